Background: an optimization exercise with open tools, aiming at small area and few clock cycles per item. Do not read the settings as production practice.
RTL that was checked went through simulation tests only; none was proved equivalent to the original.
Order is by start time. A run may have started before the one above it ended, and the first run may already hold edits.
The series may have gaps, and a smaller design here may also do less where the tests do not look.
Only the layout flow was run in runs 3, 4, 7 and 8; the RTL was not checked for function there.
Power and IR drop assume default switching activity.

==> flow/design.v <==
package php_pkg;
    localparam int unsigned MAX_FRAME_DEF = 2048;
    localparam int unsigned RESULT_W = 80;
endpackage
import php_pkg::*;
module packet_header_parser #(
    parameter int unsigned MAX_FRAME = php_pkg::MAX_FRAME_DEF
) (
    input  logic                         aclk,
    input  logic                         aresetn,
    input  logic                         s_axis_tvalid,
    output logic                         s_axis_tready,
    input  logic [7:0]                   s_axis_tdata,
    input  logic                         s_axis_tlast,
    output logic                         m_axis_tvalid,
    input  logic                         m_axis_tready,
    output logic [php_pkg::RESULT_W-1:0] m_axis_tdata
);
    localparam int unsigned IDX_W = $clog2(MAX_FRAME + 1);
    logic pend_reg;    
    logic fresh_reg;   
    logic [IDX_W-1:0] n_reg;        
    logic             e08_reg;      
    logic             ip_reg;       
    logic             arp_reg;      
    logic [3:0]       ver_reg;
    logic [3:0]       ihl_reg;
    logic [15:0]      len_reg;      
    logic [1:0]       pc_reg;       
    logic             ipok_reg;     
    logic [15:0]      p1_reg;       
    logic [15:0]      p2_reg;       
    logic [15:0]      tsum_reg;     
    logic [3:0]       off_reg;
    logic [7:0]       flg_reg;
    logic go, last_go;
    assign s_axis_tready = !pend_reg || m_axis_tready;
    assign go            = s_axis_tvalid && s_axis_tready;
    assign last_go       = go && s_axis_tlast;
    assign m_axis_tvalid = pend_reg;
    logic [5:0]       start;
    logic [IDX_W-1:0] k, t;
    logic             t_neg;        
    logic             t_lt_len;     
    logic [7:0]       b;
    assign b     = s_axis_tdata;
    assign start = (ihl_reg < 4'd5) ? 6'd20 : {ihl_reg, 2'b00};
    assign k     = n_reg - IDX_W'(14);
    assign {t_neg, t} = {1'b0, n_reg} - {1'b0, IDX_W'(14) + IDX_W'(start)};
    assign t_lt_len   = ({{(16 - IDX_W){1'b0}}, t} < len_reg);
    function automatic logic [15:0] add_byte(input logic [15:0] acc, input logic [7:0] v,
                                             input logic lo);
        logic [16:0] s;
        s = {1'b0, acc} + (lo ? {9'b0, v} : {1'b0, v, 8'b0});
        add_byte = s[15:0] + {15'b0, s[16]};
    endfunction
    logic        capped, lane_lo;
    logic        ip_add, t_add;
    logic [7:0]  t_opnd;
    logic [15:0] ip_sum, t_sum;
    assign capped  = (n_reg == IDX_W'(MAX_FRAME));
    assign lane_lo = n_reg[0];
    assign ip_add  = ip_reg && (k < {{(IDX_W - 6){1'b0}}, ihl_reg, 2'b00} || k == '0);
    assign ip_sum  = add_byte(p1_reg, b, lane_lo);
    always_comb begin
        t_opnd = b;
        t_add  = 1'b0;
        if (ip_reg) begin
            if (k == IDX_W'(4)) begin
                t_opnd = len_reg[15:8];
                t_add  = 1'b1;
            end else if (k == IDX_W'(5)) begin
                t_opnd = len_reg[7:0];
                t_add  = 1'b1;
            end else if (k >= IDX_W'(12) && k <= IDX_W'(19)) begin
                t_add = 1'b1;
            end else if (!t_neg && t_lt_len) begin
                t_add = 1'b1;
            end
        end
    end
    assign t_sum = add_byte(tsum_reg, t_opnd, lane_lo);
    always_ff @(posedge aclk) begin
        if (!aresetn) begin
            pend_reg  <= 1'b0;
            fresh_reg <= 1'b1;
        end else begin
            if (last_go) pend_reg <= 1'b1;
            else if (m_axis_tready) pend_reg <= 1'b0;
            if (go) fresh_reg <= s_axis_tlast;
        end
    end
    always_ff @(posedge aclk) begin
        if (go) begin
            if (fresh_reg) begin
                n_reg    <= IDX_W'(1);
                e08_reg  <= 1'b0;
                ip_reg   <= 1'b0;
                arp_reg  <= 1'b0;
                ver_reg  <= '0;
                ihl_reg  <= '0;
                len_reg  <= '0;
                pc_reg   <= '0;
                ipok_reg <= 1'b0;
                p1_reg   <= '0;
                p2_reg   <= '0;
                tsum_reg <= 16'd6;
                off_reg  <= '0;
                flg_reg  <= '0;
            end else if (!capped) begin
                n_reg <= n_reg + IDX_W'(1);
                if (n_reg == IDX_W'(12)) e08_reg <= (b == 8'h08);
                if (n_reg == IDX_W'(13)) begin
                    ip_reg  <= e08_reg && (b == 8'h00);
                    arp_reg <= e08_reg && (b == 8'h06);
                end
                if (arp_reg) begin
                    if (k == IDX_W'(6)) p1_reg[15:8] <= b;
                    if (k == IDX_W'(7)) p1_reg[7:0] <= b;
                end
                if (ip_reg) begin
                    if (k == IDX_W'(0)) begin
                        ver_reg <= b[7:4];
                        ihl_reg <= b[3:0];
                    end
                    if (k == IDX_W'(2)) len_reg[15:8] <= b;
                    if (k == IDX_W'(3)) len_reg <= {len_reg[15:8], b} - {10'b0, start};
                    if (k == IDX_W'(9)) begin
                        case (b)
                            8'd1:    pc_reg <= 2'd1;
                            8'd6:    pc_reg <= 2'd2;
                            8'd17:   pc_reg <= 2'd3;
                            default: pc_reg <= 2'd0;
                        endcase
                    end
                    if (ip_add) begin
                        p1_reg   <= ip_sum;
                        ipok_reg <= (ip_sum == 16'hFFFF);
                    end
                    if (!t_neg) begin
                        if (t == IDX_W'(0)) p1_reg[15:8] <= b;
                        if (t == IDX_W'(1)) p1_reg[7:0] <= b;
                        if (t == IDX_W'(2)) p2_reg[15:8] <= b;
                        if (t == IDX_W'(3)) p2_reg[7:0] <= b;
                        if (t == IDX_W'(12)) off_reg <= b[7:4];
                        if (t == IDX_W'(13)) flg_reg <= b;
                    end
                    if (t_add) tsum_reg <= t_sum;
                end
            end
        end
    end
    logic is_tcp, is_udp, is_icmp, trunc, t_ge2, t_ge4;
    assign is_tcp  = (pc_reg == 2'd2);
    assign is_udp  = (pc_reg == 2'd3);
    assign is_icmp = (pc_reg == 2'd1);
    assign t_ge2   = !t_neg && (t >= IDX_W'(2));
    assign t_ge4   = !t_neg && (t >= IDX_W'(4));
    always_comb begin
        if (ip_reg) begin
            trunc = t_neg
                 || ((is_icmp || is_udp) && t < IDX_W'(8))
                 || (is_tcp && (t < IDX_W'(20) || t_lt_len));
        end else if (arp_reg) begin
            trunc = n_reg < IDX_W'(42);
        end else begin
            trunc = n_reg < IDX_W'(14);
        end
        m_axis_tdata        = '0;
        m_axis_tdata[1:0]   = ip_reg ? 2'd0 : arp_reg ? 2'd1 : 2'd2;
        m_axis_tdata[4:2]   = ip_reg ? {pc_reg == 2'd0, pc_reg} : 3'd0;
        m_axis_tdata[8:5]   = ver_reg;
        m_axis_tdata[14:9]  = {ihl_reg, 2'b00};
        m_axis_tdata[15]    = ipok_reg && !trunc;
        m_axis_tdata[16]    = is_tcp && !trunc && (tsum_reg == 16'hFFFF);
        if ((is_tcp || is_udp) && t_ge2) m_axis_tdata[32:17] = p1_reg;
        if ((is_tcp || is_udp) && t_ge4) m_axis_tdata[48:33] = p2_reg;
        if (is_tcp) begin
            m_axis_tdata[56:49] = flg_reg;
            m_axis_tdata[62:57] = {off_reg, 2'b00};
        end
        if (arp_reg && n_reg >= IDX_W'(22)) m_axis_tdata[78:63] = p1_reg;
        if (is_icmp && t_ge2) m_axis_tdata[78:63] = {8'h00, p1_reg[15:8]};
        m_axis_tdata[79]    = trunc;
    end
endmodule
==> flow/run.sh <==
#!/bin/bash
# synth_recipe.tcl (not shown) runs the flow's synth.tcl, then flattens the netlist and writes it again
# the make line also repeats each setting of config.mk as NAME=value (left out here)
make -C /OpenROAD-flow-scripts/flow DESIGN_CONFIG=/design/flow/config.mk WORK_HOME=/design/flow/orfs CLKGATE_MAP_FILE= SYNTH_SCRIPT=/design/flow/synth_recipe.tcl finish
==> flow/config.mk <==
export PLATFORM = sky130hd
export DESIGN_NAME = packet_header_parser
export DESIGN_NICKNAME = packet_header_parser
export VERILOG_FILES = /design/flow/design.v
export SDC_FILE = /design/flow/constraint.sdc
export NUM_CORES = 4
export LEC_CHECK = 0
export CAP_MARGIN = 20
export CORE_MARGIN = 2
export CORE_UTILIZATION = 40
export SLEW_MARGIN = 20
==> flow/constraint.sdc <==
create_clock -name core_clock -period 7.0 [get_ports {aclk}]
set_input_delay 1.4000 -clock core_clock [delete_from_list [all_inputs] [get_ports {aclk}]]
set_output_delay 1.4000 -clock core_clock [all_outputs]
set_load 0.01 [all_outputs]
==> results of run 1 <==
-- cell type report --
cell class	count	area (um2)	share of cell area
multi-input cells	843	5720	0.527
flip-flops and latches	104	3100	0.286
repair buffers	123	1150	0.106
well taps	285	357	0.0328
clock buffers	9	225	0.0207
inverters	58	218	0.0200
clock inverters	7	91.3	0.00841
-- path summary, 6_finish.rpt --
| path | end | from | cells after the start | slack, ps |
|---|---|---|---|---|
| max | m_axis_tdata[79] | ihl_reg[3]$_SDFFCE_PP0P_ | 20 | 360 |
| min | pend_reg$_SDFFE_PN0P_ | pend_reg$_SDFFE_PN0P_ | 2 | 580 |
| max reg2reg | tsum_reg[14]$_SDFFCE_PP0P_ | n_reg[2]$_SDFFCE_PP0P_ | 31 | 420 |
| min reg2reg | pend_reg$_SDFFE_PN0P_ | pend_reg$_SDFFE_PN0P_ | 2 | 580 |
-- worst max-delay path: cells and delay by family (launching register included) --
| kind | cells | cell delay [ps] |
|---|---|---|
| flip-flops | 1 | 530 |
| AND/OR/NAND/NOR | 9 | 1170 |
| AO/OA/AOI/OAI | 6 | 1530 |
| XOR/XNOR | 1 | 200 |
| adder cells (fa/ha/maj) | 3 | 910 |
| buffers and inverters | 1 | 540 |
-- power breakdown --
part           internal [mW]  switching [mW]
sequential             0.739          0.0474
clock                  0.260           0.284
combinational          0.238           0.365
total                   1.24           0.697
-- synthesized netlist by cell type, types with 4 or more instances --
library cell / instances / area, um2
o21bai_1: 6 / 45.0
nor3_1: 43 / 215
a31oi_1: 16 / 100
o21ai_1: 8 / 40.0
nand2_1: 56 / 210
buf_1: 4 / 15.0
xnor2_1: 36 / 315
clkbuf_1: 40 / 150
edfxtp_1: 102 / 3060
or3_1: 7 / 43.8
nor2b_1: 23 / 144
o221ai_1: 6 / 52.6
nand3_1: 34 / 170
nand2b_1: 8 / 50.1
buf_4: 5 / 37.5
nand4_1: 17 / 106
a211oi_1: 7 / 52.6
ha_1: 69 / 863
buf_2: 8 / 40.0
or2_2: 8 / 50.1
nor2_1: 121 / 454
a21oi_1: 53 / 265
nor4_1: 13 / 81.3
o211ai_1: 7 / 52.6
inv_1: 56 / 210
xor2_1: 36 / 315
a22oi_1: 5 / 37.5
and3_1: 27 / 169
mux2i_1: 13 / 130
o21a_1: 9 / 67.6
nor4b_1: 4 / 35.0
o21ai_0: 46 / 230
a21o_1: 19 / 143
a21boi_0: 4 / 30.0
and2_1: 48 / 300
o311ai_0: 4 / 35.0
a31o_2: 7 / 61.3
o22ai_1: 8 / 50.1
and4_1: 5 / 43.8
-- per-layer routing --
layer / vias up / GRT usage / share of wire
li1: 4040 / - / -
met1: 3966 / 0.346 / 0.45
met2: 343 / 0.385 / 0.45
met3: 68 / 0.0269 / 0.069
met4: 0 / 0.0882 / 0.031
met5: - / 0 / 0
-- stage by stage --
step | area, um2 | instances
after detailed placement | 10500 | 1411
after CTS | 10800 | 1427
after floorplan | 9230 | 1062
after global placement | 10500 | 1411
final | 10900 | 1429
after global routing | 10900 | 1429
-- kinds of logic after synthesis --
group / share of synthesized area
compound gates: 0.182
xor+xnor: 0.0702
fa+ha+maj: 0.100
buf+inv: 0.0500
flops: 0.337
mux: 0.0153
other cells: 0.000407
simple gates: 0.245
-- repair_timing --
item,CTS,global route
hold buffers,0,0
pin swaps,0,1
gates resized for setup,1,12
setup buffers,0,2
endpoints found under the setup margin,3,12
==> results.py, run 1 <==
metrics = {
    "clocking": {
        "cts.path.max_buffers": 2,
        "clock_latency_ps": 370,
        "clock-root-buffer": "clkbuf_16",
        "cts.htree.levels": 3,
        "cts_buffers": 9,
        "cts_tree": "built",
        "clk_pin_slew_ps": 80,
        "clock_sinks": 104,
    },
    "timing": {
        "min_period_ps": 6640,
        "fmax_ghz": 0.151,
        "finalSetupTns_ps": 0,
        "finalMaxSlewViolations": 0,
        "slew_headroom": 0.289,
        "period_share": 0.949,
        "worst_slack_ps": 360,
        "fin_skew_ps": 10.2,
        "setup_violations": 0,
        "worstMarginPinSlew_ps": 1070,
        "fin_hold_ws_ps": 582,
        "hold_viol": 0,
    },
    "power_and_ir_drop": {
        "power_density_nw_per_um2": 178,
        "vdd_drop_max_v": 0.000118,
        "p_leak_nw": 4.21,
        "p_total_mw": 1.94,
    },
    "floorplanning": {
        "die-area_um2": 24300,
        "rows": 55,
        "initial_core_util": 0.407,
        "die_h_um": 156,
        "coreArea_um2": 22600,
        "ios": 95,
        "die_w_um": 156,
    },
    "setup_path": {
        "cp.required_ps": 5600,
        "crit_path_frequent_cell": "ha_1",
        "worst_setup_path_start_kind": "register",
        "cpMaxStageDelayCell": "clkdlybuf4s50_1",
        "crit_path_end_kind": "output pin",
        "worstPathCellList": "o21ai_1 > ha_1 > ha_1 > nor2b_1 > o21a_1 > o21a_1 > o21ai_2 > nor2b_1 > nand3_1 > xnor2_1 > ha_1 > nand4_1 > nor2_1 > nor2_1 > nand2_1 > a211oi_2 > nor3_1 > o211ai_1 > and2_1 > clkdlybuf4s50_1",
        "cp_max_fo": 6,
        "critical_path_arrival_ps": 5240,
        "max_stage_delay_ps": 540,
        "critical_path_class": "reg -> out",
    },
    "detailed_routing": {
        "drtPass1Iterations": 5,
        "drt_iter0_markers": 735,
        "postRouteAntennaNets": 0,
        "drc": 0,
        "wl_per_cell_um": 20.6,
        "vias": 8417,
        "via_per_inst": 5.89,
        "routed_wl_um": 29400,
    },
    "min_path": {
        "hold_path.class": "reg -> reg",
    },
    "yosys": {
        "syn_area_um2": 9220,
        "ys_types": 85,
        "async_flop_share": 0,
        "synth-main-ff-cell": "edfxtp_1",
        "synth_seq_area_share": 0.337,
        "synth_edf_count": 102,
        "ys_warn_count": 1,
        "avgSynthCellArea_um2": 8.70,
        "yosys_register_bits": 104,
        "syn_inst": 1059,
    },
    "grt": {
        "grt_max_degree": 36,
        "overflow": 0,
        "grt_pass1_wl_um": 45500,
        "antenna_found_initial": 0,
        "first_global_vias": 7828,
        "grtUsageTotal": 0.244,
    },
    "outcome": {
        "status": "complete, no violations",
    },
    "finish": {
        "diodes": 0,
        "postLayoutCoreUtil": 0.480,
        "nets": 1224,
        "syn_to_final_growth_pct": 17.9,
        "mostFrequentLayoutCell": "nor2_1",
        "fillers": 2181,
        "drive_gt1_frac": 0.0804,
        "layout_common_cells": "nor2_1, edfxtp_1, clkdlybuf4s50_1",
    },
    "placement": {
        "io_buffers": 90,
        "routabilityCongestion": 0.939,
        "place_ws_ps": 210,
        "hpwl_um": 22300,
    },
    "run": {
        "drv_cap": 0,
    },
}
Testbench counts, summed over its fixed seeds: cycles 135,206, frames 2,400.
==> run 2: changes to the inputs <==
==> flow/design.v (replaced) <==
package php_pkg;
    localparam int unsigned MAX_FRAME_DEF = 2048;
    localparam int unsigned RESULT_W = 80;
endpackage
import php_pkg::*;
module packet_header_parser #(
    parameter int unsigned MAX_FRAME = php_pkg::MAX_FRAME_DEF
) (
    input  logic                         aclk,
    input  logic                         aresetn,
    input  logic                         s_axis_tvalid,
    output logic                         s_axis_tready,
    input  logic [7:0]                   s_axis_tdata,
    input  logic                         s_axis_tlast,
    output logic                         m_axis_tvalid,
    input  logic                         m_axis_tready,
    output logic [php_pkg::RESULT_W-1:0] m_axis_tdata
);
    logic pend_reg;    
    logic fresh_reg;   
    logic [11:0] k_reg;         
    logic        ip_reg;        
    logic        arp_reg;       
    logic [3:0]  ver_reg;
    logic [3:0]  ihl_reg;
    logic        big_reg;       
    logic [10:0] tot_reg;       
    logic [1:0]  pc_reg;        
    logic        ipok_reg;      
    logic [7:0]  acur_reg, aoth_reg;   
    logic        ac_reg;
    logic [7:0]  bcur_reg, both_reg;   
    logic        bc_reg;
    logic [15:0] p2_reg;        
    logic [3:0]  off_reg;
    logic [7:0]  flg_reg;       
    localparam logic [11:0] K_LAST = 12'(MAX_FRAME - 15);    
    logic go;
    assign s_axis_tready = !pend_reg || m_axis_tready;
    assign go            = s_axis_tvalid && s_axis_tready;
    assign m_axis_tvalid = pend_reg;
    logic [3:0] m;
    logic [8:0] d;
    logic       t_neg;        
    logic       k_lt_tot;     
    logic       wrap;         
    logic [7:0] b;
    assign b        = s_axis_tdata;
    assign m        = (ihl_reg < 4'd5) ? 4'd5 : ihl_reg;
    assign {t_neg, d} = {1'b0, k_reg[10:2]} - {6'b0, m};
    assign k_lt_tot = big_reg || (k_reg[10:0] < tot_reg);
    assign wrap     = !big_reg && (tot_reg < {5'b0, m, 2'b00});
    logic t0, t1, t2, t3, t12, t13;
    assign t0  = !t_neg && d == 9'd0 && k_reg[1:0] == 2'd0;
    assign t1  = !t_neg && d == 9'd0 && k_reg[1:0] == 2'd1;
    assign t2  = !t_neg && d == 9'd0 && k_reg[1:0] == 2'd2;
    assign t3  = !t_neg && d == 9'd0 && k_reg[1:0] == 2'd3;
    assign t12 = !t_neg && d == 9'd3 && k_reg[1:0] == 2'd0;
    assign t13 = !t_neg && d == 9'd3 && k_reg[1:0] == 2'd1;
    logic       ip_add, t_add;
    logic [7:0] t_opnd;
    logic [8:0] a_sum, b_sum;
    assign ip_add = ip_reg && (k_reg[10:2] < {5'b0, ihl_reg} || k_reg == 12'd0);
    assign a_sum  = {1'b0, acur_reg} + {1'b0, b} + {8'b0, ac_reg};
    always_comb begin
        t_opnd = b;
        t_add  = 1'b0;
        if (ip_reg) begin
            if (k_reg == 12'd2 || k_reg == 12'd3) begin
                t_add = 1'b1;                          
            end else if (k_reg == 12'd4) begin
                t_opnd = 8'hFF;                        
                t_add  = 1'b1;
            end else if (k_reg == 12'd5) begin
                t_opnd = {2'b11, ~m, 2'b11};           
                t_add  = 1'b1;
            end else if (k_reg >= 12'd12 && k_reg <= 12'd19) begin
                t_add = 1'b1;                          
            end else if (!t_neg && k_lt_tot) begin
                t_add = 1'b1;                          
            end
        end
    end
    assign b_sum = {1'b0, bcur_reg} + {1'b0, t_opnd} + {8'b0, bc_reg};
    always_ff @(posedge aclk) begin
        if (!aresetn) begin
            pend_reg  <= 1'b0;
            fresh_reg <= 1'b1;
        end else begin
            if (go && s_axis_tlast) pend_reg <= 1'b1;
            else if (m_axis_tready) pend_reg <= 1'b0;
            if (go) fresh_reg <= s_axis_tlast;
        end
    end
    always_ff @(posedge aclk) begin
        if (go) begin
            if (fresh_reg) begin
                k_reg    <= 12'hFF3;
                ip_reg   <= 1'b0;
                arp_reg  <= 1'b0;
                ver_reg  <= '0;
                ihl_reg  <= '0;
                pc_reg   <= '0;
                ipok_reg <= 1'b0;
                acur_reg <= '0;
                aoth_reg <= '0;
                ac_reg   <= 1'b0;
                bcur_reg <= '0;
                both_reg <= 8'd6;
                bc_reg   <= 1'b0;
                p2_reg   <= '0;
                off_reg  <= '0;
            end else if (k_reg != K_LAST + 12'd1) begin
                k_reg <= k_reg + 12'd1;
                if (k_reg == 12'hFFE) flg_reg <= b;
                if (k_reg == 12'hFFF) begin
                    ip_reg  <= ({flg_reg, b} == 16'h0800);
                    arp_reg <= ({flg_reg, b} == 16'h0806);
                end
                if (arp_reg) begin
                    if (k_reg == 12'd6) flg_reg <= b;
                    if (k_reg == 12'd7) {acur_reg, aoth_reg} <= {flg_reg, b};
                end
                if (ip_reg) begin
                    if (k_reg == 12'd0) begin
                        ver_reg <= b[7:4];
                        ihl_reg <= b[3:0];
                    end
                    if (k_reg == 12'd2) begin
                        big_reg       <= |b[7:3];
                        tot_reg[10:8] <= b[2:0];
                    end
                    if (k_reg == 12'd3) tot_reg[7:0] <= b;
                    if (k_reg == 12'd9) begin
                        case (b)
                            8'd1:    pc_reg <= 2'd1;
                            8'd6:    pc_reg <= 2'd2;
                            8'd17:   pc_reg <= 2'd3;
                            default: pc_reg <= 2'd0;
                        endcase
                    end
                    if (ip_add) begin
                        acur_reg <= aoth_reg;
                        aoth_reg <= a_sum[7:0];
                        ac_reg   <= a_sum[8];
                        ipok_reg <= (&a_sum[7:0]) && (&aoth_reg[7:1]) && (aoth_reg[0] ^ a_sum[8]);
                    end
                    if (t_add) begin
                        bcur_reg <= both_reg;
                        both_reg <= b_sum[7:0];
                        bc_reg   <= b_sum[8];
                    end
                    if (t0 || t2 || t13) flg_reg <= b;
                    if (t1) {acur_reg, aoth_reg} <= {flg_reg, b};
                    if (t3 && pc_reg[1]) p2_reg <= {flg_reg, b};
                    if (t12) off_reg <= b[7:4];
                end
            end
        end
    end
    logic is_tcp, is_udp, is_icmp, trunc, t_ge2, t_ge14, t_lt8, t_lt20;
    assign is_tcp  = (pc_reg == 2'd2);
    assign is_udp  = (pc_reg == 2'd3);
    assign is_icmp = (pc_reg == 2'd1);
    assign t_ge2   = !t_neg && (d != 9'd0 || k_reg[1]);
    assign t_ge14  = !t_neg && (d > 9'd3 || (d == 9'd3 && k_reg[1]));
    assign t_lt8   = t_neg || d < 9'd2;
    assign t_lt20  = t_neg || d < 9'd5;
    always_comb begin
        if (ip_reg) begin
            trunc = t_neg
                 || ((is_icmp || is_udp) && t_lt8)
                 || (is_tcp && (t_lt20 || wrap || k_lt_tot));
        end else if (arp_reg) begin
            trunc = k_reg[11] || k_reg < 12'd28;
        end else begin
            trunc = k_reg[11];
        end
        m_axis_tdata        = '0;
        m_axis_tdata[1:0]   = ip_reg ? 2'd0 : arp_reg ? 2'd1 : 2'd2;
        m_axis_tdata[4:2]   = ip_reg ? {pc_reg == 2'd0, pc_reg} : 3'd0;
        m_axis_tdata[8:5]   = ver_reg;
        m_axis_tdata[14:9]  = {ihl_reg, 2'b00};
        m_axis_tdata[15]    = ipok_reg && !trunc;
        m_axis_tdata[16]    = is_tcp && !trunc && (&both_reg) && (&bcur_reg[7:1])
                              && (bcur_reg[0] ^ bc_reg);
        if (pc_reg[1] && t_ge2) m_axis_tdata[32:17] = {acur_reg, aoth_reg};
        m_axis_tdata[48:33] = p2_reg;
        if (is_tcp && t_ge14) m_axis_tdata[56:49] = flg_reg;
        if (is_tcp) m_axis_tdata[62:57] = {off_reg, 2'b00};
        if (arp_reg) m_axis_tdata[78:63] = {acur_reg, aoth_reg};
        if (is_icmp && t_ge2) m_axis_tdata[78:63] = {8'h00, acur_reg};
        m_axis_tdata[79]    = trunc;
    end
endmodule
==> run 2 against run 1 <==
- count of clock-buffer cells in the layout did not move
- first-iteration DRC count shrank 33%
- hold slack got worse by 15 ps
- synthesized cell count decreased by 35%
- final cell count is 30% lower
- fmax grew 9.3%
- non-clock buffer count down 21
- synthesized area is 25% lower
- clock power is about 10% lower
- core utilization is 0.44 points higher
- critical endpoint is now m_axis_tdata[24]
- largest power group unchanged
==> results.py, run 2 <==
metrics = {
    "setup_path": {
        "critical_path_class": "reg -> out",
        "critical_path_arrival_ps": 4680,
        "crit_path_end_kind": "output pin",
        "cp_max_fo": 16,
        "worstPathCellList": "a21oi_1 > or2_2 > ha_1 > fa_1 > and2b_1 > o21ai_0 > and3_1 > a211oi_1 > nor4b_4 > a211oi_2 > and2_1 > clkdlybuf4s50_1",
        "worst_setup_path_start_kind": "register",
        "path_delay_family": "compound AO/OA/AOI/OAI gates",
        "path_buf_inv": 1,
        "crit_start": "ihl_reg[2]$_SDFFCE_PP0P_",
        "cp.required_ps": 5600,
        "cpMaxStageDelayCell": "a211oi_2",
        "max_stage_delay_ps": 680,
        "regToRegStartpoint": "k_reg[8]$_SDFFCE_PP1P_",
    },
    "grt": {
        "grt_max_degree": 77,
        "grtUsageTotal": 0.219,
        "first_global_vias": 5297,
        "antenna_found_initial": 0,
        "grt_pass1_wl_um": 30400,
        "overflow": 0,
    },
    "power_and_ir_drop": {
        "internal_power_mw": 1.07,
        "p_sw_uw": 433,
        "power_density_nw_per_um2": 182,
        "swShare": 0.288,
        "clkPwrFrac": 0.325,
        "comb_power_share": 0.189,
        "p_seq_frac": 0.486,
        "vdd_drop_max_v": 0.000208,
        "p_leak_nw": 3.21,
        "p_total_mw": 1.51,
    },
    "yosys": {
        "yosys.area.top_type_share": 0.429,
        "synth.most_common_cell": "edfxtp_1",
        "yosys-top-cells-count": "edfxtp_1, nor2_1, nand2_1, ha_1, inv_1",
        "synth_compound_area_frac": 0.120,
        "async_flop_share": 0,
        "synth_xor_area_frac": 0.0266,
        "synth_top_area_cell": "edfxtp_1",
        "synthMuxAreaShare": 0.0513,
        "synth_comb_area_leader": "simple AND/OR/NAND/NOR gates",
        "ys_types": 67,
        "syn_area_um2": 6920,
        "yosys_register_bits": 101,
        "syn_inst": 687,
        "avgSynthCellArea_um2": 10.1,
        "synth-main-ff-cell": "edfxtp_1",
        "synth_seq_area_share": 0.435,
        "ys_top_cells_by_area": "edfxtp_1, ha_1, nor2_1",
        "synth_edf_count": 99,
        "yosys.area_share.simple": 0.236,
        "ys_warn_count": 1,
        "synth_fa_ha_area_frac": 0.0813,
    },
    "detailed_routing": {
        "postRouteAntennaNets": 0,
        "wl_per_cell_um": 20.0,
        "drc": 0,
        "routed_wl_um": 19900,
        "drtPass1Iterations": 5,
        "vias": 5628,
        "via_per_inst": 5.65,
        "drt_iter0_markers": 490,
    },
    "placement": {
        "hpwl_um": 14300,
        "dp.cells": 980,
        "io_buffers": 90,
        "dpl_cell_area_um2": 8010,
        "routabilityCongestion": 0.952,
    },
    "finish": {
        "largest_reg_flops": 16,
        "mostFrequentLayoutCell": "edfxtp_1",
        "syn_to_final_growth_pct": 19.7,
        "post-route-cell-area_um2": 8290,
        "nets": 821,
        "instances_no_fill": 996,
        "fillers": 1602,
        "diodes": 0,
        "drive_gt1_frac": 0.0830,
        "layout_common_cells": "edfxtp_1, clkdlybuf4s50_1, nor2_1",
    },
    "timing": {
        "rsz0062_at_grt": "no",
        "finalSetupTns_ps": 0,
        "finalMaxSlewViolations": 0,
        "hold_viol": 0,
        "setup_violations": 0,
        "fin_skew_ps": 9.35,
        "min_period_ps": 6080,
        "period_share": 0.868,
        "slew_headroom": 0.440,
        "fin_hold_ws_ps": 567,
        "worstMarginPinSlew_ps": 832,
        "fmax_ghz": 0.165,
    },
    "outcome": {
        "status": "complete, no violations",
    },
    "floorplanning": {
        "ios": 95,
        "die_h_um": 136,
        "rows": 48,
        "initial_core_util": 0.405,
        "die_w_um": 136,
        "die-area_um2": 18400,
        "coreArea_um2": 17100,
    },
    "min_path": {
        "hold_path.class": "reg -> reg",
        "hp-start": "both_reg[6]$_SDFFCE_PP0P_",
    },
    "clocking": {
        "postCtsHoldBufs": 0,
        "cts_tree": "built",
        "cts.path.max_buffers": 2,
        "clock_latency_ps": 360,
        "clock-root-buffer": "clkbuf_16",
        "cts_buffers": 9,
        "clk_pin_slew_ps": 80,
        "clock_sinks": 101,
        "cts.htree.levels": 3,
        "postCtsSetupRepairBufs": 0,
        "cts-resized-gates": 0,
    },
    "run": {
        "drv_cap": 0,
    },
}
## run 2: worst paths after layout
path	endpoint	slack, ps	cells after the start
setup reg to reg	both_reg[6]$_SDFFCE_PP0P_	2970	15
hold reg to reg	bcur_reg[6]$_SDFFCE_PP0P_	570	1
setup / recovery	m_axis_tdata[24]	920	12
hold / removal	bcur_reg[6]$_SDFFCE_PP0P_	570	1
## run 2: kinds of logic (layout without fill, tap and decap cells)
logic type | Yosys count | count (layout)
compound gates | 115 | 115
xor+xnor | 21 | 21
fa+ha+maj | 42 | 42
buf+inv | 74 | 155
flops | 101 | 101
mux | 33 | 33
other cells | 1 | 4
simple gates | 300 | 300
## run 2: area by class of cell
| type | count | area, um2 | share of cell area |
|---|---|---|---|
| timing repair buffer | 102 | 988 | 0.119 |
| tap | 225 | 282 | 0.0340 |
| clock inverter | 7 | 57.6 | 0.00694 |
| clock buffer | 9 | 225 | 0.0272 |
| sequential | 101 | 3010 | 0.364 |
| multi-input combinational | 515 | 3580 | 0.432 |
| inverter | 37 | 139 | 0.0168 |
## run 2: power groups by stage
stage | combinational [mW] | sequential, mW | clock, mW
floorplan | 0.177 | 0.738 | 0
global placement | 0.277 | 0.746 | 0
detailed placement | 0.282 | 0.747 | 0
CTS | 0.284 | 0.733 | 0.498
global route | 0.311 | 0.737 | 0.521
finish | 0.285 | 0.733 | 0.489
## run 2: per-layer routing
metal	global-route usage	share of wire	vias up
met1	0.313	0.45	2726
met4	0.0700	0.019	0
li1	-	-	2644
met5	0	0	-
met3	0.0355	0.070	23
met2	0.339	0.46	235
## run 2: per-stage QoR
| step | util | setup WS [ps] |
|---|---|---|
| 2_1_floorplan | - | 2160 |
| 5_1_grt | 0.484 | 552 |
| 6_report | 0.484 | 923 |
| 3_5_place_dp | 0.468 | 1300 |
| 4_1_cts | 0.484 | 898 |
| 3_3_place_gp | 0.467 | 1450 |
Testbench counts for the RTL of run 2, summed over its fixed seeds: cycles 135,206, frames 2,400.
==> run 3: changes to the inputs <==
--- a/flow/design.v
+++ b/flow/design.v
@@ -24,6 +24,7 @@
     logic [3:0]  ver_reg;
     logic [3:0]  ihl_reg;
     logic        big_reg;       
+    logic        past_reg;      
     logic [10:0] tot_reg;       
     logic [1:0]  pc_reg;        
     logic        ipok_reg;      
@@ -42,14 +43,12 @@
     logic [3:0] m;
     logic [8:0] d;
     logic       t_neg;        
-    logic       k_lt_tot;     
-    logic       wrap;         
+    logic       seg_in;       
     logic [7:0] b;
     assign b        = s_axis_tdata;
     assign m        = (ihl_reg < 4'd5) ? 4'd5 : ihl_reg;
     assign {t_neg, d} = {1'b0, k_reg[10:2]} - {6'b0, m};
-    assign k_lt_tot = big_reg || (k_reg[10:0] < tot_reg);
-    assign wrap     = !big_reg && (tot_reg < {5'b0, m, 2'b00});
+    assign seg_in   = !(past_reg || (!big_reg && k_reg[10:0] == tot_reg));
     logic t0, t1, t2, t3, t12, t13;
     assign t0  = !t_neg && d == 9'd0 && k_reg[1:0] == 2'd0;
     assign t1  = !t_neg && d == 9'd0 && k_reg[1:0] == 2'd1;
@@ -76,7 +75,7 @@
                 t_add  = 1'b1;
             end else if (k_reg >= 12'd12 && k_reg <= 12'd19) begin
                 t_add = 1'b1;                          
-            end else if (!t_neg && k_lt_tot) begin
+            end else if (!t_neg && seg_in) begin
                 t_add = 1'b1;                          
             end
         end
@@ -102,6 +101,7 @@
                 ihl_reg  <= '0;
                 pc_reg   <= '0;
                 ipok_reg <= 1'b0;
+                past_reg <= 1'b0;
                 acur_reg <= '0;
                 aoth_reg <= '0;
                 ac_reg   <= 1'b0;
@@ -154,6 +154,7 @@
                     if (t1) {acur_reg, aoth_reg} <= {flg_reg, b};
                     if (t3 && pc_reg[1]) p2_reg <= {flg_reg, b};
                     if (t12) off_reg <= b[7:4];
+                    if (!t_neg && !seg_in) past_reg <= 1'b1;
                 end
             end
         end
@@ -170,7 +171,7 @@
         if (ip_reg) begin
             trunc = t_neg
                  || ((is_icmp || is_udp) && t_lt8)
-                 || (is_tcp && (t_lt20 || wrap || k_lt_tot));
+                 || (is_tcp && (t_lt20 || seg_in));
         end else if (arp_reg) begin
             trunc = k_reg[11] || k_reg < 12'd28;
         end else begin
==> flow/flow/run.sh (new file) <==
#!/bin/bash
# Standard layout, with every port buffered by the smallest buffer instead of the default.
set -euo pipefail
export BUFFER_PORTS_ARGS="-buffer_cell sky130_fd_sc_hd__buf_1"
bash standard.sh > standard.log 2>&1
==> flow/standard.sh (new file) <==
#!/bin/bash
# synth_recipe.tcl (not shown) runs the flow's synth.tcl, then flattens the netlist and writes it again
# the make line also repeats each setting of config.mk as NAME=value (left out here)
make -C /OpenROAD-flow-scripts/flow DESIGN_CONFIG=/design/flow/config.mk WORK_HOME=/design/flow/orfs CLKGATE_MAP_FILE= SYNTH_SCRIPT=/design/flow/synth_recipe.tcl "${@:-finish}"
removed: flow/run.sh
==> run 3 against run 2 <==
- largest cell class unchanged
- synthesized cell count is 7.9% lower
- hold slack better by 20 ps
- final cell count is 6.7% lower
- register-to-register slack worse by 140 ps
- still clean
- clock power is 6.1% higher
==> results.py, run 3 <==
metrics = {
    "finish": {
        "syn_to_final_growth_pct": 12.1,
        "multi_input_area_um2": 3180,
        "seq_area_um2": 3040,
        "nets": 750,
        "fillers": 1532,
        "mostFrequentLayoutCell": "edfxtp_1",
        "layout_common_cells": "edfxtp_1, buf_1, nor2_1",
        "diodes": 0,
        "drive_gt1_frac": 0.0701,
        "instances_no_fill": 929,
        "post-route-cell-area_um2": 7330,
        "largest_reg_flops": 16,
    },
    "yosys": {
        "avgSynthCellArea_um2": 10.3,
        "yosys_register_bits": 102,
        "async_flop_share": 0,
        "synth_edf_count": 100,
        "yosys.area.top_type_share": 0.459,
        "syn_inst": 633,
        "syn_area_um2": 6540,
        "ys_top_cells_by_area": "edfxtp_1, ha_1, and2_1",
        "synth.most_common_cell": "edfxtp_1",
        "yosys-top-cells-count": "edfxtp_1, nor2_1, nand2_1, inv_1, and2_1",
        "synth-main-ff-cell": "edfxtp_1",
        "synth_top_area_cell": "edfxtp_1",
        "synth_seq_area_share": 0.465,
        "ys_warn_count": 1,
        "ys_types": 71,
    },
    "floorplanning": {
        "coreArea_um2": 15900,
        "initial_core_util": 0.410,
        "die_w_um": 132,
        "die-area_um2": 17400,
        "ios": 95,
        "die_h_um": 132,
        "rows": 46,
    },
    "setup_path": {
        "critPathCapture": "m_axis_tdata[53]",
        "path_delay_family": "compound AO/OA/AOI/OAI gates",
        "crit_start": "ihl_reg[2]$_SDFFCE_PP0P_",
        "cp.required_ps": 5600,
        "critical_path_class": "reg -> out",
        "cpMaxStageDelayCell": "nor3_1",
        "cp.depth": 11,
        "path_buf_inv": 2,
        "worst_setup_path_start_kind": "register",
        "cp_max_fo": 8,
        "worst-r2r-setup-slack_ps": 2830,
        "critical_path_arrival_ps": 4200,
        "max_stage_delay_ps": 570,
        "regToRegStartpoint": "k_reg[9]$_SDFFCE_PP1P_",
        "worstRegToRegCells": 13,
        "crit_path_end_kind": "output pin",
        "r2r_end": "bc_reg$_SDFFCE_PP0P_",
        "worstPathCellList": "o21ai_0 > inv_1 > fa_1 > nor2b_1 > o21a_1 > a21oi_1 > o32a_1 > nor3_1 > a31oi_1 > and2_1 > buf_1",
    },
    "power_and_ir_drop": {
        "vdd_drop_max_v": 0.000125,
        "power_density_nw_per_um2": 218,
        "p_leak_nw": 2.72,
        "p_total_mw": 1.60,
    },
    "grt": {
        "grtUsageTotal": 0.230,
        "overflow": 0,
        "grt_pass1_wl_um": 30600,
        "grt_max_degree": 47,
        "antenna_found_initial": 0,
        "first_global_vias": 5141,
    },
    "timing": {
        "finalSetupTns_ps": 0,
        "period_share": 0.801,
        "slew_headroom": 0.360,
        "setup_violations": 0,
        "fin_skew_ps": 10.4,
        "min_period_ps": 5600,
        "fin_hold_ws_ps": 587,
        "worstMarginPinSlew_ps": 954,
        "rsz0062_at_grt": "no",
        "finalMaxSlewViolations": 0,
        "hold_viol": 0,
        "fmax_ghz": 0.178,
    },
    "detailed_routing": {
        "postRouteAntennaNets": 0,
        "drc": 0,
        "via_per_inst": 5.77,
        "drt_iter0_markers": 642,
        "wl_per_cell_um": 21.4,
        "vias": 5362,
        "routed_wl_um": 19800,
        "drtPass1Iterations": 7,
    },
    "placement": {
        "io_buffers": 90,
        "dpl_cell_area_um2": 7030,
        "hpwl_um": 14300,
        "dp.cells": 913,
        "routabilityCongestion": 0.883,
    },
    "clocking": {
        "clock_sinks": 102,
        "cts_buffers": 9,
        "clock-root-buffer": "clkbuf_16",
        "cts.path.max_buffers": 2,
        "postCtsSetupRepairBufs": 0,
        "clk_pin_slew_ps": 80,
        "postCtsHoldBufs": 0,
        "cts_tree": "built",
        "clock_latency_ps": 370,
        "cts-resized-gates": 0,
        "cts.htree.levels": 3,
    },
    "min_path": {
        "hold_path.class": "reg -> reg",
        "min_path_cells": 1,
    },
    "outcome": {
        "status": "complete, no violations",
    },
    "run": {
        "drv_cap": 0,
    },
}
==> run 3: cell types whose count changed after synthesis, moves of 7 or more <==
cell / before / now
o21bai_1: 9 / 1
nor2b_1: 34 / 24
a21oi_1: 27 / 15
nor2_1: 81 / 50
nand2b_1: 20 / 7
ha_1: 37 / 24
mux2i_1: 13 / 21
a311oi_1: 11 / 1
buf_2: 0 / 7
xor2_1: 9 / 19
a222oi_1: 0 / 11
mux2_2: 20 / 5
nor3_1: 3 / 19
==> run 3: worst min-delay path by stage <==
stage	startpoint	to
2_1_floorplan	both_reg[0]$_SDFFCE_PP0P_	bcur_reg[0]$_SDFFCE_PP0P_
3_3_place_gp	both_reg[5]$_SDFFCE_PP0P_	bcur_reg[5]$_SDFFCE_PP0P_
3_5_place_dp	both_reg[5]$_SDFFCE_PP0P_	bcur_reg[5]$_SDFFCE_PP0P_
4_1_cts	both_reg[6]$_SDFFCE_PP0P_	bcur_reg[6]$_SDFFCE_PP0P_
5_1_grt	both_reg[1]$_SDFFCE_PP1P_	bcur_reg[1]$_SDFFCE_PP0P_
6_report	both_reg[5]$_SDFFCE_PP0P_	bcur_reg[5]$_SDFFCE_PP0P_
==> run 3: cell type report <==
cell class | instances | share of cell area
well taps | 216 | 0.0369
flip-flops and latches | 102 | 0.415
inverters | 38 | 0.0195
clock inverters | 7 | 0.0107
clock buffers | 9 | 0.0307
repair buffers | 98 | 0.0543
multi-input cells | 459 | 0.433
==> run 3: metrics by stage <==
step	worst slack, ps	util
after global routing	1100	0.460
after detailed placement	1900	0.441
after floorplan	2270	-
after global placement	1990	0.441
final	1400	0.460
after CTS	1480	0.460
==> run 3: per-layer routing <==
layer,vias up,track usage,part of all wire
met5,-,0,0
met4,0,0.0731,0.023
li1,2461,-,-
met1,2589,0.326,0.45
met3,31,0.0569,0.088
met2,281,0.345,0.44
==> run 3: kinds of logic after synthesis <==
family | Yosys count | synth area share
and+or+nand+nor | 266 | 0.222
AOI/OAI and AO/OA | 103 | 0.117
DFF | 102 | 0.465
buffers and inverters | 75 | 0.0518
xor gates and xnor gates | 31 | 0.0415
adders and majority gates | 29 | 0.0612
muxes | 26 | 0.0407
other | 1 | 0.000573
==> run 3: power breakdown <==
group	switching (mW)	internal [mW]	total, mW
logic	0.199	0.115	0.314
clock network	0.265	0.254	0.519
registers	0.0459	0.723	0.769
==> run 4: changes to the inputs <==
==> flow/run.sh (new file) <==
#!/bin/bash
# synth_recipe.tcl (not shown) runs the flow's synth.tcl, then flattens the netlist and writes it again
# the make line also repeats each setting of config.mk as NAME=value (left out here)
make -C /OpenROAD-flow-scripts/flow DESIGN_CONFIG=/design/flow/config.mk WORK_HOME=/design/flow/orfs CLKGATE_MAP_FILE= SYNTH_SCRIPT=/design/flow/synth_recipe.tcl finish
--- a/flow/config.mk
+++ b/flow/config.mk
@@ -8,4 +8,5 @@
 export CAP_MARGIN = 20
 export CORE_MARGIN = 2
 export CORE_UTILIZATION = 40
+export CTS_BUF_LIST = sky130_fd_sc_hd__clkbuf_8
 export SLEW_MARGIN = 20
removed: flow/flow/run.sh
removed: flow/standard.sh
==> run 4 against run 3 <==
- still clean
- setup slack worse by 410 ps
- count of clock-buffer cells in the layout stayed put
- total power is 6.0% lower
- core utilization is 2.9 points higher
- cell area is 6.3% higher
- sequential share of layout area is 2.4 points lower
- combinational power is 12% higher
- fmax is 6.8% lower
- synthesized area stayed put
- critical path depth stayed put
- first-iteration DRC count is 31% lower
- final cell count stayed put
- largest cell class unchanged
==> results.py, run 4 <==
metrics = {
    "floorplanning": {
        "die_w_um": 132,
        "ios": 95,
        "rows": 46,
        "die_h_um": 132,
        "coreArea_um2": 15900,
        "die-area_um2": 17400,
        "initial_core_util": 0.410,
    },
    "clocking": {
        "clk_pin_slew_ps": 120,
        "cts_buffers": 9,
        "clock_sinks": 102,
        "cts_tree": "built",
        "clock-root-buffer": "clkbuf_8",
        "postCtsHoldBufs": 0,
        "postCtsSetupRepairBufs": 0,
        "cts.htree.levels": 3,
        "clock_latency_ps": 410,
        "cts-resized-gates": 0,
        "cts.path.max_buffers": 2,
    },
    "finish": {
        "syn_to_final_growth_pct": 19.1,
        "diodes": 0,
        "mostFrequentLayoutCell": "edfxtp_1",
        "nets": 750,
        "layout_common_cells": "edfxtp_1, clkdlybuf4s50_1, nor2_1",
        "largest_reg_flops": 16,
        "post-route-cell-area_um2": 7790,
        "drive_gt1_frac": 0.0701,
    },
    "placement": {
        "io_buffers": 90,
        "dpl_cell_area_um2": 7590,
        "routabilityCongestion": 0.973,
        "hpwl_um": 14500,
    },
    "detailed_routing": {
        "drc": 0,
        "routed_wl_um": 20000,
        "routed.top_layer": "met4",
        "via_per_inst": 5.81,
        "drtPass1Iterations": 5,
        "postRouteAntennaNets": 0,
        "drt_iter0_markers": 445,
        "wl_per_cell_um": 21.6,
        "met3_length_um": 1370,
        "wl_met1_um": 9050,
        "vias": 5401,
        "route.met2.wl_um": 9160,
    },
    "yosys": {
        "yosys-top-cells-count": "edfxtp_1, nor2_1, nand2_1, inv_1, and2_1",
        "ys_warn_count": 1,
        "synth_top_area_cell": "edfxtp_1",
        "syn_area_um2": 6540,
        "yosys.area.top_type_share": 0.459,
        "async_flop_share": 0,
        "synth-main-ff-cell": "edfxtp_1",
        "ys_types": 71,
        "synth_seq_area_share": 0.465,
        "ys_top_cells_by_area": "edfxtp_1, ha_1, and2_1",
        "avgSynthCellArea_um2": 10.3,
        "synth_edf_count": 100,
        "synth.most_common_cell": "edfxtp_1",
        "yosys_register_bits": 102,
        "syn_inst": 633,
    },
    "setup_path": {
        "cp_max_fo": 16,
        "crit_path_end_kind": "output pin",
        "worst_setup_path_start_kind": "register",
        "critical_path_class": "reg -> out",
        "critical_path_arrival_ps": 4610,
        "cp.required_ps": 5600,
    },
    "grt": {
        "grtUsageTotal": 0.233,
        "grt_pass1_wl_um": 30900,
        "antenna_found_initial": 0,
        "grt_max_degree": 47,
        "overflow": 0,
        "first_global_vias": 5209,
    },
    "timing": {
        "slew_headroom": 0.276,
        "setup_violations": 0,
        "worstMarginPinSlew_ps": 1080,
        "hold_viol": 0,
        "rsz0062_at_grt": "no",
        "fin_skew_ps": 16.2,
        "min_period_ps": 6010,
        "finalSetupTns_ps": 0,
        "finalMaxSlewViolations": 0,
        "fmax_ghz": 0.166,
        "period_share": 0.859,
    },
    "power_and_ir_drop": {
        "p_total_mw": 1.51,
        "power_density_nw_per_um2": 193,
        "vdd_drop_max_v": 0.000107,
        "p_leak_nw": 2.90,
    },
    "outcome": {
        "status": "complete, no violations",
    },
    "min_path": {
        "hold_path.class": "reg -> reg",
    },
    "run": {
        "drv_cap": 0,
    },
}
run 4: cell counts after synthesis:
No cell type changed its count.
run 4: area by class of cell:
class | count | area (um2)
timing repair buffer | 98 | 961
tap | 216 | 270
multi-input combinational | 459 | 3180
clock inverter | 7 | 76.3
inverter | 38 | 143
fill | 1527 | 8150
clock buffer | 9 | 124
sequential | 102 | 3040
run 4: stage by stage:
| step | std cells | setup slack (ps) | hold WS (ps) | util |
|---|---|---|---|---|
| after floorplan | 636 | 2270 | 536 | - |
| after global placement | 913 | 1600 | 551 | 0.476 |
| after detailed placement | 913 | 1500 | 560 | 0.476 |
| after CTS | 929 | 1040 | 582 | 0.489 |
| after global routing | 929 | 705 | 623 | 0.489 |
| final | 929 | 986 | 575 | 0.489 |
run 4: cells by family after synthesis:
kind of cell	share of synthesized area
flops	0.465
fa+ha+maj	0.0612
compound gates	0.117
buf+inv	0.0518
mux	0.0407
xor+xnor	0.0415
other cells	0.000573
simple gates	0.222
run 4: path summary, 6_finish.rpt:
kind	from	to	slack, ps	depth (start not counted)
max reg2reg	k_reg[10]$_SDFFCE_PP1P_	bc_reg$_SDFFCE_PP0P_	2950	13
min	both_reg[5]$_SDFFCE_PP0P_	bcur_reg[5]$_SDFFCE_PP0P_	580	1
min reg2reg	both_reg[5]$_SDFFCE_PP0P_	bcur_reg[5]$_SDFFCE_PP0P_	580	1
max	k_reg[2]$_SDFFCE_PP0P_	m_axis_tdata[63]	990	11
run 4: report_power, final:
part           internal (mW)  switching [mW]
sequential             0.722          0.0448
clock                  0.140           0.247
combinational          0.152           0.199
total                   1.01           0.491
run 4: worst max-delay path: stages, from the launching register on:
cell and delay (ps):
edfxtp_1 600, inv_1 180, ha_1 260, fa_1 460, nor2b_1 240, o21a_1 140, a21oi_1 60, o32a_1 460
or4_4 580, nand4b_2 380, mux2i_1 280, clkdlybuf4s50_1 580
run 4: routing by layer:
metal,GRT usage,up-vias
li1,-,2458
met1,0.328,2682
met2,0.359,226
met3,0.0500,35
met4,0.0737,0
met5,0,-
==> run 5: changes to the inputs <==
--- a/flow/design.v
+++ b/flow/design.v
@@ -49,13 +49,15 @@
     assign m        = (ihl_reg < 4'd5) ? 4'd5 : ihl_reg;
     assign {t_neg, d} = {1'b0, k_reg[10:2]} - {6'b0, m};
     assign seg_in   = !(past_reg || (!big_reg && k_reg[10:0] == tot_reg));
-    logic t0, t1, t2, t3, t12, t13;
-    assign t0  = !t_neg && d == 9'd0 && k_reg[1:0] == 2'd0;
+    logic t1, t3, t12;
     assign t1  = !t_neg && d == 9'd0 && k_reg[1:0] == 2'd1;
-    assign t2  = !t_neg && d == 9'd0 && k_reg[1:0] == 2'd2;
     assign t3  = !t_neg && d == 9'd0 && k_reg[1:0] == 2'd3;
     assign t12 = !t_neg && d == 9'd3 && k_reg[1:0] == 2'd0;
-    assign t13 = !t_neg && d == 9'd3 && k_reg[1:0] == 2'd1;
+    logic t_ge2, t_ge14, t_lt8, t_lt20;
+    assign t_ge2   = !t_neg && (d != 9'd0 || k_reg[1]);
+    assign t_ge14  = !t_neg && (d > 9'd3 || (d == 9'd3 && k_reg[1]));
+    assign t_lt8   = t_neg || d < 9'd2;
+    assign t_lt20  = t_neg || d < 9'd5;
     logic       ip_add, t_add;
     logic [7:0] t_opnd;
     logic [8:0] a_sum, b_sum;
@@ -92,6 +94,9 @@
         end
     end
     always_ff @(posedge aclk) begin
+        if (go && !(ip_reg && t_ge14)) flg_reg <= b;
+    end
+    always_ff @(posedge aclk) begin
         if (go) begin
             if (fresh_reg) begin
                 k_reg    <= 12'hFF3;
@@ -112,13 +117,11 @@
                 off_reg  <= '0;
             end else if (k_reg != K_LAST + 12'd1) begin
                 k_reg <= k_reg + 12'd1;
-                if (k_reg == 12'hFFE) flg_reg <= b;
                 if (k_reg == 12'hFFF) begin
                     ip_reg  <= ({flg_reg, b} == 16'h0800);
                     arp_reg <= ({flg_reg, b} == 16'h0806);
                 end
                 if (arp_reg) begin
-                    if (k_reg == 12'd6) flg_reg <= b;
                     if (k_reg == 12'd7) {acur_reg, aoth_reg} <= {flg_reg, b};
                 end
                 if (ip_reg) begin
@@ -150,7 +153,6 @@
                         both_reg <= b_sum[7:0];
                         bc_reg   <= b_sum[8];
                     end
-                    if (t0 || t2 || t13) flg_reg <= b;
                     if (t1) {acur_reg, aoth_reg} <= {flg_reg, b};
                     if (t3 && pc_reg[1]) p2_reg <= {flg_reg, b};
                     if (t12) off_reg <= b[7:4];
@@ -159,14 +161,10 @@
             end
         end
     end
-    logic is_tcp, is_udp, is_icmp, trunc, t_ge2, t_ge14, t_lt8, t_lt20;
+    logic is_tcp, is_udp, is_icmp, trunc;
     assign is_tcp  = (pc_reg == 2'd2);
     assign is_udp  = (pc_reg == 2'd3);
     assign is_icmp = (pc_reg == 2'd1);
-    assign t_ge2   = !t_neg && (d != 9'd0 || k_reg[1]);
-    assign t_ge14  = !t_neg && (d > 9'd3 || (d == 9'd3 && k_reg[1]));
-    assign t_lt8   = t_neg || d < 9'd2;
-    assign t_lt20  = t_neg || d < 9'd5;
     always_comb begin
         if (ip_reg) begin
             trunc = t_neg
==> flow/flow/run.sh (new file) <==
#!/bin/bash
# Standard layout, with every port buffered by the smallest buffer and a leaner clock tree.
set -euo pipefail
export BUFFER_PORTS_ARGS="-buffer_cell sky130_fd_sc_hd__buf_1"
export CTS_ARGS="-sink_clustering_enable -repair_clock_nets -buf_list sky130_fd_sc_hd__clkbuf_8 -dont_use_dummy_load"
bash standard.sh > standard.log 2>&1
==> flow/standard.sh (new file) <==
#!/bin/bash
# synth_recipe.tcl (not shown) runs the flow's synth.tcl, then flattens the netlist and writes it again
# the make line also repeats each setting of config.mk as NAME=value (left out here)
make -C /OpenROAD-flow-scripts/flow DESIGN_CONFIG=/design/flow/config.mk WORK_HOME=/design/flow/orfs CLKGATE_MAP_FILE= SYNTH_SCRIPT=/design/flow/synth_recipe.tcl "${@:-finish}"
--- a/flow/config.mk
+++ b/flow/config.mk
@@ -8,5 +8,4 @@
 export CAP_MARGIN = 20
 export CORE_MARGIN = 2
 export CORE_UTILIZATION = 40
-export CTS_BUF_LIST = sky130_fd_sc_hd__clkbuf_8
 export SLEW_MARGIN = 20
removed: flow/run.sh
==> run 5 against run 4 <==
- register-to-register slack worse by 320 ps
- critical path type unchanged
- critical endpoint is now m_axis_tdata[78]
- synthesized area up 0.33%
- sequential power down 2.9%
- flip-flop and latch count unchanged
- fmax up 13%
- via count up 1.0%
==> results.py, run 5 <==
metrics = {
    "yosys": {
        "avgSynthCellArea_um2": 9.71,
        "yosys.area.top_type_share": 0.458,
        "ys_warn_count": 1,
        "ys_types": 66,
        "async_flop_share": 0,
        "syn_area_um2": 6560,
        "synth_edf_count": 100,
        "synth_top_area_cell": "edfxtp_1",
        "ys_top_cells_by_area": "edfxtp_1, a21oi_1, ha_1",
        "yosys_register_bits": 102,
        "yosys-top-cells-count": "edfxtp_1, nand2_1, a21oi_1, nor2_1, and2_1",
        "synth-main-ff-cell": "edfxtp_1",
        "synth.most_common_cell": "edfxtp_1",
        "syn_inst": 676,
        "synth_seq_area_share": 0.464,
    },
    "timing": {
        "worst_slack_ps": 1690,
        "period_share": 0.759,
        "fmax_ghz": 0.188,
        "fin_skew_ps": 36.4,
        "min_period_ps": 5310,
        "finalMaxSlewViolations": 0,
        "finalSetupTns_ps": 0,
        "worstMarginPinSlew_ps": 1020,
        "slew_headroom": 0.316,
        "hold_viol": 0,
        "setup_violations": 0,
        "rsz0062_at_grt": "no",
    },
    "placement": {
        "routabilityCongestion": 0.984,
        "hpwl_um": 13800,
        "place_ws_ps": 2170,
        "dpl_cell_area_um2": 7050,
        "io_buffers": 90,
    },
    "detailed_routing": {
        "wl_per_cell_um": 19.4,
        "via_per_inst": 5.68,
        "drtPass1Iterations": 5,
        "routed_wl_um": 18700,
        "drc": 0,
        "postRouteAntennaNets": 0,
        "vias": 5456,
        "drt_iter0_markers": 524,
    },
    "power_and_ir_drop": {
        "power_density_nw_per_um2": 179,
        "vdd_drop_max_v": 0.0000874,
        "p_leak_nw": 2.54,
        "p_total_mw": 1.29,
    },
    "clocking": {
        "cts_tree": "built",
        "cts-resized-gates": 0,
        "clock-root-buffer": "clkbuf_8",
        "clk_pin_slew_ps": 90,
        "clock_latency_ps": 390,
        "postCtsSetupRepairBufs": 0,
        "clock_sinks": 102,
        "cts.path.max_buffers": 2,
        "postCtsHoldBufs": 0,
        "cts.htree.levels": 3,
        "cts_buffers": 9,
    },
    "finish": {
        "postLayoutCoreUtil": 0.450,
        "syn_to_final_growth_pct": 9.25,
        "fillers": 1565,
        "diodes": 0,
        "post-route-cell-area_um2": 7170,
        "largest_reg_flops": 16,
        "drive_gt1_frac": 0.0591,
        "multi_input_area_um2": 3230,
        "seq_area_um2": 3040,
        "layout_common_cells": "edfxtp_1, buf_1, nand2_1",
        "mostFrequentLayoutCell": "edfxtp_1",
        "nets": 789,
    },
    "setup_path": {
        "cpMaxStageDelayCell": "or4b_4",
        "path_buf_inv": 2,
        "cp.required_ps": 5600,
        "cp.depth": 11,
        "critical_path_class": "reg -> out",
        "worstPathCellList": "inv_1 > ha_1 > fa_1 > nor2b_1 > o311ai_0 > mux2i_1 > o311ai_2 > nor3_2 > or4b_4 > and3_2 > buf_1",
        "critical_path_arrival_ps": 3910,
        "path_delay_family": "simple AND/OR/NAND/NOR gates",
        "cp_max_fo": 16,
        "worst_setup_path_start_kind": "register",
        "max_stage_delay_ps": 680,
        "worstRegToRegCells": 13,
        "crit_path_end_kind": "output pin",
    },
    "floorplanning": {
        "rows": 46,
        "ios": 95,
        "coreArea_um2": 15900,
        "die_h_um": 132,
        "die_w_um": 132,
        "initial_core_util": 0.412,
        "die-area_um2": 17400,
    },
    "grt": {
        "overflow": 0,
        "grt_max_degree": 47,
        "grt_pass1_wl_um": 29600,
        "grtUsageTotal": 0.218,
        "antenna_found_initial": 1,
        "first_global_vias": 5317,
    },
    "min_path": {
        "hold_path.class": "reg -> reg",
        "min_path_cells": 1,
    },
    "run": {
        "drv_cap": 0,
    },
    "outcome": {
        "status": "complete, no violations",
    },
}
run 5: changes by cell type after synthesis, moves of 9 or more:
cell / change
and3_1: -15
mux2i_1: -12
clkbuf_1: +12
inv_1: -10
nand2b_1: +9
nor3_1: -9
nand3_1: +12
a222oi_1: -11
nand2_1: +15
a21oi_1: +47
run 5: cell type report:
type | instances | area share
flip-flops and latches | 102 | 0.424
clock buffers | 9 | 0.0173
multi-input cells | 509 | 0.451
inverters | 27 | 0.0141
well taps | 216 | 0.0377
repair buffers | 98 | 0.0555
run 5: cell families (layout without fill, tap and decap cells):
family / Yosys count / count (layout) / share of synthesized area
flip-flops: 102 / 102 / 0.464
buffers and inverters: 68 / 134 / 0.0458
adder cells (fa/ha/maj): 29 / 29 / 0.0610
multiplexers: 10 / 10 / 0.0154
AO/OA/AOI/OAI: 125 / 125 / 0.117
AND/OR/NAND/NOR: 309 / 309 / 0.253
other: 1 / 4 / 0.000571
XOR/XNOR: 32 / 32 / 0.0427
run 5: path summary, 6_finish.rpt:
kind / slack (ps) / start / endpoint
worst max register to register: 2630 / k_reg[9]$_SDFFCE_PP1P_ / bc_reg$_SDFFCE_PP0P_
worst min register to register: 590 / both_reg[5]$_SDFFCE_PP0P_ / bcur_reg[5]$_SDFFCE_PP0P_
worst max-delay path: 1690 / k_reg[2]$_SDFFCE_PP0P_ / m_axis_tdata[78]
worst min-delay path: 590 / both_reg[5]$_SDFFCE_PP0P_ / bcur_reg[5]$_SDFFCE_PP0P_
run 5: worst reg2reg max path: stages, from the launching register on:
cell,delay [ps]
edfxtp_1,530
or4_1,600
nor2_1,470
nand3_1,210
nor3b_1,570
a21oi_1,250
ha_1,360
nor2b_1,150
o21ai_0,150
nand2b_1,110
a21o_1,180
a21o_1,200
a211oi_1,250
nor3_1,90
run 5: per-layer routing:
metal / GRT usage / vias up / wire (um)
met5: 0 / - / 0
met4: 0.0694 / 0 / 366
met3: 0.0361 / 32 / 1400
met2: 0.352 / 237 / 8740
met1: 0.300 / 2642 / 8150
li1: - / 2545 / -
run 5: power by group:
group | switching (mW) | internal [mW]
registers | 0.0342 | 0.711
logic | 0.150 | 0.0870
clock network | 0.187 | 0.116
run 5: stage by stage:
step / hold WS, ps / instances
floorplan: 528 / 679
global placement: 548 / 952
detailed placement: 563 / 952
CTS: 587 / 961
global route: 607 / 961
finish: 585 / 961
Testbench counts for the RTL of run 5, summed over its fixed seeds: cycles 135,206, frames 2,400.
==> run 6: changes to the inputs <==
--- a/flow/design.v
+++ b/flow/design.v
@@ -49,7 +49,8 @@
     assign m        = (ihl_reg < 4'd5) ? 4'd5 : ihl_reg;
     assign {t_neg, d} = {1'b0, k_reg[10:2]} - {6'b0, m};
     assign seg_in   = !(past_reg || (!big_reg && k_reg[10:0] == tot_reg));
-    logic t1, t3, t12;
+    logic t0, t1, t3, t12;
+    assign t0  = !t_neg && d == 9'd0 && k_reg[1:0] == 2'd0;
     assign t1  = !t_neg && d == 9'd0 && k_reg[1:0] == 2'd1;
     assign t3  = !t_neg && d == 9'd0 && k_reg[1:0] == 2'd3;
     assign t12 = !t_neg && d == 9'd3 && k_reg[1:0] == 2'd0;
@@ -62,7 +63,10 @@
     logic [7:0] t_opnd;
     logic [8:0] a_sum, b_sum;
     assign ip_add = ip_reg && (k_reg[10:2] < {5'b0, ihl_reg} || k_reg == 12'd0);
-    assign a_sum  = {1'b0, acur_reg} + {1'b0, b} + {8'b0, ac_reg};
+    logic       a_add, a_zero;
+    assign a_zero = ip_reg && t0;
+    assign a_add  = ip_add || (ip_reg && (t0 || t1)) || (arp_reg && (k_reg == 12'd6 || k_reg == 12'd7));
+    assign a_sum  = {1'b0, acur_reg & {8{!a_zero}}} + {1'b0, b} + {8'b0, ac_reg && !a_zero};
     always_comb begin
         t_opnd = b;
         t_add  = 1'b0;
@@ -121,8 +125,10 @@
                     ip_reg  <= ({flg_reg, b} == 16'h0800);
                     arp_reg <= ({flg_reg, b} == 16'h0806);
                 end
-                if (arp_reg) begin
-                    if (k_reg == 12'd7) {acur_reg, aoth_reg} <= {flg_reg, b};
+                if (a_add) begin
+                    acur_reg <= aoth_reg & {8{!a_zero}};
+                    aoth_reg <= a_sum[7:0];
+                    ac_reg   <= a_sum[8];
                 end
                 if (ip_reg) begin
                     if (k_reg == 12'd0) begin
@@ -143,9 +149,6 @@
                         endcase
                     end
                     if (ip_add) begin
-                        acur_reg <= aoth_reg;
-                        aoth_reg <= a_sum[7:0];
-                        ac_reg   <= a_sum[8];
                         ipok_reg <= (&a_sum[7:0]) && (&aoth_reg[7:1]) && (aoth_reg[0] ^ a_sum[8]);
                     end
                     if (t_add) begin
@@ -153,7 +156,6 @@
                         both_reg <= b_sum[7:0];
                         bc_reg   <= b_sum[8];
                     end
-                    if (t1) {acur_reg, aoth_reg} <= {flg_reg, b};
                     if (t3 && pc_reg[1]) p2_reg <= {flg_reg, b};
                     if (t12) off_reg <= b[7:4];
                     if (!t_neg && !seg_in) past_reg <= 1'b1;
@@ -187,7 +189,7 @@
         m_axis_tdata[48:33] = p2_reg;
         if (is_tcp && t_ge14) m_axis_tdata[56:49] = flg_reg;
         if (is_tcp) m_axis_tdata[62:57] = {off_reg, 2'b00};
-        if (arp_reg) m_axis_tdata[78:63] = {acur_reg, aoth_reg};
+        if (arp_reg && !k_reg[11] && k_reg >= 12'd8) m_axis_tdata[78:63] = {acur_reg, aoth_reg};
         if (is_icmp && t_ge2) m_axis_tdata[78:63] = {8'h00, acur_reg};
         m_axis_tdata[79]    = trunc;
     end
==> run 6 against run 5 <==
- still clean on timing, DRC and antenna
- combinational power is 4% lower
- register-to-register slack got worse by 540 ps
- routed wire length is 13% lower
- die area decreased by 7.0%
- setup slack worse by 59 ps
- synthesized area is 7.2% lower
- fmax down 1.1%
- count of clock-buffer cells in the layout is the same
- largest power group unchanged
==> results.py, run 6 <==
metrics = {
    "timing": {
        "worst_slack_ps": 1630,
        "period_share": 0.768,
        "finalMaxSlewViolations": 0,
        "finalSetupTns_ps": 0,
        "hold_viol": 0,
        "slew_headroom": 0.334,
        "fin_skew_ps": 18.1,
        "fmax_ghz": 0.186,
        "setup_violations": 0,
        "min_period_ps": 5370,
        "fin_hold_ws_ps": 539,
        "worstMarginPinSlew_ps": 997,
        "rsz0062_at_grt": "no",
    },
    "detailed_routing": {
        "drt_iter0_markers": 307,
        "wl_met1_um": 7390,
        "routed.top_layer": "met4",
        "wl_per_cell_um": 19.2,
        "postRouteAntennaNets": 0,
        "vias": 4752,
        "drc": 0,
        "routed_wl_um": 16200,
        "via_per_inst": 5.64,
        "met3_length_um": 908,
        "drtPass1Iterations": 7,
        "route.met2.wl_um": 7590,
    },
    "floorplanning": {
        "initial_core_util": 0.405,
        "die_w_um": 127,
        "die_h_um": 127,
        "rows": 45,
        "coreArea_um2": 15000,
        "ios": 95,
        "die-area_um2": 16200,
    },
    "grt": {
        "first_global_vias": 4579,
        "grt_max_degree": 56,
        "grt_pass1_wl_um": 25200,
        "overflow": 0,
        "grtUsageTotal": 0.204,
        "antenna_found_initial": 0,
    },
    "finish": {
        "drive_gt1_frac": 0.0458,
        "nets": 699,
        "instances_no_fill": 843,
        "layout_common_cells": "edfxtp_1, buf_1, nor2_1",
        "postLayoutCoreUtil": 0.445,
        "syn_to_final_growth_pct": 9.95,
        "mostFrequentLayoutCell": "edfxtp_1",
        "largest_reg_flops": 16,
        "diodes": 0,
    },
    "yosys": {
        "synth-main-ff-cell": "edfxtp_1",
        "ys_warn_count": 1,
        "ys_top_cells_by_area": "edfxtp_1, ha_1, nor2_1",
        "async_flop_share": 0,
        "yosys_register_bits": 102,
        "yosys.area.top_type_share": 0.493,
        "ys_types": 63,
        "synth_seq_area_share": 0.500,
        "syn_inst": 579,
        "synth_top_area_cell": "edfxtp_1",
        "synth_edf_count": 100,
        "synth.most_common_cell": "edfxtp_1",
        "yosys-top-cells-count": "edfxtp_1, nor2_1, nor2b_1, nand2_1",
        "syn_area_um2": 6090,
        "avgSynthCellArea_um2": 10.5,
    },
    "setup_path": {
        "max_stage_delay_ps": 840,
        "regToRegStartpoint": "k_reg[2]$_SDFFCE_PP0P_",
        "cp_max_fo": 11,
        "crit_path_end_kind": "output pin",
        "path_delay_family": "compound AO/OA/AOI/OAI gates",
        "r2r_end": "ipok_reg$_SDFFCE_PP0P_",
        "worst-r2r-setup-slack_ps": 2090,
        "cpMaxStageDelayCell": "a2111oi_2",
        "cp.required_ps": 5600,
        "critical_path_arrival_ps": 3970,
        "worst_setup_path_start_kind": "register",
        "path_buf_inv": 2,
        "crit_start": "k_reg[2]$_SDFFCE_PP0P_",
        "cp.depth": 10,
        "worstPathCellList": "inv_1 > ha_1 > fa_1 > nor2b_1 > o31ai_1 > a21oi_1 > nand4_2 > a2111oi_2 > nor2_1 > buf_1",
        "worstRegToRegCells": 17,
        "critPathCapture": "m_axis_tdata[54]",
        "critical_path_class": "reg -> out",
    },
    "power_and_ir_drop": {
        "power_density_nw_per_um2": 190,
        "vdd_drop_max_v": 0.000104,
        "p_leak_nw": 2.31,
    },
    "placement": {
        "routabilityCongestion": 0.909,
        "place_ws_ps": 2000,
        "dp.cells": 834,
        "io_buffers": 90,
        "hpwl_um": 11900,
    },
    "clocking": {
        "cts_tree": "built",
        "clk_pin_slew_ps": 90,
        "clock_latency_ps": 400,
        "clock_sinks": 102,
        "cts-resized-gates": 0,
        "cts_buffers": 9,
        "postCtsSetupRepairBufs": 0,
        "postCtsHoldBufs": 0,
        "cts.path.max_buffers": 2,
        "clock-root-buffer": "clkbuf_8",
        "cts.htree.levels": 3,
    },
    "min_path": {
        "min_path_cells": 2,
        "hold_path.class": "reg -> reg",
    },
    "run": {
        "drv_cap": 0,
    },
    "outcome": {
        "status": "complete, no violations",
    },
}
run 6: cell count changes after synthesis, moves of 8 or more:
| cell | change |
|---|---|
| clkbuf_1 | -11 |
| nand2b_1 | -11 |
| nand2_1 | -33 |
| nor2_1 | +8 |
| a21oi_1 | -50 |
| nor3b_1 | +8 |
| nor3_1 | +14 |
run 6: worst min-delay path, delay by kind of cell, from the launching register on:
| kind | cells | cell delay, ps |
|---|---|---|
| AOI/OAI and AO/OA | 1 | 80 |
| and+or+nand+nor | 1 | 90 |
| DFF | 1 | 320 |
run 6: stage by stage:
stage	power [mW]	instance area, um2
finish	1.27	6690
global route	1.33	6690
CTS	1.28	6690
detailed placement	0.983	6570
global placement	0.979	6570
floorplan	0.909	6100
run 6: cells by family after synthesis:
| logic type | count (synthesis) | share of synthesized area |
|---|---|---|
| compound gates | 90 | 0.102 |
| mux | 9 | 0.0150 |
| flops | 102 | 0.500 |
| other cells | 1 | 0.000616 |
| fa+ha+maj | 29 | 0.0658 |
| xor+xnor | 26 | 0.0374 |
| buf+inv | 60 | 0.0429 |
| simple gates | 262 | 0.236 |
run 6: worst min path at each step:
stage,start,to
after global placement,pend_reg$_SDFFE_PN0P_,pend_reg$_SDFFE_PN0P_
final,pend_reg$_SDFFE_PN0P_,pend_reg$_SDFFE_PN0P_
after global routing,pend_reg$_SDFFE_PN0P_,pend_reg$_SDFFE_PN0P_
after CTS,pend_reg$_SDFFE_PN0P_,pend_reg$_SDFFE_PN0P_
after floorplan,both_reg[0]$_SDFFCE_PP0P_,bcur_reg[0]$_SDFFCE_PP0P_
after detailed placement,pend_reg$_SDFFE_PN0P_,pend_reg$_SDFFE_PN0P_
run 6: report_power, final:
part | switching [mW] | total (mW) | internal (mW)
Clock | 0.185 | 0.301 | 0.116
Combinational | 0.145 | 0.227 | 0.0823
Sequential | 0.0286 | 0.744 | 0.715
Total | 0.359 | 1.27 | 0.913
run 6: routing by layer:
layer	vias to the layer above	global-route usage
met5	-	0
met4	0	0.0659
met3	23	0.0461
met2	168	0.330
met1	2325	0.273
li1	2236	-
run 6: final cells by class:
type	instances	area, um2
fillers	1432	8340
flip-flops and latches	102	3040
multi-input cells	420	2810
repair buffers	95	375
well taps	188	235
clock buffers	9	124
inverters	29	109
Testbench counts for the RTL of run 6, summed over its fixed seeds: cycles 135,206, frames 2,400.
==> run 7: changes to the inputs <==
--- a/flow/design.v
+++ b/flow/design.v
@@ -54,6 +54,10 @@
     assign t1  = !t_neg && d == 9'd0 && k_reg[1:0] == 2'd1;
     assign t3  = !t_neg && d == 9'd0 && k_reg[1:0] == 2'd3;
     assign t12 = !t_neg && d == 9'd3 && k_reg[1:0] == 2'd0;
+    logic is_tcp, is_udp, is_icmp;
+    assign is_tcp  = (pc_reg == 2'd2);
+    assign is_udp  = (pc_reg == 2'd3);
+    assign is_icmp = (pc_reg == 2'd1);
     logic t_ge2, t_ge14, t_lt8, t_lt20;
     assign t_ge2   = !t_neg && (d != 9'd0 || k_reg[1]);
     assign t_ge14  = !t_neg && (d > 9'd3 || (d == 9'd3 && k_reg[1]));
@@ -65,20 +69,18 @@
     assign ip_add = ip_reg && (k_reg[10:2] < {5'b0, ihl_reg} || k_reg == 12'd0);
     logic       a_add, a_zero;
     assign a_zero = ip_reg && t0;
-    assign a_add  = ip_add || (ip_reg && (t0 || t1)) || (arp_reg && (k_reg == 12'd6 || k_reg == 12'd7));
+    assign a_add  = ip_add || (ip_reg && (t0 || (t1 && !is_icmp)))
+                 || (arp_reg && (k_reg == 12'd6 || k_reg == 12'd7));
     assign a_sum  = {1'b0, acur_reg & {8{!a_zero}}} + {1'b0, b} + {8'b0, ac_reg && !a_zero};
     always_comb begin
         t_opnd = b;
         t_add  = 1'b0;
         if (ip_reg) begin
-            if (k_reg == 12'd2 || k_reg == 12'd3) begin
-                t_add = 1'b1;                          
-            end else if (k_reg == 12'd4) begin
-                t_opnd = 8'hFF;                        
-                t_add  = 1'b1;
-            end else if (k_reg == 12'd5) begin
+            if (k_reg == 12'd1) begin
                 t_opnd = {2'b11, ~m, 2'b11};           
                 t_add  = 1'b1;
+            end else if (k_reg == 12'd2 || k_reg == 12'd3) begin
+                t_add = 1'b1;                          
             end else if (k_reg >= 12'd12 && k_reg <= 12'd19) begin
                 t_add = 1'b1;                          
             end else if (!t_neg && seg_in) begin
@@ -114,8 +116,8 @@
                 acur_reg <= '0;
                 aoth_reg <= '0;
                 ac_reg   <= 1'b0;
-                bcur_reg <= '0;
-                both_reg <= 8'd6;
+                bcur_reg <= 8'h06;      
+                both_reg <= 8'hFF;
                 bc_reg   <= 1'b0;
                 p2_reg   <= '0;
                 off_reg  <= '0;
@@ -157,16 +159,13 @@
                         bc_reg   <= b_sum[8];
                     end
                     if (t3 && pc_reg[1]) p2_reg <= {flg_reg, b};
-                    if (t12) off_reg <= b[7:4];
+                    if (t12 && is_tcp) off_reg <= b[7:4];
                     if (!t_neg && !seg_in) past_reg <= 1'b1;
                 end
             end
         end
     end
-    logic is_tcp, is_udp, is_icmp, trunc;
-    assign is_tcp  = (pc_reg == 2'd2);
-    assign is_udp  = (pc_reg == 2'd3);
-    assign is_icmp = (pc_reg == 2'd1);
+    logic trunc;
     always_comb begin
         if (ip_reg) begin
             trunc = t_neg
@@ -188,9 +187,9 @@
         if (pc_reg[1] && t_ge2) m_axis_tdata[32:17] = {acur_reg, aoth_reg};
         m_axis_tdata[48:33] = p2_reg;
         if (is_tcp && t_ge14) m_axis_tdata[56:49] = flg_reg;
-        if (is_tcp) m_axis_tdata[62:57] = {off_reg, 2'b00};
-        if (arp_reg && !k_reg[11] && k_reg >= 12'd8) m_axis_tdata[78:63] = {acur_reg, aoth_reg};
-        if (is_icmp && t_ge2) m_axis_tdata[78:63] = {8'h00, acur_reg};
+        m_axis_tdata[62:57] = {off_reg, 2'b00};
+        if ((arp_reg && !k_reg[11] && k_reg >= 12'd8) || (is_icmp && t_ge2))
+            m_axis_tdata[78:63] = {acur_reg, aoth_reg};
         m_axis_tdata[79]    = trunc;
     end
 endmodule
==> flow/flow/run.sh (replaced) <==
#!/bin/bash
set -euo pipefail
export BUFFER_PORTS_ARGS="-buffer_cell sky130_fd_sc_hd__buf_1"
export CTS_ARGS="-sink_clustering_enable -repair_clock_nets -buf_list sky130_fd_sc_hd__clkbuf_8 -dont_use_dummy_load"
export REMOVE_ABC_BUFFERS=1
export RECOVER_POWER=100
bash standard.sh > standard.log 2>&1
==> run 7 against run 6 <==
- the layout now fails its checks (max-capacitance violations, max-slew violations)
- cell area is 0.13% higher
- register-to-register slack worse by 540 ps
- global-route usage is 0.59 points higher
- critical endpoint is now m_axis_tdata[78]
- largest cell class unchanged
==> results.py, run 7 <==
metrics = {
    "outcome": {
        "status": "failed layout checks",
        "violations": "max-capacitance violations, max-slew violations",
    },
    "floorplanning": {
        "die_w_um": 128,
        "initial_core_util": 0.407,
        "coreArea_um2": 15100,
        "die-area_um2": 16400,
        "die_h_um": 128,
        "ios": 95,
        "rows": 45,
    },
    "yosys": {
        "synth_edf_count": 100,
        "synth.most_common_cell": "edfxtp_1",
        "yosys-top-cells-count": "edfxtp_1, nor2_1, nand3_1, nand2_1, nor2b_1",
        "yosys_register_bits": 102,
        "avgSynthCellArea_um2": 10.1,
        "ys_warn_count": 1,
        "syn_area_um2": 6150,
        "async_flop_share": 0,
        "synth_seq_area_share": 0.495,
        "ys_types": 57,
        "syn_inst": 611,
        "yosys.area.top_type_share": 0.488,
        "synth_top_area_cell": "edfxtp_1",
        "synth-main-ff-cell": "edfxtp_1",
        "ys_top_cells_by_area": "edfxtp_1, ha_1, nor2b_1",
    },
    "clocking": {
        "cts.path.max_buffers": 2,
        "cts_buffers": 9,
        "clock_latency_ps": 400,
        "postCtsSetupRepairBufs": 0,
        "clock_sinks": 102,
        "postCtsHoldBufs": 0,
        "clock-root-buffer": "clkbuf_8",
        "cts.htree.levels": 3,
        "clk_pin_slew_ps": 90,
        "cts_tree": "built",
        "cts-resized-gates": 0,
    },
    "timing": {
        "min_period_ps": 5770,
        "fin_hold_ws_ps": 555,
        "slew_headroom": -0.822,
        "worstMarginPinSlew_ps": 2730,
        "setup_violations": 0,
        "finalMaxSlewViolations": 92,
        "period_share": 0.825,
        "fin_skew_ps": 41.2,
        "fmax_ghz": 0.173,
        "finalSetupTns_ps": 0,
        "hold_viol": 0,
        "rsz0062_at_grt": "no",
    },
    "power_and_ir_drop": {
        "vdd_drop_max_v": 0.000120,
        "power_density_nw_per_um2": 188,
        "p_leak_nw": 2.33,
        "p_total_mw": 1.26,
    },
    "setup_path": {
        "worst_setup_path_start_kind": "register",
        "cp.required_ps": 5600,
        "crit_path_end_kind": "output pin",
        "cp_max_fo": 32,
        "critical_path_arrival_ps": 4370,
        "critical_path_class": "reg -> out",
    },
    "placement": {
        "hpwl_um": 11800,
        "routabilityCongestion": 0.945,
        "dp.cells": 857,
        "io_buffers": 90,
    },
    "min_path": {
        "hold_path.class": "reg -> reg",
    },
    "finish": {
        "mostFrequentLayoutCell": "edfxtp_1",
        "diodes": 0,
        "fillers": 1498,
        "drive_gt1_frac": 0.0339,
        "instances_no_fill": 866,
        "nets": 722,
        "layout_common_cells": "edfxtp_1, buf_1, nor2_1",
        "syn_to_final_growth_pct": 9.04,
        "largest_reg_flops": 16,
    },
    "detailed_routing": {
        "routed_wl_um": 16800,
        "drt_iter0_markers": 333,
        "wl_per_cell_um": 19.4,
        "postRouteAntennaNets": 0,
        "drc": 0,
        "vias": 4912,
        "drtPass1Iterations": 5,
        "via_per_inst": 5.67,
    },
    "grt": {
        "first_global_vias": 4658,
        "grtUsageTotal": 0.210,
        "overflow": 0,
        "antenna_found_initial": 0,
        "grt_max_degree": 57,
        "grt_pass1_wl_um": 26200,
    },
    "run": {
        "drv_cap": 3,
    },
}
run 7: changes by cell type after synthesis, sizes merged, moves of 5 or more:
| cell | previous run | this run |
|---|---|---|
| mux2i | 8 | 1 |
| nor2b | 34 | 41 |
| nand3 | 22 | 47 |
| o21ai | 21 | 37 |
| clkbuf | 21 | 26 |
| and2 | 31 | 11 |
| and3 | 5 | 14 |
| nand2b | 5 | 10 |
| nor3 | 24 | 10 |
| nand2 | 31 | 45 |
| inv | 29 | 20 |
run 7: area by class of cell:
type                            instances  area (um2)  share of cell area
Sequential cell                       102        3040               0.454
Multi-Input combinational cell        452        2870               0.427
Timing Repair Buffer                   95         360              0.0538
Tap cell                              188         235              0.0351
Clock buffer                            9         124              0.0185
Inverter                               20        75.1              0.0112
run 7: worst paths after layout:
kind / startpoint / end / slack, ps / cells past startpoint
setup / recovery: k_reg[2]$_SDFFCE_PP0P_ / m_axis_tdata[78] / 1230 / 11
hold reg to reg: both_reg[1]$_SDFFCE_PP1P_ / bcur_reg[1]$_SDFFCE_PP1P_ / 560 / 1
hold / removal: both_reg[1]$_SDFFCE_PP1P_ / bcur_reg[1]$_SDFFCE_PP1P_ / 560 / 1
setup reg to reg: fresh_reg$_SDFFE_PN1P_ / p2_reg[4]$_SDFFCE_PP0P_ / 1550 / 7
run 7: cells by family after synthesis:
kind of cell / after synthesis / share of synthesized area
other: 1 / 0.000610
xor gates and xnor gates: 26 / 0.0370
and+or+nand+nor: 296 / 0.256
AOI/OAI and AO/OA: 95 / 0.0997
DFF: 102 / 0.495
buffers and inverters: 60 / 0.0432
muxes: 2 / 0.00346
adders and majority gates: 29 / 0.0651
run 7: stage by stage:
stage / util / setup slack (ps) / cell area, um2
final: 0.444 / 1230 / 6700
after global routing: 0.444 / 755 / 6700
after CTS: 0.446 / 1740 / 6730
after detailed placement: 0.438 / 1770 / 6600
after global placement: 0.438 / 2020 / 6600
after floorplan: - / 1820 / 5970
run 7: critical path, cell delays in order (launching register included):
cell and delay, ps:
edfxtp_1 600, inv_1 170, ha_1 260, fa_1 440, nor2b_1 160, o21ai_0 190, o31ai_1 300, a211oi_1 240
nor4_4 250, clkbuf_1 920, o21ai_0 270, buf_1 180
run 7: per-layer routing:
metal	wire, um	vias to the layer above	GRT usage	part of all wire
met5	0	-	0	0
met1	7830	2396	0.298	0.47
met4	309	0	0.0672	0.018
met3	1110	25	0.0430	0.066
met2	7530	179	0.323	0.45
li1	-	2312	-	-
run 7: report_power, final:
| group | switching (mW) | internal (mW) | total (mW) |
|---|---|---|---|
| combinational | 0.140 | 0.0797 | 0.220 |
| sequential | 0.0271 | 0.709 | 0.736 |
| clock | 0.190 | 0.116 | 0.306 |
==> run 8: changes to the inputs <==
==> flow/flow/run.sh (replaced) <==
#!/bin/bash
set -euo pipefail
export BUFFER_PORTS_ARGS="-buffer_cell sky130_fd_sc_hd__buf_1"
export CTS_ARGS="-sink_clustering_enable -repair_clock_nets -buf_list sky130_fd_sc_hd__clkbuf_8 -dont_use_dummy_load"
bash standard.sh > standard.log 2>&1
==> run 8 against run 7 <==
- clock skew fell by 0.81 ps
- routed wire length fell by 2.2%
- count of clock-buffer cells in the layout did not move
- the run now finishes clean
- non-clock buffer count rose by 1
- register-to-register slack improved by 200 ps
- fmax rose by 10%
- sequential power barely moved
- sequential share of layout area fell by 0.14 points
- first-iteration DRC count rose by 35%
- die area did not move
- synthesized area did not move
==> results.py, run 8 <==
metrics = {
    "setup_path": {
        "max_stage_delay_ps": 600,
        "critical_path_arrival_ps": 5420,
        "critical_path_class": "reg -> reg",
        "worst_setup_path_start_kind": "register",
        "cp_max_fo": 18,
        "crit_path_frequent_cell": "fa_1",
        "cpMaxStageDelayCell": "a2bb2oi_1",
        "worstPathCellList": "a21oi_1 > or2_2 > ha_1 > fa_1 > nor2b_1 > o21ai_0 > a21oi_1 > a2bb2oi_1 > nor4_4 > nand2b_1 > fa_1 > fa_1 > nor2b_1 > o21ai_0 > a21o_1 > nor3_1 > nand4_1 > nor4_1",
        "crit_path_end_kind": "register",
        "cp.required_ps": 7170,
    },
    "clocking": {
        "clk_pin_slew_ps": 80,
        "postCtsSetupRepairBufs": 0,
        "clock-root-buffer": "clkbuf_8",
        "cts.htree.levels": 3,
        "postCtsHoldBufs": 0,
        "cts_buffers": 9,
        "cts-resized-gates": 0,
        "clock_sinks": 102,
        "cts.path.max_buffers": 2,
        "clock_latency_ps": 400,
        "cts_tree": "built",
    },
    "floorplanning": {
        "coreArea_um2": 15100,
        "rows": 45,
        "die_h_um": 128,
        "die_w_um": 128,
        "ios": 95,
        "die-area_um2": 16400,
        "initial_core_util": 0.407,
    },
    "detailed_routing": {
        "routed_wl_um": 16400,
        "postRouteAntennaNets": 0,
        "vias": 4975,
        "drc": 0,
        "drt_iter0_markers": 451,
        "via_per_inst": 5.74,
        "wl_per_cell_um": 18.9,
        "drtPass1Iterations": 5,
    },
    "yosys": {
        "ys_warn_count": 1,
        "synth_comb_area_leader": "simple AND/OR/NAND/NOR gates",
        "ys_types": 57,
        "synth_edf_count": 100,
        "yosys.area_share.simple": 0.256,
        "async_flop_share": 0,
        "yosys-top-cells-count": "edfxtp_1, nor2_1, nand3_1, nand2_1, nor2b_1",
        "synth_xor_area_frac": 0.0370,
        "ys_top_cells_by_area": "edfxtp_1, ha_1, nor2b_1",
        "avgSynthCellArea_um2": 10.1,
        "synth-main-ff-cell": "edfxtp_1",
        "synth_seq_area_share": 0.495,
        "yosys.area.top_type_share": 0.488,
        "yosys_register_bits": 102,
        "synthMuxAreaShare": 0.00346,
        "synth_fa_ha_area_frac": 0.0651,
        "syn_inst": 611,
        "synth_top_area_cell": "edfxtp_1",
        "synth_compound_area_frac": 0.0997,
        "synth.most_common_cell": "edfxtp_1",
        "syn_area_um2": 6150,
    },
    "grt": {
        "antenna_found_initial": 0,
        "overflow": 0,
        "grt_pass1_wl_um": 25200,
        "grt_max_degree": 42,
        "grtUsageTotal": 0.201,
        "first_global_vias": 4593,
    },
    "timing": {
        "period_share": 0.750,
        "min_period_ps": 5250,
        "worst_slack_ps": 1750,
        "setup_violations": 0,
        "hold_viol": 0,
        "fin_hold_ws_ps": 550,
        "rsz0062_at_grt": "no",
        "fmax_ghz": 0.191,
        "finalMaxSlewViolations": 0,
        "worstMarginPinSlew_ps": 906,
        "slew_headroom": 0.391,
        "finalSetupTns_ps": 0,
        "fin_skew_ps": 40.4,
    },
    "power_and_ir_drop": {
        "vdd_drop_max_v": 0.0000900,
        "p_leak_nw": 2.36,
        "p_total_mw": 1.26,
        "power_density_nw_per_um2": 187,
    },
    "finish": {
        "post-route-cell-area_um2": 6730,
        "postLayoutCoreUtil": 0.446,
        "diodes": 0,
        "fillers": 1425,
        "largest_reg_flops": 16,
        "layout_common_cells": "edfxtp_1, buf_1, nor2_1",
        "mostFrequentLayoutCell": "edfxtp_1",
        "syn_to_final_growth_pct": 9.42,
        "instances_no_fill": 867,
        "drive_gt1_frac": 0.0442,
        "nets": 723,
    },
    "run": {
        "drv_cap": 0,
    },
    "placement": {
        "dpl_cell_area_um2": 6590,
        "routabilityCongestion": 0.985,
        "dp.cells": 857,
        "io_buffers": 90,
        "hpwl_um": 11900,
        "place_ws_ps": 1790,
    },
    "outcome": {
        "status": "complete, no violations",
    },
    "min_path": {
        "hold_path.class": "reg -> reg",
    },
}
run 8: logic make-up after synthesis:
family                   count (synthesis)
AO/OA/AOI/OAI                           95
XOR/XNOR                                26
adder cells (fa/ha/maj)                 29
buffers and inverters                   60
flip-flops                             102
multiplexers                             2
other                                    1
AND/OR/NAND/NOR                        296
run 8: final timing paths:
path / start / to / slack [ps] / cells after the start
setup reg to reg: ihl_reg[2]$_SDFFCE_PP0P_ / ipok_reg$_SDFFCE_PP0P_ / 1750 / 18
setup / recovery: ihl_reg[2]$_SDFFCE_PP0P_ / ipok_reg$_SDFFCE_PP0P_ / 1750 / 18
hold reg to reg: both_reg[1]$_SDFFCE_PP1P_ / bcur_reg[1]$_SDFFCE_PP1P_ / 550 / 1
hold / removal: both_reg[1]$_SDFFCE_PP1P_ / bcur_reg[1]$_SDFFCE_PP1P_ / 550 / 1
run 8: final cells by class:
type	instances	area (um2)	share of cell area
tap	188	235	0.0350
timing repair buffer	96	387	0.0575
multi-input combinational	452	2860	0.425
sequential	102	3040	0.453
inverter	20	75.1	0.0112
clock buffer	9	124	0.0184
run 8: critical path, delay by kind of cell (launching register included):
family          cells  cell delay, ps
flops               1             450
fa+ha+maj           4            1520
compound gates      6            1340
simple gates        8            1750
run 8: layer usage:
metal / global-route usage / part of all wire / vias to the layer above
li1: - / - / 2320
met1: 0.273 / 0.44 / 2392
met2: 0.317 / 0.45 / 230
met3: 0.0401 / 0.076 / 33
met4: 0.0834 / 0.028 / 0
met5: 0 / 0 / -
run 8: power breakdown:
part	internal [mW]	total, mW	leakage [nW]	switching (mW)
clock	0.116	0.305	0.0647	0.189
sequential	0.708	0.738	0.942	0.0300
combinational	0.0804	0.217	1.35	0.137
==> run 9: changes to the inputs <==
--- a/flow/design.v
+++ b/flow/design.v
@@ -25,6 +25,9 @@
     logic [3:0]  ihl_reg;
     logic        big_reg;       
     logic        past_reg;      
+    logic        tneg_reg;      
+    logic [2:0]  dq_reg;        
+    logic [11:0] k_inc;
     logic [10:0] tot_reg;       
     logic [1:0]  pc_reg;        
     logic        ipok_reg;      
@@ -41,28 +44,30 @@
     assign go            = s_axis_tvalid && s_axis_tready;
     assign m_axis_tvalid = pend_reg;
     logic [3:0] m;
-    logic [8:0] d;
+    logic [2:0] d;            
     logic       t_neg;        
     logic       seg_in;       
     logic [7:0] b;
     assign b        = s_axis_tdata;
     assign m        = (ihl_reg < 4'd5) ? 4'd5 : ihl_reg;
-    assign {t_neg, d} = {1'b0, k_reg[10:2]} - {6'b0, m};
+    assign t_neg    = tneg_reg;
+    assign k_inc    = k_reg + 12'd1;
+    assign d        = dq_reg;
     assign seg_in   = !(past_reg || (!big_reg && k_reg[10:0] == tot_reg));
     logic t0, t1, t3, t12;
-    assign t0  = !t_neg && d == 9'd0 && k_reg[1:0] == 2'd0;
-    assign t1  = !t_neg && d == 9'd0 && k_reg[1:0] == 2'd1;
-    assign t3  = !t_neg && d == 9'd0 && k_reg[1:0] == 2'd3;
-    assign t12 = !t_neg && d == 9'd3 && k_reg[1:0] == 2'd0;
+    assign t0  = !t_neg && d == 3'd0 && k_reg[1:0] == 2'd0;
+    assign t1  = !t_neg && d == 3'd0 && k_reg[1:0] == 2'd1;
+    assign t3  = !t_neg && d == 3'd0 && k_reg[1:0] == 2'd3;
+    assign t12 = !t_neg && d == 3'd3 && k_reg[1:0] == 2'd0;
     logic is_tcp, is_udp, is_icmp;
     assign is_tcp  = (pc_reg == 2'd2);
     assign is_udp  = (pc_reg == 2'd3);
     assign is_icmp = (pc_reg == 2'd1);
     logic t_ge2, t_ge14, t_lt8, t_lt20;
-    assign t_ge2   = !t_neg && (d != 9'd0 || k_reg[1]);
-    assign t_ge14  = !t_neg && (d > 9'd3 || (d == 9'd3 && k_reg[1]));
-    assign t_lt8   = t_neg || d < 9'd2;
-    assign t_lt20  = t_neg || d < 9'd5;
+    assign t_ge2   = !t_neg && (d != 3'd0 || k_reg[1]);
+    assign t_ge14  = !t_neg && (d > 3'd3 || (d == 3'd3 && k_reg[1]));
+    assign t_lt8   = t_neg || d < 3'd2;
+    assign t_lt20  = t_neg || d < 3'd5;
     logic       ip_add, t_add;
     logic [7:0] t_opnd;
     logic [8:0] a_sum, b_sum;
@@ -113,6 +118,8 @@
                 pc_reg   <= '0;
                 ipok_reg <= 1'b0;
                 past_reg <= 1'b0;
+                tneg_reg <= 1'b1;
+                dq_reg   <= '0;
                 acur_reg <= '0;
                 aoth_reg <= '0;
                 ac_reg   <= 1'b0;
@@ -122,7 +129,7 @@
                 p2_reg   <= '0;
                 off_reg  <= '0;
             end else if (k_reg != K_LAST + 12'd1) begin
-                k_reg <= k_reg + 12'd1;
+                k_reg <= k_inc;
                 if (k_reg == 12'hFFF) begin
                     ip_reg  <= ({flg_reg, b} == 16'h0800);
                     arp_reg <= ({flg_reg, b} == 16'h0806);
@@ -161,6 +168,8 @@
                     if (t3 && pc_reg[1]) p2_reg <= {flg_reg, b};
                     if (t12 && is_tcp) off_reg <= b[7:4];
                     if (!t_neg && !seg_in) past_reg <= 1'b1;
+                    if (k_inc[10:2] == {5'b0, m} && k_inc[1:0] == 2'd0) tneg_reg <= 1'b0;
+                    if (!t_neg && k_reg[1:0] == 2'd3 && dq_reg != 3'd5) dq_reg <= dq_reg + 3'd1;
                 end
             end
         end
==> flow/flow/run.sh (replaced) <==
#!/bin/bash
# Standard layout, with every port buffered by the smallest buffer and a leaner clock tree.
set -euo pipefail
export BUFFER_PORTS_ARGS="-buffer_cell sky130_fd_sc_hd__buf_1"
export CTS_ARGS="-sink_clustering_enable -repair_clock_nets -buf_list sky130_fd_sc_hd__clkbuf_8 -dont_use_dummy_load"
bash standard.sh > standard.log 2>&1
==> run 9 against run 8 <==
- critical path type is now reg -> out
- global-route usage is 1.1 points lower
- via count is 12% lower
- still clean
- total power rose by 3.3%
- hold slack improved by 9.5 ps
- final cell count decreased by 7.2%
- synthesized cell count decreased by 11%
- routed wire length shrank 10%
- count of clock-buffer cells in the layout unchanged
- combinational power hardly changed
- die area is 3.6% lower
- critical path depth decreased by 11
==> results.py, run 9 <==
metrics = {
    "finish": {
        "diodes": 0,
        "postLayoutCoreUtil": 0.451,
        "syn_to_final_growth_pct": 10.3,
        "largest_reg_flops": 16,
        "post-route-cell-area_um2": 6530,
        "layout_common_cells": "edfxtp_1, buf_1, and2_1",
        "instances_no_fill": 805,
        "nets": 666,
        "mostFrequentLayoutCell": "edfxtp_1",
        "drive_gt1_frac": 0.0419,
    },
    "setup_path": {
        "cp_max_fo": 8,
        "critical_path_class": "reg -> out",
        "cp.required_ps": 5600,
        "worstPathCellList": "xor2_1 > nor4_1 > a31oi_1 > a2111oi_0 > nor3_1 > nor4_1 > buf_1",
        "crit_path_frequent_cell": "nor4_1",
        "cpMaxStageDelayCell": "edfxtp_1",
        "worst_setup_path_start_kind": "register",
        "crit_path_end_kind": "output pin",
        "worstRegToRegCells": 12,
        "max_stage_delay_ps": 550,
        "critical_path_arrival_ps": 2910,
    },
    "timing": {
        "finalMaxSlewViolations": 0,
        "period_share": 0.615,
        "slew_headroom": 0.303,
        "fin_hold_ws_ps": 559,
        "rsz0062_at_grt": "no",
        "worst_slack_ps": 2690,
        "worstMarginPinSlew_ps": 1040,
        "fmax_ghz": 0.232,
        "hold_viol": 0,
        "setup_violations": 0,
        "min_period_ps": 4310,
        "fin_skew_ps": 31.9,
        "finalSetupTns_ps": 0,
    },
    "floorplanning": {
        "die-area_um2": 15800,
        "coreArea_um2": 14500,
        "die_h_um": 126,
        "initial_core_util": 0.409,
        "ios": 95,
        "die_w_um": 126,
        "rows": 44,
    },
    "yosys": {
        "yosys_register_bits": 106,
        "yosys.area.top_type_share": 0.528,
        "ys_warn_count": 1,
        "async_flop_share": 0,
        "synth-main-ff-cell": "edfxtp_1",
        "avgSynthCellArea_um2": 10.9,
        "yosys-top-cells-count": "edfxtp_1, and2_1, nor2_1, nand2_1",
        "syn_inst": 541,
        "synth_edf_count": 104,
        "ys_types": 61,
        "synth_seq_area_share": 0.534,
        "synth.most_common_cell": "edfxtp_1",
        "ys_top_cells_by_area": "edfxtp_1, and2_1, ha_1",
        "synth_top_area_cell": "edfxtp_1",
        "syn_area_um2": 5920,
    },
    "detailed_routing": {
        "drt_iter0_markers": 345,
        "drc": 0,
        "routed_wl_um": 14700,
        "via_per_inst": 5.44,
        "postRouteAntennaNets": 0,
        "drtPass1Iterations": 4,
        "wl_per_cell_um": 18.3,
        "vias": 4382,
    },
    "run": {
        "drv_cap": 0,
    },
    "power_and_ir_drop": {
        "p_leak_nw": 2.32,
        "p_total_mw": 1.30,
        "power_density_nw_per_um2": 199,
        "vdd_drop_max_v": 0.000156,
    },
    "min_path": {
        "min_path_cells": 1,
        "hold_path.class": "reg -> reg",
    },
    "clocking": {
        "cts_buffers": 9,
        "clk_pin_slew_ps": 90,
        "cts_tree": "built",
        "clock_sinks": 106,
        "clock_latency_ps": 400,
        "postCtsHoldBufs": 0,
        "cts.htree.levels": 3,
        "clock-root-buffer": "clkbuf_8",
        "postCtsSetupRepairBufs": 0,
        "cts-resized-gates": 0,
        "cts.path.max_buffers": 2,
    },
    "placement": {
        "dpl_cell_area_um2": 6400,
        "io_buffers": 90,
        "dp.cells": 796,
        "place_ws_ps": 2850,
        "hpwl_um": 10500,
        "routabilityCongestion": 0.937,
    },
    "grt": {
        "grtUsageMet2": 0.306,
        "overflow": 0,
        "first_global_vias": 4340,
        "grt_pass1_wl_um": 23300,
        "grt_max_degree": 51,
        "grtUsageMet3": 0.0480,
        "gr-max-usage-layer": "met2",
        "antenna_found_initial": 0,
        "grtUsageTotal": 0.191,
        "grt_use_met1": 0.258,
    },
    "outcome": {
        "status": "complete, no violations",
    },
}
-- run 9: cell count changes in the layout (fill, tap and decap cells not counted), sizes merged, moves of 4 or more --
cell / previous run / this run
o21a: 7 / 3
nand3: 47 / 13
edfxtp: 100 / 104
a21oi: 13 / 20
nand2: 45 / 38
or2: 9 / 5
xnor2: 9 / 13
nor2: 61 / 51
nor3b: 13 / 2
and2: 11 / 52
o21ai: 37 / 16
nor2b: 41 / 26
-- run 9: cell families after synthesis --
family | Yosys count | synth area share
multiplexers | 1 | 0.00190
AO/OA/AOI/OAI | 74 | 0.0820
AND/OR/NAND/NOR | 249 | 0.225
other | 1 | 0.000634
flip-flops | 106 | 0.534
XOR/XNOR | 33 | 0.0512
adder cells (fa/ha/maj) | 30 | 0.0685
buffers and inverters | 47 | 0.0362
-- run 9: area by class of cell --
type                    instances  area, um2
clock buffers                   9        124
inverters                      20       75.1
flip-flops and latches        106       3160
multi-input cells             391       2560
fillers                      1419       7950
repair buffers                 95        375
well taps                     184        230
-- run 9: worst paths after layout --
kind,start,slack (ps),to
setup reg to reg,k_reg[7]$_SDFFCE_PP1P_,3160,both_reg[6]$_SDFFCE_PP1P_
setup / recovery,k_reg[0]$_SDFFCE_PP1P_,2690,m_axis_tdata[16]
hold / removal,both_reg[7]$_SDFFCE_PP1P_,560,bcur_reg[7]$_SDFFCE_PP0P_
hold reg to reg,both_reg[7]$_SDFFCE_PP1P_,560,bcur_reg[7]$_SDFFCE_PP0P_
-- run 9: power by group --
part | internal [mW] | total [mW] | switching, mW
logic | 0.0799 | 0.216 | 0.136
registers | 0.744 | 0.774 | 0.0305
clock network | 0.116 | 0.311 | 0.195
-- run 9: routing by layer --
layer	vias up	share of wire
met5	-	0
met4	0	0.018
met3	21	0.060
met2	156	0.47
met1	2139	0.45
li1	2066	-
-- run 9: critical path: cells and delay by family (launching register included) --
kind	cells	cell delay, ps
flops	1	550
compound gates	2	610
xor+xnor	1	240
buf+inv	1	200
simple gates	3	910
Testbench counts for the RTL of run 9, summed over its fixed seeds: cycles 135,206, frames 2,400.
==> run 10: changes to the inputs <==
--- a/flow/flow/run.sh
+++ b/flow/flow/run.sh
@@ -3,4 +3,5 @@
 set -euo pipefail
 export BUFFER_PORTS_ARGS="-buffer_cell sky130_fd_sc_hd__buf_1"
 export CTS_ARGS="-sink_clustering_enable -repair_clock_nets -buf_list sky130_fd_sc_hd__clkbuf_8 -dont_use_dummy_load"
+export RECOVER_POWER=100
 bash standard.sh > standard.log 2>&1
==> run 10 against run 9 <==
- the layout now fails its checks (max-capacitance violations, max-slew violations)
- clock skew down 2.6 ps
- die area unchanged
- via count down 0.87%
- synthesized cell count unchanged
- fmax down 11%
- largest cell class unchanged
- non-clock buffer count unchanged
- core utilization down 0.22 points
==> results.py, run 10 <==
metrics = {
    "outcome": {
        "status": "failed layout checks",
        "violations": "max-capacitance violations, max-slew violations",
    },
    "yosys": {
        "avgSynthCellArea_um2": 10.9,
        "yosys_register_bits": 106,
        "synth_seq_area_share": 0.534,
        "ys_top_cells_by_area": "edfxtp_1, and2_1, ha_1",
        "synth-main-ff-cell": "edfxtp_1",
        "yosys.area.top_type_share": 0.528,
        "ys_warn_count": 1,
        "ys_types": 61,
        "async_flop_share": 0,
        "synth_edf_count": 104,
        "syn_inst": 541,
        "synth_top_area_cell": "edfxtp_1",
        "syn_area_um2": 5920,
        "yosys-top-cells-count": "edfxtp_1, and2_1, nor2_1, nand2_1",
        "synth.most_common_cell": "edfxtp_1",
    },
    "floorplanning": {
        "die_h_um": 126,
        "die-area_um2": 15800,
        "ios": 95,
        "rows": 44,
        "coreArea_um2": 14500,
        "initial_core_util": 0.409,
        "die_w_um": 126,
    },
    "clocking": {
        "clock_sinks": 106,
        "clock_latency_ps": 400,
        "cts_buffers": 9,
        "cts_tree": "built",
        "cts.path.max_buffers": 2,
        "postCtsHoldBufs": 0,
        "clock-root-buffer": "clkbuf_8",
        "cts-resized-gates": 0,
        "postCtsSetupRepairBufs": 0,
        "clk_pin_slew_ps": 90,
        "cts.htree.levels": 3,
    },
    "timing": {
        "finalSetupTns_ps": 0,
        "fmax_ghz": 0.208,
        "finalMaxSlewViolations": 101,
        "min_period_ps": 4820,
        "setup_violations": 0,
        "period_share": 0.688,
        "fin_hold_ws_ps": 560,
        "rsz0062_at_grt": "no",
        "worst_slack_ps": 2180,
        "fin_skew_ps": 29.2,
        "hold_viol": 0,
        "slew_headroom": -0.584,
        "worstMarginPinSlew_ps": 2380,
    },
    "power_and_ir_drop": {
        "power_density_nw_per_um2": 200,
        "p_seq_frac": 0.596,
        "comb_power_share": 0.165,
        "p_leak_nw": 2.26,
        "vdd_drop_max_v": 0.000155,
        "clkPwrFrac": 0.239,
        "p_sw_uw": 361,
        "internal_power_uw": 939,
        "p_total_mw": 1.30,
        "swShare": 0.278,
    },
    "finish": {
        "nets": 666,
        "drive_gt1_frac": 0.0274,
        "instances_no_fill": 805,
        "mostFrequentLayoutCell": "edfxtp_1",
        "syn_to_final_growth_pct": 9.79,
        "diodes": 0,
        "postLayoutCoreUtil": 0.449,
        "post-route-cell-area_um2": 6500,
        "layout_common_cells": "edfxtp_1, buf_1, nor2_1",
        "largest_reg_flops": 16,
    },
    "placement": {
        "place_ws_ps": 2850,
        "routabilityCongestion": 0.937,
        "io_buffers": 90,
        "dp.cells": 796,
        "hpwl_um": 10500,
        "dpl_cell_area_um2": 6400,
    },
    "grt": {
        "antenna_found_initial": 0,
        "overflow": 0,
        "grt_pass1_wl_um": 23300,
        "grtUsageTotal": 0.191,
        "first_global_vias": 4340,
        "grt_max_degree": 51,
    },
    "detailed_routing": {
        "postRouteAntennaNets": 0,
        "met3_length_um": 949,
        "wl_met1_um": 6540,
        "drc": 0,
        "drt_iter0_markers": 360,
        "routed.top_layer": "met4",
        "vias": 4344,
        "drtPass1Iterations": 4,
        "route.met2.wl_um": 6950,
        "routed_wl_um": 14600,
        "wl_per_cell_um": 18.2,
        "via_per_inst": 5.40,
    },
    "min_path": {
        "hold_path.class": "reg -> reg",
    },
    "setup_path": {
        "max_stage_delay_ps": 1680,
        "crit_path_end_kind": "register",
        "worstPathCellList": "clkbuf_1 > inv_1 > clkbuf_1 > a21oi_1",
        "cpMaxStageDelayCell": "clkbuf_1",
        "worst_setup_path_start_kind": "register",
        "critical_path_arrival_ps": 4790,
        "cp_max_fo": 50,
        "cp.required_ps": 6970,
        "crit_path_frequent_cell": "clkbuf_1",
        "path_buf_inv": 3,
        "critical_path_class": "reg -> reg",
        "path_delay_family": "buffers and inverters",
    },
    "run": {
        "drv_cap": 3,
    },
}
## run 10: worst register-to-register path: cells and delay by family (launching register included)
family / cells / cell delay [ps]
DFF: 1 / 310
AOI/OAI and AO/OA: 1 / 1590
buffers and inverters: 3 / 2510
## run 10: final cells by class
cell class                      count  area, um2
Timing Repair Buffer               95        357
Sequential cell                   106       3160
Clock buffer                        9        124
Fill cell                        1424       7980
Multi-Input combinational cell    391       2550
Inverter                           20       75.1
Tap cell                          184        230
## run 10: cell families (layout without fill, tap and decap cells)
| kind of cell | Yosys count | in the layout | share of synthesized area |
|---|---|---|---|
| AND/OR/NAND/NOR | 249 | 249 | 0.225 |
| flip-flops | 106 | 106 | 0.534 |
| XOR/XNOR | 33 | 33 | 0.0512 |
| other | 1 | 4 | 0.000634 |
| multiplexers | 1 | 1 | 0.00190 |
| buffers and inverters | 47 | 124 | 0.0362 |
| AO/OA/AOI/OAI | 74 | 74 | 0.0820 |
| adder cells (fa/ha/maj) | 30 | 30 | 0.0685 |
## run 10: worst paths after layout
check / startpoint / to / slack, ps / cells past startpoint
worst max-delay path: fresh_reg$_SDFFE_PN1P_ / p2_reg[0]$_SDFFCE_PP0P_ / 2180 / 4
worst min-delay path: both_reg[7]$_SDFFCE_PP1P_ / bcur_reg[7]$_SDFFCE_PP0P_ / 560 / 1
worst max register to register: fresh_reg$_SDFFE_PN1P_ / p2_reg[0]$_SDFFCE_PP0P_ / 2180 / 4
worst min register to register: both_reg[7]$_SDFFCE_PP1P_ / bcur_reg[7]$_SDFFCE_PP0P_ / 560 / 1
## run 10: power groups by stage
stage / Sequential, mW / Combinational, mW / Clock, mW
after floorplan: 0.781 / 0.150 / 0
after CTS: 0.775 / 0.217 / 0.320
final: 0.775 / 0.214 / 0.311
after detailed placement: 0.789 / 0.215 / 0
after global routing: 0.781 / 0.240 / 0.342
after global placement: 0.787 / 0.211 / 0
## run 10: metal layers
| metal | global-route usage | vias to the layer above |
|---|---|---|
| met3 | 0.0480 | 16 |
| met5 | 0 | - |
| met4 | 0.0549 | 0 |
| met1 | 0.258 | 2105 |
| met2 | 0.306 | 158 |
| li1 | - | 2065 |
==> run 11: changes to the inputs <==
==> flow/flow/run.sh (replaced) <==
#!/bin/bash
# Standard layout, with every port buffered by the smallest buffer and a leaner clock tree.
set -euo pipefail
export BUFFER_PORTS_ARGS="-buffer_cell sky130_fd_sc_hd__buf_1"
export CTS_ARGS="-sink_clustering_enable -repair_clock_nets -buf_list sky130_fd_sc_hd__clkbuf_16 -dont_use_dummy_load -sink_clustering_size 50 -sink_clustering_max_diameter 200"
bash standard.sh > standard.log 2>&1
==> run 11 against run 10 <==
- the run now finishes clean
- via count increased by 1.2%
- flip-flop and latch count unchanged
- global-route usage decreased by 0.073 points
- non-clock buffer count unchanged
- register-to-register slack improved by 1000 ps
- fmax increased by 13%
- critical path type is now reg -> out
- largest power group unchanged
==> results.py, run 11 <==
metrics = {
    "timing": {
        "hold_viol": 0,
        "setup_violations": 0,
        "fmax_ghz": 0.235,
        "fin_skew_ps": 19.5,
        "slew_headroom": 0.281,
        "min_period_ps": 4260,
        "finalMaxSlewViolations": 0,
        "period_share": 0.609,
        "worstMarginPinSlew_ps": 1070,
        "rsz0062_at_grt": "no",
        "finalSetupTns_ps": 0,
    },
    "yosys": {
        "syn_area_um2": 5920,
        "yosys_register_bits": 106,
        "ys_warn_count": 1,
        "synth_edf_count": 104,
        "synth-main-ff-cell": "edfxtp_1",
        "yosys.area.top_type_share": 0.528,
        "synth.most_common_cell": "edfxtp_1",
        "ys_top_cells_by_area": "edfxtp_1, and2_1, ha_1",
        "syn_inst": 541,
        "yosys-top-cells-count": "edfxtp_1, and2_1, nor2_1, nand2_1",
        "ys_types": 61,
        "avgSynthCellArea_um2": 10.9,
        "synth_top_area_cell": "edfxtp_1",
        "async_flop_share": 0,
        "synth_seq_area_share": 0.534,
    },
    "clocking": {
        "clk_pin_slew_ps": 70,
        "clock-root-buffer": "clkbuf_16",
        "postCtsHoldBufs": 0,
        "cts_buffers": 9,
        "cts.path.max_buffers": 2,
        "cts.htree.levels": 3,
        "clock_sinks": 106,
        "cts_tree": "built",
        "clock_latency_ps": 360,
        "postCtsSetupRepairBufs": 0,
        "cts-resized-gates": 0,
    },
    "detailed_routing": {
        "drt_iter0_markers": 359,
        "postRouteAntennaNets": 0,
        "wl_per_cell_um": 18.1,
        "vias": 4398,
        "drc": 0,
        "via_per_inst": 5.46,
        "drtPass1Iterations": 5,
        "routed_wl_um": 14600,
    },
    "finish": {
        "nets": 666,
        "layout_common_cells": "edfxtp_1, buf_1, and2_1",
        "largest_reg_flops": 16,
        "diodes": 0,
        "mostFrequentLayoutCell": "edfxtp_1",
        "instances_no_fill": 805,
        "drive_gt1_frac": 0.0419,
        "syn_to_final_growth_pct": 12.0,
    },
    "floorplanning": {
        "die-area_um2": 15800,
        "die_h_um": 126,
        "ios": 95,
        "rows": 44,
        "initial_core_util": 0.409,
        "die_w_um": 126,
        "coreArea_um2": 14500,
    },
    "placement": {
        "io_buffers": 90,
        "routabilityCongestion": 0.937,
        "dp.cells": 796,
        "hpwl_um": 10500,
    },
    "setup_path": {
        "crit_path_end_kind": "output pin",
        "worst_setup_path_start_kind": "register",
        "critical_path_class": "reg -> out",
        "cp.required_ps": 5600,
        "cp_max_fo": 8,
        "critical_path_arrival_ps": 2860,
    },
    "grt": {
        "overflow": 0,
        "grt_pass1_wl_um": 23200,
        "antenna_found_initial": 0,
        "grt_max_degree": 51,
        "grtUsageTotal": 0.190,
        "first_global_vias": 4338,
    },
    "min_path": {
        "hold_path.class": "reg -> reg",
    },
    "power_and_ir_drop": {
        "p_total_mw": 1.43,
        "p_leak_nw": 2.37,
        "vdd_drop_max_v": 0.000187,
        "power_density_nw_per_um2": 215,
    },
    "outcome": {
        "status": "complete, no violations",
    },
    "run": {
        "drv_cap": 0,
    },
}
==> run 11: worst max-delay path, cell delays in order (launching register included) <==
cell and delay (ps):
edfxtp_1 530, xor2_1 240, nor4_1 360, a31oi_1 230, a2111oi_0 390, nor3_1 200
nor4_1 360, buf_1 200
==> run 11: layout make-up <==
cell class | count | area [um2]
inverter | 20 | 75.1
timing repair buffer | 95 | 375
clock buffer | 9 | 225
tap | 184 | 230
multi-input combinational | 391 | 2560
fill | 1406 | 7850
sequential | 106 | 3160
==> run 11: cells by family after synthesis <==
kind of cell	share of synthesized area
compound gates	0.0820
flops	0.534
mux	0.00190
simple gates	0.225
buf+inv	0.0362
other cells	0.000634
xor+xnor	0.0512
fa+ha+maj	0.0685
==> run 11: metrics by stage <==
| step | utilization | hold WS (ps) | setup WS, ps | area [um2] |
|---|---|---|---|---|
| 6_report | 0.458 | 560 | 2740 | 6630 |
| 2_1_floorplan | - | 488 | 3480 | 5930 |
| 5_1_grt | 0.458 | 585 | 2500 | 6630 |
| 4_1_cts | 0.458 | 563 | 2720 | 6630 |
| 3_5_place_dp | 0.442 | 545 | 2850 | 6400 |
| 3_3_place_gp | 0.442 | 527 | 3030 | 6400 |
==> run 11: path summary, 6_finish.rpt <==
check	start	endpoint	slack (ps)	depth (start not counted)
worst max-delay path	k_reg[0]$_SDFFCE_PP1P_	m_axis_tdata[16]	2740	7
worst min-delay path	both_reg[1]$_SDFFCE_PP1P_	bcur_reg[1]$_SDFFCE_PP1P_	560	1
worst max register to register	k_reg[7]$_SDFFCE_PP1P_	both_reg[6]$_SDFFCE_PP1P_	3190	12
worst min register to register	both_reg[1]$_SDFFCE_PP1P_	bcur_reg[1]$_SDFFCE_PP1P_	560	1
==> run 11: layer usage <==
metal | share of wire | global-route usage | vias up
li1 | - | - | 2072
met5 | 0 | 0 | -
met4 | 0.017 | 0.0549 | 0
met1 | 0.44 | 0.259 | 2131
met2 | 0.48 | 0.303 | 175
met3 | 0.069 | 0.0467 | 20
==> run 11: power by group <==
part / leakage, nW / internal [mW] / switching [mW]
logic: 1.28 / 0.0798 / 0.135
clock network: 0.111 / 0.227 / 0.209
registers: 0.984 / 0.744 / 0.0305
total: 2.37 / 1.05 / 0.375
==> run 12: changes to the inputs <==
==> flow/flow/run.sh (replaced) <==
#!/bin/bash
# Standard layout, with every port buffered by the smallest buffer and a leaner clock tree.
set -euo pipefail
export BUFFER_PORTS_ARGS="-buffer_cell sky130_fd_sc_hd__buf_1"
export CTS_ARGS="-sink_clustering_enable -repair_clock_nets -buf_list sky130_fd_sc_hd__clkbuf_8 -dont_use_dummy_load -sink_clustering_size 30 -sink_clustering_max_diameter 120"
bash standard.sh > standard.log 2>&1
==> run 12 against run 11 <==
- critical endpoint unchanged
- via count shrank 0.36%
- core utilization is 0.70 points lower
- first-iteration DRC count decreased by 3.9%
- sequential share of layout area increased by 0.74 points
- still clean on timing, DRC and antenna
- count of clock-buffer cells in the layout stayed put
==> results.py, run 12 <==
metrics = {
    "run": {
        "drv_cap": 0,
    },
    "min_path": {
        "hold_path.class": "reg -> reg",
        "min_path_cells": 1,
    },
    "placement": {
        "io_buffers": 90,
        "hpwl_um": 10500,
        "routabilityCongestion": 0.937,
        "place_ws_ps": 2850,
        "dpl_cell_area_um2": 6400,
    },
    "setup_path": {
        "worstRegToRegCells": 12,
        "critical_path_class": "reg -> out",
        "critical_path_arrival_ps": 2910,
        "worst_setup_path_start_kind": "register",
        "cp_max_fo": 8,
        "crit_path_end_kind": "output pin",
        "cp.required_ps": 5600,
    },
    "detailed_routing": {
        "drtPass1Iterations": 4,
        "drt_iter0_markers": 345,
        "postRouteAntennaNets": 0,
        "via_per_inst": 5.44,
        "drc": 0,
        "vias": 4382,
        "wl_per_cell_um": 18.3,
        "routed_wl_um": 14700,
    },
    "yosys": {
        "synth_seq_area_share": 0.534,
        "synth_top_area_cell": "edfxtp_1",
        "ys_warn_count": 1,
        "synth-main-ff-cell": "edfxtp_1",
        "ys_top_cells_by_area": "edfxtp_1, and2_1, ha_1",
        "syn_area_um2": 5920,
        "ys_types": 61,
        "async_flop_share": 0,
        "yosys_register_bits": 106,
        "syn_inst": 541,
        "yosys.area.top_type_share": 0.528,
        "avgSynthCellArea_um2": 10.9,
        "yosys-top-cells-count": "edfxtp_1, and2_1, nor2_1, nand2_1",
        "synth_edf_count": 104,
        "synth.most_common_cell": "edfxtp_1",
    },
    "power_and_ir_drop": {
        "p_seq_frac": 0.595,
        "power_density_nw_per_um2": 199,
        "internal_power_uw": 940,
        "clkPwrFrac": 0.239,
        "swShare": 0.278,
        "p_sw_uw": 362,
        "p_leak_nw": 2.32,
        "p_total_mw": 1.30,
        "vdd_drop_max_v": 0.000156,
        "comb_power_share": 0.166,
    },
    "clocking": {
        "clock-root-buffer": "clkbuf_8",
        "postCtsHoldBufs": 0,
        "cts-resized-gates": 0,
        "cts.htree.levels": 3,
        "cts.path.max_buffers": 2,
        "clock_latency_ps": 400,
        "postCtsSetupRepairBufs": 0,
        "cts_tree": "built",
        "clk_pin_slew_ps": 90,
        "cts_buffers": 9,
        "clock_sinks": 106,
    },
    "finish": {
        "layout_common_cells": "edfxtp_1, buf_1, and2_1",
        "syn_to_final_growth_pct": 10.3,
        "mostFrequentLayoutCell": "edfxtp_1",
        "fillers": 1419,
        "diodes": 0,
        "postLayoutCoreUtil": 0.451,
        "drive_gt1_frac": 0.0419,
        "largest_reg_flops": 16,
        "post-route-cell-area_um2": 6530,
        "nets": 666,
    },
    "timing": {
        "worst_slack_ps": 2690,
        "period_share": 0.615,
        "min_period_ps": 4310,
        "worstMarginPinSlew_ps": 1040,
        "rsz0062_at_grt": "no",
        "finalSetupTns_ps": 0,
        "slew_headroom": 0.303,
        "finalMaxSlewViolations": 0,
        "hold_viol": 0,
        "fin_skew_ps": 31.9,
        "setup_violations": 0,
        "fmax_ghz": 0.232,
    },
    "grt": {
        "first_global_vias": 4340,
        "antenna_found_initial": 0,
        "overflow": 0,
        "grt_max_degree": 51,
        "grtUsageTotal": 0.191,
        "grt_pass1_wl_um": 23300,
    },
    "floorplanning": {
        "die_h_um": 126,
        "rows": 44,
        "die-area_um2": 15800,
        "die_w_um": 126,
        "initial_core_util": 0.409,
        "coreArea_um2": 14500,
        "ios": 95,
    },
    "outcome": {
        "status": "complete, no violations",
    },
}
run 12: cell types whose count changed in the layout (fill, tap and decap cells not counted):
cell	previous run	this run
clkbuf_16	9	0
clkbuf_8	0	9
run 12: layout make-up:
type / instances / area (um2) / area share
sequential: 106 / 3160 / 0.484
clock buffer: 9 / 124 / 0.0190
timing repair buffer: 95 / 375 / 0.0575
multi-input combinational: 391 / 2560 / 0.392
inverter: 20 / 75.1 / 0.0115
tap: 184 / 230 / 0.0353
run 12: worst max-delay path: stages, from the launching register on:
cell and delay [ps]:
edfxtp_1 550, xor2_1 240, nor4_1 350, a31oi_1 220, a2111oi_0 390, nor3_1 200
nor4_1 360, buf_1 200
run 12: stage by stage:
| step | hold slack (ps) | instances |
|---|---|---|
| finish | 559 | 805 |
| global route | 592 | 805 |
| floorplan | 488 | 544 |
| CTS | 565 | 805 |
| detailed placement | 545 | 796 |
| global placement | 527 | 796 |
run 12: kinds of logic after synthesis:
group | count (synthesis) | share of synthesized area
AND/OR/NAND/NOR | 249 | 0.225
flip-flops | 106 | 0.534
AO/OA/AOI/OAI | 74 | 0.0820
buffers and inverters | 47 | 0.0362
XOR/XNOR | 33 | 0.0512
adder cells (fa/ha/maj) | 30 | 0.0685
other | 1 | 0.000634
multiplexers | 1 | 0.00190
run 12: power by group through the flow:
stage               clock network (mW)  logic [mW]  registers [mW]
global placement                     0       0.211           0.787
floorplan                            0       0.150           0.781
finish                           0.311       0.216           0.774
CTS                              0.320       0.217           0.775
detailed placement                   0       0.215           0.789
global route                     0.342       0.242           0.780
run 12: path summary, 6_finish.rpt:
check | start | slack [ps] | to
worst max register to register | k_reg[7]$_SDFFCE_PP1P_ | 3160 | both_reg[6]$_SDFFCE_PP1P_
worst max-delay path | k_reg[0]$_SDFFCE_PP1P_ | 2690 | m_axis_tdata[16]
worst min register to register | both_reg[7]$_SDFFCE_PP1P_ | 560 | bcur_reg[7]$_SDFFCE_PP0P_
worst min-delay path | both_reg[7]$_SDFFCE_PP1P_ | 560 | bcur_reg[7]$_SDFFCE_PP0P_
run 12: layer usage:
metal	part of all wire	track usage
met5	0	0
met4	0.018	0.0549
met3	0.060	0.0480
met2	0.47	0.306
met1	0.45	0.258
==> run 13: changes to the inputs <==
--- a/flow/design.v
+++ b/flow/design.v
@@ -71,12 +71,21 @@
     logic       ip_add, t_add;
     logic [7:0] t_opnd;
     logic [8:0] a_sum, b_sum;
+    function automatic logic [8:0] add8(input logic [7:0] x, input logic [7:0] y, input logic ci);
+        logic [8:0] c;
+        c[0] = ci;
+        for (int i = 0; i < 8; i++) begin
+            add8[i] = x[i] ^ y[i] ^ c[i];
+            c[i+1]  = (x[i] & y[i]) | (x[i] & c[i]) | (y[i] & c[i]);
+        end
+        add8[8] = c[8];
+    endfunction
     assign ip_add = ip_reg && (k_reg[10:2] < {5'b0, ihl_reg} || k_reg == 12'd0);
     logic       a_add, a_zero;
     assign a_zero = ip_reg && t0;
     assign a_add  = ip_add || (ip_reg && (t0 || (t1 && !is_icmp)))
                  || (arp_reg && (k_reg == 12'd6 || k_reg == 12'd7));
-    assign a_sum  = {1'b0, acur_reg & {8{!a_zero}}} + {1'b0, b} + {8'b0, ac_reg && !a_zero};
+    assign a_sum  = add8(acur_reg & {8{!a_zero}}, b, ac_reg && !a_zero);
     always_comb begin
         t_opnd = b;
         t_add  = 1'b0;
@@ -93,7 +102,7 @@
             end
         end
     end
-    assign b_sum = {1'b0, bcur_reg} + {1'b0, t_opnd} + {8'b0, bc_reg};
+    assign b_sum = add8(bcur_reg, t_opnd, bc_reg);
     always_ff @(posedge aclk) begin
         if (!aresetn) begin
             pend_reg  <= 1'b0;
==> flow/flow/run.sh (replaced) <==
#!/bin/bash
# Standard layout, with every port buffered by the smallest buffer and a leaner clock tree.
set -euo pipefail
export BUFFER_PORTS_ARGS="-buffer_cell sky130_fd_sc_hd__buf_1"
export CTS_ARGS="-sink_clustering_enable -repair_clock_nets -buf_list sky130_fd_sc_hd__clkbuf_8 -dont_use_dummy_load"
bash standard.sh > standard.log 2>&1
==> run 13 against run 12 <==
- final cell count is 6.3% lower
- synthesized area is 4.0% lower
- total power is 4.0% lower
- critical path type is now reg -> reg
- highest routed layer unchanged
- sequential share of layout area is 2.0 points higher
- still clean on timing, DRC and antenna
- core utilization is 0.086 points higher
- critical endpoint is now both_reg[7]$_SDFFCE_PP1P_
- setup slack worse by 1200 ps
- first-iteration DRC count is 24% lower
- sequential power hardly changed
- via count is 11% lower
==> results.py, run 13 <==
metrics = {
    "min_path": {
        "hold_path.class": "reg -> reg",
    },
    "detailed_routing": {
        "via_per_inst": 5.16,
        "postRouteAntennaNets": 0,
        "drtPass1Iterations": 5,
        "routed_wl_um": 13400,
        "wl_per_cell_um": 17.8,
        "vias": 3887,
        "drc": 0,
        "drt_iter0_markers": 261,
    },
    "floorplanning": {
        "die-area_um2": 15200,
        "coreArea_um2": 13900,
        "rows": 43,
        "ios": 95,
        "initial_core_util": 0.409,
        "die_h_um": 123,
        "die_w_um": 123,
    },
    "clocking": {
        "postCtsHoldBufs": 0,
        "cts_tree": "built",
        "cts-resized-gates": 0,
        "cts_buffers": 9,
        "clock_sinks": 106,
        "cts.htree.levels": 3,
        "clock-root-buffer": "clkbuf_8",
        "postCtsSetupRepairBufs": 0,
        "clk_pin_slew_ps": 90,
        "cts.path.max_buffers": 2,
        "clock_latency_ps": 390,
    },
    "timing": {
        "slew_headroom": 0.333,
        "min_period_ps": 5500,
        "fmax_ghz": 0.182,
        "rsz0062_at_grt": "no",
        "period_share": 0.785,
        "finalMaxSlewViolations": 0,
        "setup_violations": 0,
        "fin_hold_ws_ps": 555,
        "finalSetupTns_ps": 0,
        "worstMarginPinSlew_ps": 1000,
        "worst_slack_ps": 1500,
        "fin_skew_ps": 35.8,
        "hold_viol": 0,
    },
    "yosys": {
        "yosys_register_bits": 106,
        "synth.most_common_cell": "edfxtp_1",
        "synth_fa_ha_area_frac": 0.0850,
        "synth_top_area_cell": "edfxtp_1",
        "synth_xor_area_frac": 0.0385,
        "synth-main-ff-cell": "edfxtp_1",
        "ys_warn_count": 1,
        "synth_comb_area_leader": "simple AND/OR/NAND/NOR gates",
        "syn_inst": 493,
        "ys_types": 48,
        "yosys.area.top_type_share": 0.550,
        "async_flop_share": 0,
        "synth_edf_count": 104,
        "synthMuxAreaShare": 0.00176,
        "synth_seq_area_share": 0.557,
        "ys_top_cells_by_area": "edfxtp_1, fa_1, and2_1",
        "synth_compound_area_frac": 0.0414,
        "yosys-top-cells-count": "edfxtp_1, nor2_1, and2_1, nand2_1, inv_1",
        "avgSynthCellArea_um2": 11.5,
        "yosys.area_share.simple": 0.228,
        "syn_area_um2": 5680,
    },
    "power_and_ir_drop": {
        "p_leak_nw": 2.19,
        "power_density_nw_per_um2": 199,
        "vdd_drop_max_v": 0.0000884,
        "p_total_mw": 1.25,
    },
    "grt": {
        "grtUsageMet3": 0.0309,
        "first_global_vias": 3701,
        "grt_use_met1": 0.264,
        "gr-max-usage-layer": "met2",
        "grtUsageMet2": 0.283,
        "grtUsageTotal": 0.184,
        "overflow": 0,
        "grt_pass1_wl_um": 20600,
        "antenna_found_initial": 0,
        "grt_max_degree": 58,
    },
    "placement": {
        "io_buffers": 90,
        "hpwl_um": 9710,
        "place_ws_ps": 1510,
        "dp.cells": 745,
        "routabilityCongestion": 0.920,
    },
    "finish": {
        "drive_gt1_frac": 0.0714,
        "instances_no_fill": 754,
        "layout_common_cells": "edfxtp_1, buf_1, nor2_1",
        "syn_to_final_growth_pct": 10.4,
        "diodes": 0,
        "nets": 618,
        "largest_reg_flops": 16,
        "mostFrequentLayoutCell": "edfxtp_1",
    },
    "outcome": {
        "status": "complete, no violations",
    },
    "run": {
        "drv_cap": 0,
    },
    "setup_path": {
        "worst_setup_path_start_kind": "register",
        "critical_path_class": "reg -> reg",
        "cp_max_fo": 11,
        "cp.required_ps": 7120,
        "crit_path_end_kind": "register",
        "critical_path_arrival_ps": 5620,
    },
}
[run 13: cell count changes after synthesis, moves of 6 or more]
cell	previous run	this run
and2_2	0	11
nand2b_1	12	6
ha_1	26	13
nor2_1	51	43
o21ai_0	16	8
fa_1	4	16
buf_2	6	0
inv_1	20	30
and2_1	52	36
[run 13: worst max-delay path: stages, from the launching register on]
cell	delay [ps]
edfxtp_1	470
or4_4	610
or4_4	460
nor2_1	190
and3_1	400
or2_2	180
fa_1	150
inv_1	50
fa_1	350
inv_1	70
fa_1	150
inv_1	50
fa_1	360
inv_1	80
fa_1	150
inv_1	50
fa_1	380
fa_1	360
inv_1	80
fa_1	410
or2_2	270
[run 13: path summary, 6_finish.rpt]
kind	endpoint	from	slack (ps)	depth (start not counted)
worst max-delay path	both_reg[7]$_SDFFCE_PP1P_	k_reg[10]$_SDFFCE_PP1P_	1500	20
worst max register to register	both_reg[7]$_SDFFCE_PP1P_	k_reg[10]$_SDFFCE_PP1P_	1500	20
worst min register to register	bcur_reg[2]$_SDFFCE_PP1P_	both_reg[2]$_SDFFCE_PP1P_	550	1
worst min-delay path	bcur_reg[2]$_SDFFCE_PP1P_	both_reg[2]$_SDFFCE_PP1P_	550	1
[run 13: layout make-up]
class,count,area [um2]
Timing Repair Buffer,96,383
Fill cell,1324,7610
Tap cell,180,225
Multi-Input combinational cell,333,2260
Clock buffer,9,124
Inverter,30,113
Sequential cell,106,3160
[run 13: cells by family (layout without fill, tap and decap cells)]
family          after synthesis  in the layout
simple gates                236            236
flops                       106            106
buf+inv                      57            135
compound gates               38             38
fa+ha+maj                    29             29
xor+xnor                     25             25
other cells                   1              4
mux                           1              1
[run 13: per-stage QoR]
step / area [um2] / utilization
after floorplan: 5690 / -
after global placement: 6150 / 0.443
after detailed placement: 6150 / 0.443
after CTS: 6270 / 0.452
after global routing: 6270 / 0.452
final: 6270 / 0.452
[run 13: metal layers]
| layer | part of all wire | routed length (um) | vias up |
|---|---|---|---|
| li1 | - | - | 1855 |
| met1 | 0.46 | 6140 | 1879 |
| met2 | 0.46 | 6210 | 135 |
| met3 | 0.060 | 808 | 18 |
| met4 | 0.018 | 244 | 0 |
| met5 | 0 | 0 | - |
[run 13: power breakdown]
part	leakage, nW	switching (mW)	internal (mW)	total [mW]
logic	1.14	0.114	0.0629	0.177
clock network	0.0647	0.185	0.116	0.300
registers	0.985	0.0288	0.743	0.772
total	2.19	0.327	0.922	1.25
Testbench counts for the RTL of run 13, summed over its fixed seeds: cycles 135,206, frames 2,400.
==> run 14: changes to the inputs <==
==> flow/flow/run.sh (replaced) <==
#!/bin/bash
# Standard layout, with every port buffered by the smallest buffer and a leaner clock tree.
set -euo pipefail
export BUFFER_PORTS_ARGS="-buffer_cell sky130_fd_sc_hd__buf_1"
export CTS_ARGS="-repair_clock_nets -buf_list sky130_fd_sc_hd__clkbuf_8 -dont_use_dummy_load"
bash standard.sh > standard.log 2>&1
==> run 14 against run 13 <==
- hold slack stayed put
- core utilization did not move
- routed wire length unchanged
- largest power group unchanged
- still clean
- synthesized area unchanged
- fmax did not move
- via count unchanged
==> results.py, run 14 <==
metrics = {
    "detailed_routing": {
        "via_per_inst": 5.16,
        "wl_per_cell_um": 17.8,
        "routed_wl_um": 13400,
        "postRouteAntennaNets": 0,
        "drt_iter0_markers": 261,
        "drtPass1Iterations": 5,
        "vias": 3887,
        "drc": 0,
    },
    "yosys": {
        "yosys_register_bits": 106,
        "ys_types": 48,
        "synth_edf_count": 104,
        "synth-main-ff-cell": "edfxtp_1",
        "ys_warn_count": 1,
        "syn_area_um2": 5680,
        "ys_top_cells_by_area": "edfxtp_1, fa_1, and2_1",
        "synth_seq_area_share": 0.557,
        "async_flop_share": 0,
        "synth.most_common_cell": "edfxtp_1",
        "yosys.area.top_type_share": 0.550,
        "yosys-top-cells-count": "edfxtp_1, nor2_1, and2_1, nand2_1, inv_1",
        "synth_top_area_cell": "edfxtp_1",
        "avgSynthCellArea_um2": 11.5,
        "syn_inst": 493,
    },
    "finish": {
        "mostFrequentLayoutCell": "edfxtp_1",
        "syn_to_final_growth_pct": 10.4,
        "post-route-cell-area_um2": 6270,
        "drive_gt1_frac": 0.0714,
        "fillers": 1324,
        "layout_common_cells": "edfxtp_1, buf_1, nor2_1",
        "diodes": 0,
        "postLayoutCoreUtil": 0.452,
        "largest_reg_flops": 16,
        "nets": 618,
    },
    "setup_path": {
        "regToRegStartpoint": "k_reg[10]$_SDFFCE_PP1P_",
        "worstRegToRegCells": 20,
        "worst_setup_path_start_kind": "register",
        "path_buf_inv": 6,
        "crit_start": "k_reg[10]$_SDFFCE_PP1P_",
        "cp_max_fo": 11,
        "critical_path_class": "reg -> reg",
        "worst-r2r-setup-slack_ps": 1500,
        "critical_path_arrival_ps": 5620,
        "cp.depth": 20,
        "r2r_end": "both_reg[7]$_SDFFCE_PP1P_",
        "critPathCapture": "both_reg[7]$_SDFFCE_PP1P_",
        "crit_path_frequent_cell": "fa_1",
        "cpMaxStageDelayCell": "or4_4",
        "max_stage_delay_ps": 610,
        "crit_path_end_kind": "register",
        "worstPathCellList": "or4_4 > or4_4 > nor2_1 > and3_1 > or2_2 > fa_1 > inv_1 > fa_1 > inv_1 > fa_1 > inv_1 > fa_1 > inv_1 > fa_1 > inv_1 > fa_1 > fa_1 > inv_1 > fa_1 > or2_2",
        "path_delay_family": "adder cells",
        "cp.required_ps": 7120,
    },
    "grt": {
        "grt_max_degree": 58,
        "first_global_vias": 3701,
        "grt_pass1_wl_um": 20600,
        "grtUsageTotal": 0.184,
        "overflow": 0,
        "antenna_found_initial": 0,
    },
    "power_and_ir_drop": {
        "p_leak_nw": 2.19,
        "vdd_drop_max_v": 0.0000884,
        "power_density_nw_per_um2": 199,
    },
    "timing": {
        "setup_violations": 0,
        "hold_viol": 0,
        "min_period_ps": 5500,
        "period_share": 0.785,
        "fmax_ghz": 0.182,
        "fin_skew_ps": 35.8,
        "finalSetupTns_ps": 0,
        "slew_headroom": 0.333,
        "worstMarginPinSlew_ps": 1000,
        "finalMaxSlewViolations": 0,
        "rsz0062_at_grt": "no",
    },
    "placement": {
        "hpwl_um": 9710,
        "io_buffers": 90,
        "dpl_cell_area_um2": 6150,
        "routabilityCongestion": 0.920,
    },
    "clocking": {
        "postCtsHoldBufs": 0,
        "clock-root-buffer": "clkbuf_8",
        "cts_buffers": 9,
        "cts.htree.levels": 3,
        "clock_latency_ps": 390,
        "cts-resized-gates": 0,
        "clk_pin_slew_ps": 90,
        "cts_tree": "built",
        "clock_sinks": 106,
        "cts.path.max_buffers": 2,
        "postCtsSetupRepairBufs": 0,
    },
    "min_path": {
        "hold_path.class": "reg -> reg",
        "hp-start": "both_reg[2]$_SDFFCE_PP1P_",
    },
    "run": {
        "drv_cap": 0,
    },
    "floorplanning": {
        "coreArea_um2": 13900,
        "die_w_um": 123,
        "die-area_um2": 15200,
        "ios": 95,
        "rows": 43,
        "die_h_um": 123,
        "initial_core_util": 0.409,
    },
    "outcome": {
        "status": "complete, no violations",
    },
}
==> run 14: cell counts after synthesis <==
Identical to the previous run, type by type.
==> run 14: logic make-up (layout without fill, tap and decap cells) <==
logic type	Yosys count	after routing	synth area share
AOI/OAI and AO/OA	38	38	0.0414
xor gates and xnor gates	25	25	0.0385
adders and majority gates	29	29	0.0850
buffers and inverters	57	135	0.0476
DFF	106	106	0.557
muxes	1	1	0.00176
other	1	4	0.000660
and+or+nand+nor	236	236	0.228
==> run 14: worst min path at each step <==
stage,end,slack (ps),cells past startpoint
floorplan,tneg_reg$_SDFFCE_PP1P_,450,0
global placement,bcur_reg[1]$_SDFFCE_PP1P_,520,1
detailed placement,bcur_reg[2]$_SDFFCE_PP1P_,540,1
CTS,bcur_reg[2]$_SDFFCE_PP1P_,560,1
global route,bcur_reg[1]$_SDFFCE_PP1P_,580,1
finish,bcur_reg[2]$_SDFFCE_PP1P_,550,1
==> run 14: power breakdown <==
part	internal, mW	switching [mW]	leakage, nW
clock	0.116	0.185	0.0647
combinational	0.0629	0.114	1.14
sequential	0.743	0.0288	0.985
==> run 14: layer usage <==
layer	track usage	vias to the layer above	share of wire	wire [um]
li1	-	1855	-	-
met1	0.264	1879	0.46	6140
met2	0.283	135	0.46	6210
met3	0.0309	18	0.060	808
met4	0.0646	0	0.018	244
met5	0	-	0	0
==> run 14: stage by stage <==
stage | instances | hold WS [ps] | power [mW] | setup slack (ps)
detailed placement | 745 | 536 | 0.962 | 1510
finish | 754 | 555 | 1.25 | 1500
floorplan | 496 | 451 | 0.895 | 1870
global route | 754 | 576 | 1.31 | 1230
global placement | 745 | 516 | 0.960 | 1630
CTS | 754 | 562 | 1.26 | 1520
==> run 14: layout make-up <==
cell class                      instances  area, um2  area share
Clock buffer                            9        124      0.0198
Inverter                               30        113      0.0180
Multi-Input combinational cell        333       2260       0.361
Sequential cell                       106       3160       0.505
Tap cell                              180        225      0.0359
Timing Repair Buffer                   96        383      0.0611
==> run 15: changes to the inputs <==
==> flow/flow/run.sh (replaced) <==
#!/bin/bash
# Standard layout, with every port buffered by the smallest buffer and a leaner clock tree.
set -euo pipefail
export BUFFER_PORTS_ARGS="-buffer_cell sky130_fd_sc_hd__buf_1"
export CTS_ARGS="-sink_clustering_enable -repair_clock_nets -buf_list sky130_fd_sc_hd__clkbuf_8 -dont_use_dummy_load -sink_clustering_size 50 -sink_clustering_max_diameter 300"
bash standard.sh > standard.log 2>&1
==> run 15 against run 14 <==
- register-to-register slack about the same
- non-clock buffer count unchanged
- setup slack unchanged
- clock power about the same
- cell area unchanged
- fmax unchanged
- die area unchanged
- combinational power about the same
- critical path type unchanged
==> results.py, run 15 <==
metrics = {
    "timing": {
        "fmax_ghz": 0.182,
        "finalMaxSlewViolations": 0,
        "period_share": 0.785,
        "rsz0062_at_grt": "no",
        "min_period_ps": 5500,
        "worst_slack_ps": 1500,
        "fin_skew_ps": 35.8,
        "hold_viol": 0,
        "slew_headroom": 0.333,
        "setup_violations": 0,
        "finalSetupTns_ps": 0,
        "worstMarginPinSlew_ps": 1000,
    },
    "finish": {
        "syn_to_final_growth_pct": 10.4,
        "nets": 618,
        "diodes": 0,
        "mostFrequentLayoutCell": "edfxtp_1",
        "postLayoutCoreUtil": 0.452,
        "fillers": 1324,
        "drive_gt1_frac": 0.0714,
        "largest_reg_flops": 16,
        "layout_common_cells": "edfxtp_1, buf_1, nor2_1",
        "multi_input_area_um2": 2260,
        "seq_area_um2": 3160,
    },
    "setup_path": {
        "worst-r2r-setup-slack_ps": 1500,
        "regToRegStartpoint": "k_reg[10]$_SDFFCE_PP1P_",
        "worstRegToRegCells": 20,
        "critical_path_arrival_ps": 5620,
        "cpMaxStageDelayCell": "or4_4",
        "cp.required_ps": 7120,
        "r2r_end": "both_reg[7]$_SDFFCE_PP1P_",
        "cp_max_fo": 11,
        "crit_path_frequent_cell": "fa_1",
        "max_stage_delay_ps": 610,
        "critical_path_class": "reg -> reg",
        "worstPathCellList": "or4_4 > or4_4 > nor2_1 > and3_1 > or2_2 > fa_1 > inv_1 > fa_1 > inv_1 > fa_1 > inv_1 > fa_1 > inv_1 > fa_1 > inv_1 > fa_1 > fa_1 > inv_1 > fa_1 > or2_2",
        "crit_path_end_kind": "register",
        "worst_setup_path_start_kind": "register",
    },
    "detailed_routing": {
        "postRouteAntennaNets": 0,
        "routed_wl_um": 13400,
        "drtPass1Iterations": 5,
        "drc": 0,
        "via_per_inst": 5.16,
        "wl_per_cell_um": 17.8,
        "vias": 3887,
        "drt_iter0_markers": 261,
    },
    "yosys": {
        "syn_area_um2": 5680,
        "yosys.area_share.simple": 0.228,
        "ys_types": 48,
        "synthMuxAreaShare": 0.00176,
        "synth_edf_count": 104,
        "synth_compound_area_frac": 0.0414,
        "yosys-top-cells-count": "edfxtp_1, nor2_1, and2_1, nand2_1, inv_1",
        "async_flop_share": 0,
        "synth_comb_area_leader": "simple AND/OR/NAND/NOR gates",
        "syn_inst": 493,
        "synth_top_area_cell": "edfxtp_1",
        "yosys.area.top_type_share": 0.550,
        "synth.most_common_cell": "edfxtp_1",
        "synth_fa_ha_area_frac": 0.0850,
        "synth_xor_area_frac": 0.0385,
        "ys_warn_count": 1,
        "synth-main-ff-cell": "edfxtp_1",
        "synth_seq_area_share": 0.557,
        "yosys_register_bits": 106,
        "ys_top_cells_by_area": "edfxtp_1, fa_1, and2_1",
        "avgSynthCellArea_um2": 11.5,
    },
    "floorplanning": {
        "ios": 95,
        "die_h_um": 123,
        "coreArea_um2": 13900,
        "rows": 43,
        "die_w_um": 123,
        "die-area_um2": 15200,
        "initial_core_util": 0.409,
    },
    "grt": {
        "grtUsageMet2": 0.283,
        "grt_use_met1": 0.264,
        "grtUsageMet3": 0.0309,
        "gr-max-usage-layer": "met2",
        "overflow": 0,
        "antenna_found_initial": 0,
        "grt_max_degree": 58,
        "first_global_vias": 3701,
        "grt_pass1_wl_um": 20600,
        "grtUsageTotal": 0.184,
    },
    "outcome": {
        "status": "complete, no violations",
    },
    "power_and_ir_drop": {
        "swShare": 0.262,
        "p_leak_nw": 2.19,
        "p_sw_uw": 327,
        "vdd_drop_max_v": 0.0000884,
        "p_seq_frac": 0.618,
        "comb_power_share": 0.141,
        "clkPwrFrac": 0.241,
        "internal_power_uw": 922,
        "power_density_nw_per_um2": 199,
    },
    "clocking": {
        "clock-root-buffer": "clkbuf_8",
        "cts-resized-gates": 0,
        "cts.htree.levels": 3,
        "clock_latency_ps": 390,
        "clk_pin_slew_ps": 90,
        "clock_sinks": 106,
        "cts_tree": "built",
        "postCtsHoldBufs": 0,
        "postCtsSetupRepairBufs": 0,
        "cts.path.max_buffers": 2,
        "cts_buffers": 9,
    },
    "placement": {
        "io_buffers": 90,
        "routabilityCongestion": 0.920,
        "place_ws_ps": 1510,
        "hpwl_um": 9710,
    },
    "min_path": {
        "min_path_cells": 1,
        "hold_end": "bcur_reg[2]$_SDFFCE_PP1P_",
        "hp-start": "both_reg[2]$_SDFFCE_PP1P_",
        "hold_path.class": "reg -> reg",
    },
    "run": {
        "drv_cap": 0,
    },
}
[run 15: cell families after synthesis]
family | count (synthesis)
compound gates | 38
simple gates | 236
buf+inv | 57
xor+xnor | 25
fa+ha+maj | 29
flops | 106
other cells | 1
mux | 1
[run 15: power by group through the flow]
stage          clock (mW)  combinational, mW  sequential, mW
2_1_floorplan           0              0.116           0.780
3_3_place_gp            0              0.175           0.786
3_5_place_dp            0              0.176           0.786
4_1_cts             0.309              0.178           0.772
5_1_grt             0.334              0.199           0.777
6_report            0.300              0.177           0.772
[run 15: cell type report]
class | count | area share
multi-input cells | 333 | 0.361
repair buffers | 96 | 0.0611
flip-flops and latches | 106 | 0.505
inverters | 30 | 0.0180
clock buffers | 9 | 0.0198
well taps | 180 | 0.0359
[run 15: worst max path at each step]
stage                       startpoint                   endpoint  cells after the start
6_report       k_reg[10]$_SDFFCE_PP1P_  both_reg[7]$_SDFFCE_PP1P_                     20
5_1_grt        k_reg[10]$_SDFFCE_PP1P_  both_reg[7]$_SDFFCE_PP1P_                     20
4_1_cts        k_reg[10]$_SDFFCE_PP1P_  both_reg[7]$_SDFFCE_PP1P_                     20
3_5_place_dp   k_reg[10]$_SDFFCE_PP1P_  both_reg[7]$_SDFFCE_PP1P_                     20
3_3_place_gp           s_axis_tdata[0]     ipok_reg$_SDFFCE_PP0P_                     11
2_1_floorplan  k_reg[10]$_SDFFCE_PP1P_  both_reg[7]$_SDFFCE_PP1P_                     21
[run 15: metal layers]
metal	up-vias	wire length, um
met1	1879	6140
met3	18	808
met2	135	6210
met4	0	244
li1	1855	-
met5	-	0
[run 15: critical path, delay by kind of cell, from the launching register on]
| family | cells | cell delay [ps] |
|---|---|---|
| adders and majority gates | 8 | 2310 |
| and+or+nand+nor | 6 | 2110 |
| DFF | 1 | 470 |
| buffers and inverters | 6 | 380 |
[run 15: per-stage QoR]
step | hold slack, ps | cells | total power [mW] | instance area, um2
after global routing | 576 | 754 | 1.31 | 6270
after detailed placement | 536 | 745 | 0.962 | 6150
after global placement | 516 | 745 | 0.960 | 6150
after floorplan | 451 | 496 | 0.895 | 5690
after CTS | 562 | 754 | 1.26 | 6270
final | 555 | 754 | 1.25 | 6270
==> run 16: changes to the inputs <==
--- a/flow/design.v
+++ b/flow/design.v
@@ -177,7 +177,7 @@
                     if (t3 && pc_reg[1]) p2_reg <= {flg_reg, b};
                     if (t12 && is_tcp) off_reg <= b[7:4];
                     if (!t_neg && !seg_in) past_reg <= 1'b1;
-                    if (k_inc[10:2] == {5'b0, m} && k_inc[1:0] == 2'd0) tneg_reg <= 1'b0;
+                    if (k_reg[10:2] == {5'b0, m - 4'd1} && k_reg[1:0] == 2'd3) tneg_reg <= 1'b0;
                     if (!t_neg && k_reg[1:0] == 2'd3 && dq_reg != 3'd5) dq_reg <= dq_reg + 3'd1;
                 end
             end
==> flow/flow/run.sh (replaced) <==
#!/bin/bash
# Standard layout, with every port buffered by the smallest buffer and a leaner clock tree.
set -euo pipefail
export BUFFER_PORTS_ARGS="-buffer_cell sky130_fd_sc_hd__buf_1"
export CTS_ARGS="-sink_clustering_enable -repair_clock_nets -buf_list sky130_fd_sc_hd__clkbuf_8 -dont_use_dummy_load"
bash standard.sh > standard.log 2>&1
==> run 16 against run 15 <==
- sequential power about the same
- total power decreased by 0.21%
- via count increased by 1.4%
- synthesized cell count decreased by 3.0%
- core utilization decreased by 0.074 points
- synthesized area decreased by 1.3%
- final cell count decreased by 2.1%
- global-route usage increased by 0.32 points
- clock power about the same
- combinational power decreased by 4%
- sequential share of layout area increased by 0.46 points
==> results.py, run 16 <==
metrics = {
    "yosys": {
        "yosys-top-cells-count": "edfxtp_1, nor2b_1, nor2_1, nand2_1, inv_1",
        "avgSynthCellArea_um2": 11.7,
        "async_flop_share": 0,
        "syn_area_um2": 5600,
        "syn_inst": 478,
        "synth_top_area_cell": "edfxtp_1",
        "synth.most_common_cell": "edfxtp_1",
        "synth_seq_area_share": 0.564,
        "synth-main-ff-cell": "edfxtp_1",
        "synth_edf_count": 104,
        "ys_warn_count": 1,
        "yosys_register_bits": 106,
        "ys_types": 47,
        "yosys.area.top_type_share": 0.557,
        "ys_top_cells_by_area": "edfxtp_1, fa_1, nor2b_1",
    },
    "clocking": {
        "clock_sinks": 106,
        "clock-root-buffer": "clkbuf_8",
        "clk_pin_slew_ps": 90,
        "cts.path.max_buffers": 2,
        "cts-resized-gates": 0,
        "cts.htree.levels": 3,
        "cts_tree": "built",
        "clock_latency_ps": 380,
        "postCtsSetupRepairBufs": 0,
        "cts_buffers": 9,
        "postCtsHoldBufs": 0,
    },
    "setup_path": {
        "crit_start": "k_reg[5]$_SDFFCE_PP1P_",
        "cp.required_ps": 7130,
        "critical_path_arrival_ps": 5320,
        "crit_path_end_kind": "register",
        "critPathCapture": "both_reg[7]$_SDFFCE_PP1P_",
        "r2r_end": "both_reg[7]$_SDFFCE_PP1P_",
        "worstRegToRegCells": 15,
        "cpMaxStageDelayCell": "edfxtp_1",
        "cp_max_fo": 9,
        "worst-r2r-setup-slack_ps": 1810,
        "worst_setup_path_start_kind": "register",
        "max_stage_delay_ps": 560,
        "critical_path_class": "reg -> reg",
        "worstPathCellList": "nor4_2 > and4_1 > nand4_2 > nand2b_1 > fa_1 > inv_1 > fa_1 > fa_1 > fa_1 > fa_1 > fa_1 > fa_1 > inv_1 > fa_1 > or2_2",
        "regToRegStartpoint": "k_reg[5]$_SDFFCE_PP1P_",
        "crit_path_frequent_cell": "fa_1",
    },
    "detailed_routing": {
        "drtPass1Iterations": 5,
        "drc": 0,
        "wl_per_cell_um": 18.5,
        "via_per_inst": 5.34,
        "postRouteAntennaNets": 0,
        "drt_iter0_markers": 356,
        "routed_wl_um": 13600,
        "vias": 3943,
    },
    "placement": {
        "hpwl_um": 9790,
        "place_ws_ps": 1540,
        "routabilityCongestion": 0.831,
        "io_buffers": 90,
        "dpl_cell_area_um2": 6080,
    },
    "power_and_ir_drop": {
        "power_density_nw_per_um2": 201,
        "p_leak_nw": 2.24,
        "p_total_mw": 1.25,
        "vdd_drop_max_v": 0.000137,
    },
    "timing": {
        "setup_violations": 0,
        "finalMaxSlewViolations": 0,
        "finalSetupTns_ps": 0,
        "hold_viol": 0,
        "period_share": 0.742,
        "slew_headroom": 0.310,
        "rsz0062_at_grt": "no",
        "fin_skew_ps": 25.0,
        "worstMarginPinSlew_ps": 1030,
        "worst_slack_ps": 1810,
        "fmax_ghz": 0.193,
        "min_period_ps": 5190,
    },
    "finish": {
        "nets": 602,
        "layout_common_cells": "edfxtp_1, buf_1, nor2b_1",
        "postLayoutCoreUtil": 0.451,
        "largest_reg_flops": 16,
        "syn_to_final_growth_pct": 10.9,
        "diodes": 0,
        "post-route-cell-area_um2": 6210,
        "drive_gt1_frac": 0.0412,
        "mostFrequentLayoutCell": "edfxtp_1",
    },
    "floorplanning": {
        "ios": 95,
        "rows": 43,
        "initial_core_util": 0.407,
        "coreArea_um2": 13800,
        "die_w_um": 122,
        "die-area_um2": 15000,
        "die_h_um": 122,
    },
    "grt": {
        "antenna_found_initial": 0,
        "grt_pass1_wl_um": 20700,
        "overflow": 0,
        "first_global_vias": 3726,
        "grtUsageTotal": 0.187,
        "grt_max_degree": 52,
    },
    "run": {
        "drv_cap": 0,
    },
    "outcome": {
        "status": "complete, no violations",
    },
    "min_path": {
        "hp-start": "both_reg[1]$_SDFFCE_PP1P_",
        "hold_path.class": "reg -> reg",
    },
}
-- run 16: cell types whose count changed after synthesis, moves of 4 or more --
cell     delta
and3_1     +18
and2_1     -17
nor2b_1    +15
and2_2     -11
buf_4       -6
nor2_1      -6
buf_2       +4
nand2_1     -4
nor4_1      -4
o21ai_0     +4
or2_2       -4
-- run 16: cell type report --
class	count	area, um2
Fill cell	1338	7560
Sequential cell	106	3160
Multi-Input combinational cell	320	2230
Timing Repair Buffer	93	360
Tap cell	180	225
Clock buffer	9	124
Inverter	30	113
-- run 16: worst min path at each step --
stage / cells after the start / to / slack [ps]
2_1_floorplan: 0 / tneg_reg$_SDFFCE_PP1P_ / 500
4_1_cts: 1 / bcur_reg[1]$_SDFFCE_PP1P_ / 540
3_5_place_dp: 1 / bcur_reg[1]$_SDFFCE_PP1P_ / 520
3_3_place_gp: 1 / bcur_reg[1]$_SDFFCE_PP1P_ / 520
6_report: 1 / bcur_reg[1]$_SDFFCE_PP1P_ / 540
5_1_grt: 1 / bcur_reg[1]$_SDFFCE_PP1P_ / 570
-- run 16: critical path: cells and delay by family (launching register included) --
family                     cells  cell delay, ps
and+or+nand+nor                5            1390
DFF                            1             560
buffers and inverters          2             120
adders and majority gates      8            2860
-- run 16: power breakdown --
part           internal [mW]  switching (mW)  leakage [nW]
Clock                  0.116           0.186        0.0647
Combinational         0.0602           0.110          1.18
Sequential             0.743          0.0322         0.986
-- run 16: cells by family after synthesis --
| kind of cell | share of synthesized area |
|---|---|
| fa+ha+maj | 0.0862 |
| mux | 0.00536 |
| flops | 0.564 |
| compound gates | 0.0527 |
| xor+xnor | 0.0375 |
| simple gates | 0.211 |
| buf+inv | 0.0424 |
| other cells | 0.000669 |
-- run 16: routing by layer --
layer | vias to the layer above | routed length, um | global-route usage
li1 | 1824 | - | -
met1 | 1934 | 6470 | 0.276
met2 | 173 | 6040 | 0.277
met3 | 12 | 974 | 0.0507
met4 | 0 | 151 | 0.0409
met5 | - | 0 | 0
-- run 16: per-stage QoR --
stage | hold slack (ps) | std cells
after floorplan | 496 | 481
final | 543 | 738
after CTS | 542 | 738
after detailed placement | 523 | 729
after global routing | 571 | 738
after global placement | 520 | 729
Testbench counts for the RTL of run 16, summed over its fixed seeds: cycles 135,206, frames 2,400.

afterwards: timing with drivers on the ports:
In the flow no input, the clock included, has a driving cell. The finished layouts below were timed again as built, in two steps. Step 1 assumes that a clkbuf_16 drives the clock port and a buf_2 every other input. Step 2 also shifts input and output timing later by t, the mid clock arrival at the registers, as if the neighbouring blocks saw the same clock. Slacks: no drivers / after step 1 / after step 2; pairs: no drivers / after step 1.
run	t, ns	setup WS [ns]	worst setup path after step 2
run 1	0.410	0.360 / 0.316 / 0.159	input to register
run 2	0.403	0.923 / 0.877 / 1.280	register to output
run 3	0.411	1.396 / 1.350 / 1.761	register to output
run 4	0.439	0.986 / 0.946 / 1.385	register to output
run 5	0.409	1.687 / 1.651 / 2.060	register to output
run 6	0.426	1.627 / 1.589 / 2.015	register to output
run 7	0.409	1.226 / 1.192 / 1.546	register to register
run 8	0.417	1.751 / 1.751 / 1.751	register to register
run 9	0.423	2.694 / 2.656 / 2.834	input to register
run 10	0.419	2.181 / 2.181 / 2.181	register to register
run 11	0.394	2.738 / 2.695 / 2.854	input to register
run 12	0.423	2.694 / 2.656 / 2.834	input to register
run 13	0.404	1.504 / 1.504 / 1.481	input to register
run 14	0.404	1.504 / 1.504 / 1.481	input to register
run 15	0.404	1.504 / 1.504 / 1.481	input to register
run 16	0.404	1.807 / 1.807 / 1.509	input to register
For run 16, which loses most, drivers alone change the setup slack by 0.000 ns; drivers and shift together by -0.298 ns.
